What follows belongs to an exercise in optimizing a design on an open flow for small area; a production flow would make more cautious choices.
Where RTL was checked, it was by simulation tests only, not by an equivalence proof against the original.
Order is by start time. A run may have started before the one above it ended, and the first run may already hold edits.
Not every run is shown, and edits may drop behaviour that the tests do not exercise.
Function not checked in runs 4 to 8: the RTL went through the layout flow alone.

File: flow/config.mk
export PLATFORM = sky130hd
export DESIGN_NAME = grid_astar_path_search_unit
export DESIGN_NICKNAME = grid_astar_path_search_unit
export VERILOG_FILES = /design/flow/design.v
export SDC_FILE = /design/flow/constraint.sdc
export NUM_CORES = 4
export LEC_CHECK = 0
export CAP_MARGIN = 20
export CORE_MARGIN = 2
export CORE_UTILIZATION = 40
export SLEW_MARGIN = 20
File: flow/constraint.sdc
create_clock -name core_clock -period 8.0 [get_ports {clk}]
set_input_delay 1.6000 -clock core_clock [delete_from_list [all_inputs] [get_ports {clk}]]
set_output_delay 1.6000 -clock core_clock [all_outputs]
set_load 0.01 [all_outputs]
File: flow/design.v
package gaps_pkg;
  localparam int LIST_N = 43;
  typedef enum logic [4:0] {
    S_RCLR, S_IDLE, S_CLR1, S_CLR2, S_GCHK, S_NB, S_APP, S_LSW, S_LS, S_UPD,
    S_NXT, S_POPW, S_SCAN, S_REMW, S_REM, S_TR, S_OUT, S_EMW
  } state_t;
endpackage
module gaps_ctrl (
  input  logic       clk,
  input  logic       rst_n,
  input  logic       in_valid,
  output logic       in_ready,
  input  logic       in_func,
  input  logic [2:0] in_cell_row,
  input  logic [2:0] in_cell_col,
  input  logic       in_blocked,
  input  logic [2:0] in_start_row,
  input  logic [2:0] in_start_col,
  input  logic [2:0] in_goal_row,
  input  logic [2:0] in_goal_col,
  output logic       out_valid,
  input  logic       out_ready,
  output logic [2:0] out_path_row,
  output logic [2:0] out_path_col,
  output logic       out_found,
  output logic       out_last,
  input  logic [2:0] cs_head,
  output logic       cs_we,
  output logic [2:0] cs_wd,
  input  logic [6:0] ls_head,
  output logic       ls_we,
  output logic [6:0] ls_wd
);
  localparam logic [5:0] LAST_SLOT = 6'(gaps_pkg::LIST_N - 1);
  gaps_pkg::state_t state_r;
  logic [5:0] ph_r, lp_r, count_r, cur_r, start_r, goal_r;
  logic [1:0] d_r;
  logic [6:0] last_r;
  logic       fb_r, flow_r, found_r;
  logic [1:0] dsel;
  logic [5:0] nb;
  logic       nb_off;
  logic       toward;
  logic [5:0] tgt;
  logic       ph_hit;
  logic       lp_wrap;
  logic [5:0] lp_inc;
  logic       lp_end;
  logic       cs_seen, cs_wall;
  logic [5:0] ls_cell;
  logic       ls_f;
  logic       at_goal;
  logic       nb_skip;
  logic       ls_hit;
  logic       upd;
  logic       take;
  assign cs_seen = cs_head[2];
  assign cs_wall = !cs_head[2] && cs_head[0];
  assign ls_cell = ls_head[6:1];
  assign ls_f    = ls_head[0];
  assign dsel = (state_r == gaps_pkg::S_TR) ? cs_head[1:0] : d_r;
  always_comb begin
    nb     = cur_r;
    nb_off = 1'b0;
    toward = 1'b0;
    case (dsel)
      2'd0: begin
        nb_off = cur_r[2:0] == 3'd7;
        nb     = {cur_r[5:3], 3'(cur_r[2:0] + 3'd1)};
        toward = goal_r[2:0] > cur_r[2:0];
      end
      2'd1: begin
        nb_off = cur_r[5:3] == 3'd7;
        nb     = {3'(cur_r[5:3] + 3'd1), cur_r[2:0]};
        toward = goal_r[5:3] > cur_r[5:3];
      end
      2'd2: begin
        nb_off = cur_r[2:0] == 3'd0;
        nb     = {cur_r[5:3], 3'(cur_r[2:0] - 3'd1)};
        toward = goal_r[2:0] < cur_r[2:0];
      end
      default: begin
        nb_off = cur_r[5:3] == 3'd0;
        nb     = {3'(cur_r[5:3] - 3'd1), cur_r[2:0]};
        toward = goal_r[5:3] < cur_r[5:3];
      end
    endcase
  end
  always_comb begin
    case (state_r)
      gaps_pkg::S_IDLE:              tgt = {in_cell_row, in_cell_col};
      gaps_pkg::S_NB, gaps_pkg::S_UPD: tgt = nb;
      default:                       tgt = cur_r;
    endcase
  end
  assign ph_hit  = ph_r == tgt;
  assign lp_wrap = lp_r == LAST_SLOT;
  assign lp_inc  = 6'(lp_r + 6'd1);
  assign lp_end  = lp_inc == count_r;
  assign at_goal = cur_r == goal_r;
  assign nb_skip = (nb == start_r) || cs_wall;
  assign ls_hit  = ls_cell == ((state_r == gaps_pkg::S_REM) ? cur_r : nb);
  assign upd     = (ls_f != fb_r) && toward;
  assign take    = (lp_r == 6'd0) || (!flow_r && (ls_f == fb_r));
  always_ff @(posedge clk) begin
    ph_r <= 6'(ph_r + 6'd1);
    lp_r <= lp_wrap ? 6'd0 : lp_inc;
    if (!rst_n) begin
      state_r <= gaps_pkg::S_RCLR;
      ph_r    <= '0;
      lp_r    <= '0;
    end else begin
      case (state_r)
        gaps_pkg::S_RCLR: if (&ph_r) state_r <= gaps_pkg::S_IDLE;
        gaps_pkg::S_IDLE: begin
          if (in_valid && in_func) begin
            start_r <= {in_start_row, in_start_col};
            goal_r  <= {in_goal_row, in_goal_col};
            cur_r   <= {in_start_row, in_start_col};
            count_r <= '0;
            d_r     <= '0;
            fb_r    <= 1'b0;
            found_r <= 1'b1;
            state_r <= gaps_pkg::S_CLR1;
          end
        end
        gaps_pkg::S_CLR1: if (&ph_r) state_r <= gaps_pkg::S_CLR2;
        gaps_pkg::S_CLR2: if (&ph_r) state_r <= gaps_pkg::S_GCHK;
        gaps_pkg::S_GCHK: state_r <= at_goal ? gaps_pkg::S_TR : gaps_pkg::S_NB;
        gaps_pkg::S_NB: begin
          if (nb_off) begin
            state_r <= gaps_pkg::S_NXT;
          end else if (ph_hit) begin
            if (nb_skip)      state_r <= gaps_pkg::S_NXT;
            else if (cs_seen) state_r <= gaps_pkg::S_LSW;
            else              state_r <= gaps_pkg::S_APP;
          end
        end
        gaps_pkg::S_APP: begin
          if (lp_r == count_r) begin
            count_r <= 6'(count_r + 6'd1);
            state_r <= gaps_pkg::S_NXT;
          end
        end
        gaps_pkg::S_LSW: begin
          if (count_r == '0)  state_r <= gaps_pkg::S_NXT;
          else if (lp_wrap)   state_r <= gaps_pkg::S_LS;
        end
        gaps_pkg::S_LS: begin
          if (ls_hit)         state_r <= upd ? gaps_pkg::S_UPD : gaps_pkg::S_NXT;
          else if (lp_end)    state_r <= gaps_pkg::S_NXT;
        end
        gaps_pkg::S_UPD: if (ph_hit) state_r <= gaps_pkg::S_NXT;
        gaps_pkg::S_NXT: begin
          d_r <= 2'(d_r + 2'd1);
          if (d_r != 2'd3) begin
            state_r <= gaps_pkg::S_NB;
          end else if (count_r == '0) begin
            cur_r   <= '0;
            found_r <= 1'b0;
            state_r <= gaps_pkg::S_OUT;
          end else begin
            state_r <= gaps_pkg::S_POPW;
          end
        end
        gaps_pkg::S_POPW: if (lp_wrap) state_r <= gaps_pkg::S_SCAN;
        gaps_pkg::S_SCAN: begin
          if (take) cur_r <= ls_cell;
          flow_r <= ((lp_r != 6'd0) && flow_r) || (ls_f == fb_r);
          if (lp_end) begin
            last_r  <= ls_head;
            state_r <= gaps_pkg::S_REMW;
          end
        end
        gaps_pkg::S_REMW: if (lp_wrap) state_r <= gaps_pkg::S_REM;
        gaps_pkg::S_REM: begin
          if (ls_hit) begin
            count_r <= 6'(count_r - 6'd1);
            fb_r    <= fb_r ^ !flow_r;
            state_r <= gaps_pkg::S_GCHK;
          end
        end
        gaps_pkg::S_TR: begin
          if (cur_r == start_r) begin
            state_r <= gaps_pkg::S_OUT;
          end else if (ph_hit) begin
            d_r   <= cs_head[1:0] ^ 2'd2;
            cur_r <= nb;
          end
        end
        gaps_pkg::S_OUT: begin
          if (out_ready) begin
            if (out_last) begin
              state_r <= gaps_pkg::S_IDLE;
            end else begin
              cur_r   <= nb;
              state_r <= gaps_pkg::S_EMW;
            end
          end
        end
        gaps_pkg::S_EMW: begin
          if (ph_hit) begin
            d_r     <= cs_head[1:0];
            state_r <= gaps_pkg::S_OUT;
          end
        end
        default: state_r <= gaps_pkg::S_RCLR;
      endcase
    end
  end
  always_comb begin
    cs_we = 1'b0;
    cs_wd = '0;
    case (state_r)
      gaps_pkg::S_RCLR: cs_we = 1'b1;
      gaps_pkg::S_IDLE: begin
        cs_we = in_valid && !in_func && ph_hit;
        cs_wd = {2'b00, in_blocked};
      end
      gaps_pkg::S_CLR1, gaps_pkg::S_CLR2: cs_we = cs_seen;
      gaps_pkg::S_NB: begin
        cs_we = ph_hit && !nb_off && !nb_skip && !cs_seen;
        cs_wd = {1'b1, d_r ^ 2'd2};
      end
      gaps_pkg::S_UPD: begin
        cs_we = ph_hit;
        cs_wd = {1'b1, d_r ^ 2'd2};
      end
      gaps_pkg::S_TR: begin
        cs_we = ph_hit && (cur_r != start_r);
        cs_wd = {1'b1, d_r};
      end
      default: cs_we = 1'b0;
    endcase
  end
  always_comb begin
    ls_we = 1'b0;
    ls_wd = {nb, fb_r};
    case (state_r)
      gaps_pkg::S_APP: begin
        ls_we = lp_r == count_r;
        ls_wd = {nb, fb_r ^ !toward};
      end
      gaps_pkg::S_LS:  ls_we = ls_hit && upd;
      gaps_pkg::S_REM: begin
        ls_we = ls_hit;
        ls_wd = last_r;
      end
      default: ls_we = 1'b0;
    endcase
  end
  assign in_ready     = (state_r == gaps_pkg::S_IDLE) && (in_func || ph_hit);
  assign out_valid    = state_r == gaps_pkg::S_OUT;
  assign out_path_row = cur_r[5:3];
  assign out_path_col = cur_r[2:0];
  assign out_found    = found_r;
  assign out_last     = !found_r || at_goal;
endmodule
module gaps_dp #(
  parameter int W = 3,
  parameter int N = 64
) (
  input  logic         clk,
  input  logic         we,
  input  logic [W-1:0] wd,
  output logic [W-1:0] head
);
  logic [N*W-1:0] ring_r;
  always_ff @(posedge clk) begin
    ring_r <= {(we ? wd : ring_r[W-1:0]), ring_r[N*W-1:W]};
  end
  assign head = ring_r[W-1:0];
endmodule
module grid_astar_path_search_unit #(
  parameter int GRID_SIDE = 8
) (
  input  logic       clk,
  input  logic       rst_n,
  input  logic       in_valid,
  output logic       in_ready,
  input  logic       in_func,
  input  logic [2:0] in_cell_row,
  input  logic [2:0] in_cell_col,
  input  logic       in_blocked,
  input  logic [2:0] in_start_row,
  input  logic [2:0] in_start_col,
  input  logic [2:0] in_goal_row,
  input  logic [2:0] in_goal_col,
  output logic       out_valid,
  input  logic       out_ready,
  output logic [2:0] out_path_row,
  output logic [2:0] out_path_col,
  output logic       out_found,
  output logic       out_last
);
  logic [2:0] cs_head, cs_wd;
  logic       cs_we;
  logic [6:0] ls_head, ls_wd;
  logic       ls_we;
  gaps_ctrl u_ctrl (
    .clk          (clk),
    .rst_n        (rst_n),
    .in_valid     (in_valid),
    .in_ready     (in_ready),
    .in_func      (in_func),
    .in_cell_row  (in_cell_row),
    .in_cell_col  (in_cell_col),
    .in_blocked   (in_blocked),
    .in_start_row (in_start_row),
    .in_start_col (in_start_col),
    .in_goal_row  (in_goal_row),
    .in_goal_col  (in_goal_col),
    .out_valid    (out_valid),
    .out_ready    (out_ready),
    .out_path_row (out_path_row),
    .out_path_col (out_path_col),
    .out_found    (out_found),
    .out_last     (out_last),
    .cs_head      (cs_head),
    .cs_we        (cs_we),
    .cs_wd        (cs_wd),
    .ls_head      (ls_head),
    .ls_we        (ls_we),
    .ls_wd        (ls_wd)
  );
  gaps_dp #(.W(3), .N(GRID_SIDE * GRID_SIDE)) u_cells (
    .clk  (clk),
    .we   (cs_we),
    .wd   (cs_wd),
    .head (cs_head)
  );
  gaps_dp #(.W(7), .N(gaps_pkg::LIST_N)) u_open (
    .clk  (clk),
    .we   (ls_we),
    .wd   (ls_wd),
    .head (ls_head)
  );
endmodule
File: flow/run.sh
#!/bin/bash
# synth_recipe.tcl (not shown) runs the flow's synth.tcl, then flattens the netlist and writes it again
# the make line also repeats each setting of config.mk as NAME=value (left out here)
make -C /OpenROAD-flow-scripts/flow DESIGN_CONFIG=/design/flow/config.mk WORK_HOME=/design/flow/orfs CLKGATE_MAP_FILE= SYNTH_SCRIPT=/design/flow/synth_recipe.tcl finish
==> results of run 1 <==
## sequential cells by signal, indices dropped and copies added (netlist names)
| signal | cells |
|---|---|
| u_ctrl.count_r | 6 |
| u_open.ring_r | 301 |
| u_ctrl.goal_r | 6 |
| u_ctrl.ph_r | 6 |
| u_ctrl.d_r | 2 |
| u_cells.ring_r | 192 |
| u_ctrl.lp_r | 6 |
| u_ctrl.found_r | 1 |
| u_ctrl.start_r | 6 |
| u_ctrl.last_r | 7 |
| u_ctrl.fb_r | 1 |
| u_ctrl.flow_r | 1 |
| u_ctrl.state_r | 5 |
| u_ctrl.cur_r | 6 |
## placed cells by master (no fill, tap or decap), types with 15 or more instances in the layout
master           count
dfxtp_1            510
nor2_1              58
clkbuf_16           51
nand2_1             42
edfxtp_1            36
clkdlybuf4s50_1     33
xnor2_1             32
inv_1               32
nand3_1             26
a21oi_1             25
o21ai_0             24
xor2_1              20
ha_1                15
## metal layers
metal / share of wire [%] / GRT usage, %
met5: 0.076 / 0
met4: 3.2 / 5.755
met3: 5.8 / 3.384
met2: 41 / 20.57
met1: 50 / 20.06
## worst min-delay path by stage
stage / startpoint / slack, ns / to
floorplan: u_cells.ring_r[3] / 0.31 / u_cells.ring_r[0]
global placement: u_open.ring_r[246] / 0.31 / u_open.ring_r[239]
detailed placement: u_cells.ring_r[121] / 0.31 / u_cells.ring_r[118]
CTS: u_open.ring_r[34] / 0.32 / u_open.ring_r[27]
global route: u_open.ring_r[138] / 0.33 / u_open.ring_r[131]
finish: u_open.ring_r[20] / 0.32 / u_open.ring_r[13]
## worst max-delay path, delay by kind of cell (launching register included)
| kind | cells | cell delay (ns) |
|---|---|---|
| XOR/XNOR | 1 | 0.32 |
| AO/OA/AOI/OAI | 4 | 1.30 |
| flip-flops | 1 | 0.84 |
| buffers and inverters | 1 | 0.55 |
| adder cells (fa/ha/maj) | 1 | 0.44 |
| AND/OR/NAND/NOR | 7 | 1.46 |
## metrics by stage
stage	instance area (um^2)	std cells	util (%)	setup slack, ns	hold WS (ns)
after floorplan	14480	1032	-	3.218	0.3096
after global placement	15320	1508	42.97	1.614	0.3108
after detailed placement	15320	1508	42.97	1.559	0.3121
after CTS	17030	1596	47.76	0.9259	0.3178
after global routing	17040	1596	47.79	0.4379	0.3285
final	17040	1597	47.80	0.9299	0.3169
## cells by family (layout without fill, tap and decap cells)
group | count (synthesis) | in the layout
XOR/XNOR | 53 | 53
adder cells (fa/ha/maj) | 18 | 18
other | 0 | 1
flip-flops | 546 | 546
multiplexers | 14 | 14
AO/OA/AOI/OAI | 142 | 142
buffers and inverters | 57 | 160
AND/OR/NAND/NOR | 202 | 202
## area by class of cell
type	instances	share of cell area, %
multi-input combinational	429	17.43
inverter	34	0.7488
clock inverter	18	1.468
sequential	546	66.25
tap	461	3.384
timing repair buffer	38	2.158
antenna	1	0.01468
clock buffer	70	8.552
==> summary.md, run 1 <==
| Metric | Value |
|---|---|
| RSZ-0062 raised after global routing | `false` |
| Clk buf depth | `3` |
| Critical path class | `reg2out` |
| Largest family of logic cells by synthesized area | `compound AO/OA/AOI/OAI gates` |
| Crit Reg-Reg Endpoint | `u_ctrl.cur_r[3]` |
| Fin. Hold Viols | `0` |
| Avg Cell Area, Syn | `14.03 um^2` |
| Least-Margin Pin Slew | `0.9264 ns` |
| CTS tree | `built` |
| Worst Path Arrival | `5.47 ns` |
| Unique masters post-synth | `87` |
| Resized cells post-CTS | `0` |
| F_max | `141.4 MHz` |
| Crit path max fanout | `25` |
| Clock Sinks | `546` |
| Total negative slack | `0 ns` |
| Worst-Skew Late Latency | `0.56 ns` |
| Worst-path clk slew | `0.06 ns` |
| Simple-gate share of the synthesized area | `7.006%` |
| CP max stage delay | `0.84 ns` |
| Num rows | `69` |
| Filler cell count | `3088` |
| DRC viols | `0` |
| Root buffer cell | `clkbuf_16` |
| Syn_nets | `1074` |
| R2R depth | `13` |
| First-pass GRT wire length | `41380 um` |
| R2r setup slk | `2.61 ns` |
| Count leader, synth | `dfxtp_1` |
| CTS Hold Buffers Added | `0` |
| CP Launch Point | `u_ctrl.state_r[1]` |
| Critical Path End Type | `output port` |
| YS warnings | `3` |
| Synth Register Bits | `546` |
| Core Box Area | `0.03566 mm^2` |
| Slowest CP cell | `dfxtp_1` |
| 1st-pass router iterations | `19` |
| DR vias/cell | `4.647` |
| Crit share post-route | `88.38%` |
| Chip width | `194.3 um` |
| Status | `finished clean` |
| GRT overflow | `0` |
| Ranking of synthesized cells by area | `dfxtp_1 (70%), edfxtp_1 (7.5%), xnor2_1 (1.9%), nor2_1 (1.5%), ha_1 (1.3%)` |
| Complex-gate fraction of the synthesized area | `7.222%` |
| Area Growth Syn to Fin | `17.67%` |
| Initial antenna violation count | `2` |
| Post-synthesis mux area share | `1.140%` |
| Max Cap Violations | `0` |
| WHS Path Cells | `0` |
| Register Area | `0.01129 mm^2` |
| Area leader, netlist | `dfxtp_1` |
| Adder-cell share of the synthesized area | `1.710%` |
| Setup Skew | `0.02300 ns` |
| Die Ht | `194.3 um` |
| Register area share after synthesis | `77.95%` |
| # Post-CTS Setup Buffers | `0` |
| CP endpoint | `in_ready` |
| Cells after synthesis | `1032` |
| Share of the synthesized area in the top cell type | `70.49%` |
| EDFF count, synth | `36` |
| Cell Area, Synth | `0.01448 mm^2` |
| Most frequent cells after synthesis | `dfxtp_1 (510), nor2_1 (58), nand2_1 (42)` |
| TritonCTS buffer count | `49` |
| ANT nets after route | `0` |
| Via count | `7422` |
| Nets | `1140` |
| Share of cells above drive strength 1 | `10.31%` |
| Worst path required time | `6.40 ns` |
| Initial Util | `40.62%` |
| Ports | `34` |
| H-tree depth | `2` |
| Slew headroom | `37.97%` |
| Critical Path, Cell by Cell | `nand3_1 -> o21ai_1 -> and2_1 -> nor2_1 -> fa_1 -> xnor2_1 -> a211oi_1 -> o311a_1 -> a2111oi_4 -> nand4_2 -> nor2_2 -> nor2_1 -> nor2_1 -> clkdlybuf4s50_1` |
| Min Clock Period, post-route | `7.070 ns` |
| Routability cong. | `0.8764` |
| Setup crit start kind | `flop` |
| Post-DP HPWL | `17040 um` |
| Post-Route WL | `26180 um` |
| Slew Viols, Final | `0` |
| Most used cell, CP | `nor2_1` |
| DR iter-0 viols | `451` |
| Largest net degree at the start of global routing | `30` |
| WL/cell | `16.39 um` |
| Setup violators final | `0` |
| Vias in the first global route | `7389` |
| Total GRT Usage | `14.08%` |
| Die footprint | `0.03775 mm^2` |
| Prevailing post-synth register cell | `dfxtp_1` |
| XOR/XNOR Fraction of Synth Area | `3.309%` |
| FFs w/ async S/R, synth | `0%` |
| Multi-input gate area | `0.002970 mm^2` |
| Port Buffers | `33` |
| Worst hold path class | `reg2reg` |
| Crit Reg-Reg Startpoint | `u_ctrl.state_r[1]` |
Power of run 1 is not shown: the default activity estimate is doubtful for this run.
==> run 2, diff against run 1 <==
--- a/flow/design.v
+++ b/flow/design.v
@@ -34,5 +34,5 @@
   localparam logic [5:0] LAST_SLOT = 6'(gaps_pkg::LIST_N - 1);
   gaps_pkg::state_t state_r;
-  logic [5:0] ph_r, lp_r, count_r, cur_r, start_r, goal_r;
+  logic [5:0] ph_r, lp_r, count_r, cur_r, goal_r;
   logic [1:0] d_r;
   logic [6:0] last_r;
@@ -47,5 +47,5 @@
   logic [5:0] lp_inc;
   logic       lp_end;
-  logic       cs_seen, cs_wall;
+  logic       cs_seen, cs_start;
   logic [5:0] ls_cell;
   logic       ls_f;
@@ -56,5 +56,5 @@
   logic       take;
   assign cs_seen = cs_head[2];
-  assign cs_wall = !cs_head[2] && cs_head[0];
+  assign cs_start = !cs_head[2] && cs_head[1];
   assign ls_cell = ls_head[6:1];
   assign ls_f    = ls_head[0];
@@ -89,5 +89,6 @@
   always_comb begin
     case (state_r)
-      gaps_pkg::S_IDLE:              tgt = {in_cell_row, in_cell_col};
+      gaps_pkg::S_IDLE:              tgt = in_func ? {in_start_row, in_start_col}
+                                                   : {in_cell_row, in_cell_col};
       gaps_pkg::S_NB, gaps_pkg::S_UPD: tgt = nb;
       default:                       tgt = cur_r;
@@ -99,5 +100,5 @@
   assign lp_end  = lp_inc == count_r;
   assign at_goal = cur_r == goal_r;
-  assign nb_skip = (nb == start_r) || cs_wall;
+  assign nb_skip = !cs_head[2] && (cs_head[1] || cs_head[0]);
   assign ls_hit  = ls_cell == ((state_r == gaps_pkg::S_REM) ? cur_r : nb);
   assign upd     = (ls_f != fb_r) && toward;
@@ -114,6 +115,5 @@
         gaps_pkg::S_RCLR: if (&ph_r) state_r <= gaps_pkg::S_IDLE;
         gaps_pkg::S_IDLE: begin
-          if (in_valid && in_func) begin
-            start_r <= {in_start_row, in_start_col};
+          if (in_valid && in_func && ph_hit) begin
             goal_r  <= {in_goal_row, in_goal_col};
             cur_r   <= {in_start_row, in_start_col};
@@ -122,9 +122,9 @@
             fb_r    <= 1'b0;
             found_r <= 1'b1;
-            state_r <= gaps_pkg::S_CLR1;
+            state_r <= gaps_pkg::S_GCHK;
           end
         end
         gaps_pkg::S_CLR1: if (&ph_r) state_r <= gaps_pkg::S_CLR2;
-        gaps_pkg::S_CLR2: if (&ph_r) state_r <= gaps_pkg::S_GCHK;
+        gaps_pkg::S_CLR2: if (&ph_r) state_r <= gaps_pkg::S_IDLE;
         gaps_pkg::S_GCHK: state_r <= at_goal ? gaps_pkg::S_TR : gaps_pkg::S_NB;
         gaps_pkg::S_NB: begin
@@ -182,9 +182,11 @@
         end
         gaps_pkg::S_TR: begin
-          if (cur_r == start_r) begin
-            state_r <= gaps_pkg::S_OUT;
-          end else if (ph_hit) begin
-            d_r   <= cs_head[1:0] ^ 2'd2;
-            cur_r <= nb;
+          if (ph_hit) begin
+            if (cs_start) begin
+              state_r <= gaps_pkg::S_OUT;
+            end else begin
+              d_r   <= cs_head[1:0] ^ 2'd2;
+              cur_r <= nb;
+            end
           end
         end
@@ -192,5 +194,5 @@
           if (out_ready) begin
             if (out_last) begin
-              state_r <= gaps_pkg::S_IDLE;
+              state_r <= gaps_pkg::S_CLR1;
             end else begin
               cur_r   <= nb;
@@ -215,8 +217,11 @@
       gaps_pkg::S_RCLR: cs_we = 1'b1;
       gaps_pkg::S_IDLE: begin
-        cs_we = in_valid && !in_func && ph_hit;
-        cs_wd = {2'b00, in_blocked};
+        cs_we = in_valid && ph_hit;
+        cs_wd = {1'b0, in_func, in_func ? cs_head[0] : in_blocked};
+      end
+      gaps_pkg::S_CLR1, gaps_pkg::S_CLR2: begin
+        cs_we = 1'b1;
+        cs_wd = {2'b00, !cs_head[2] && cs_head[0]};
       end
-      gaps_pkg::S_CLR1, gaps_pkg::S_CLR2: cs_we = cs_seen;
       gaps_pkg::S_NB: begin
         cs_we = ph_hit && !nb_off && !nb_skip && !cs_seen;
@@ -228,5 +233,5 @@
       end
       gaps_pkg::S_TR: begin
-        cs_we = ph_hit && (cur_r != start_r);
+        cs_we = ph_hit && !cs_start;
         cs_wd = {1'b1, d_r};
       end
@@ -250,5 +255,5 @@
     endcase
   end
-  assign in_ready     = (state_r == gaps_pkg::S_IDLE) && (in_func || ph_hit);
+  assign in_ready     = (state_r == gaps_pkg::S_IDLE) && ph_hit;
   assign out_valid    = state_r == gaps_pkg::S_OUT;
   assign out_path_row = cur_r[5:3];
==> summary.md, run 2 <==
| Metric | Value |
|---|---|
| Total negative slack | `0 ns (unchanged)` |
| Chip width | `191.2 um (-1.6%)` |
| Initial antenna violation count | `1 (-1)` |
| Worst-Skew Late Latency | `0.57 ns (about the same)` |
| Slew headroom | `28.65% (-9.3 points)` |
| DRC viols | `0 (unchanged)` |
| Hold slack | `0.2976 ns (-0.01928 ns)` |
| Status | `finished clean` |
| Most frequent cells after synthesis | `dfxtp_1 (510), nor2_1 (49), nand2_1 (39)` |
| Max reg flops | `301 (unchanged)` |
| DR vias/cell | `4.501 (-3.1%)` |
| CTS Hold Buffers Added | `0 (unchanged)` |
| EDFF count, synth | `30 (-17%)` |
| CTS tree | `built` |
| Cell Area, Synth | `0.01402 mm^2 (-3.2%)` |
| Prevailing post-synth register cell | `dfxtp_1` |
| R2R depth | `14 (+1)` |
| Worst Path Arrival | `5.34 ns (-0.13 ns)` |
| Area Growth Syn to Fin | `18.38%` |
| Worst-path clk slew | `0.06 ns (about the same)` |
| RSZ-0062 raised after global routing | `false` |
| WHS Path Cells | `0 (unchanged)` |
| First-pass GRT wire length | `38820 um (-6.2%)` |
| Via count | `6941 (-6.5%)` |
| Crit path max fanout | `19 (-24%)` |
| Crit share post-route | `86.80% (-1.6 points)` |
| Die footprint | `0.03657 mm^2 (-3.1%)` |
| Clk buf depth | `3 (unchanged)` |
| Share of cells above drive strength 1 | `11.04% (+0.73 points)` |
| Post-Route WL | `23970 um (-8.5%)` |
| Unique masters post-synth | `76 (-13%)` |
| Routability cong. | `0.9222 (+5.2%)` |
| WL/cell | `15.54 um (-5.2%)` |
| Port Buffers | `33 (unchanged)` |
| Initial Util | `40.60% (about the same)` |
| Max Cap Violations | `0 (unchanged)` |
| Num rows | `68 (-1.4%)` |
| Root buffer cell | `clkbuf_16` |
| Placed cell area | `0.01485 mm^2 (-3.1%)` |
| F_max | `144.0 MHz (+1.8%)` |
| Count leader, synth | `dfxtp_1` |
| Top reg by flops | `u_open.ring_r` |
| Resized cells post-CTS | `0 (unchanged)` |
| Antenna cells | `0 (-1)` |
| Critical path class | `reg2out` |
| H-tree depth | `2 (unchanged)` |
| Cells after synthesis | `977 (-5.3%)` |
| Most frequent cells in the layout | `dfxtp_1 (510), clkbuf_16 (51), nor2_1 (49), nand2_1 (39), clkdlybuf4s50_1 (33)` |
| Min Clock Period, post-route | `6.944 ns (-0.1264 ns)` |
| Register Area | `0.01111 mm^2 (-1.6%)` |
| Fin area | `0.01660 mm^2 (-2.6%)` |
| Slew Viols, Final | `0 (unchanged)` |
| Least-Margin Pin Slew | `1.062 ns (+0.1357 ns)` |
| Avg Cell Area, Syn | `14.35 um^2 (+2.3%)` |
| Clock Sinks | `540 (-1.1%)` |
| Vias in the first global route | `7042 (-4.7%)` |
| FFs w/ async S/R, synth | `0% (unchanged)` |
| Ranking of synthesized cells by area | `dfxtp_1 (73%), edfxtp_1 (6.4%), xnor2_1 (1.6%), ha_1 (1.3%), nor2_1 (1.3%)` |
| Register area share after synthesis | `79.23% (+1.3 points)` |
| Largest net degree at the start of global routing | `29 (-3.3%)` |
| Area leader, netlist | `dfxtp_1` |
| YS warnings | `3 (unchanged)` |
| 1st-pass router iterations | `5 (-14)` |
| Core Box Area | `0.03454 mm^2 (-3.1%)` |
| Fin. Hold Viols | `0 (unchanged)` |
| Ports | `34 (unchanged)` |
| Setup violators final | `0 (unchanged)` |
| Layout Utilization | `48.06% (+0.26 points)` |
| Filler cell count | `3066 (-0.71%)` |
| TritonCTS buffer count | `50 (+2.0%)` |
| ANT nets after route | `0 (unchanged)` |
| GRT overflow | `0 (unchanged)` |
| Critical Path End Type | `output port` |
| Share of the synthesized area in the top cell type | `72.81% (+2.3 points)` |
| Top flop regs | `u_open.ring_r (301), u_cells.ring_r (192), u_ctrl.last_r (7)` |
| DR iter-0 viols | `356 (-21%)` |
| Setup Skew | `0.03086 ns (+0.007854 ns)` |
| Worst hold path class | `reg2reg` |
| # Post-CTS Setup Buffers | `0 (unchanged)` |
| Syn_nets | `1019 (-5.1%)` |
| Die Ht | `191.2 um (-1.6%)` |
| Worst path required time | `6.40 ns (about the same)` |
| Post-DP HPWL | `14970 um (-12%)` |
| Total GRT Usage | `13.65% (-0.43 points)` |
| Setup crit start kind | `flop` |
| Commonest non-fill, non-tap cell in the layout | `dfxtp_1` |
| Nets | `1087 (-4.6%)` |
| Synth Register Bits | `540 (-1.1%)` |
| Multi-input gate area | `0.002713 mm^2 (-8.7%)` |
run 2: cell count changes in the layout (fill, tap and decap cells not counted), moves of 5 or more:
cell       previous run  this run
mux2i_1               3        13
a2bb2oi_1             0         6
a21oi_1              25        19
inv_1                32        24
mux2_2                7        13
clkbuf_8             11         6
xnor2_1              32        26
nand3_1              26        21
nor2_1               58        49
and2_1                6        11
edfxtp_1             36        30
run 2: layer usage:
metal | global-route usage, % | wire length, um | share of wire [%] | vias up
li1 | - | - | - | 3446
met1 | 18.66 | 11600 | 48 | 3271
met2 | 20.33 | 10060 | 42 | 168
met3 | 3.213 | 1391 | 5.8 | 56
met4 | 6.627 | 909 | 3.8 | 0
met5 | 0 | 0 | 0 | -
run 2: cell families (layout without fill, tap and decap cells):
logic type      count (synthesis)  in the layout  share of synthesized area, %
compound gates                117            117                         5.764
fa+ha+maj                      18             18                         1.767
xor+xnor                       44             44                         2.846
mux                            26             26                         1.972
flops                         540            540                         79.23
buf+inv                        46            156                         1.428
simple gates                  186            186                         6.995
run 2: worst paths after layout:
path | end | slack [ns] | startpoint
max | in_ready | 1.06 | u_ctrl.state_r[4]
min reg2reg | u_open.ring_r[247] | 0.30 | u_open.ring_r[254]
min | u_open.ring_r[247] | 0.30 | u_open.ring_r[254]
max reg2reg | u_ctrl.cur_r[4] | 2.64 | u_ctrl.state_r[4]
run 2: through the flow:
stage	worst slack, ns	cells
after global routing	0.8238	1542
final	1.056	1542
after CTS	1.041	1542
after floorplan	2.963	977
after detailed placement	1.704	1448
after global placement	1.723	1448
run 2: area by class of cell:
class / count / area share, %
inverters: 24 / 0.5427
flip-flops and latches: 540 / 66.93
repair buffers: 38 / 2.216
clock inverters: 29 / 2.178
clock buffers: 65 / 8.366
well taps: 455 / 3.429
multi-input cells: 391 / 16.34
run 2: worst max-delay path, stage by stage, from the launching register on:
cell,delay (ns)
dfxtp_1,0.77
and2b_1,0.34
nand2_1,0.23
mux2_2,0.44
and2_1,0.17
fa_1,0.41
xnor2_1,0.14
or4_4,0.44
a211o_1,0.33
and4_1,0.20
nor4_2,0.16
nand4_2,0.29
nor2_1,0.22
clkdlybuf4s50_1,0.62
Power of run 2 is not shown: the default activity estimate is doubtful for this run.
==> run 3, diff against run 2 <==
--- a/flow/config.mk
+++ b/flow/config.mk
@@ -6,6 +6,10 @@
 export NUM_CORES = 4
 export LEC_CHECK = 0
+export ABC_AREA = 1
 export CAP_MARGIN = 20
 export CORE_MARGIN = 2
-export CORE_UTILIZATION = 40
+export CORE_UTILIZATION = 60
+export CTS_BUF_LIST = sky130_fd_sc_hd__clkbuf_8
+export CTS_CLUSTER_DIAMETER = 80
+export CTS_CLUSTER_SIZE = 16
 export SLEW_MARGIN = 20
==> summary.md, run 3 <==
| Metric | Value |
|---|---|
| Status | `finished clean` |
| Filler cell count | `1660 (-46%)` |
| ANT nets after route | `0 (unchanged)` |
| Synth Register Bits | `540 (unchanged)` |
| Placed Cells | `1409 (-2.7%)` |
| Via count | `7046 (+1.5%)` |
| Fin. Hold Viols | `0 (unchanged)` |
| Core Box Area | `0.02271 mm^2 (-34%)` |
| Initial Util | `61.31% (+21 points)` |
| Clk buf depth | `3 (unchanged)` |
| Unique masters post-synth | `43 (-43%)` |
| First-pass GRT wire length | `36030 um (-7.2%)` |
| Register area share after synthesis | `79.80% (+0.57 points)` |
| YS warnings | `3 (unchanged)` |
| GRT overflow | `0 (unchanged)` |
| Setup crit start kind | `input port` |
| Port Buffers | `33 (unchanged)` |
| Crit path max fanout | `9 (-10)` |
| WL/cell | `15.21 um (-2.1%)` |
| CP Launch Point | `in_func` |
| Initial antenna violation count | `1 (unchanged)` |
| Syn_nets | `1138 (+12%)` |
| Num rows | `55 (-19%)` |
| EDFF count, synth | `30 (unchanged)` |
| Area leader, netlist | `dfxtp_1` |
| Met3 usage | `3.849% (+0.64 points)` |
| Worst hold path class | `reg2reg` |
| Chip width | `156.3 um (-18%)` |
| DR vias/cell | `4.826 (+7.2%)` |
| Share of cells above drive strength 1 | `6.814% (-4.2 points)` |
| Slew headroom | `40.58% (+12 points)` |
| Clock Sinks | `540 (unchanged)` |
| Prevailing post-synth register cell | `dfxtp_1` |
| CTS Hold Buffers Added | `0 (unchanged)` |
| Worst-path clk slew | `0.12 ns (+0.06 ns)` |
| Nets | `1207 (+11%)` |
| Worst path required time | `6.40 ns (about the same)` |
| Finished Layout Cells | `1460 (-5.3%)` |
| 1st-pass router iterations | `5 (unchanged)` |
| Post-DP HPWL | `14930 um (-0.30%)` |
| Critical Path End Type | `output port` |
| Total negative slack | `0 ns (unchanged)` |
| Largest net degree at the start of global routing | `18 (-38%)` |
| CTS tree | `built` |
| Met2 usage | `27.96% (+7.6 points)` |
| Ranking of synthesized cells by area | `dfxtp_1 (73%), edfxtp_1 (6.5%), nand2_1 (4.2%), nor2_1 (2.2%), inv_1 (1.9%)` |
| Commonest non-fill, non-tap cell in the layout | `dfxtp_1` |
| Most Crowded Layer GR | `met2` |
| Avg Cell Area, Syn | `12.70 um^2 (-11%)` |
| Routability cong. | `0.9145 (-0.83%)` |
| Cell Area, Synth | `0.01392 mm^2 (-0.71%)` |
| Worst-Skew Late Latency | `0.59 ns (+0.02 ns)` |
| TritonCTS buffer count | `39 (-22%)` |
| Die footprint | `0.02444 mm^2 (-33%)` |
| FFs w/ async S/R, synth | `0% (unchanged)` |
| Setup Skew | `0.03502 ns (+0.004160 ns)` |
| Root buffer cell | `clkbuf_8` |
| Area Growth Syn to Fin | `9.211%` |
| Max Cap Violations | `0 (unchanged)` |
| DP Worst Slack | `1.957 ns (+0.2532 ns)` |
| CP endpoint | `in_ready` |
| F_max | `166.1 MHz (+15%)` |
| Layout Utilization | `66.96% (+19 points)` |
| Top flop regs | `u_open.ring_r (301), u_cells.ring_r (192), u_ctrl.last_r (7)` |
| Top reg by flops | `u_open.ring_r` |
| Min Clock Period, post-route | `6.021 ns (-0.9230 ns)` |
| Critical path class | `in2out` |
| Max reg flops | `301 (unchanged)` |
| Count leader, synth | `dfxtp_1` |
| Slew Viols, Final | `0 (unchanged)` |
| Vias in the first global route | `7007 (-0.50%)` |
| RSZ-0062 raised after global routing | `false` |
| Total GRT Usage | `18.85% (+5.2 points)` |
| Crit Reg-Reg Startpoint | `u_ctrl.state_r[3]` |
| Setup violators final | `0 (unchanged)` |
| Least-Margin Pin Slew | `0.8845 ns (-0.1776 ns)` |
| DR iter-0 viols | `425 (+19%)` |
| Share of the synthesized area in the top cell type | `73.33% (+0.52 points)` |
| Most frequent cells in the layout | `dfxtp_1 (510), nand2_1 (156), nor2_1 (83), inv_1 (78), nand3_1 (49)` |
| Crit share post-route | `75.26% (-12 points)` |
| R2r setup slk | `3.99 ns (+1.35 ns)` |
| Most frequent cells after synthesis | `dfxtp_1 (510), nand2_1 (156), nor2_1 (83)` |
| Ports | `34 (unchanged)` |
| H-tree depth | `2 (unchanged)` |
| Die Ht | `156.3 um (-18%)` |
| DRC viols | `0 (unchanged)` |
| R2R depth | `20 (+6)` |
| Resized cells post-CTS | `0 (unchanged)` |
| # Post-CTS Setup Buffers | `0 (unchanged)` |
| Worst Path Arrival | `4.42 ns (-0.92 ns)` |
| Worst Setup Slack, final | `1.979 ns (+0.9230 ns)` |
| Post-Route WL | `22210 um (-7.3%)` |
| Crit Reg-Reg Endpoint | `u_ctrl.count_r[3]` |
| Met1 Resource Use GR | `27.74% (+9.1 points)` |
| Cells after synthesis | `1096 (+12%)` |
[run 3: logic make-up (layout without fill, tap and decap cells)]
| logic type | Yosys count | after routing | share of synthesized area [%] |
|---|---|---|---|
| flops | 540 | 540 | 79.80 |
| simple gates | 354 | 354 | 11.54 |
| buf+inv | 84 | 162 | 2.390 |
| mux | 1 | 1 | 0.07189 |
| fa+ha+maj | 18 | 18 | 1.779 |
| other cells | 0 | 1 | 0 |
| compound gates | 85 | 85 | 3.541 |
| xor+xnor | 14 | 14 | 0.8807 |
[run 3: how the worst min path moves through the flow]
stage / startpoint / end / slack (ns) / cells past startpoint
4_1_cts: u_open.ring_r[268] / u_open.ring_r[261] / 0.31 / 0
3_3_place_gp: u_cells.ring_r[114] / u_cells.ring_r[111] / 0.31 / 0
2_1_floorplan: u_cells.ring_r[3] / u_cells.ring_r[0] / 0.31 / 0
5_1_grt: u_open.ring_r[268] / u_open.ring_r[261] / 0.32 / 0
3_5_place_dp: u_cells.ring_r[11] / u_cells.ring_r[8] / 0.31 / 0
6_report: u_open.ring_r[268] / u_open.ring_r[261] / 0.30 / 0
[run 3: per-layer routing]
metal	up-vias	part of all wire (%)
met5	-	0
met1	3234	51
li1	3626	-
met2	146	42
met4	0	2.0
met3	40	4.9
[run 3: cell type report]
| cell class | count | area (um^2) | area share (%) |
|---|---|---|---|
| diodes | 1 | 2.502 | 0.01646 |
| inverters | 78 | 292.8 | 1.925 |
| well taps | 285 | 356.6 | 2.345 |
| flip-flops and latches | 540 | 11110 | 73.07 |
| clock inverters | 11 | 88.84 | 0.5842 |
| repair buffers | 34 | 337.8 | 2.222 |
| clock buffers | 39 | 536.8 | 3.530 |
| multi-input cells | 472 | 2480 | 16.31 |
[run 3: critical path: stages]
cell and delay (ns):
clkdlybuf4s50_1 0.67, clkinv_1 0.34, o21ai_0 0.24, nor2_1 0.06
a21oi_1 0.15, nand3_1 0.10, nand2_1 0.08, nand2_1 0.05
nor2_1 0.08, nand2_1 0.09, nor2_4 0.12, nand2_4 0.09
nor2_1 0.16, clkdlybuf4s50_1 0.57
[run 3: metrics by stage]
| stage | hold slack [ns] | cell area, um^2 |
|---|---|---|
| 2_1_floorplan | 0.3096 | 13920 |
| 3_3_place_gp | 0.3096 | 14580 |
| 3_5_place_dp | 0.3121 | 14580 |
| 4_1_cts | 0.3094 | 15200 |
| 5_1_grt | 0.3215 | 15200 |
| 6_report | 0.2957 | 15210 |
Power of run 3 is not shown: the default activity estimate is doubtful for this run.
==> run 4, diff against run 3 <==
--- a/flow/design.v
+++ b/flow/design.v
@@ -2,5 +2,5 @@
   localparam int LIST_N = 43;
   typedef enum logic [4:0] {
-    S_RCLR, S_IDLE, S_CLR1, S_CLR2, S_GCHK, S_NB, S_APP, S_LSW, S_LS, S_UPD,
+    S_RCLR, S_IDLE, S_CLR1, S_CLR2, S_GCHK, S_NB, S_APPW, S_APP, S_LSW, S_LS, S_UPD,
     S_NXT, S_POPW, S_SCAN, S_REMW, S_REM, S_TR, S_OUT, S_EMW
   } state_t;
@@ -47,4 +47,5 @@
   logic [5:0] lp_inc;
   logic       lp_end;
+  logic       count_zero;
   logic       cs_seen, cs_start;
   logic [5:0] ls_cell;
@@ -89,6 +90,5 @@
   always_comb begin
     case (state_r)
-      gaps_pkg::S_IDLE:              tgt = in_func ? {in_start_row, in_start_col}
-                                                   : {in_cell_row, in_cell_col};
+      gaps_pkg::S_IDLE:              tgt = {in_cell_row, in_cell_col};
       gaps_pkg::S_NB, gaps_pkg::S_UPD: tgt = nb;
       default:                       tgt = cur_r;
@@ -99,4 +99,5 @@
   assign lp_inc  = 6'(lp_r + 6'd1);
   assign lp_end  = lp_inc == count_r;
+  assign count_zero = count_r == '0;
   assign at_goal = cur_r == goal_r;
   assign nb_skip = !cs_head[2] && (cs_head[1] || cs_head[0]);
@@ -115,5 +116,5 @@
         gaps_pkg::S_RCLR: if (&ph_r) state_r <= gaps_pkg::S_IDLE;
         gaps_pkg::S_IDLE: begin
-          if (in_valid && in_func && ph_hit) begin
+          if (in_valid && in_func) begin
             goal_r  <= {in_goal_row, in_goal_col};
             cur_r   <= {in_start_row, in_start_col};
@@ -127,5 +128,5 @@
         gaps_pkg::S_CLR1: if (&ph_r) state_r <= gaps_pkg::S_CLR2;
         gaps_pkg::S_CLR2: if (&ph_r) state_r <= gaps_pkg::S_IDLE;
-        gaps_pkg::S_GCHK: state_r <= at_goal ? gaps_pkg::S_TR : gaps_pkg::S_NB;
+        gaps_pkg::S_GCHK: if (ph_hit) state_r <= at_goal ? gaps_pkg::S_TR : gaps_pkg::S_NB;
         gaps_pkg::S_NB: begin
           if (nb_off) begin
@@ -134,15 +135,14 @@
             if (nb_skip)      state_r <= gaps_pkg::S_NXT;
             else if (cs_seen) state_r <= gaps_pkg::S_LSW;
-            else              state_r <= gaps_pkg::S_APP;
+            else              state_r <= gaps_pkg::S_APPW;
           end
         end
+        gaps_pkg::S_APPW: if (lp_end || (count_zero && lp_wrap)) state_r <= gaps_pkg::S_APP;
         gaps_pkg::S_APP: begin
-          if (lp_r == count_r) begin
-            count_r <= 6'(count_r + 6'd1);
-            state_r <= gaps_pkg::S_NXT;
-          end
+          count_r <= 6'(count_r + 6'd1);
+          state_r <= gaps_pkg::S_NXT;
         end
         gaps_pkg::S_LSW: begin
-          if (count_r == '0)  state_r <= gaps_pkg::S_NXT;
+          if (count_zero)     state_r <= gaps_pkg::S_NXT;
           else if (lp_wrap)   state_r <= gaps_pkg::S_LS;
         end
@@ -156,5 +156,5 @@
           if (d_r != 2'd3) begin
             state_r <= gaps_pkg::S_NB;
-          end else if (count_r == '0) begin
+          end else if (count_zero) begin
             cur_r   <= '0;
             found_r <= 1'b0;
@@ -217,6 +217,10 @@
       gaps_pkg::S_RCLR: cs_we = 1'b1;
       gaps_pkg::S_IDLE: begin
-        cs_we = in_valid && ph_hit;
-        cs_wd = {1'b0, in_func, in_func ? cs_head[0] : in_blocked};
+        cs_we = in_valid && !in_func && ph_hit;
+        cs_wd = {2'b00, in_blocked};
+      end
+      gaps_pkg::S_GCHK: begin
+        cs_we = ph_hit && !cs_head[2];
+        cs_wd = {2'b01, cs_head[0]};
       end
       gaps_pkg::S_CLR1, gaps_pkg::S_CLR2: begin
@@ -244,5 +248,5 @@
     case (state_r)
       gaps_pkg::S_APP: begin
-        ls_we = lp_r == count_r;
+        ls_we = 1'b1;
         ls_wd = {nb, fb_r ^ !toward};
       end
@@ -255,5 +259,5 @@
     endcase
   end
-  assign in_ready     = (state_r == gaps_pkg::S_IDLE) && ph_hit;
+  assign in_ready     = (state_r == gaps_pkg::S_IDLE) && (in_func || ph_hit);
   assign out_valid    = state_r == gaps_pkg::S_OUT;
   assign out_path_row = cur_r[5:3];
==> flow/flow/run.sh (new file) <==
#!/bin/bash
# The standard layout (standard.sh, unchanged synthesis) with two ORFS knobs set:
# the port buffers use the smallest buffer cell, and clock tree synthesis uses
# clkbuf_8 sink clusters without dummy balancing loads.
set -euo pipefail
export BUFFER_PORTS_ARGS="-buffer_cell sky130_fd_sc_hd__buf_1"
export CTS_ARGS="-sink_clustering_enable -repair_clock_nets -dont_use_dummy_load -buf_list sky130_fd_sc_hd__clkbuf_8 -sink_clustering_size 16 -sink_clustering_max_diameter 80"
bash standard.sh finish > flow.log 2>&1
==> flow/standard.sh (new file) <==
#!/bin/bash
# synth_recipe.tcl (not shown) runs the flow's synth.tcl, then flattens the netlist and writes it again
# the make line also repeats each setting of config.mk as NAME=value (left out here)
make -C /OpenROAD-flow-scripts/flow DESIGN_CONFIG=/design/flow/config.mk WORK_HOME=/design/flow/orfs CLKGATE_MAP_FILE= SYNTH_SCRIPT=/design/flow/synth_recipe.tcl "${@:-finish}"
removed: flow/run.sh
==> summary.md, run 4 <==
| Metric | Value |
|---|---|
| CTS tree | `built` |
| Top reg by flops | `u_open.ring_r` |
| Critical Path, Cell by Cell | `nor2_4 -> nand4_1 -> nand2_2 -> nor2_1 -> fa_1 -> nand2_1 -> nand2_1 -> nand2_1 -> nand2_1 -> nand2_1 -> nand2_1 -> nand2_1 -> nor2_1 -> nand2_1 -> nor2_1 -> nor2_1 -> nor2_1 -> buf_1` |
| Resized cells post-CTS | `0 (unchanged)` |
| Initial antenna violation count | `0 (-1)` |
| Least-Margin Pin Slew | `0.9642 ns (+0.07972 ns)` |
| Total GRT Usage | `18.43% (-0.41 points)` |
| Ports | `34 (unchanged)` |
| Slowest CP cell | `fa_1` |
| Die footprint | `0.02426 mm^2 (-0.72%)` |
| Vias in the first global route | `6596 (-5.9%)` |
| F_max | `197.0 MHz (+19%)` |
| Clock Sinks | `540 (unchanged)` |
| Setup Skew | `0.06633 ns (+0.03132 ns)` |
| WP buf/inv | `1 (-2)` |
| Antenna cells | `0 (-1)` |
| Syn_nets | `1121 (-1.5%)` |
| Slew headroom | `35.18% (-5.4 points)` |
| Worst Path Arrival | `3.48 ns (-0.94 ns)` |
| Cell Area, Synth | `0.01382 mm^2 (-0.74%)` |
| Fin. Hold Viols | `0 (unchanged)` |
| Post-DP HPWL | `14480 um (-3.0%)` |
| ANT nets after route | `0 (unchanged)` |
| Crit Reg-Reg Startpoint | `u_ctrl.state_r[3]` |
| Root buffer cell | `clkbuf_8` |
| CP Launch Point | `u_ctrl.state_r[3]` |
| Status | `finished clean` |
| Worst-Skew Late Latency | `0.57 ns (-0.02 ns)` |
| Slew Viols, Final | `0 (unchanged)` |
| Cell count along the critical path | `18 (+4)` |
| Top flop regs | `u_open.ring_r (301), u_cells.ring_r (192), u_ctrl.last_r (7)` |
| FFs w/ async S/R, synth | `0% (unchanged)` |
| Share of the synthesized area in the top cell type | `73.87% (+0.54 points)` |
| Share of cells above drive strength 1 | `6.806% (-0.0080 points)` |
| Post-Route WL | `21700 um (-2.3%)` |
| Critical Path End Type | `output port` |
| Worst-path clk slew | `0.10 ns (-0.02 ns)` |
| Via count | `6905 (-2.0%)` |
| CP max stage delay | `0.48 ns (-0.19 ns)` |
| CTS Hold Buffers Added | `0 (unchanged)` |
| Hold_sp | `u_open.ring_r[162]` |
| Cells after synthesis | `1079 (-1.6%)` |
| DP Worst Slack | `3.520 ns (+1.563 ns)` |
| Family with the most delay on the worst path | `simple AND/OR/NAND/NOR gates` |
| Setup violators final | `0 (unchanged)` |
| Critical path class | `reg2out` |
| WL/cell | `15.16 um (-0.33%)` |
| Most used cell, CP | `nand2_1` |
| Die Ht | `155.8 um (-0.36%)` |
| H-tree depth | `2 (unchanged)` |
| Register area share after synthesis | `80.39% (+0.59 points)` |
| Max Cap Violations | `0 (unchanged)` |
| Area leader, netlist | `dfxtp_1` |
| DR iter-0 viols | `406 (-4.5%)` |
| 1st-pass router iterations | `6 (+1)` |
| YS warnings | `3 (unchanged)` |
| Initial Util | `61.04% (-0.27 points)` |
| Clk buf depth | `3 (unchanged)` |
| Most frequent cells after synthesis | `dfxtp_1 (510), nand2_1 (150), nor2_1 (88)` |
| # Post-CTS Setup Buffers | `0 (unchanged)` |
| Worst hold path class | `reg2reg` |
| Worst Setup Slack, final | `2.923 ns (+0.9440 ns)` |
| Max reg flops | `301 (unchanged)` |
| Chip width | `155.8 um (-0.36%)` |
| Port Buffers | `33 (unchanged)` |
| Setup crit start kind | `flop` |
| Min Clock Period, post-route | `5.077 ns (-0.9440 ns)` |
| First-pass GRT wire length | `34690 um (-3.7%)` |
| Commonest non-fill, non-tap cell in the layout | `dfxtp_1` |
| Crit path max fanout | `7 (-2)` |
| TritonCTS buffer count | `40 (+2.6%)` |
| WHS Path Cells | `0 (unchanged)` |
| Num rows | `55 (unchanged)` |
| DR vias/cell | `4.825 (about the same)` |
| Area Growth Syn to Fin | `7.242%` |
| Synth Register Bits | `540 (unchanged)` |
| EDFF count, synth | `30 (unchanged)` |
| Unique masters post-synth | `44 (+2.3%)` |
| GRT overflow | `0 (unchanged)` |
| Most frequent cells in the layout | `dfxtp_1 (510), nand2_1 (150), nor2_1 (88), inv_1 (86), nand3_1 (48)` |
| Nets | `1190 (-1.4%)` |
| Prevailing post-synth register cell | `dfxtp_1` |
| R2R depth | `19 (-5.0%)` |
| Ranking of synthesized cells by area | `dfxtp_1 (74%), edfxtp_1 (6.5%), nand2_1 (4.1%), nor2_1 (2.4%), inv_1 (2.3%)` |
| Count leader, synth | `dfxtp_1` |
| Avg Cell Area, Syn | `12.81 um^2 (+0.83%)` |
| DRC viols | `0 (unchanged)` |
| RSZ-0062 raised after global routing | `false` |
| Crit share post-route | `63.46% (-12 points)` |
| Worst path required time | `6.40 ns (about the same)` |
| Total negative slack | `0 ns (unchanged)` |
| Routability cong. | `0.8864 (-3.1%)` |
| Core Box Area | `0.02264 mm^2 (-0.30%)` |
| Largest net degree at the start of global routing | `20 (+2)` |
## run 4: cell types whose count changed after synthesis, sizes merged, moves of 2 or more
| cell | delta |
|---|---|
| o221ai | +5 |
| o21ai | -4 |
| inv | +14 |
| nand3b | -2 |
| o211ai | -5 |
| nor3 | -4 |
| or2 | -3 |
| a21oi | -17 |
| nand2 | -9 |
| xnor2 | -2 |
| nor2 | +8 |
| o2111ai | +3 |
## run 4: path summary, 6_finish.rpt
kind         slack (ns)                  to
max                2.92            in_ready
min                0.27  u_open.ring_r[155]
max reg2reg        4.30     u_ctrl.cur_r[1]
min reg2reg        0.27  u_open.ring_r[155]
## run 4: metrics by stage
stage	hold WS (ns)	util (%)	instance area [um^2]	std cells
global route	0.2743	65.47	14820	1431
floorplan	0.3096	-	13820	1079
finish	0.2722	65.47	14820	1431
global placement	0.3099	63.01	14270	1391
CTS	0.2751	65.44	14820	1431
detailed placement	0.3121	63.01	14270	1391
## run 4: per-layer routing
layer | routed length [um] | part of all wire [%] | track usage [%]
met3 | 1066 | 4.9 | 3.194
met2 | 9014 | 42 | 27.05
met1 | 11130 | 51 | 27.82
met4 | 485 | 2.2 | 6.335
met5 | 0 | 0 | 0
## run 4: area by class of cell
type,instances,area (um^2)
repair buffers,33,123.9
flip-flops and latches,540,11110
fillers,1742,7819
inverters,91,341.6
clock buffers,40,550.5
multi-input cells,442,2338
well taps,285,356.6
## run 4: cell families (layout without fill, tap and decap cells)
| logic type | count (synthesis) | after routing | synth area share [%] |
|---|---|---|---|
| DFF | 540 | 540 | 80.39 |
| xor gates and xnor gates | 13 | 13 | 0.8238 |
| and+or+nand+nor | 344 | 344 | 11.23 |
| AOI/OAI and AO/OA | 67 | 67 | 2.987 |
| buffers and inverters | 97 | 164 | 2.770 |
| adders and majority gates | 18 | 18 | 1.793 |
Power of run 4 is not shown: the default activity estimate is doubtful for this run.
==> run 5, diff against run 4 <==
==> flow/run.sh (new file) <==
#!/bin/bash
# synth_recipe.tcl (not shown) runs the flow's synth.tcl, then flattens the netlist and writes it again
# the make line also repeats each setting of config.mk as NAME=value (left out here)
make -C /OpenROAD-flow-scripts/flow DESIGN_CONFIG=/design/flow/config.mk WORK_HOME=/design/flow/orfs CLKGATE_MAP_FILE= SYNTH_SCRIPT=/design/flow/synth_recipe.tcl finish
removed: flow/flow/run.sh
removed: flow/standard.sh
==> summary.md, run 5 <==
| Metric | Value |
|---|---|
| Status | `finished clean` |
| Slowest CP cell | `clkdlybuf4s50_1` |
| Critical path class | `reg2out` |
| DRC viols | `0 (unchanged)` |
| Area Growth Syn to Fin | `9.425%` |
| Antenna cells | `0 (unchanged)` |
| Share of cells above drive strength 1 | `7.155% (+0.35 points)` |
| Initial antenna violation count | `0 (unchanged)` |
| Crit Reg-Reg Endpoint | `u_ctrl.count_r[3]` |
| Register area share after synthesis | `80.39% (unchanged)` |
| Unique masters post-synth | `44 (unchanged)` |
| Fin. Hold Viols | `0 (unchanged)` |
| Via count | `6984 (+1.1%)` |
| Crit share post-route | `69.41% (+5.9 points)` |
| Share of the synthesized area in the top cell type | `73.87% (unchanged)` |
| Top reg by flops | `u_open.ring_r` |
| Nets | `1191 (+0.084%)` |
| Root buffer cell | `clkbuf_8` |
| Clock Sinks | `540 (unchanged)` |
| First-pass GRT wire length | `34550 um (-0.42%)` |
| Hold_sp | `u_cells.ring_r[59]` |
| Min Clock Period, post-route | `5.553 ns (+0.4760 ns)` |
| RSZ-0062 raised after global routing | `false` |
| Commonest non-fill, non-tap cell in the layout | `dfxtp_1` |
| CTS Hold Buffers Added | `0 (unchanged)` |
| Most frequent cells after synthesis | `dfxtp_1 (510), nand2_1 (150), nor2_1 (88)` |
| R2r setup slk | `4.26 ns (-0.04 ns)` |
| Post-DP HPWL | `14220 um (-1.8%)` |
| Die Ht | `155.8 um (unchanged)` |
| Least-Margin Pin Slew | `0.9674 ns (+0.003185 ns)` |
| Most used cell, CP | `nand2_1` |
| Num rows | `55 (unchanged)` |
| TritonCTS buffer count | `40 (unchanged)` |
| GRT overflow | `0 (unchanged)` |
| F_max | `180.1 MHz (-8.6%)` |
| Register Area | `0.01111 mm^2 (unchanged)` |
| Cells after synthesis | `1079 (unchanged)` |
| CTS tree | `built` |
| Ports | `34 (unchanged)` |
| Core Box Area | `0.02264 mm^2 (unchanged)` |
| Avg Cell Area, Syn | `12.81 um^2 (unchanged)` |
| Initial Util | `61.04% (unchanged)` |
| Post-Route WL | `21250 um (-2.1%)` |
| Area leader, netlist | `dfxtp_1` |
| Crit path max fanout | `7 (unchanged)` |
| R2R depth | `19 (unchanged)` |
| End of the worst hold path | `u_cells.ring_r[56]` |
| Max Cap Violations | `0 (unchanged)` |
| Prevailing post-synth register cell | `dfxtp_1` |
| YS warnings | `3 (unchanged)` |
| Ranking of synthesized cells by area | `dfxtp_1 (74%), edfxtp_1 (6.5%), nand2_1 (4.1%), nor2_1 (2.4%), inv_1 (2.3%)` |
| Critical Path, Cell by Cell | `nor2_4 -> nand4_1 -> nand2_2 -> nor2_1 -> fa_1 -> nand2_1 -> nand2_1 -> nand2_1 -> nand2_1 -> nand2_1 -> nand2_1 -> nand2_1 -> nor2_1 -> nand2_1 -> nor2_1 -> nor2_1 -> nor2_1 -> clkdlybuf4s50_1` |
| Die footprint | `0.02426 mm^2 (unchanged)` |
| Total negative slack | `0 ns (unchanged)` |
| H-tree depth | `2 (unchanged)` |
| Resized cells post-CTS | `0 (unchanged)` |
| WL/cell | `14.71 um (-3.0%)` |
| Syn_nets | `1121 (unchanged)` |
| Max reg flops | `301 (unchanged)` |
| Count leader, synth | `dfxtp_1` |
| Crit Reg-Reg Startpoint | `u_ctrl.state_r[3]` |
| WHS Path Cells | `0 (unchanged)` |
| Routability cong. | `0.9418 (+6.3%)` |
| Filler cell count | `1669 (-4.2%)` |
| Most frequent cells in the layout | `dfxtp_1 (510), nand2_1 (150), inv_1 (94), nor2_1 (88), nand3_1 (48)` |
| EDFF count, synth | `30 (unchanged)` |
| Vias in the first global route | `6821 (+3.4%)` |
| Worst-Skew Late Latency | `0.58 ns (about the same)` |
| Family with the most delay on the worst path | `simple AND/OR/NAND/NOR gates` |
| Chip width | `155.8 um (unchanged)` |
| Slew Viols, Final | `0 (unchanged)` |
| Worst hold path class | `reg2reg` |
| Top flop regs | `u_open.ring_r (301), u_cells.ring_r (192), u_ctrl.last_r (7)` |
| DR vias/cell | `4.833 (+0.16%)` |
| Worst-path clk slew | `0.11 ns (about the same)` |
| FFs w/ async S/R, synth | `0% (unchanged)` |
| Largest net degree at the start of global routing | `20 (unchanged)` |
| Setup Skew | `0.03093 ns (-0.03540 ns)` |
| Synth Register Bits | `540 (unchanged)` |
| # Post-CTS Setup Buffers | `0 (unchanged)` |
| Worst Path Arrival | `3.95 ns (+0.47 ns)` |
| Total GRT Usage | `18.24% (-0.19 points)` |
| CP max stage delay | `0.55 ns (+0.07 ns)` |
| WP buf/inv | `1 (unchanged)` |
| DR iter-0 viols | `398 (-2.0%)` |
| Multi-input gate area | `0.002333 mm^2 (-0.21%)` |
| Slew headroom | `34.97% (-0.21 points)` |
| ANT nets after route | `0 (unchanged)` |
| 1st-pass router iterations | `5 (-1)` |
| Setup violators final | `0 (unchanged)` |
| Clk buf depth | `3 (unchanged)` |
| Worst path required time | `6.40 ns (about the same)` |
| Port Buffers | `33 (unchanged)` |
| Setup crit start kind | `flop` |
| Cell Area, Synth | `0.01382 mm^2 (unchanged)` |
| Critical Path End Type | `output port` |
run 5: area by class of cell:
cell class                 instances  share of cell area [%]
sequential                       540                   73.47
multi-input combinational        442                   15.43
clock buffer                      40                   3.640
tap                              285                   2.358
inverter                          91                   2.259
timing repair buffer              34                   2.217
clock inverter                    13                  0.6288
run 5: stage by stage:
step,util [%],instances,hold WS [ns],instance area (um^2),setup slack [ns]
floorplan,-,1079,0.3096,13820,3.868
global placement,63.92,1391,0.3095,14470,2.816
detailed placement,63.95,1392,0.3121,14480,2.793
CTS,66.80,1445,0.3124,15120,2.437
global route,66.80,1445,0.3143,15120,2.043
finish,66.80,1445,0.3079,15120,2.447
run 5: cells by family (layout without fill, tap and decap cells):
family / Yosys count / count (layout) / synth area share [%]
flip-flops: 540 / 540 / 80.39
AND/OR/NAND/NOR: 344 / 344 / 11.23
buffers and inverters: 97 / 178 / 2.770
AO/OA/AOI/OAI: 67 / 67 / 2.987
adder cells (fa/ha/maj): 18 / 18 / 1.793
XOR/XNOR: 13 / 13 / 0.8238
run 5: metal layers:
metal	global-route usage, %	up-vias	routed length [um]
li1	-	3559	-
met1	26.67	3214	10730
met2	26.34	168	8705
met3	4.000	43	1170
met4	7.951	0	643
met5	0	-	0
run 5: worst max-delay path by stage:
stage / from / end / slack (ns) / cells after the start
3_5_place_dp: in_cell_row[0] / in_ready / 2.79 / 14
2_1_floorplan: in_cell_row[0] / in_ready / 3.87 / 11
4_1_cts: u_ctrl.state_r[3] / in_ready / 2.44 / 18
6_report: u_ctrl.state_r[3] / in_ready / 2.45 / 18
3_3_place_gp: in_cell_row[0] / in_ready / 2.82 / 14
5_1_grt: u_ctrl.state_r[3] / in_ready / 2.04 / 18
Power of run 5 is not shown: the default activity estimate is doubtful for this run.
==> run 6, diff against run 5 <==
==> flow/flow/run.sh (new file) <==
#!/bin/bash
# The standard layout (standard.sh, unchanged synthesis) with two ORFS knobs set:
# the port buffers use the smallest buffer cell, and clock tree synthesis
# builds sink clusters without dummy balancing loads.
set -euo pipefail
export BUFFER_PORTS_ARGS="-buffer_cell sky130_fd_sc_hd__buf_1"
export CTS_ARGS="-sink_clustering_enable -repair_clock_nets -dont_use_dummy_load -buf_list sky130_fd_sc_hd__clkbuf_4 -root_buf sky130_fd_sc_hd__clkbuf_16 -sink_clustering_size 10 -sink_clustering_max_diameter 40"
bash standard.sh finish > flow.log 2>&1
==> flow/standard.sh (new file) <==
#!/bin/bash
# synth_recipe.tcl (not shown) runs the flow's synth.tcl, then flattens the netlist and writes it again
# the make line also repeats each setting of config.mk as NAME=value (left out here)
make -C /OpenROAD-flow-scripts/flow DESIGN_CONFIG=/design/flow/config.mk WORK_HOME=/design/flow/orfs CLKGATE_MAP_FILE= SYNTH_SCRIPT=/design/flow/synth_recipe.tcl "${@:-finish}"
--- a/flow/config.mk
+++ b/flow/config.mk
@@ -9,7 +9,4 @@
 export CAP_MARGIN = 20
 export CORE_MARGIN = 2
-export CORE_UTILIZATION = 60
-export CTS_BUF_LIST = sky130_fd_sc_hd__clkbuf_8
-export CTS_CLUSTER_DIAMETER = 80
-export CTS_CLUSTER_SIZE = 16
+export CORE_UTILIZATION = 70
 export SLEW_MARGIN = 20
removed: flow/run.sh
==> summary.md, run 6 <==
| Metric | Value |
|---|---|
| Status | `finished clean` |
| F_max | `196.0 MHz (+8.8%)` |
| Crit Reg-Reg Startpoint | `u_ctrl.state_r[1]` |
| Worst path required time | `6.40 ns (about the same)` |
| Port Buffers | `33 (unchanged)` |
| Count leader, synth | `dfxtp_1` |
| Via count | `7564 (+8.3%)` |
| Vias in the first global route | `7907 (+16%)` |
| Largest net degree at the start of global routing | `20 (unchanged)` |
| Top flop regs | `u_open.ring_r (301), u_cells.ring_r (192), u_ctrl.last_r (7)` |
| Hold_sp | `u_cells.ring_r[53]` |
| H-tree depth | `3 (+1)` |
| DR iter-0 viols | `485 (+22%)` |
| Unique masters post-synth | `44 (unchanged)` |
| RSZ-0062 raised after global routing | `false` |
| First-pass GRT wire length | `42640 um (+23%)` |
| CTS tree | `built` |
| Root buffer cell | `clkbuf_16` |
| Critical Path End Type | `output port` |
| Family with the most delay on the worst path | `simple AND/OR/NAND/NOR gates` |
| Share of cells above drive strength 1 | `8.936% (+1.8 points)` |
| Die footprint | `0.02088 mm^2 (-14%)` |
| Post-DP HPWL | `17290 um (+22%)` |
| End of the worst hold path | `u_cells.ring_r[50]` |
| DRC viols | `0 (unchanged)` |
| Worst-Skew Late Latency | `0.53 ns (-0.05 ns)` |
| Syn_nets | `1121 (unchanged)` |
| Setup crit start kind | `flop` |
| Area leader, netlist | `dfxtp_1` |
| Setup Skew | `0.06490 ns (+0.03397 ns)` |
| Initial antenna violation count | `0 (unchanged)` |
| Nets | `1219 (+2.4%)` |
| Cell Area, Synth | `0.01382 mm^2 (unchanged)` |
| FFs w/ async S/R, synth | `0% (unchanged)` |
| CTS Hold Buffers Added | `0 (unchanged)` |
| Ports | `34 (unchanged)` |
| EDFF count, synth | `30 (unchanged)` |
| Commonest non-fill, non-tap cell in the layout | `dfxtp_1` |
| Placed Cells | `1373 (-1.4%)` |
| Share of the synthesized area in the top cell type | `73.87% (unchanged)` |
| Worst Path Arrival | `3.50 ns (-0.45 ns)` |
| Slew Viols, Final | `0 (unchanged)` |
| Prevailing post-synth register cell | `dfxtp_1` |
| Crit Reg-Reg Endpoint | `u_ctrl.cur_r[4]` |
| Crit share post-route | `63.78% (-5.6 points)` |
| Worst hold path class | `reg2reg` |
| Antenna cells | `0 (unchanged)` |
| Min Clock Period, post-route | `5.102 ns (-0.4502 ns)` |
| CP max stage delay | `0.44 ns (-0.11 ns)` |
| ANT nets after route | `0 (unchanged)` |
| YS warnings | `3 (unchanged)` |
| Total negative slack | `0 ns (unchanged)` |
| DR vias/cell | `5.253 (+8.7%)` |
| Max Cap Violations | `0 (unchanged)` |
| Ranking of synthesized cells by area | `dfxtp_1 (74%), edfxtp_1 (6.5%), nand2_1 (4.1%), nor2_1 (2.4%), inv_1 (2.3%)` |
| R2r setup slk | `4.25 ns (about the same)` |
| WL/cell | `19.09 um (+30%)` |
| Post-Route WL | `27490 um (+29%)` |
| Least-Margin Pin Slew | `1.040 ns (+0.07284 ns)` |
| Most frequent cells in the layout | `dfxtp_1 (510), nand2_1 (150), nor2_1 (88), inv_1 (86), clkbuf_4 (58)` |
| Critical Path, Cell by Cell | `nor2_4 -> nand3_4 -> nand2_2 -> nand2_2 -> nor2_1 -> fa_1 -> nand2_1 -> nand2_1 -> nand2_1 -> nand3_1 -> nand2_1 -> nand2_1 -> nor2_1 -> nand2_1 -> nor2_1 -> nor2_1 -> nor2_1 -> buf_1` |
| Setup violators final | `0 (unchanged)` |
| Critical path class | `reg2out` |
| TritonCTS buffer count | `67 (+68%)` |
| Most frequent cells after synthesis | `dfxtp_1 (510), nand2_1 (150), nor2_1 (88)` |
| Register area share after synthesis | `80.39% (unchanged)` |
| # Post-CTS Setup Buffers | `0 (unchanged)` |
| Routability cong. | `0.9293 (-1.3%)` |
| Core Box Area | `0.01940 mm^2 (-14%)` |
| Clock Sinks | `540 (unchanged)` |
| GRT overflow | `0 (unchanged)` |
| Top reg by flops | `u_open.ring_r` |
| WHS Path Cells | `0 (unchanged)` |
| Resized cells post-CTS | `0 (unchanged)` |
| Total GRT Usage | `27.55% (+9.3 points)` |
| Slowest CP cell | `dfxtp_1` |
| Die Ht | `144.5 um (-7.2%)` |
| Avg Cell Area, Syn | `12.81 um^2 (unchanged)` |
| R2R depth | `19 (unchanged)` |
| Most used cell, CP | `nand2_1` |
| Worst-path clk slew | `0.09 ns (-0.02 ns)` |
| WP buf/inv | `1 (unchanged)` |
| Crit path max fanout | `8 (+1)` |
| Clk buf depth | `3 (unchanged)` |
| Hold slack | `0.2968 ns (-0.01108 ns)` |
| Chip width | `144.5 um (-7.2%)` |
| Num rows | `51 (-7.3%)` |
| Slew headroom | `30.12% (-4.9 points)` |
| Cells after synthesis | `1079 (unchanged)` |
| Synth Register Bits | `540 (unchanged)` |
| 1st-pass router iterations | `5 (unchanged)` |
| Finished Layout Cells | `1440 (-0.35%)` |
| Fin. Hold Viols | `0 (unchanged)` |
| Area Growth Syn to Fin | `7.886%` |
| Max reg flops | `301 (unchanged)` |
| Initial Util | `71.25% (+10 points)` |
run 6: cell type report:
type | instances | area [um^2]
clock buffers | 67 | 660.6
fillers | 1131 | 4488
inverters | 91 | 341.6
multi-input cells | 442 | 2327
flip-flops and latches | 540 | 11110
well taps | 265 | 331.6
repair buffers | 35 | 138.9
run 6: stage by stage:
step / instance area (um^2) / setup WS, ns / utilization, %
2_1_floorplan: 13820 / 3.868 / -
3_3_place_gp: 14250 / 3.436 / 73.46
3_5_place_dp: 14250 / 3.452 / 73.46
4_1_cts: 14910 / 2.918 / 76.86
5_1_grt: 14910 / 2.532 / 76.86
6_report: 14910 / 2.898 / 76.86
run 6: per-layer routing:
layer	up-vias	share of wire (%)	global-route usage, %
li1	3616	-	-
met1	3562	43	35.39
met2	307	48	45.40
met3	79	5.5	5.199
met4	0	3.8	13.29
met5	-	0	0
run 6: logic make-up after synthesis:
family	share of synthesized area (%)
flops	80.39
simple gates	11.23
buf+inv	2.770
compound gates	2.987
fa+ha+maj	1.793
xor+xnor	0.8238
run 6: worst max-delay path by stage:
stage | to | startpoint | cells past startpoint
final | in_ready | u_ctrl.state_r[1] | 18
after global routing | in_ready | u_ctrl.state_r[1] | 18
after CTS | in_ready | u_ctrl.state_r[1] | 18
after detailed placement | in_ready | in_cell_row[0] | 13
after global placement | in_ready | in_cell_row[0] | 13
after floorplan | in_ready | in_cell_row[0] | 11
Power of run 6 is not shown: the default activity estimate is doubtful for this run.
==> run 7, diff against run 6 <==
--- a/flow/design.v
+++ b/flow/design.v
@@ -102,7 +102,7 @@
   assign at_goal = cur_r == goal_r;
   assign nb_skip = !cs_head[2] && (cs_head[1] || cs_head[0]);
-  assign ls_hit  = ls_cell == ((state_r == gaps_pkg::S_REM) ? cur_r : nb);
+  assign ls_hit  = ls_cell == nb;
   assign upd     = (ls_f != fb_r) && toward;
-  assign take    = (lp_r == 6'd0) || (!flow_r && (ls_f == fb_r));
+  assign take    = !flow_r || (ls_f == fb_r);
   always_ff @(posedge clk) begin
     ph_r <= 6'(ph_r + 6'd1);
@@ -164,8 +164,10 @@
           end
         end
-        gaps_pkg::S_POPW: if (lp_wrap) state_r <= gaps_pkg::S_SCAN;
+        gaps_pkg::S_POPW: begin
+          flow_r <= 1'b0;
+          if (lp_wrap) state_r <= gaps_pkg::S_SCAN;
+        end
         gaps_pkg::S_SCAN: begin
-          if (take) cur_r <= ls_cell;
-          flow_r <= ((lp_r != 6'd0) && flow_r) || (ls_f == fb_r);
+          flow_r <= flow_r || (ls_f == fb_r);
           if (lp_end) begin
             last_r  <= ls_head;
@@ -175,5 +177,6 @@
         gaps_pkg::S_REMW: if (lp_wrap) state_r <= gaps_pkg::S_REM;
         gaps_pkg::S_REM: begin
-          if (ls_hit) begin
+          if (take) begin
+            cur_r   <= ls_cell;
             count_r <= 6'(count_r - 6'd1);
             fb_r    <= fb_r ^ !flow_r;
@@ -253,5 +256,5 @@
       gaps_pkg::S_LS:  ls_we = ls_hit && upd;
       gaps_pkg::S_REM: begin
-        ls_we = ls_hit;
+        ls_we = take;
         ls_wd = last_r;
       end
==> flow/flow/run.sh (replaced) <==
#!/bin/bash
# The standard layout (standard.sh, unchanged synthesis) with two ORFS knobs set:
# the port buffers use the smallest buffer cell, and clock tree synthesis
# builds sink clusters without dummy balancing loads.
set -euo pipefail
export BUFFER_PORTS_ARGS="-buffer_cell sky130_fd_sc_hd__buf_1"
export CTS_ARGS="-sink_clustering_enable -repair_clock_nets -dont_use_dummy_load -buf_list sky130_fd_sc_hd__clkbuf_8 -sink_clustering_size 16 -sink_clustering_max_diameter 80"
bash standard.sh finish > flow.log 2>&1
--- a/flow/config.mk
+++ b/flow/config.mk
@@ -7,6 +7,7 @@
 export LEC_CHECK = 0
 export ABC_AREA = 1
+export ABC_CLOCK_PERIOD_IN_PS = 8000
 export CAP_MARGIN = 20
 export CORE_MARGIN = 2
-export CORE_UTILIZATION = 70
+export CORE_UTILIZATION = 60
 export SLEW_MARGIN = 20
==> summary.md, run 7 <==
| Metric | Value |
|---|---|
| Status | `finished clean` |
| EDFF count, synth | `30 (unchanged)` |
| FFs w/ async S/R, synth | `0% (unchanged)` |
| # Post-CTS Setup Buffers | `0 (unchanged)` |
| Root buffer cell | `clkbuf_8` |
| Area leader, netlist | `dfxtp_1` |
| Max Cap Violations | `0 (unchanged)` |
| Initial antenna violation count | `1 (+1)` |
| First-pass GRT wire length | `34470 um (-19%)` |
| Crit path max fanout | `11 (+3)` |
| Most frequent cells in the layout | `dfxtp_1 (510), nand2_1 (128), inv_1 (82), nor2_1 (72), clkbuf_8 (39)` |
| Chip width | `155.4 um (+7.5%)` |
| Min Clock Period, post-route | `5.061 ns (-0.04170 ns)` |
| Top flop regs | `u_open.ring_r (301), u_cells.ring_r (192), u_ctrl.last_r (7)` |
| F_max | `197.6 MHz (+0.82%)` |
| Total GRT Usage | `18.35% (-9.2 points)` |
| ANT nets after route | `0 (unchanged)` |
| CTS tree | `built` |
| Post-Route WL | `21450 um (-22%)` |
| YS warnings | `3 (unchanged)` |
| Max reg flops | `301 (unchanged)` |
| Ports | `34 (unchanged)` |
| Unique masters post-synth | `46 (+4.5%)` |
| Worst-path clk slew | `0.11 ns (+0.02 ns)` |
| Nets | `1153 (-5.4%)` |
| Setup crit start kind | `flop` |
| RSZ-0062 raised after global routing | `false` |
| Worst path required time | `6.40 ns (about the same)` |
| DRC viols | `0 (unchanged)` |
| Initial Util | `60.91% (-10 points)` |
| Syn_nets | `1084 (-3.3%)` |
| Die footprint | `0.02414 mm^2 (+16%)` |
| 1st-pass router iterations | `5 (unchanged)` |
| Worst Path Arrival | `3.46 ns (-0.04 ns)` |
| Post-DP HPWL | `14130 um (-18%)` |
| Routability cong. | `0.9473 (+1.9%)` |
| Num rows | `55 (+7.8%)` |
| Via count | `6738 (-11%)` |
| Fin area | `0.01474 mm^2 (-1.1%)` |
| Worst hold path class | `reg2reg` |
| Critical Path End Type | `output port` |
| Cells after synthesis | `1043 (-3.3%)` |
| WL/cell | `15.37 um (-19%)` |
| DR iter-0 viols | `409 (-16%)` |
| Synth Register Bits | `540 (unchanged)` |
| Register area share after synthesis | `80.81% (+0.42 points)` |
| Clk buf depth | `3 (unchanged)` |
| Clock Sinks | `540 (unchanged)` |
| Crit share post-route | `63.26% (-0.52 points)` |
| CTS Hold Buffers Added | `0 (unchanged)` |
| Worst-Skew Late Latency | `0.56 ns (+0.03 ns)` |
| Vias in the first global route | `6628 (-16%)` |
| Antenna cells | `0 (unchanged)` |
| Critical path class | `reg2out` |
| DR vias/cell | `4.830 (-8.0%)` |
| TritonCTS buffer count | `39 (-42%)` |
| H-tree depth | `2 (-1)` |
| Slew Viols, Final | `0 (unchanged)` |
| Prevailing post-synth register cell | `dfxtp_1` |
| Placed cell area | `0.01421 mm^2 (-0.31%)` |
| Filler cell count | `1696 (+50%)` |
| Cell Area, Synth | `0.01375 mm^2 (-0.52%)` |
| WHS Path Cells | `0 (unchanged)` |
| Setup Skew | `0.03333 ns (-0.03156 ns)` |
| R2R depth | `15 (-4)` |
| Most frequent cells after synthesis | `dfxtp_1 (510), nand2_1 (128), inv_1 (82)` |
| Count leader, synth | `dfxtp_1` |
| Avg Cell Area, Syn | `13.18 um^2 (+2.9%)` |
| Share of the synthesized area in the top cell type | `74.26% (+0.38 points)` |
| Setup violators final | `0 (unchanged)` |
| Share of cells above drive strength 1 | `6.847% (-2.1 points)` |
| Core Box Area | `0.02257 mm^2 (+16%)` |
| Area Growth Syn to Fin | `7.225%` |
| Port Buffers | `33 (unchanged)` |
| Total negative slack | `0 ns (unchanged)` |
| Slew headroom | `42.20% (+12 points)` |
| Largest net degree at the start of global routing | `20 (unchanged)` |
| Resized cells post-CTS | `0 (unchanged)` |
| Commonest non-fill, non-tap cell in the layout | `dfxtp_1` |
| Top reg by flops | `u_open.ring_r` |
| Fin. Hold Viols | `0 (unchanged)` |
| Ranking of synthesized cells by area | `dfxtp_1 (74%), edfxtp_1 (6.6%), nand2_1 (3.5%), inv_1 (2.2%), nor2_1 (2.0%)` |
| Die Ht | `155.4 um (+7.5%)` |
| GRT overflow | `0 (unchanged)` |
| Least-Margin Pin Slew | `0.8598 ns (-0.1804 ns)` |
run 7: cell types whose count changed after synthesis, moves of 3 or more:
cell      delta
nand2_1     -22
nand3_1     -19
nor2_1      -16
nand4_1     +12
nand2_2     -10
o21ai_0      +5
inv_1        -4
inv_2        +4
o21ai_1      +4
o211ai_1     -3
o21a_1       +3
xor2_1       +3
run 7: worst paths after layout:
kind,endpoint,slack (ns),startpoint
worst min register to register,u_cells.ring_r[20],0.31,u_cells.ring_r[23]
worst min-delay path,u_cells.ring_r[20],0.31,u_cells.ring_r[23]
worst max-delay path,in_ready,2.94,u_ctrl.state_r[4]
worst max register to register,u_ctrl.cur_r[0],4.27,u_ctrl.state_r[4]
run 7: area by class of cell:
type / count / area, um^2 / share of cell area [%]
multi-input combinational: 404 / 2247 / 15.24
inverter: 90 / 337.8 / 2.291
clock buffer: 39 / 536.8 / 3.641
sequential: 540 / 11110 / 75.36
tap: 285 / 356.6 / 2.419
timing repair buffer: 37 / 153.9 / 1.044
run 7: through the flow:
| step | util, % | setup slack (ns) | std cells | hold slack (ns) |
|---|---|---|---|---|
| after global placement | 62.94 | 3.487 | 1356 | 0.3106 |
| after detailed placement | 62.94 | 3.478 | 1356 | 0.3121 |
| after global routing | 65.32 | 2.632 | 1395 | 0.3161 |
| final | 65.32 | 2.939 | 1395 | 0.3072 |
| after floorplan | - | 3.887 | 1043 | 0.3096 |
| after CTS | 65.32 | 2.907 | 1395 | 0.3073 |
run 7: cell families after synthesis:
group                    Yosys count  synth area share, %
XOR/XNOR                          17                1.083
AO/OA/AOI/OAI                     80                3.704
AND/OR/NAND/NOR                  290                9.801
buffers and inverters             99                2.894
adder cells (fa/ha/maj)           17                1.711
flip-flops                       540                80.81
run 7: per-layer routing:
layer  vias to the layer above  wire, um  track usage (%)
met2                       147      9097            27.56
met1                      3086     10360            25.97
li1                       3450         -                -
met3                        53      1288            4.513
met5                         -        16                0
met4                         2       683            6.946
run 7: worst max-delay path, cell delays in order, from the launching register on:
cell and delay [ns]:
dfxtp_1 0.64, nand4_1 0.25, nand2_2 0.23, nand2_1 0.10, inv_1 0.09, fa_1 0.40
nand2_1 0.09, nand3_1 0.09, nand2_1 0.09, nand2_1 0.05, nand2_1 0.05, nand2_1 0.07
nor2_2 0.14, nand4_4 0.20, a21oi_1 0.22, buf_1 0.17
Power of run 7 is not shown: the default activity estimate is doubtful for this run.
==> run 8, diff against run 7 <==
==> flow/flow/run.sh (replaced) <==
#!/bin/bash
# The standard layout (standard.sh, unchanged synthesis) with two ORFS knobs set:
# the port buffers use the smallest buffer cell, and clock tree synthesis
# builds sink clusters without dummy balancing loads.
set -euo pipefail
export BUFFER_PORTS_ARGS="-buffer_cell sky130_fd_sc_hd__buf_1"
export CTS_ARGS="-sink_clustering_enable -repair_clock_nets -dont_use_dummy_load -buf_list sky130_fd_sc_hd__clkbuf_8 -sink_clustering_size 20 -sink_clustering_max_diameter 50"
bash standard.sh finish > flow.log 2>&1
==> summary.md, run 8 <==
| Metric | Value |
|---|---|
| Crit share post-route | `62.40% (-0.86 points)` |
| Worst-Skew Late Latency | `0.56 ns (about the same)` |
| F_max | `200.3 MHz (+1.4%)` |
| Root buffer cell | `clkbuf_8` |
| GRT overflow | `0 (unchanged)` |
| Vias in the first global route | `6583 (-0.68%)` |
| Share of the synthesized area in the top cell type | `74.26% (unchanged)` |
| Port Buffers | `33 (unchanged)` |
| Routability cong. | `0.9473 (unchanged)` |
| Worst Setup Slack, final | `3.008 ns (+0.06905 ns)` |
| Post-DP HPWL | `14130 um (unchanged)` |
| Count leader, synth | `dfxtp_1` |
| Worst Path Arrival | `3.39 ns (-0.07 ns)` |
| Area Growth Syn to Fin | `7.125% (about the same)` |
| Fin. Hold Viols | `0 (unchanged)` |
| Worst hold path class | `reg2reg` |
| Clk buf depth | `3 (unchanged)` |
| Critical Path End Type | `output port` |
| TritonCTS buffer count | `38 (-2.6%)` |
| H-tree depth | `2 (unchanged)` |
| # Post-CTS Setup Buffers | `0 (unchanged)` |
| Core Box Area | `0.02257 mm^2 (unchanged)` |
| Crit path max fanout | `11 (unchanged)` |
| FFs w/ async S/R, synth | `0% (unchanged)` |
| Slew Viols, Final | `0 (unchanged)` |
| Initial antenna violation count | `1 (unchanged)` |
| Die Ht | `155.4 um (unchanged)` |
| Family with the most delay on the worst path | `simple AND/OR/NAND/NOR gates` |
| DR iter-0 viols | `406 (-0.73%)` |
| Worst-path clk slew | `0.10 ns (about the same)` |
| ANT nets after route | `0 (unchanged)` |
| WP buf/inv | `2 (unchanged)` |
| Register area share after synthesis | `80.81% (unchanged)` |
| RSZ-0062 raised after global routing | `false` |
| Most used cell, CP | `nand2_1` |
| DRC viols | `0 (unchanged)` |
| Largest family of logic cells by synthesized area | `simple AND/OR/NAND/NOR gates` |
| Via count | `6714 (-0.36%)` |
| Syn_nets | `1084 (unchanged)` |
| DR vias/cell | `4.816 (-0.28%)` |
| Cell Area, Synth | `0.01375 mm^2 (unchanged)` |
| First-pass GRT wire length | `34090 um (-1.1%)` |
| Total GRT Usage | `18.12% (-0.23 points)` |
| Least-Margin Pin Slew | `0.8587 ns (-0.001096 ns)` |
| Chip width | `155.4 um (unchanged)` |
| Antenna cells | `0 (unchanged)` |
| Cells after synthesis | `1043 (unchanged)` |
| Total negative slack | `0 ns (unchanged)` |
| Max reg flops | `301 (unchanged)` |
| Clock Sinks | `540 (unchanged)` |
| Slew headroom | `42.28% (+0.074 points)` |
| CTS Hold Buffers Added | `0 (unchanged)` |
| Hold slack | `0.2688 ns (-0.03841 ns)` |
| Critical path class | `reg2out` |
| Largest net degree at the start of global routing | `21 (+5.0%)` |
| Initial Util | `60.91% (unchanged)` |
| Setup Skew | `0.08447 ns (+0.05114 ns)` |
| Resized cells post-CTS | `0 (unchanged)` |
| Commonest non-fill, non-tap cell in the layout | `dfxtp_1` |
| Die footprint | `0.02414 mm^2 (unchanged)` |
| DP Worst Slack | `3.478 ns (unchanged)` |
| Status | `finished clean` |
| Post-synthesis mux area share | `0% (unchanged)` |
| Min Clock Period, post-route | `4.992 ns (-0.06905 ns)` |
| Prevailing post-synth register cell | `dfxtp_1` |
| Simple-gate share of the synthesized area | `9.801% (unchanged)` |
| Num rows | `55 (unchanged)` |
| Most frequent cells in the layout | `dfxtp_1 (510), nand2_1 (128), inv_1 (82), nor2_1 (72), clkbuf_8 (38)` |
| Unique masters post-synth | `46 (unchanged)` |
| Top reg by flops | `u_open.ring_r` |
| Adder-cell share of the synthesized area | `1.711% (unchanged)` |
| XOR/XNOR Fraction of Synth Area | `1.083% (unchanged)` |
| Area leader, netlist | `dfxtp_1` |
| Critical Path, Cell by Cell | `nand4_1 -> nand2_2 -> nand2_1 -> inv_1 -> fa_1 -> nand2_1 -> nand3_1 -> nand2_1 -> nand2_1 -> nand2_1 -> nand2_1 -> nor2_2 -> nand4_4 -> a21oi_1 -> buf_1` |
| Filler cell count | `1707 (+0.65%)` |
| Post-Route WL | `21340 um (-0.48%)` |
| YS warnings | `3 (unchanged)` |
| Max Cap Violations | `0 (unchanged)` |
| Complex-gate fraction of the synthesized area | `3.704% (unchanged)` |
| Setup violators final | `0 (unchanged)` |
| 1st-pass router iterations | `5 (unchanged)` |
| Ports | `34 (unchanged)` |
| CTS tree | `built` |
| WL/cell | `15.31 um (-0.41%)` |
| Setup crit start kind | `flop` |
| Synth Register Bits | `540 (unchanged)` |
| CP max stage delay | `0.62 ns (-0.02 ns)` |
| Avg Cell Area, Syn | `13.18 um^2 (unchanged)` |
| Worst path required time | `6.40 ns (about the same)` |
| EDFF count, synth | `30 (unchanged)` |
| Share of cells above drive strength 1 | `6.763% (-0.084 points)` |
| Ranking of synthesized cells by area | `dfxtp_1 (74%), edfxtp_1 (6.6%), nand2_1 (3.5%), inv_1 (2.2%), nor2_1 (2.0%)` |
| Most frequent cells after synthesis | `dfxtp_1 (510), nand2_1 (128), inv_1 (82)` |
| Top flop regs | `u_open.ring_r (301), u_cells.ring_r (192), u_ctrl.last_r (7)` |
| Nets | `1152 (-0.087%)` |
| Slowest CP cell | `dfxtp_1` |
## run 8: layout make-up
| cell class | instances | area, um^2 | share of cell area (%) |
|---|---|---|---|
| Sequential cell | 540 | 11110 | 75.43 |
| Multi-Input combinational cell | 404 | 2247 | 15.26 |
| Clock buffer | 38 | 523.0 | 3.551 |
| Tap cell | 285 | 356.6 | 2.421 |
| Inverter | 90 | 337.8 | 2.294 |
| Timing Repair Buffer | 37 | 153.9 | 1.045 |
## run 8: cells by family (layout without fill, tap and decap cells)
| logic type | count (synthesis) | in the layout |
|---|---|---|
| compound gates | 80 | 80 |
| xor+xnor | 17 | 17 |
| fa+ha+maj | 17 | 17 |
| buf+inv | 99 | 165 |
| flops | 540 | 540 |
| simple gates | 290 | 290 |
## run 8: worst paths after layout
check             cells past startpoint                 from                  end  slack (ns)
setup / recovery                     15    u_ctrl.state_r[4]             in_ready        3.01
hold / removal                        0  u_cells.ring_r[164]  u_cells.ring_r[161]        0.27
setup reg to reg                     15    u_ctrl.state_r[4]      u_ctrl.cur_r[4]        4.33
hold reg to reg                       0  u_cells.ring_r[164]  u_cells.ring_r[161]        0.27
## run 8: metrics by stage
stage	std cells	area [um^2]	util, %
after floorplan	1043	13750	-
after global placement	1356	14210	62.94
after detailed placement	1356	14210	62.94
after CTS	1394	14730	65.26
after global routing	1394	14730	65.26
final	1394	14730	65.26
## run 8: routing by layer
layer	up-vias	wire length [um]	global-route usage (%)
li1	3441	-	-
met1	3084	10620	25.72
met2	134	8885	26.89
met3	53	1105	4.373
met4	2	715	7.471
met5	-	13	0
Power of run 8 is not shown: the default activity estimate is doubtful for this run.
==> run 9, diff against run 8 <==
--- a/flow/design.v
+++ b/flow/design.v
@@ -3,5 +3,5 @@
   typedef enum logic [4:0] {
     S_RCLR, S_IDLE, S_CLR1, S_CLR2, S_GCHK, S_NB, S_APPW, S_APP, S_LSW, S_LS, S_UPD,
-    S_NXT, S_POPW, S_SCAN, S_REMW, S_REM, S_TR, S_OUT, S_EMW
+    S_NXT, S_POPW, S_SCAN, S_REMW, S_REM, S_TR, S_OUT, S_EMW, S_FAIL
   } state_t;
 endpackage
@@ -37,5 +37,5 @@
   logic [1:0] d_r;
   logic [6:0] last_r;
-  logic       fb_r, flow_r, found_r;
+  logic       fb_r, flow_r;
   logic [1:0] dsel;
   logic [5:0] nb;
@@ -103,5 +103,5 @@
   assign nb_skip = !cs_head[2] && (cs_head[1] || cs_head[0]);
   assign ls_hit  = ls_cell == nb;
-  assign upd     = (ls_f != fb_r) && toward;
+  assign upd     = ls_f != fb_r;
   assign take    = !flow_r || (ls_f == fb_r);
   always_ff @(posedge clk) begin
@@ -122,5 +122,4 @@
             d_r     <= '0;
             fb_r    <= 1'b0;
-            found_r <= 1'b1;
             state_r <= gaps_pkg::S_GCHK;
           end
@@ -134,5 +133,5 @@
           end else if (ph_hit) begin
             if (nb_skip)      state_r <= gaps_pkg::S_NXT;
-            else if (cs_seen) state_r <= gaps_pkg::S_LSW;
+            else if (cs_seen) state_r <= toward ? gaps_pkg::S_LSW : gaps_pkg::S_NXT;
             else              state_r <= gaps_pkg::S_APPW;
           end
@@ -157,7 +156,5 @@
             state_r <= gaps_pkg::S_NB;
           end else if (count_zero) begin
-            cur_r   <= '0;
-            found_r <= 1'b0;
-            state_r <= gaps_pkg::S_OUT;
+            state_r <= gaps_pkg::S_FAIL;
           end else begin
             state_r <= gaps_pkg::S_POPW;
@@ -204,4 +201,5 @@
           end
         end
+        gaps_pkg::S_FAIL: if (out_ready) state_r <= gaps_pkg::S_CLR1;
         gaps_pkg::S_EMW: begin
           if (ph_hit) begin
@@ -263,9 +261,9 @@
   end
   assign in_ready     = (state_r == gaps_pkg::S_IDLE) && (in_func || ph_hit);
-  assign out_valid    = state_r == gaps_pkg::S_OUT;
-  assign out_path_row = cur_r[5:3];
-  assign out_path_col = cur_r[2:0];
-  assign out_found    = found_r;
-  assign out_last     = !found_r || at_goal;
+  assign out_valid    = (state_r == gaps_pkg::S_OUT) || (state_r == gaps_pkg::S_FAIL);
+  assign out_found    = state_r != gaps_pkg::S_FAIL;
+  assign out_path_row = out_found ? cur_r[5:3] : 3'd0;
+  assign out_path_col = out_found ? cur_r[2:0] : 3'd0;
+  assign out_last     = !out_found || at_goal;
 endmodule
 module gaps_dp #(
==> flow/flow/run.sh (replaced) <==
#!/bin/bash
# The standard layout (standard.sh) with three changes:
# - synthesis runs synth_recipe.tcl unchanged except that ABC maps without
#   its buffering and gate sizing steps (flow/synth_nosize.tcl);
# - the port buffers use the smallest buffer cell;
# - clock tree synthesis builds clkbuf_8 sink clusters without dummy loads.
set -euo pipefail
HERE=$(cd "$(dirname "$0")" && pwd)
export BUFFER_PORTS_ARGS="-buffer_cell sky130_fd_sc_hd__buf_1"
export CTS_ARGS="-sink_clustering_enable -repair_clock_nets -dont_use_dummy_load -buf_list sky130_fd_sc_hd__clkbuf_8 -sink_clustering_size 20 -sink_clustering_max_diameter 50"
bash standard.sh finish SYNTH_SCRIPT="$HERE/synth_nosize.tcl" > flow.log 2>&1
==> flow/flow/abc_area_nosize.script (new file) <==
strash
dch
map -B 0.9
topo
stime -c
==> flow/flow/synth_nosize.tcl (new file) <==
# The standard flow's synthesis script (synth_recipe.tcl, sourced unchanged) with one change:
# ABC maps with ORFS's area script minus its buffer/upsize/dnsize steps.
set ::nosize_script [file join [file dirname [file normalize [info script]]] abc_area_nosize.script]
proc abc {args} {
  set i [lsearch -exact $args -script]
  if {$i >= 0} { lset args [expr {$i + 1}] $::nosize_script }
  yosys abc {*}$args
}
source [file join [file dirname [file dirname [file normalize [info script]]]] synth_recipe.tcl]
==> summary.md, run 9 <==
| Metric | Value |
|---|---|
| Adder-cell share of the synthesized area | `1.738% (+0.027 points)` |
| Ranking of synthesized cells by area | `dfxtp_1 (75%), edfxtp_1 (6.4%), nand2_1 (4.1%), clkinv_1 (2.6%), nor2_1 (2.3%)` |
| Met2 usage | `27.10% (+0.21 points)` |
| Area Growth Syn to Fin | `7.413%` |
| Top flop regs | `u_open.ring_r (301), u_cells.ring_r (192), u_ctrl.last_r (7)` |
| Max Cap Violations | `0 (unchanged)` |
| Core Box Area | `0.02196 mm^2 (-2.7%)` |
| Setup crit start kind | `flop` |
| First-pass GRT wire length | `34200 um (+0.34%)` |
| Root buffer cell | `clkbuf_8` |
| Setup Skew | `0.08454 ns (+0.00007120 ns)` |
| Vias in the first global route | `6561 (-0.33%)` |
| Worst hold path class | `reg2reg` |
| Post-Route WL | `20990 um (-1.7%)` |
| Largest net degree at the start of global routing | `22 (+4.8%)` |
| Worst-path clk slew | `0.10 ns (about the same)` |
| Area leader, netlist | `dfxtp_1` |
| H-tree depth | `2 (unchanged)` |
| EDFF count, synth | `29 (-3.3%)` |
| Die Ht | `154.2 um (-0.76%)` |
| Met3 usage | `3.530% (-0.84 points)` |
| Fin. Hold Viols | `0 (unchanged)` |
| RSZ-0062 raised after global routing | `false` |
| Clk buf depth | `3 (unchanged)` |
| Crit path max fanout | `10 (-1)` |
| Clock Sinks | `539 (-0.19%)` |
| Least-Margin Pin Slew | `1.091 ns (+0.2322 ns)` |
| Top reg by flops | `u_open.ring_r` |
| WL/cell | `14.96 um (-2.3%)` |
| Antenna cells | `0 (unchanged)` |
| Worst-Skew Late Latency | `0.56 ns (about the same)` |
| Commonest non-fill, non-tap cell in the layout | `dfxtp_1` |
| GRT overflow | `0 (unchanged)` |
| 1st-pass router iterations | `4 (-1)` |
| Total GRT Usage | `18.27% (+0.15 points)` |
| Synth Register Bits | `539 (-0.19%)` |
| Die footprint | `0.02378 mm^2 (-1.5%)` |
| Initial antenna violation count | `0 (-1)` |
| DR vias/cell | `4.818 (about the same)` |
| Share of cells above drive strength 1 | `3.918% (-2.8 points)` |
| YS warnings | `3 (unchanged)` |
| Routability cong. | `0.9007 (-4.9%)` |
| Max reg flops | `301 (unchanged)` |
| Syn_nets | `1092 (+0.74%)` |
| Min Clock Period, post-route | `5.793 ns (+0.8017 ns)` |
| Resized cells post-CTS | `0 (unchanged)` |
| Most frequent cells after synthesis | `dfxtp_1 (510), nand2_1 (148), clkinv_1 (92)` |
| DR iter-0 viols | `317 (-22%)` |
| CTS Hold Buffers Added | `0 (unchanged)` |
| TritonCTS buffer count | `37 (-2.6%)` |
| Chip width | `154.2 um (-0.76%)` |
| Ports | `34 (unchanged)` |
| Via count | `6759 (+0.67%)` |
| Crit share post-route | `72.42% (+10 points)` |
| Hold slack | `0.2913 ns (+0.02259 ns)` |
| Register area share after synthesis | `81.86% (+1.0 points)` |
| Prevailing post-synth register cell | `dfxtp_1` |
| Setup violators final | `0 (unchanged)` |
| Post-synthesis mux area share | `0% (unchanged)` |
| Count leader, synth | `dfxtp_1` |
| Largest family of logic cells by synthesized area | `simple AND/OR/NAND/NOR gates` |
| Met1 Resource Use GR | `27.00% (+1.3 points)` |
| Unique masters post-synth | `29 (-37%)` |
| FFs w/ async S/R, synth | `0% (unchanged)` |
| Critical Path End Type | `output port` |
| Worst Path Arrival | `4.19 ns (+0.80 ns)` |
| XOR/XNOR Fraction of Synth Area | `0.6470% (-0.44 points)` |
| Simple-gate share of the synthesized area | `9.271% (-0.53 points)` |
| Slew headroom | `26.78% (-15 points)` |
| Cells after synthesis | `1051 (+0.77%)` |
| Port Buffers | `33 (unchanged)` |
| Complex-gate fraction of the synthesized area | `3.938% (+0.23 points)` |
| Avg Cell Area, Syn | `12.88 um^2 (-2.3%)` |
| Most frequent cells in the layout | `dfxtp_1 (510), nand2_1 (148), clkinv_1 (92), nor2_1 (83), nand3_1 (54)` |
| Cell Area, Synth | `0.01354 mm^2 (-1.5%)` |
| F_max | `172.6 MHz (-14%)` |
| ANT nets after route | `0 (unchanged)` |
| Num rows | `54 (-1.8%)` |
| Share of the synthesized area in the top cell type | `75.42% (+1.2 points)` |
| # Post-CTS Setup Buffers | `0 (unchanged)` |
| Initial Util | `61.65% (+0.73 points)` |
| Most Crowded Layer GR | `met2` |
| Critical path class | `reg2out` |
| Post-DP HPWL | `13990 um (-1.0%)` |
| Nets | `1166 (+1.2%)` |
| Slew Viols, Final | `0 (unchanged)` |
| DRC viols | `0 (unchanged)` |
| Worst path required time | `6.40 ns (about the same)` |
| CTS tree | `built` |
| Total negative slack | `0 ns (unchanged)` |
| Status | `finished clean` |
==> run 9: changes by cell type after synthesis, sizes merged, moves of 4 or more <==
cell    before  now
clkinv       0   92
inv         90    0
nand3       32   54
nand4       24    7
nand2      134  148
o211ai       2   11
buf          5    0
xor2        12    7
a21oi       23   27
clkbuf       4    0
nor2        79   83
o221ai       8    4
==> run 9: worst paths after layout <==
check                           cells after the start         startpoint  slack (ns)                 end
worst max register to register                     18  u_ctrl.state_r[3]        3.37  u_open.ring_r[294]
worst min register to register                      0  u_open.ring_r[25]        0.29   u_open.ring_r[18]
worst min-delay path                                0  u_open.ring_r[25]        0.29   u_open.ring_r[18]
worst max-delay path                               18  u_ctrl.state_r[3]        2.21            in_ready
==> run 9: per-layer routing <==
layer	up-vias	routed length, um
met2	165	8666
met3	40	1074
met4	0	514
li1	3493	-
met5	-	0
met1	3061	10730
==> run 9: logic make-up (layout without fill, tap and decap cells) <==
| logic type | count (synthesis) | count (layout) |
|---|---|---|
| AOI/OAI and AO/OA | 87 | 87 |
| xor gates and xnor gates | 10 | 10 |
| adders and majority gates | 17 | 17 |
| buffers and inverters | 92 | 164 |
| DFF | 539 | 539 |
| and+or+nand+nor | 306 | 306 |
==> run 9: metrics by stage <==
stage          utilization (%)  area, um^2  worst slack (ns)  std cells
2_1_floorplan                -       13540             3.549       1051
3_3_place_gp             63.87       14030             2.871       1366
3_5_place_dp             63.87       14030             2.813       1366
4_1_cts                  66.19       14540             2.258       1403
5_1_grt                  66.22       14540             1.760       1403
6_report                 66.22       14540             2.207       1403
==> run 9: cell type report <==
cell class | instances | area, um^2
clock buffers | 37 | 509.2
fillers | 1621 | 7418
inverters | 92 | 345.3
multi-input cells | 420 | 2116
flip-flops and latches | 539 | 11080
well taps | 280 | 350.3
repair buffers | 35 | 138.9
==> run 9: critical path, stage by stage (launching register included) <==
cell	delay [ns]
dfxtp_1	0.38
nor2_1	0.36
nand2_1	0.20
nor2_1	0.31
nand2_1	0.15
nand2_1	0.28
nor2_1	0.13
fa_1	0.55
clkinv_1	0.06
nand3_1	0.12
nand3_1	0.11
nand3_1	0.09
nand2_1	0.05
nor2_1	0.09
nand2_1	0.05
nor2_1	0.15
nand2_1	0.17
a21oi_1	0.25
buf_1	0.18
Power of run 9 is not shown: the default activity estimate is doubtful for this run.
==> run 10, diff against run 9 <==
==> flow/flow/run.sh (replaced) <==
#!/bin/bash
# The standard layout (standard.sh, unchanged synthesis) with two ORFS knobs set:
# the port buffers use the smallest buffer cell, and clock tree synthesis
# builds sink clusters without dummy balancing loads.
set -euo pipefail
export BUFFER_PORTS_ARGS="-buffer_cell sky130_fd_sc_hd__buf_1"
export CTS_ARGS="-sink_clustering_enable -repair_clock_nets -dont_use_dummy_load -buf_list sky130_fd_sc_hd__clkbuf_8 -sink_clustering_size 20 -sink_clustering_max_diameter 50"
bash standard.sh finish > flow.log 2>&1
removed: flow/flow/abc_area_nosize.script
removed: flow/flow/synth_nosize.tcl
==> summary.md, run 10 <==
| Metric | Value |
|---|---|
| Fin area | `0.01470 mm^2 (+1.1%)` |
| Slew Viols, Final | `0 (unchanged)` |
| Unique masters post-synth | `47 (+62%)` |
| Num rows | `55 (+1.9%)` |
| Root buffer cell | `clkbuf_8` |
| Initial Util | `60.84% (-0.80 points)` |
| Die Ht | `155.3 um (+0.70%)` |
| Nets | `1165 (-0.086%)` |
| F_max | `201.6 MHz (+17%)` |
| Top reg by flops | `u_open.ring_r` |
| CTS tree | `built` |
| Setup crit start kind | `flop` |
| Avg Cell Area, Syn | `12.99 um^2 (+0.88%)` |
| Worst Path Arrival | `3.36 ns (-0.83 ns)` |
| Commonest non-fill, non-tap cell in the layout | `dfxtp_1` |
| Clock Sinks | `539 (unchanged)` |
| Crit share post-route | `61.99% (-10 points)` |
| Via count | `6828 (+1.0%)` |
| H-tree depth | `2 (unchanged)` |
| Area leader, netlist | `dfxtp_1` |
| YS warnings | `3 (unchanged)` |
| DR vias/cell | `4.853 (+0.73%)` |
| Max Used Layer | `met4` |
| TritonCTS buffer count | `37 (unchanged)` |
| Met1 WL | `11100 um (+3.4%)` |
| RSZ-0062 raised after global routing | `false` |
| Syn_nets | `1098 (+0.55%)` |
| Status | `finished clean` |
| Worst path required time | `6.40 ns (about the same)` |
| ANT nets after route | `0 (unchanged)` |
| Resized cells post-CTS | `0 (unchanged)` |
| EDFF count, synth | `29 (unchanged)` |
| Ports | `34 (unchanged)` |
| GRT overflow | `0 (unchanged)` |
| DR WL met2 | `9029 um (+4.2%)` |
| Max reg flops | `301 (unchanged)` |
| Slew headroom | `29.44% (+2.7 points)` |
| Met3 WL post-DR | `1256 um (+17%)` |
| Initial antenna violation count | `0 (unchanged)` |
| Area Growth Syn to Fin | `7.006%` |
| Most frequent cells in the layout | `dfxtp_1 (510), nand2_1 (139), inv_1 (87), nor2_1 (75), nand3_1 (50)` |
| Top flop regs | `u_open.ring_r (301), u_cells.ring_r (192), u_ctrl.last_r (7)` |
| Placed cell area | `0.01419 mm^2 (+1.1%)` |
| Vias in the first global route | `6671 (+1.7%)` |
| Critical path class | `reg2out` |
| Most frequent cells after synthesis | `dfxtp_1 (510), nand2_1 (139), inv_1 (87)` |
| Setup Skew | `0.07352 ns (-0.01103 ns)` |
| Share of the synthesized area in the top cell type | `74.34% (-1.1 points)` |
| Count leader, synth | `dfxtp_1` |
| Min Clock Period, post-route | `4.960 ns (-0.8338 ns)` |
| Total negative slack | `0 ns (unchanged)` |
| FFs w/ async S/R, synth | `0% (unchanged)` |
| Worst hold path class | `reg2reg` |
| WL/cell | `15.71 um (+5.1%)` |
| Register area share after synthesis | `80.69% (-1.2 points)` |
| Crit path max fanout | `10 (unchanged)` |
| Cell Area, Synth | `0.01373 mm^2 (+1.5%)` |
| Worst-path clk slew | `0.11 ns (about the same)` |
| Antenna cells | `0 (unchanged)` |
| Total GRT Usage | `18.88% (+0.61 points)` |
| Routability cong. | `0.9135 (+1.4%)` |
| Max Cap Violations | `0 (unchanged)` |
| Critical Path End Type | `output port` |
| Core Box Area | `0.02257 mm^2 (+2.8%)` |
| Ranking of synthesized cells by area | `dfxtp_1 (74%), edfxtp_1 (6.3%), nand2_1 (3.8%), inv_1 (2.4%), nor2_1 (2.0%)` |
| Die footprint | `0.02412 mm^2 (+1.4%)` |
| Port Buffers | `33 (unchanged)` |
| Largest net degree at the start of global routing | `22 (unchanged)` |
| Worst-Skew Late Latency | `0.56 ns (about the same)` |
| Layout Utilization | `65.11% (-1.1 points)` |
| Least-Margin Pin Slew | `1.052 ns (-0.03887 ns)` |
| CTS Hold Buffers Added | `0 (unchanged)` |
| DR iter-0 viols | `459 (+45%)` |
| Cells after synthesis | `1057 (+0.57%)` |
| # Post-CTS Setup Buffers | `0 (unchanged)` |
| Chip width | `155.3 um (+0.70%)` |
| Synth Register Bits | `539 (unchanged)` |
| First-pass GRT wire length | `35200 um (+2.9%)` |
| Prevailing post-synth register cell | `dfxtp_1` |
| Fin. Hold Viols | `0 (unchanged)` |
| 1st-pass router iterations | `5 (+1)` |
| Clk buf depth | `3 (unchanged)` |
| Post-DP HPWL | `14730 um (+5.3%)` |
| Post-Route WL | `22110 um (+5.4%)` |
| DRC viols | `0 (unchanged)` |
| Share of cells above drive strength 1 | `6.239% (+2.3 points)` |
| Setup violators final | `0 (unchanged)` |
## run 10: cell count changes in the layout (fill, tap and decap cells not counted), moves of 5 or more
| cell | delta |
|---|---|
| clkinv_1 | -91 |
| inv_1 | +87 |
| nand2_1 | -9 |
| nor2_1 | -8 |
| nand2_4 | +5 |
| nor2_2 | +5 |
## run 10: logic make-up after synthesis
kind of cell,share of synthesized area [%]
buffers and inverters,2.770
and+or+nand+nor,10.07
adders and majority gates,1.713
xor gates and xnor gates,0.6378
DFF,80.69
AOI/OAI and AO/OA,4.127
## run 10: worst paths after layout
check,startpoint,to,slack [ns],cells past startpoint
setup / recovery,u_ctrl.state_r[2],in_ready,3.04,18
hold / removal,u_cells.ring_r[157],u_cells.ring_r[154],0.29,0
setup reg to reg,u_ctrl.state_r[2],u_ctrl.cur_r[1],4.19,17
hold reg to reg,u_cells.ring_r[157],u_cells.ring_r[154],0.29,0
## run 10: final cells by class
class	instances	area, um^2
multi-input combinational	420	2272
sequential	539	11080
fill	1707	7876
timing repair buffer	34	131.4
inverter	92	345.3
tap	285	356.6
clock buffer	37	509.2
## run 10: metal layers
metal / up-vias / GRT usage [%]
met5: - / 0
met4: 0 / 7.514
met3: 54 / 4.234
met2: 172 / 27.47
met1: 3128 / 27.67
li1: 3474 / -
## run 10: per-stage QoR
stage          setup WS [ns]  instances  hold WS [ns]
2_1_floorplan          3.886       1057        0.3096
3_3_place_gp           3.627       1370        0.3095
3_5_place_dp           3.613       1370        0.3121
4_1_cts                3.014       1407        0.2911
5_1_grt                2.746       1407        0.2801
6_report               3.040       1407        0.2895
## run 10: critical path: stages (launching register included)
cell     delay (ns)
dfxtp_1        0.42
nor2_8         0.22
nand2_4        0.11
nor2_8         0.14
nand2_4        0.07
nand2_4        0.12
nor2_1         0.08
fa_1           0.53
inv_1          0.04
nand3_1        0.11
nand3_1        0.12
nand3_1        0.09
nand2_1        0.06
nor2_1         0.09
nand2_1        0.09
nor2_4         0.15
nand2_4        0.09
a21oi_1        0.12
buf_1          0.17
Power of run 10 is not shown: the default activity estimate is doubtful for this run.
==> run 11, diff against run 10 <==
==> flow/flow/run.sh (replaced) <==
#!/bin/bash
# The standard layout (standard.sh) with three changes:
# - synthesis runs synth_recipe.tcl unchanged except that ABC maps with an
#   area-oriented script (flow/synth_amap.tcl, flow/abc_area_amap.script);
# - the port buffers use the smallest buffer cell;
# - clock tree synthesis builds clkbuf_8 sink clusters without dummy loads.
set -euo pipefail
HERE=$(cd "$(dirname "$0")" && pwd)
export BUFFER_PORTS_ARGS="-buffer_cell sky130_fd_sc_hd__buf_1"
export CTS_ARGS="-sink_clustering_enable -repair_clock_nets -dont_use_dummy_load -buf_list sky130_fd_sc_hd__clkbuf_8 -sink_clustering_size 20 -sink_clustering_max_diameter 50"
bash standard.sh finish SYNTH_SCRIPT="$HERE/synth_amap.tcl" > flow.log 2>&1
==> flow/flow/abc_area_amap.script (new file) <==
strash
ifraig
dc2
strash
dch -f
amap
==> flow/flow/synth_amap.tcl (new file) <==
# The standard flow's synthesis script (synth_recipe.tcl, sourced unchanged) with one change:
# ABC maps for area with amap (flow/abc_area_amap.script) in place of ORFS's
# area script, which also buffers and upsizes gates.
set ::amap_script [file join [file dirname [file normalize [info script]]] abc_area_amap.script]
proc abc {args} {
  set i [lsearch -exact $args -script]
  if {$i >= 0} { lset args [expr {$i + 1}] $::amap_script }
  yosys abc {*}$args
}
source [file join [file dirname [file dirname [file normalize [info script]]]] synth_recipe.tcl]
==> summary.md, run 11 <==
| Metric | Value |
|---|---|
| Crit path max fanout | `7 (-3)` |
| Nets | `1019 (-13%)` |
| Max reg flops | `301 (unchanged)` |
| Core Box Area | `0.02162 mm^2 (-4.2%)` |
| Worst Path Arrival | `5.63 ns (+2.27 ns)` |
| Initial Util | `60.61% (-0.23 points)` |
| DP Worst Slack | `1.070 ns (-2.543 ns)` |
| CTS tree | `built` |
| Worst hold path class | `reg2reg` |
| Root buffer cell | `clkbuf_8` |
| Synth Register Bits | `539 (unchanged)` |
| Placed Cells | `1221 (-11%)` |
| Fin. Hold Viols | `0 (unchanged)` |
| Most frequent cells after synthesis | `dfxtp_1 (510), nor2_1 (76), clkinv_1 (59)` |
| Antenna cells | `0 (unchanged)` |
| Filler cell count | `1471 (-14%)` |
| CP max stage delay | `0.55 ns (+0.02 ns)` |
| Top reg by flops | `u_open.ring_r` |
| Finished Layout Cells | `1256 (-11%)` |
| Critical path class | `reg2out` |
| Min Clock Period, post-route | `7.231 ns (+2.272 ns)` |
| DR iter-0 viols | `341 (-26%)` |
| Layout Utilization | `65.19% (+0.086 points)` |
| FFs w/ async S/R, synth | `0% (unchanged)` |
| Most used cell, CP | `clkinv_1` |
| Critical Path, Cell by Cell | `clkinv_1 -> nand3_1 -> nor3_2 -> clkinv_1 -> a21oi_1 -> clkinv_1 -> nor2_1 -> fa_1 -> o22ai_1 -> clkinv_1 -> a222oi_1 -> o21ai_0 -> a2111oi_0 -> o211ai_1 -> nor3_1 -> nor2_1 -> nor2_1 -> buf_1` |
| Prevailing post-synth register cell | `dfxtp_1` |
| Crit share post-route | `90.39% (+28 points)` |
| Setup Skew | `0.09314 ns (+0.01963 ns)` |
| Cell Area, Synth | `0.01311 mm^2 (-4.6%)` |
| Share of the synthesized area in the top cell type | `77.91% (+3.6 points)` |
| Register area share after synthesis | `84.55% (+3.9 points)` |
| Worst-Skew Late Latency | `0.56 ns (about the same)` |
| Worst Setup Slack, final | `0.7687 ns (-2.272 ns)` |
| Register Area | `0.01108 mm^2 (unchanged)` |
| Clk buf depth | `3 (unchanged)` |
| Area leader, netlist | `dfxtp_1` |
| Die footprint | `0.02304 mm^2 (-4.5%)` |
| H-tree depth | `2 (unchanged)` |
| Avg Cell Area, Syn | `14.48 um^2 (+11%)` |
| YS warnings | `3 (unchanged)` |
| Total GRT Usage | `19.90% (+1.0 points)` |
| DRC viols | `0 (unchanged)` |
| ANT nets after route | `0 (unchanged)` |
| WL/cell | `17.66 um (+12%)` |
| Cells after synthesis | `905 (-14%)` |
| Count leader, synth | `dfxtp_1` |
| Post-Route WL | `22190 um (+0.34%)` |
| Area Growth Syn to Fin | `7.552%` |
| Vias in the first global route | `6386 (-4.3%)` |
| Total negative slack | `0 ns (unchanged)` |
| TritonCTS buffer count | `35 (-5.4%)` |
| GRT overflow | `0 (unchanged)` |
| Ranking of synthesized cells by area | `dfxtp_1 (78%), edfxtp_1 (6.6%), nor2_1 (2.2%), clkinv_1 (1.7%), ha_1 (1.3%)` |
| Clock Sinks | `539 (unchanged)` |
| Unique masters post-synth | `39 (-17%)` |
| RSZ-0062 raised after global routing | `false` |
| Slowest CP cell | `nor3_1` |
| Least-Margin Pin Slew | `0.6867 ns (-0.3654 ns)` |
| Worst path required time | `6.40 ns (about the same)` |
| Slew headroom | `53.04% (+24 points)` |
| F_max | `138.3 MHz (-31%)` |
| Num rows | `54 (-1.8%)` |
| Slew Viols, Final | `0 (unchanged)` |
| Via count | `6462 (-5.4%)` |
| Ports | `34 (unchanged)` |
| Commonest non-fill, non-tap cell in the layout | `dfxtp_1` |
| 1st-pass router iterations | `5 (unchanged)` |
| Post-DP HPWL | `14960 um (+1.6%)` |
| Resized cells post-CTS | `0 (unchanged)` |
| Largest net degree at the start of global routing | `22 (unchanged)` |
| First-pass GRT wire length | `34710 um (-1.4%)` |
| Setup crit start kind | `flop` |
| Routability cong. | `0.8440 (-7.6%)` |
| Critical Path End Type | `output port` |
| Syn_nets | `946 (-14%)` |
| CTS Hold Buffers Added | `0 (unchanged)` |
| Top flop regs | `u_open.ring_r (301), u_cells.ring_r (192), u_ctrl.last_r (7)` |
| Worst-path clk slew | `0.11 ns (about the same)` |
| Most frequent cells in the layout | `dfxtp_1 (510), nor2_1 (76), clkinv_1 (59), clkbuf_8 (35), o21ai_0 (34)` |
| Port Buffers | `33 (unchanged)` |
| # Post-CTS Setup Buffers | `0 (unchanged)` |
| Max Cap Violations | `0 (unchanged)` |
| DR vias/cell | `5.145 (+6.0%)` |
| Share of cells above drive strength 1 | `4.098% (-2.1 points)` |
| Multi-input gate area | `0.001814 mm^2 (-20%)` |
| Family with the most delay on the worst path | `compound AO/OA/AOI/OAI gates` |
| Setup violators final | `0 (unchanged)` |
| Chip width | `151.8 um (-2.3%)` |
| Status | `finished clean` |
| Die Ht | `151.8 um (-2.3%)` |
| EDFF count, synth | `29 (unchanged)` |
| WP buf/inv | `5 (+3)` |
| Initial antenna violation count | `0 (unchanged)` |
-- run 11: cell types whose count changed in the layout (fill, tap and decap cells not counted), moves of 7 or more --
cell / before / now
a211oi_1: 2 / 11
nand3_1: 50 / 11
xor2_1: 7 / 0
a21oi_1: 26 / 19
clkinv_1: 1 / 59
nand2_1: 139 / 25
inv_1: 87 / 0
o22ai_1: 0 / 25
o21ai_0: 22 / 34
a222oi_1: 0 / 7
-- run 11: cell families (layout without fill, tap and decap cells) --
| group | after synthesis | count (layout) | share of synthesized area, % |
|---|---|---|---|
| flip-flops | 539 | 539 | 84.55 |
| AND/OR/NAND/NOR | 155 | 155 | 5.222 |
| AO/OA/AOI/OAI | 134 | 134 | 6.674 |
| buffers and inverters | 59 | 130 | 1.690 |
| adder cells (fa/ha/maj) | 17 | 17 | 1.795 |
| XOR/XNOR | 1 | 1 | 0.06684 |
-- run 11: routing by layer --
layer / wire length [um] / vias up / track usage (%)
met2: 10180 / 203 / 31.51
li1: - / 3176 / -
met1: 10340 / 3049 / 27.95
met5: 0 / - / 0
met4: 403 / 0 / 5.880
met3: 1265 / 34 / 4.192
-- run 11: metrics by stage --
step / hold WS, ns / cell area, um^2
final: 0.2851 / 14090
after global routing: 0.2674 / 14090
after CTS: 0.2658 / 14080
after detailed placement: 0.3121 / 13600
after global placement: 0.3101 / 13600
after floorplan: 0.3096 / 13110
-- run 11: final cells by class --
class	count	area share [%]
multi-input combinational	307	12.87
clock buffer	35	3.418
inverter	59	1.571
sequential	539	78.61
timing repair buffer	36	1.039
tap	280	2.486
-- run 11: path summary, 6_finish.rpt --
kind | start | end | slack, ns | cells past startpoint
worst max-delay path | u_ctrl.state_r[2] | in_ready | 0.77 | 18
worst min-delay path | u_open.ring_r[106] | u_open.ring_r[99] | 0.29 | 0
worst max register to register | u_ctrl.state_r[2] | u_ctrl.cur_r[4] | 1.89 | 18
worst min register to register | u_open.ring_r[106] | u_open.ring_r[99] | 0.29 | 0
Power of run 11 is not shown: the default activity estimate is doubtful for this run.
==> run 12, diff against run 11 <==
--- a/flow/design.v
+++ b/flow/design.v
@@ -32,5 +32,12 @@
   output logic [6:0] ls_wd
 );
-  localparam logic [5:0] LAST_SLOT = 6'(gaps_pkg::LIST_N - 1);
+  localparam logic [5:0] SEQ_63 = 6'd32;
+  localparam logic [5:0] SEQ_42 = 6'd29;
+  function automatic logic [5:0] seq_next(logic [5:0] v);
+    seq_next = {v[4:0], v[5] ^ v[4] ^ (v[4:0] == 5'd0)};
+  endfunction
+  function automatic logic [5:0] seq_prev(logic [5:0] v);
+    seq_prev = {v[0] ^ v[5] ^ (v[5:1] == 5'd0), v[5:1]};
+  endfunction
   gaps_pkg::state_t state_r;
   logic [5:0] ph_r, lp_r, count_r, cur_r, goal_r;
@@ -96,6 +103,6 @@
   end
   assign ph_hit  = ph_r == tgt;
-  assign lp_wrap = lp_r == LAST_SLOT;
-  assign lp_inc  = 6'(lp_r + 6'd1);
+  assign lp_wrap = lp_r == SEQ_42;
+  assign lp_inc  = seq_next(lp_r);
   assign lp_end  = lp_inc == count_r;
   assign count_zero = count_r == '0;
@@ -106,5 +113,5 @@
   assign take    = !flow_r || (ls_f == fb_r);
   always_ff @(posedge clk) begin
-    ph_r <= 6'(ph_r + 6'd1);
+    ph_r <= seq_next(ph_r);
     lp_r <= lp_wrap ? 6'd0 : lp_inc;
     if (!rst_n) begin
@@ -114,5 +121,5 @@
     end else begin
       case (state_r)
-        gaps_pkg::S_RCLR: if (&ph_r) state_r <= gaps_pkg::S_IDLE;
+        gaps_pkg::S_RCLR: if (ph_r == SEQ_63) state_r <= gaps_pkg::S_IDLE;
         gaps_pkg::S_IDLE: begin
           if (in_valid && in_func) begin
@@ -125,6 +132,6 @@
           end
         end
-        gaps_pkg::S_CLR1: if (&ph_r) state_r <= gaps_pkg::S_CLR2;
-        gaps_pkg::S_CLR2: if (&ph_r) state_r <= gaps_pkg::S_IDLE;
+        gaps_pkg::S_CLR1: if (ph_r == SEQ_63) state_r <= gaps_pkg::S_CLR2;
+        gaps_pkg::S_CLR2: if (ph_r == SEQ_63) state_r <= gaps_pkg::S_IDLE;
         gaps_pkg::S_GCHK: if (ph_hit) state_r <= at_goal ? gaps_pkg::S_TR : gaps_pkg::S_NB;
         gaps_pkg::S_NB: begin
@@ -139,5 +146,5 @@
         gaps_pkg::S_APPW: if (lp_end || (count_zero && lp_wrap)) state_r <= gaps_pkg::S_APP;
         gaps_pkg::S_APP: begin
-          count_r <= 6'(count_r + 6'd1);
+          count_r <= seq_next(count_r);
           state_r <= gaps_pkg::S_NXT;
         end
@@ -176,5 +183,5 @@
           if (take) begin
             cur_r   <= ls_cell;
-            count_r <= 6'(count_r - 6'd1);
+            count_r <= seq_prev(count_r);
             fb_r    <= fb_r ^ !flow_r;
             state_r <= gaps_pkg::S_GCHK;
==> summary.md, run 12 <==
| Metric | Value |
|---|---|
| GRT overflow | `0 (unchanged)` |
| Top reg by flops | `u_open.ring_r` |
| Least-Margin Pin Slew | `1.131 ns (+0.4444 ns)` |
| Register Area | `0.01108 mm^2 (unchanged)` |
| Share of cells above drive strength 1 | `4.361% (+0.26 points)` |
| Slew headroom | `24.01% (-29 points)` |
| Min Clock Period, post-route | `7.270 ns (+0.03854 ns)` |
| Worst Path Arrival | `5.67 ns (+0.04 ns)` |
| Syn_nets | `926 (-2.1%)` |
| Cell Area, Synth | `0.01301 mm^2 (-0.72%)` |
| # Post-CTS Setup Buffers | `0 (unchanged)` |
| Worst-path clk slew | `0.11 ns (about the same)` |
| Root buffer cell | `clkbuf_8` |
| DRC viols | `0 (unchanged)` |
| Status | `finished clean` |
| Avg Cell Area, Syn | `14.62 um^2 (+0.96%)` |
| Prevailing post-synth register cell | `dfxtp_1` |
| Total GRT Usage | `19.46% (-0.44 points)` |
| Ranking of synthesized cells by area | `dfxtp_1 (78%), edfxtp_1 (6.7%), clkinv_1 (2.1%), nor2_1 (2.0%), o22ai_1 (1.6%)` |
| ANT nets after route | `0 (unchanged)` |
| F_max | `137.6 MHz (-0.53%)` |
| Worst path required time | `6.40 ns (about the same)` |
| Post-synthesis mux area share | `0% (unchanged)` |
| Register area share after synthesis | `85.16% (+0.61 points)` |
| Nets | `1001 (-1.8%)` |
| Antenna cells | `0 (unchanged)` |
| Initial antenna violation count | `0 (unchanged)` |
| Core Box Area | `0.02115 mm^2 (-2.2%)` |
| Post-Route WL | `21740 um (-2.0%)` |
| Largest net degree at the start of global routing | `27 (+23%)` |
| Most frequent cells after synthesis | `dfxtp_1 (510), clkinv_1 (73), nor2_1 (70)` |
| Setup crit start kind | `flop` |
| Num rows | `53 (-1.9%)` |
| Worst-Skew Late Latency | `0.57 ns (about the same)` |
| Critical path class | `reg2out` |
| Clock Sinks | `539 (unchanged)` |
| Simple-gate share of the synthesized area | `5.058% (-0.16 points)` |
| Area leader, netlist | `dfxtp_1` |
| WL/cell | `17.56 um (-0.57%)` |
| Multi-input gate area | `0.001668 mm^2 (-8.1%)` |
| Critical Path, Cell by Cell | `clkinv_1 -> nand3_1 -> nor3_2 -> clkinv_1 -> o22ai_1 -> clkinv_1 -> nor2_1 -> fa_1 -> o22ai_1 -> clkinv_1 -> a222oi_1 -> nor2_1 -> a2111oi_0 -> o211ai_1 -> a211oi_1 -> nor2_1 -> nor2_1 -> buf_1` |
| DP Worst Slack | `1.109 ns (+0.03873 ns)` |
| Commonest non-fill, non-tap cell in the layout | `dfxtp_1` |
| XOR/XNOR Fraction of Synth Area | `0% (-0.067 points)` |
| Largest family of logic cells by synthesized area | `compound AO/OA/AOI/OAI gates` |
| DR vias/cell | `5.116 (-0.57%)` |
| Die footprint | `0.02288 mm^2 (-0.70%)` |
| Most frequent cells in the layout | `dfxtp_1 (510), clkinv_1 (73), nor2_1 (70), clkbuf_8 (36)` |
| Via count | `6333 (-2.0%)` |
| CTS tree | `built` |
| Post-DP HPWL | `14570 um (-2.6%)` |
| Share of the synthesized area in the top cell type | `78.47% (+0.56 points)` |
| Setup Skew | `0.1072 ns (+0.01406 ns)` |
| Area Growth Syn to Fin | `7.702%` |
| RSZ-0062 raised after global routing | `false` |
| YS warnings | `3 (unchanged)` |
| Worst Setup Slack, final | `0.7302 ns (-0.03854 ns)` |
| DR iter-0 viols | `441 (+29%)` |
| Die Ht | `151.3 um (-0.35%)` |
| Synth Register Bits | `539 (unchanged)` |
| H-tree depth | `2 (unchanged)` |
| Fin. Hold Viols | `0 (unchanged)` |
| 1st-pass router iterations | `7 (+2)` |
| Worst hold path class | `reg2reg` |
| Setup violators final | `0 (unchanged)` |
| Initial Util | `61.51% (+0.89 points)` |
| Clk buf depth | `3 (unchanged)` |
| Port Buffers | `33 (unchanged)` |
| WHS Path Cells | `0 (unchanged)` |
| FFs w/ async S/R, synth | `0% (unchanged)` |
| Count leader, synth | `dfxtp_1` |
| First-pass GRT wire length | `33810 um (-2.6%)` |
| Crit path max fanout | `7 (unchanged)` |
| Slew Viols, Final | `0 (unchanged)` |
| Adder-cell share of the synthesized area | `1.269% (-0.53 points)` |
| Cells after synthesis | `890 (-1.7%)` |
| Complex-gate fraction of the synthesized area | `6.404% (-0.27 points)` |
| Unique masters post-synth | `38 (-2.6%)` |
| Filler cell count | `1490 (+1.3%)` |
| Critical Path End Type | `output port` |
| Max reg flops | `301 (unchanged)` |
| Slowest CP cell | `a211oi_1` |
| EDFF count, synth | `29 (unchanged)` |
| Top flop regs | `u_open.ring_r (301), u_cells.ring_r (192), u_ctrl.last_r (7)` |
| TritonCTS buffer count | `36 (+2.9%)` |
| Ports | `34 (unchanged)` |
| Chip width | `151.3 um (-0.35%)` |
| CP max stage delay | `0.55 ns (about the same)` |
| R2R depth | `18 (unchanged)` |
| Routability cong. | `0.8898 (+5.4%)` |
| Crit share post-route | `90.87% (+0.48 points)` |
| Max Cap Violations | `0 (unchanged)` |
| Vias in the first global route | `6293 (-1.5%)` |
| Total negative slack | `0 ns (unchanged)` |
## run 12: layout make-up
type,count,share of cell area (%)
multi-input cells,278,11.90
repair buffers,37,1.080
clock buffers,36,3.536
flip-flops and latches,539,79.07
well taps,275,2.455
inverters,73,1.955
## run 12: worst max-delay path: cells and delay by family (launching register included)
kind,cells,cell delay (ns)
AOI/OAI and AO/OA,6,2.31
adders and majority gates,1,0.41
buffers and inverters,5,0.96
DFF,1,0.38
and+or+nand+nor,6,1.08
## run 12: cells by family (layout without fill, tap and decap cells)
| logic type | count (synthesis) | after routing |
|---|---|---|
| adders and majority gates | 12 | 12 |
| DFF | 539 | 539 |
| buffers and inverters | 73 | 146 |
| AOI/OAI and AO/OA | 121 | 121 |
| and+or+nand+nor | 145 | 145 |
## run 12: final timing paths
path | from | to | slack, ns
max | u_ctrl.state_r[3] | in_ready | 0.73
min | u_open.ring_r[289] | u_open.ring_r[282] | 0.27
max reg2reg | u_ctrl.state_r[3] | u_ctrl.cur_r[4] | 2.12
min reg2reg | u_open.ring_r[289] | u_open.ring_r[282] | 0.27
## run 12: routing by layer
metal	track usage [%]	vias to the layer above	wire length [um]
met4	5.654	0	460
met1	27.39	2997	10390
met3	3.795	44	1155
met5	0	-	0
li1	-	3114	-
met2	30.93	178	9733
## run 12: timing repair
item                                    in CTS  in global routing
resized for setup                            0                  2
hold buffers                                 0                  0
endpoints found under the setup margin       0                  1
## run 12: stage by stage
stage,util (%),area (um^2),cells,hold WS [ns]
2_1_floorplan,-,13010,890,0.3096
3_3_place_gp,63.83,13500,1201,0.3102
3_5_place_dp,63.83,13500,1201,0.3121
4_1_cts,66.17,14000,1237,0.2683
5_1_grt,66.24,14010,1238,0.2688
6_report,66.24,14010,1238,0.2652
Power of run 12 is not shown: the default activity estimate is doubtful for this run.
==> run 13, diff against run 12 <==
--- a/flow/design.v
+++ b/flow/design.v
@@ -211,5 +211,5 @@
         gaps_pkg::S_EMW: begin
           if (ph_hit) begin
-            d_r     <= cs_head[1:0];
+            d_r     <= cs_head[1:0] ^ 2'd2;
             state_r <= gaps_pkg::S_OUT;
           end
@@ -246,5 +246,5 @@
       gaps_pkg::S_TR: begin
         cs_we = ph_hit && !cs_start;
-        cs_wd = {1'b1, d_r};
+        cs_wd = {1'b1, d_r ^ 2'd2};
       end
       default: cs_we = 1'b0;
==> summary.md, run 13 <==
| Metric | Value |
|---|---|
| GRT overflow | `0 (unchanged)` |
| CTS tree | `built` |
| Slew headroom | `45.74% (+22 points)` |
| DR iter-0 viols | `490 (+11%)` |
| Worst path required time | `6.40 ns (about the same)` |
| FFs w/ async S/R, synth | `0% (unchanged)` |
| Worst-path clk slew | `0.10 ns (about the same)` |
| Crit path max fanout | `12 (+5)` |
| Ports | `34 (unchanged)` |
| Initial Util | `61.36% (-0.15 points)` |
| ANT nets after route | `0 (unchanged)` |
| EDFF count, synth | `29 (unchanged)` |
| Commonest non-fill, non-tap cell in the layout | `dfxtp_1` |
| Max reg flops | `301 (unchanged)` |
| DRC viols | `0 (unchanged)` |
| Avg Cell Area, Syn | `14.72 um^2 (+0.66%)` |
| RSZ-0062 raised after global routing | `false` |
| Slew Viols, Final | `0 (unchanged)` |
| Setup violators final | `0 (unchanged)` |
| Die Ht | `151.1 um (-0.12%)` |
| Via count | `6238 (-1.5%)` |
| Critical path class | `reg2out` |
| Share of cells above drive strength 1 | `4.398% (+0.037 points)` |
| Routability cong. | `0.8623 (-3.1%)` |
| Crit share post-route | `92.14% (+1.3 points)` |
| F_max | `135.7 MHz (-1.4%)` |
| Antenna cells | `0 (unchanged)` |
| Num rows | `53 (unchanged)` |
| First-pass GRT wire length | `34310 um (+1.5%)` |
| # Post-CTS Setup Buffers | `0 (unchanged)` |
| Max Cap Violations | `0 (unchanged)` |
| Port Buffers | `33 (unchanged)` |
| Worst Path Arrival | `5.77 ns (+0.10 ns)` |
| Initial antenna violation count | `0 (unchanged)` |
| Syn_nets | `918 (-0.86%)` |
| Min Clock Period, post-route | `7.372 ns (+0.1017 ns)` |
| Cell Area, Synth | `0.01298 mm^2 (-0.24%)` |
| Worst hold path class | `reg2reg` |
| Cells after synthesis | `882 (-0.90%)` |
| Root buffer cell | `clkbuf_8` |
| Status | `finished clean` |
| Post-DP HPWL | `14410 um (-1.1%)` |
| Top reg by flops | `u_open.ring_r` |
| Most frequent cells in the layout | `dfxtp_1 (510), nor2_1 (70), clkinv_1 (68), clkbuf_8 (36), buf_1 (33)` |
| Worst-Skew Late Latency | `0.55 ns (-0.02 ns)` |
| Vias in the first global route | `6344 (+0.81%)` |
| Placed cell area | `0.01348 mm^2 (-0.17%)` |
| Multi-input gate area | `0.001657 mm^2 (-0.68%)` |
| Area leader, netlist | `dfxtp_1` |
| Register area share after synthesis | `85.37% (+0.21 points)` |
| Area Growth Syn to Fin | `7.750% (about the same)` |
| TritonCTS buffer count | `36 (unchanged)` |
| WL/cell | `17.55 um (about the same)` |
| Most frequent cells after synthesis | `dfxtp_1 (510), nor2_1 (70), clkinv_1 (68)` |
| Clock Sinks | `539 (unchanged)` |
| Unique masters post-synth | `43 (+13%)` |
| Prevailing post-synth register cell | `dfxtp_1` |
| Critical Path End Type | `output port` |
| Share of the synthesized area in the top cell type | `78.66% (+0.19 points)` |
| Synth Register Bits | `539 (unchanged)` |
| Finished Layout Cells | `1230 (-0.65%)` |
| Ranking of synthesized cells by area | `dfxtp_1 (79%), edfxtp_1 (6.7%), nor2_1 (2.0%), clkinv_1 (2.0%), o22ai_1 (1.5%)` |
| Setup Skew | `0.08027 ns (-0.02693 ns)` |
| Total GRT Usage | `19.82% (+0.36 points)` |
| DR vias/cell | `5.072 (-0.86%)` |
| Placed Cells | `1194 (-0.58%)` |
| H-tree depth | `2 (unchanged)` |
| Chip width | `151.1 um (-0.12%)` |
| Setup crit start kind | `flop` |
| Die footprint | `0.02283 mm^2 (-0.24%)` |
| Total negative slack | `0 ns (unchanged)` |
| Post-Route WL | `21580 um (-0.73%)` |
| Core Box Area | `0.02115 mm^2 (unchanged)` |
| Fin area | `0.01399 mm^2 (-0.20%)` |
| YS warnings | `3 (unchanged)` |
| Least-Margin Pin Slew | `0.8109 ns (-0.3202 ns)` |
| Nets | `993 (-0.80%)` |
| Hold slack | `0.2555 ns (-0.009765 ns)` |
| Register Area | `0.01108 mm^2 (unchanged)` |
| Largest net degree at the start of global routing | `27 (unchanged)` |
| Clk buf depth | `3 (unchanged)` |
| Fin. Hold Viols | `0 (unchanged)` |
| Filler cell count | `1430 (-4.0%)` |
| Count leader, synth | `dfxtp_1` |
| Top flop regs | `u_open.ring_r (301), u_cells.ring_r (192), u_ctrl.last_r (7)` |
| 1st-pass router iterations | `5 (-2)` |
run 13: changes by cell type after synthesis, sizes merged, moves of 3 or more:
cell,before,now
or4,5,2
o22ai,34,31
nor3,14,9
o21ai,20,25
nor2b,2,6
nand2,22,18
clkinv,73,68
run 13: worst max-delay path, cell delays in order (launching register included):
cell and delay, ns:
dfxtp_1 0.38, clkinv_1 0.11, nand3_1 0.10, nor2_1 0.26, clkinv_1 0.40, nor2_1 0.41, clkinv_1 0.23, o22ai_2 0.44
clkinv_1 0.29, nor2_1 0.24, fa_1 0.42, o22ai_1 0.35, a222oi_1 0.21, a2111oi_0 0.50, o211ai_1 0.15, nor3_1 0.23
buf_4 0.18, nor2_1 0.04, nor2_1 0.10, buf_1 0.18
run 13: repair_timing:
action	4_1_cts	5_1_grt
hold buffers	0	0
resized for setup	0	1
endpoints found under the setup margin	0	1
run 13: area by class of cell:
class                           count  area share (%)
Timing Repair Buffer               37           1.100
Clock buffer                       36           3.543
Inverter                           68           1.825
Multi-Input combinational cell    275           11.84
Tap cell                          275           2.460
Sequential cell                   539           79.23
run 13: layer usage:
metal | track usage, % | wire length [um] | vias to the layer above | share of wire [%]
met4 | 6.963 | 637 | 0 | 3.0
met3 | 3.404 | 1004 | 58 | 4.7
met2 | 32.48 | 9994 | 158 | 46
li1 | - | - | 3101 | -
met1 | 26.90 | 9948 | 2921 | 46
met5 | 0 | 0 | - | 0
run 13: final timing paths:
path	slack, ns	startpoint	to	cells past startpoint
max	0.63	u_ctrl.state_r[2]	in_ready	19
min	0.26	u_cells.ring_r[189]	u_cells.ring_r[186]	0
max reg2reg	1.95	u_ctrl.state_r[2]	u_cells.ring_r[189]	21
min reg2reg	0.26	u_cells.ring_r[189]	u_cells.ring_r[186]	0
run 13: metrics by stage:
step                      setup slack (ns)  utilization [%]
after floorplan                      2.138                -
final                               0.6284            66.11
after global placement               1.234            63.72
after global routing               0.03376            66.11
after CTS                           0.3866            66.06
after detailed placement             1.015            63.72
run 13: cell families (layout without fill, tap and decap cells):
| kind of cell | count (synthesis) | after routing | synth area share (%) |
|---|---|---|---|
| XOR/XNOR | 2 | 2 | 0.1350 |
| adder cells (fa/ha/maj) | 12 | 12 | 1.272 |
| buffers and inverters | 68 | 141 | 1.966 |
| AND/OR/NAND/NOR | 138 | 138 | 4.820 |
| flip-flops | 539 | 539 | 85.37 |
| AO/OA/AOI/OAI | 123 | 123 | 6.439 |
Power of run 13 is not shown: the default activity estimate is doubtful for this run.
==> run 14, diff against run 13 <==
--- a/flow/design.v
+++ b/flow/design.v
@@ -3,5 +3,5 @@
   typedef enum logic [4:0] {
     S_RCLR, S_IDLE, S_CLR1, S_CLR2, S_GCHK, S_NB, S_APPW, S_APP, S_LSW, S_LS, S_UPD,
-    S_NXT, S_POPW, S_SCAN, S_REMW, S_REM, S_TR, S_OUT, S_EMW, S_FAIL
+    S_NXT, S_POPW, S_REMW, S_REM, S_TR, S_OUT, S_EMW, S_FAIL
   } state_t;
 endpackage
@@ -44,5 +44,5 @@
   logic [1:0] d_r;
   logic [6:0] last_r;
-  logic       fb_r, flow_r;
+  logic       fb_r;
   logic [1:0] dsel;
   logic [5:0] nb;
@@ -111,5 +111,5 @@
   assign ls_hit  = ls_cell == nb;
   assign upd     = ls_f != fb_r;
-  assign take    = !flow_r || (ls_f == fb_r);
+  assign take    = ls_f == fb_r;
   always_ff @(posedge clk) begin
     ph_r <= seq_next(ph_r);
@@ -169,9 +169,4 @@
         end
         gaps_pkg::S_POPW: begin
-          flow_r <= 1'b0;
-          if (lp_wrap) state_r <= gaps_pkg::S_SCAN;
-        end
-        gaps_pkg::S_SCAN: begin
-          flow_r <= flow_r || (ls_f == fb_r);
           if (lp_end) begin
             last_r  <= ls_head;
@@ -184,6 +179,8 @@
             cur_r   <= ls_cell;
             count_r <= seq_prev(count_r);
-            fb_r    <= fb_r ^ !flow_r;
             state_r <= gaps_pkg::S_GCHK;
+          end else if (lp_end) begin
+            fb_r    <= !fb_r;
+            state_r <= gaps_pkg::S_REMW;
           end
         end
==> summary.md, run 14 <==
| Metric | Value |
|---|---|
| Syn_nets | `928 (+1.1%)` |
| Cells after synthesis | `892 (+1.1%)` |
| Critical Path, Cell by Cell | `nand2_1 -> nor2_1 -> clkinv_1 -> o22ai_1 -> clkinv_1 -> nor2_1 -> fa_1 -> o22ai_1 -> clkinv_1 -> a222oi_1 -> o21ai_0 -> or4_1 -> a2111oi_1 -> buf_4 -> nor2_1 -> nor2_1 -> buf_1` |
| Crit path max fanout | `11 (-1)` |
| Die footprint | `0.02281 mm^2 (about the same)` |
| Chip width | `151.0 um (about the same)` |
| Most used cell, CP | `nor2_1` |
| Post-DP HPWL | `14740 um (+2.3%)` |
| Port Buffers | `33 (unchanged)` |
| Critical Path End Type | `output port` |
| YS warnings | `3 (unchanged)` |
| Fin. Hold Viols | `0 (unchanged)` |
| Clk buf depth | `3 (unchanged)` |
| Share of the synthesized area in the top cell type | `78.71% (about the same)` |
| ANT nets after route | `0 (unchanged)` |
| DR vias/cell | `5.108 (+0.72%)` |
| Ranking of synthesized cells by area | `dfxtp_1 (79%), edfxtp_1 (6.5%), clkinv_1 (2.1%), nor2_1 (2.0%), o22ai_1 (1.4%)` |
| WL/cell | `17.44 um (-0.59%)` |
| Multi-input gate area | `0.001659 mm^2 (+0.15%)` |
| Slew Viols, Final | `0 (unchanged)` |
| Most frequent cells after synthesis | `dfxtp_1 (510), clkinv_1 (72), nor2_1 (68)` |
| Initial Util | `61.51% (+0.15 points)` |
| DR iter-0 viols | `386 (-21%)` |
| # Post-CTS Setup Buffers | `0 (unchanged)` |
| Top flop regs | `u_open.ring_r (301), u_cells.ring_r (192), u_ctrl.last_r (7)` |
| Top reg by flops | `u_open.ring_r` |
| Total negative slack | `0 ns (unchanged)` |
| Root buffer cell | `clkbuf_8` |
| CP Launch Point | `u_ctrl.state_r[1]` |
| Post-Route WL | `21670 um (+0.38%)` |
| Least-Margin Pin Slew | `1.059 ns (+0.2476 ns)` |
| Register area share after synthesis | `85.19% (-0.17 points)` |
| Setup violators final | `0 (unchanged)` |
| Resized cells post-CTS | `0 (unchanged)` |
| R2r setup slk | `1.74 ns (-0.21 ns)` |
| DRC viols | `0 (unchanged)` |
| Max Cap Violations | `0 (unchanged)` |
| Worst path required time | `6.40 ns (about the same)` |
| TritonCTS buffer count | `37 (+2.8%)` |
| Worst-path clk slew | `0.10 ns (about the same)` |
| Ports | `34 (unchanged)` |
| Avg Cell Area, Syn | `14.54 um^2 (-1.2%)` |
| Nets | `1005 (+1.2%)` |
| Routability cong. | `0.9032 (+4.7%)` |
| Synth Register Bits | `538 (-0.19%)` |
| CP max stage delay | `0.54 ns (+0.04 ns)` |
| Unique masters post-synth | `35 (-19%)` |
| F_max | `132.1 MHz (-2.6%)` |
| Hold_sp | `u_cells.ring_r[24]` |
| Vias in the first global route | `6401 (+0.90%)` |
| Crit Reg-Reg Startpoint | `u_ctrl.state_r[1]` |
| Area Growth Syn to Fin | `7.891%` |
| 1st-pass router iterations | `7 (+2)` |
| Worst hold path class | `reg2reg` |
| Die Ht | `151.0 um (about the same)` |
| Area leader, netlist | `dfxtp_1` |
| Critical path class | `reg2out` |
| Cell Area, Synth | `0.01297 mm^2 (about the same)` |
| Status | `finished clean` |
| Worst-Skew Late Latency | `0.55 ns (about the same)` |
| H-tree depth | `2 (unchanged)` |
| Most frequent cells in the layout | `dfxtp_1 (510), clkinv_1 (72), nor2_1 (68), clkbuf_8 (37), buf_1 (33)` |
| First-pass GRT wire length | `34290 um (about the same)` |
| Slowest CP cell | `nor2_1` |
| Clock Sinks | `538 (-0.19%)` |
| Commonest non-fill, non-tap cell in the layout | `dfxtp_1` |
| Slew headroom | `28.84% (-17 points)` |
| Total GRT Usage | `19.72% (-0.10 points)` |
| Core Box Area | `0.02109 mm^2 (-0.31%)` |
| Filler cell count | `1473 (+3.0%)` |
| CTS tree | `built` |
| Antenna cells | `0 (unchanged)` |
| CTS Hold Buffers Added | `0 (unchanged)` |
| Via count | `6344 (+1.7%)` |
| Num rows | `53 (unchanged)` |
| Max reg flops | `301 (unchanged)` |
| Crit share post-route | `94.62% (+2.5 points)` |
| RSZ-0062 raised after global routing | `false` |
| EDFF count, synth | `28 (-3.4%)` |
| Count leader, synth | `dfxtp_1` |
| Share of cells above drive strength 1 | `4.447% (+0.049 points)` |
| Setup crit start kind | `flop` |
| Min Clock Period, post-route | `7.570 ns (+0.1982 ns)` |
| GRT overflow | `0 (unchanged)` |
| Initial antenna violation count | `0 (unchanged)` |
| FFs w/ async S/R, synth | `0% (unchanged)` |
| Largest net degree at the start of global routing | `29 (+7.4%)` |
| Worst Path Arrival | `5.97 ns (+0.20 ns)` |
| Prevailing post-synth register cell | `dfxtp_1` |
| Register Area | `0.01105 mm^2 (-0.27%)` |
| Setup Skew | `0.07685 ns (-0.003424 ns)` |
==> run 14: changes by cell type in the layout (fill, tap and decap cells not counted), moves of 3 or more <==
cell	change
clkinv_1	+4
nand3_1	+3
nor3_1	+12
nand2_1	+4
or4_1	+3
o21a_1	+3
a2111oi_0	-3
==> run 14: metal layers <==
layer | up-vias | GRT usage [%] | wire length [um]
met5 | - | 0 | 0
met4 | 0 | 5.607 | 461
met3 | 37 | 3.373 | 1037
met2 | 188 | 31.91 | 9906
met1 | 2990 | 27.69 | 10260
li1 | 3129 | - | -
==> run 14: final cells by class <==
cell class                      count  share of cell area, %
Sequential cell                   538                  78.96
Multi-Input combinational cell    282                  11.86
Clock buffer                       37                  3.639
Tap cell                          275                  2.459
Inverter                           72                  1.931
Timing Repair Buffer               38                  1.153
==> run 14: through the flow <==
stage | setup WS, ns | std cells | util [%] | hold WS (ns) | area, um^2
after floorplan | 1.847 | 892 | - | 0.3096 | 12970
after global placement | 1.247 | 1205 | 63.95 | 0.3097 | 13490
after detailed placement | 1.107 | 1205 | 63.95 | 0.3121 | 13490
after CTS | 0.5029 | 1242 | 66.36 | 0.2551 | 13990
after global routing | 0.07019 | 1242 | 66.36 | 0.2610 | 13990
final | 0.4302 | 1242 | 66.36 | 0.2575 | 13990
==> run 14: worst paths after layout <==
kind	depth (start not counted)	to
min	0	u_cells.ring_r[21]
min reg2reg	0	u_cells.ring_r[21]
max	17	in_ready
max reg2reg	18	u_ctrl.cur_r[2]
==> run 14: logic make-up after synthesis <==
| family | Yosys count | share of synthesized area, % |
|---|---|---|
| buf+inv | 72 | 2.084 |
| simple gates | 151 | 5.286 |
| flops | 538 | 85.19 |
| fa+ha+maj | 12 | 1.273 |
| compound gates | 119 | 6.164 |
==> run 14: worst max-delay path: cells and delay by family, from the launching register on <==
| kind | cells | cell delay [ns] |
|---|---|---|
| DFF | 1 | 0.49 |
| buffers and inverters | 5 | 1.26 |
| and+or+nand+nor | 6 | 1.46 |
| AOI/OAI and AO/OA | 5 | 1.82 |
| adders and majority gates | 1 | 0.42 |
Power of run 14 is not shown: the default activity estimate is doubtful for this run.
==> run 15, diff against run 14 <==
--- a/flow/config.mk
+++ b/flow/config.mk
@@ -10,4 +10,4 @@
 export CAP_MARGIN = 20
 export CORE_MARGIN = 2
-export CORE_UTILIZATION = 60
+export CORE_UTILIZATION = 65
 export SLEW_MARGIN = 20
==> summary.md, run 15 <==
| Metric | Value |
|---|---|
| Status | `finished clean` |
| Fin. Hold Viols | `0 (unchanged)` |
| Area leader, netlist | `dfxtp_1` |
| Most frequent cells in the layout | `dfxtp_1 (510), clkinv_1 (72), nor2_1 (68), clkbuf_8 (35), buf_1 (33)` |
| Count leader, synth | `dfxtp_1` |
| Ranking of synthesized cells by area | `dfxtp_1 (79%), edfxtp_1 (6.5%), clkinv_1 (2.1%), nor2_1 (2.0%), o22ai_1 (1.4%)` |
| Worst Path Arrival | `5.82 ns (-0.15 ns)` |
| Met2 usage | `37.49% (+5.6 points)` |
| RSZ-0062 raised after global routing | `false` |
| Share of the synthesized area in the top cell type | `78.71% (unchanged)` |
| Min Clock Period, post-route | `7.421 ns (-0.1486 ns)` |
| # Post-CTS Setup Buffers | `0 (unchanged)` |
| DR vias/cell | `5.273 (+3.2%)` |
| Initial antenna violation count | `0 (unchanged)` |
| Max Cap Violations | `0 (unchanged)` |
| Setup crit start kind | `flop` |
| Num rows | `51 (-3.8%)` |
| End of the worst hold path | `u_open.ring_r[280]` |
| Total negative slack | `0 ns (unchanged)` |
| Most frequent cells after synthesis | `dfxtp_1 (510), clkinv_1 (72), nor2_1 (68)` |
| Core Box Area | `0.01953 mm^2 (-7.4%)` |
| CTS Hold Buffers Added | `0 (unchanged)` |
| Resized cells post-CTS | `0 (unchanged)` |
| WL/cell | `18.77 um (+7.6%)` |
| TritonCTS buffer count | `35 (-5.4%)` |
| Clk buf depth | `3 (unchanged)` |
| Max reg flops | `301 (unchanged)` |
| DRC viols | `0 (unchanged)` |
| Setup Skew | `0.07433 ns (-0.002516 ns)` |
| Cell Area, Synth | `0.01297 mm^2 (unchanged)` |
| Via count | `6491 (+2.3%)` |
| Ports | `34 (unchanged)` |
| CTS tree | `built` |
| WHS Path Cells | `0 (unchanged)` |
| ANT nets after route | `0 (unchanged)` |
| Antenna cells | `0 (unchanged)` |
| Least-Margin Pin Slew | `1.079 ns (+0.02016 ns)` |
| First-pass GRT wire length | `36770 um (+7.2%)` |
| Worst-Skew Late Latency | `0.56 ns (about the same)` |
| Top flop regs | `u_open.ring_r (301), u_cells.ring_r (192), u_ctrl.last_r (7)` |
| Synth Register Bits | `538 (unchanged)` |
| Total GRT Usage | `22.41% (+2.7 points)` |
| Nets | `1004 (-0.10%)` |
| R2R depth | `19 (+1)` |
| Port Buffers | `33 (unchanged)` |
| Routability cong. | `0.8746 (-3.2%)` |
| Top reg by flops | `u_open.ring_r` |
| Met3 usage | `4.497% (+1.1 points)` |
| Vias in the first global route | `6698 (+4.6%)` |
| Die footprint | `0.02110 mm^2 (-7.5%)` |
| Register area share after synthesis | `85.19% (unchanged)` |
| H-tree depth | `2 (unchanged)` |
| Crit path max fanout | `11 (unchanged)` |
| YS warnings | `3 (unchanged)` |
| Critical Path End Type | `output port` |
| Unique masters post-synth | `35 (unchanged)` |
| Critical path class | `reg2out` |
| Post-Route WL | `23100 um (+6.6%)` |
| Slew Viols, Final | `0 (unchanged)` |
| Setup violators final | `0 (unchanged)` |
| Die Ht | `145.3 um (-3.8%)` |
| Largest net degree at the start of global routing | `29 (unchanged)` |
| Slew headroom | `27.53% (-1.3 points)` |
| Worst path required time | `6.40 ns (about the same)` |
| EDFF count, synth | `28 (unchanged)` |
| R2r setup slk | `1.93 ns (+0.19 ns)` |
| Syn_nets | `928 (unchanged)` |
| 1st-pass router iterations | `6 (-1)` |
| Worst-path clk slew | `0.11 ns (about the same)` |
| Clock Sinks | `538 (unchanged)` |
| Chip width | `145.3 um (-3.8%)` |
| Met1 Resource Use GR | `28.90% (+1.2 points)` |
| Crit Reg-Reg Startpoint | `u_ctrl.state_r[4]` |
| GRT overflow | `0 (unchanged)` |
| Commonest non-fill, non-tap cell in the layout | `dfxtp_1` |
| Share of cells above drive strength 1 | `4.244% (-0.20 points)` |
| Cells after synthesis | `892 (unchanged)` |
| Area Growth Syn to Fin | `7.592%` |
| Prevailing post-synth register cell | `dfxtp_1` |
| Post-DP HPWL | `15800 um (+7.2%)` |
| Worst hold path class | `reg2reg` |
| Root buffer cell | `clkbuf_8` |
| FFs w/ async S/R, synth | `0% (unchanged)` |
| Crit Reg-Reg Endpoint | `u_ctrl.cur_r[3]` |
| Initial Util | `66.43% (+4.9 points)` |
| Avg Cell Area, Syn | `14.54 um^2 (unchanged)` |
| Hold_sp | `u_open.ring_r[287]` |
| Crit share post-route | `92.76% (-1.9 points)` |
| F_max | `134.8 MHz (+2.0%)` |
| Most Crowded Layer GR | `met2` |
| DR iter-0 viols | `503 (+30%)` |
## run 15: cell counts after synthesis
No cell type changed its count.
## run 15: metal layers
layer	part of all wire [%]	wire length, um
met1	42	9808
met5	0	0
met2	48	11190
met4	3.1	720
met3	6.0	1381
## run 15: cells by family after synthesis
group	share of synthesized area (%)
flip-flops	85.19
AND/OR/NAND/NOR	5.286
AO/OA/AOI/OAI	6.164
buffers and inverters	2.084
adder cells (fa/ha/maj)	1.273
## run 15: worst max-delay path by stage
| stage | slack (ns) | from | to |
|---|---|---|---|
| finish | 0.58 | u_ctrl.state_r[4] | in_ready |
| global route | 0.08 | u_ctrl.state_r[2] | in_ready |
| CTS | 0.59 | u_ctrl.state_r[4] | in_ready |
| detailed placement | 1.18 | u_ctrl.state_r[0] | in_ready |
| global placement | 1.22 | u_ctrl.state_r[0] | in_ready |
| floorplan | 1.85 | u_ctrl.state_r[1] | in_ready |
## run 15: metrics by stage
step	util, %	cells	setup WS, ns	hold WS (ns)	area, um^2
global placement	69.01	1196	1.221	0.3122	13470
global route	71.47	1231	0.08395	0.2900	13960
detailed placement	69.01	1196	1.184	0.3121	13470
CTS	71.47	1231	0.5921	0.2983	13960
floorplan	-	892	1.847	0.3096	12970
finish	71.47	1231	0.5788	0.3012	13960
## run 15: area by class of cell
| cell class | instances | area [um^2] |
|---|---|---|
| timing repair buffer | 39 | 168.9 |
| multi-input combinational | 282 | 1653 |
| sequential | 538 | 11050 |
| clock buffer | 35 | 481.7 |
| tap | 265 | 331.6 |
| inverter | 72 | 270.3 |
| fill | 1219 | 5570 |
## run 15: worst max-delay path, cell delays in order (launching register included)
cell	delay [ns]
dfxtp_1	0.37
clkinv_1	0.10
nand3_1	0.13
nor2_1	0.54
clkinv_1	0.26
o22ai_1	0.44
clkinv_1	0.39
nor2_1	0.24
fa_1	0.42
o22ai_1	0.25
clkinv_1	0.17
a222oi_1	0.41
o21ai_0	0.10
or4_1	0.44
a2111oi_1	0.39
buf_4	0.22
nor2_1	0.04
nor2_1	0.17
buf_1	0.18
Power of run 15 is not shown: the default activity estimate is doubtful for this run.
==> run 16, diff against run 15 <==
--- a/flow/config.mk
+++ b/flow/config.mk
@@ -11,3 +11,4 @@
 export CORE_MARGIN = 2
 export CORE_UTILIZATION = 65
+export PLACE_DENSITY = 0.8
 export SLEW_MARGIN = 20
==> summary.md, run 16 <==
| Metric | Value |
|---|---|
| Family with the most delay on the worst path | `compound AO/OA/AOI/OAI gates` |
| Max reg flops | `301 (unchanged)` |
| CP max stage delay | `0.51 ns (-0.03 ns)` |
| Core Box Area | `0.01953 mm^2 (unchanged)` |
| RSZ-0062 raised after global routing | `false` |
| Slew headroom | `33.87% (+6.3 points)` |
| Prevailing post-synth register cell | `dfxtp_1` |
| EDFF count, synth | `28 (unchanged)` |
| Slowest CP cell | `nor2_1` |
| Initial Util | `66.43% (unchanged)` |
| Total GRT Usage | `19.02% (-3.4 points)` |
| DR vias/cell | `5.085 (-3.6%)` |
| Port Buffers | `33 (unchanged)` |
| Most frequent cells in the layout | `dfxtp_1 (510), clkinv_1 (72), nor2_1 (68), clkbuf_8 (35), buf_1 (33)` |
| GRT overflow | `0 (unchanged)` |
| Placed Cells | `1194 (-0.17%)` |
| Crit share post-route | `90.91% (-1.9 points)` |
| Area Growth Syn to Fin | `7.581% (about the same)` |
| Cell Area, Synth | `0.01297 mm^2 (unchanged)` |
| Worst-Skew Late Latency | `0.55 ns (about the same)` |
| Vias in the first global route | `6237 (-6.9%)` |
| CP Launch Point | `u_ctrl.state_r[0]` |
| Post-DP HPWL | `12970 um (-18%)` |
| Largest net degree at the start of global routing | `29 (unchanged)` |
| Unique masters post-synth | `35 (unchanged)` |
| Syn_nets | `928 (unchanged)` |
| Most used cell, CP | `nor2_1` |
| Met1 Resource Use GR | `27.22% (-1.7 points)` |
| Total negative slack | `0 ns (unchanged)` |
| WHS Path Cells | `0 (unchanged)` |
| R2r setup slk | `2.07 ns (+0.14 ns)` |
| Count leader, synth | `dfxtp_1` |
| Worst-path clk slew | `0.10 ns (about the same)` |
| Root buffer cell | `clkbuf_8` |
| R2R depth | `18 (-1)` |
| Worst path required time | `6.40 ns (about the same)` |
| Worst hold path class | `reg2reg` |
| Share of cells above drive strength 1 | `4.253% (+0.0088 points)` |
| Share of the synthesized area in the top cell type | `78.71% (unchanged)` |
| Commonest non-fill, non-tap cell in the layout | `dfxtp_1` |
| Clock Sinks | `538 (unchanged)` |
| Max Cap Violations | `0 (unchanged)` |
| Critical Path, Cell by Cell | `nand2_1 -> nor2_1 -> clkinv_1 -> o22ai_1 -> clkinv_1 -> nor2_1 -> fa_1 -> o22ai_1 -> clkinv_1 -> a222oi_1 -> o21ai_0 -> or4_1 -> a2111oi_1 -> buf_4 -> nor2_1 -> nor2_1 -> buf_1` |
| H-tree depth | `2 (unchanged)` |
| Initial antenna violation count | `1 (+1)` |
| Fin. Hold Viols | `0 (unchanged)` |
| Via count | `6255 (-3.6%)` |
| TritonCTS buffer count | `35 (unchanged)` |
| # Post-CTS Setup Buffers | `0 (unchanged)` |
| Fin area | `0.01395 mm^2 (about the same)` |
| Critical Path End Type | `output port` |
| Avg Cell Area, Syn | `14.54 um^2 (unchanged)` |
| Crit path max fanout | `11 (unchanged)` |
| Hold_sp | `u_open.ring_r[183]` |
| Resized cells post-CTS | `0 (unchanged)` |
| Min Clock Period, post-route | `7.273 ns (-0.1486 ns)` |
| WP buf/inv | `5 (-1)` |
| Num rows | `51 (unchanged)` |
| DRC viols | `0 (unchanged)` |
| Nets | `1002 (-0.20%)` |
| Die footprint | `0.02110 mm^2 (unchanged)` |
| CTS tree | `built` |
| FFs w/ async S/R, synth | `0% (unchanged)` |
| Setup crit start kind | `flop` |
| Most frequent cells after synthesis | `dfxtp_1 (510), clkinv_1 (72), nor2_1 (68)` |
| WL/cell | `16.04 um (-15%)` |
| ANT nets after route | `0 (unchanged)` |
| Filler cell count | `1254 (+2.9%)` |
| CTS Hold Buffers Added | `0 (unchanged)` |
| Least-Margin Pin Slew | `0.9838 ns (-0.09493 ns)` |
| Register area share after synthesis | `85.19% (unchanged)` |
| DR iter-0 viols | `448 (-11%)` |
| Met3 usage | `3.931% (-0.57 points)` |
| Finished Layout Cells | `1230 (-0.081%)` |
| 1st-pass router iterations | `5 (-1)` |
| Crit Reg-Reg Endpoint | `u_ctrl.cur_r[3]` |
| Hold slack | `0.2536 ns (-0.04756 ns)` |
| YS warnings | `3 (unchanged)` |
| Area leader, netlist | `dfxtp_1` |
| Chip width | `145.3 um (unchanged)` |
| Synth Register Bits | `538 (unchanged)` |
| End of the worst hold path | `u_open.ring_r[176]` |
| Placed cell area | `0.01347 mm^2 (about the same)` |
| Top reg by flops | `u_open.ring_r` |
| Crit Reg-Reg Startpoint | `u_ctrl.state_r[0]` |
| Top flop regs | `u_open.ring_r (301), u_cells.ring_r (192), u_ctrl.last_r (7)` |
| First-pass GRT wire length | `31950 um (-13%)` |
| Cells after synthesis | `892 (unchanged)` |
| F_max | `137.5 MHz (+2.0%)` |
| Post-Route WL | `19730 um (-15%)` |
| Worst Path Arrival | `5.67 ns (-0.15 ns)` |
| Ranking of synthesized cells by area | `dfxtp_1 (79%), edfxtp_1 (6.5%), clkinv_1 (2.1%), nor2_1 (2.0%), o22ai_1 (1.4%)` |
| Ports | `34 (unchanged)` |
| Slew Viols, Final | `0 (unchanged)` |
| Clk buf depth | `3 (unchanged)` |
| Routability cong. | `0.9114 (+4.2%)` |
| Met2 usage | `27.61% (-9.9 points)` |
| Setup Skew | `0.06166 ns (-0.01267 ns)` |
| Status | `finished clean` |
| Critical path class | `reg2out` |
| Most Crowded Layer GR | `met2` |
| Die Ht | `145.3 um (unchanged)` |
| Setup violators final | `0 (unchanged)` |
## run 16: cell counts after synthesis
No cell type changed its count.
## run 16: cells by family after synthesis
group                    count (synthesis)  share of synthesized area (%)
flip-flops                             538                          85.19
AND/OR/NAND/NOR                        151                          5.286
AO/OA/AOI/OAI                          119                          6.164
buffers and inverters                   72                          2.084
adder cells (fa/ha/maj)                 12                          1.273
## run 16: how the worst max path moves through the flow
| stage | slack (ns) | cells after the start | end |
|---|---|---|---|
| after floorplan | 1.85 | 15 | in_ready |
| after global placement | 1.60 | 17 | in_ready |
| after detailed placement | 1.35 | 17 | in_ready |
| after CTS | 0.75 | 18 | in_ready |
| after global routing | 0.22 | 18 | in_ready |
| final | 0.73 | 17 | in_ready |
## run 16: layout make-up
| class | count | area [um^2] | area share (%) |
|---|---|---|---|
| sequential | 538 | 11050 | 79.19 |
| multi-input combinational | 282 | 1664 | 11.93 |
| clock buffer | 35 | 481.7 | 3.452 |
| tap | 265 | 331.6 | 2.376 |
| inverter | 72 | 270.3 | 1.937 |
| timing repair buffer | 37 | 153.9 | 1.103 |
| antenna | 1 | 2.502 | 0.01793 |
## run 16: stage by stage
step           setup WS (ns)  util, %
5_1_grt               0.2195    71.47
2_1_floorplan          1.847        -
6_report              0.7274    71.47
3_3_place_gp           1.598    68.96
3_5_place_dp           1.351    68.96
4_1_cts               0.7536    71.43
## run 16: metal layers
layer,share of wire (%),up-vias
li1,-,3122
met1,47,2879
met2,42,190
met3,6.2,64
met4,4.6,0
met5,0,-
Power of run 16 is not shown: the default activity estimate is doubtful for this run.
==> run 17, diff against run 16 <==
--- a/flow/flow/run.sh
+++ b/flow/flow/run.sh
@@ -8,4 +8,4 @@
 HERE=$(cd "$(dirname "$0")" && pwd)
 export BUFFER_PORTS_ARGS="-buffer_cell sky130_fd_sc_hd__buf_1"
-export CTS_ARGS="-sink_clustering_enable -repair_clock_nets -dont_use_dummy_load -buf_list sky130_fd_sc_hd__clkbuf_8 -sink_clustering_size 20 -sink_clustering_max_diameter 50"
+export CTS_ARGS="-sink_clustering_enable -repair_clock_nets -dont_use_dummy_load -buf_list sky130_fd_sc_hd__clkbuf_8 -sink_clustering_size 22 -sink_clustering_max_diameter 45"
 bash standard.sh finish SYNTH_SCRIPT="$HERE/synth_amap.tcl" > flow.log 2>&1
--- a/flow/config.mk
+++ b/flow/config.mk
@@ -11,4 +11,3 @@
 export CORE_MARGIN = 2
 export CORE_UTILIZATION = 65
-export PLACE_DENSITY = 0.8
 export SLEW_MARGIN = 20
==> summary.md, run 17 <==
| Metric | Value |
|---|---|
| 1st-pass router iterations | `6 (+1)` |
| Commonest non-fill, non-tap cell in the layout | `dfxtp_1` |
| Nets | `1004 (+0.20%)` |
| Placed Cells | `1196 (+0.17%)` |
| Critical path class | `reg2out` |
| Filler cell count | `1210 (-3.5%)` |
| Cells after synthesis | `892 (unchanged)` |
| Setup crit start kind | `flop` |
| Die footprint | `0.02110 mm^2 (unchanged)` |
| Avg Cell Area, Syn | `14.54 um^2 (unchanged)` |
| ANT nets after route | `0 (unchanged)` |
| Die Ht | `145.3 um (unchanged)` |
| TritonCTS buffer count | `35 (unchanged)` |
| Post-Route WL | `23060 um (+17%)` |
| Via count | `6530 (+4.4%)` |
| Crit path max fanout | `11 (unchanged)` |
| Worst-path clk slew | `0.11 ns (about the same)` |
| Slew Viols, Final | `0 (unchanged)` |
| # Post-CTS Setup Buffers | `0 (unchanged)` |
| Share of the synthesized area in the top cell type | `78.71% (unchanged)` |
| Total negative slack | `0 ns (unchanged)` |
| Core Box Area | `0.01953 mm^2 (unchanged)` |
| Routability cong. | `0.8746 (-4.0%)` |
| Max reg flops | `301 (unchanged)` |
| Critical Path End Type | `output port` |
| Status | `finished clean` |
| Unique masters post-synth | `35 (unchanged)` |
| Setup Skew | `0.07039 ns (+0.008728 ns)` |
| Synth Register Bits | `538 (unchanged)` |
| DR vias/cell | `5.305 (+4.3%)` |
| F_max | `134.1 MHz (-2.5%)` |
| Worst path required time | `6.40 ns (about the same)` |
| Count leader, synth | `dfxtp_1` |
| Register area share after synthesis | `85.19% (unchanged)` |
| Worst Path Arrival | `5.86 ns (+0.19 ns)` |
| EDFF count, synth | `28 (unchanged)` |
| DR iter-0 viols | `541 (+21%)` |
| Area leader, netlist | `dfxtp_1` |
| Slew headroom | `29.44% (-4.4 points)` |
| Fin. Hold Viols | `0 (unchanged)` |
| Root buffer cell | `clkbuf_8` |
| Ranking of synthesized cells by area | `dfxtp_1 (79%), edfxtp_1 (6.5%), clkinv_1 (2.1%), nor2_1 (2.0%), o22ai_1 (1.4%)` |
| Initial antenna violation count | `0 (-1)` |
| CP max stage delay | `0.54 ns (+0.03 ns)` |
| FFs w/ async S/R, synth | `0% (unchanged)` |
| Worst-Skew Late Latency | `0.56 ns (about the same)` |
| RSZ-0062 raised after global routing | `false` |
| DRC viols | `0 (unchanged)` |
| Num rows | `51 (unchanged)` |
| Antenna cells | `0 (-1)` |
| Most frequent cells after synthesis | `dfxtp_1 (510), clkinv_1 (72), nor2_1 (68)` |
| Finished Layout Cells | `1231 (+0.081%)` |
| CTS Hold Buffers Added | `0 (unchanged)` |
| Cell Area, Synth | `0.01297 mm^2 (unchanged)` |
| Least-Margin Pin Slew | `1.050 ns (+0.06663 ns)` |
| Share of cells above drive strength 1 | `4.244% (-0.0088 points)` |
| Area Growth Syn to Fin | `7.592% (about the same)` |
| Total GRT Usage | `22.56% (+3.5 points)` |
| GRT overflow | `0 (unchanged)` |
| Clk buf depth | `3 (unchanged)` |
| Slowest CP cell | `nor2_1` |
| Fin area | `0.01396 mm^2 (about the same)` |
| Worst hold path class | `reg2reg` |
| Min Clock Period, post-route | `7.459 ns (+0.1862 ns)` |
| Syn_nets | `928 (unchanged)` |
| WL/cell | `18.73 um (+17%)` |
| Placed cell area | `0.01347 mm^2 (about the same)` |
| YS warnings | `3 (unchanged)` |
| Post-DP HPWL | `15800 um (+22%)` |
| Top flop regs | `u_open.ring_r (301), u_cells.ring_r (192), u_ctrl.last_r (7)` |
| Clock Sinks | `538 (unchanged)` |
| Initial Util | `66.43% (unchanged)` |
| Chip width | `145.3 um (unchanged)` |
| Most frequent cells in the layout | `dfxtp_1 (510), clkinv_1 (72), nor2_1 (68), clkbuf_8 (35), buf_1 (33)` |
| Vias in the first global route | `6722 (+7.8%)` |
| Ports | `34 (unchanged)` |
| H-tree depth | `2 (unchanged)` |
| Prevailing post-synth register cell | `dfxtp_1` |
| Port Buffers | `33 (unchanged)` |
| Top reg by flops | `u_open.ring_r` |
| Max Cap Violations | `0 (unchanged)` |
| Resized cells post-CTS | `0 (unchanged)` |
| Critical Path, Cell by Cell | `clkinv_1 -> nand3_1 -> nor2_1 -> clkinv_1 -> o22ai_1 -> clkinv_1 -> nor2_1 -> fa_1 -> o22ai_1 -> clkinv_1 -> a222oi_1 -> o21ai_0 -> or4_1 -> a2111oi_1 -> buf_4 -> nor2_1 -> nor2_1 -> buf_1` |
| Setup violators final | `0 (unchanged)` |
| Crit share post-route | `93.24% (+2.3 points)` |
| First-pass GRT wire length | `36860 um (+15%)` |
| CTS tree | `built` |
| Largest net degree at the start of global routing | `29 (unchanged)` |
==> run 17: cell count changes in the layout (fill, tap and decap cells not counted), sizes merged <==
cell,delta
buf,+2
diode,-1
==> run 17: cells by family after synthesis <==
logic type,count (synthesis),share of synthesized area (%)
adder cells (fa/ha/maj),12,1.273
buffers and inverters,72,2.084
AND/OR/NAND/NOR,151,5.286
AO/OA/AOI/OAI,119,6.164
flip-flops,538,85.19
==> run 17: final timing paths <==
path | start | endpoint | slack [ns] | cells past startpoint
worst max-delay path | u_ctrl.state_r[4] | in_ready | 0.54 | 18
worst min-delay path | u_cells.ring_r[186] | u_cells.ring_r[183] | 0.30 | 0
worst max register to register | u_ctrl.state_r[4] | u_ctrl.cur_r[1] | 1.88 | 19
worst min register to register | u_cells.ring_r[186] | u_cells.ring_r[183] | 0.30 | 0
==> run 17: stage by stage <==
stage	hold WS, ns	util [%]	setup WS [ns]
floorplan	0.3096	-	1.847
global placement	0.3122	69.01	1.221
detailed placement	0.3121	69.01	1.184
CTS	0.3009	71.47	0.5702
global route	0.2887	71.47	0.09436
finish	0.3025	71.47	0.5412
==> run 17: per-layer routing <==
metal  global-route usage, %  share of wire [%]  up-vias
met2                   37.89                 49      252
met1                   29.58                 42     3099
met3                   4.025                5.8       58
li1                        -                  -     3121
met5                       0                  0        -
met4                   8.382                3.1        0
==> run 17: final cells by class <==
cell class / instances / area, um^2 / area share [%]
Sequential cell: 538 / 11050 / 79.18
Inverter: 72 / 270.3 / 1.937
Timing Repair Buffer: 39 / 168.9 / 1.210
Tap cell: 265 / 331.6 / 2.376
Multi-Input combinational cell: 282 / 1653 / 11.84
Clock buffer: 35 / 481.7 / 3.452
==> run 17: critical path: cells and delay by family (launching register included) <==
family          cells  cell delay (ns)
flops               1             0.38
compound gates      5             1.65
fa+ha+maj           1             0.42
buf+inv             6             1.32
simple gates        6             1.57
Power of run 17 is not shown: the default activity estimate is doubtful for this run.

[separate check: timing with driven ports]
No port has a modelled driver above. Below, the same layouts with a new extraction and two added sets of constraints. Step 1 sets driving cells, clkbuf_16 on the clock port and buf_2 on the other inputs (assumed; they add their load-dependent delay and slew). Step 2 adds t to the input delays and takes it off the output delays; t is the mean of the earliest and latest rising clock arrival at the registers after step 1. Input paths then give back, and output paths get back, about the clock's delay inside the block. a / b / c = ideal ports / drivers / drivers and shift; a / b = the first two.
run	shift t [ns]	slack for setup (ns)	slew at the worst register clock pin (ns)
run 1	0.599	0.930 / 0.880 / 1.479	0.07 / 0.07
run 2	0.605	1.056 / 1.008 / 1.613	0.07 / 0.07
run 3	0.608	1.979 / 1.956 / 1.956	0.12 / 0.12
run 4	0.575	2.923 / 2.882 / 3.457	0.10 / 0.10
run 5	0.607	2.447 / 2.401 / 2.736	0.11 / 0.11
run 6	0.547	2.898 / 2.851 / 3.398	0.11 / 0.11
run 7	0.583	2.939 / 2.898 / 3.466	0.11 / 0.11
run 8	0.559	3.008 / 2.967 / 3.467	0.11 / 0.11
run 9	0.562	2.207 / 2.162 / 2.724	0.11 / 0.11
run 10	0.567	3.040 / 2.996 / 3.563	0.11 / 0.11
run 11	0.559	0.769 / 0.726 / 1.286	0.11 / 0.11
run 12	0.560	0.730 / 0.688 / 1.249	0.11 / 0.11
run 13	0.553	0.628 / 0.590 / 1.144	0.11 / 0.11
run 14	0.551	0.430 / 0.387 / 0.939	0.11 / 0.11
run 15	0.566	0.579 / 0.535 / 1.101	0.12 / 0.12
run 16	0.563	0.727 / 0.687 / 1.250	0.11 / 0.11
run 17	0.566	0.541 / 0.501 / 1.066	0.12 / 0.12
After both steps setup and hold are still met in every run listed. For run 3, which loses most, drivers alone change the setup slack by -0.023 ns; drivers and shift together by -0.023 ns.
